This is an optimization exercise on Yosys and OpenROAD, whose aim is small area, a short achievable clock period and few clock cycles per item, not a production implementation. Only simulation tests tie the RTL to the original design; equivalence was not proved. The runs stand in the order in which they began. Some may have run side by side, so a run need not build on the results above it, and the first need not be the original design. Some runs may be left out. An edit can pass the tests and still lose a function that they never use.

==> flow/design.v <==
package rfa_pkg;
    localparam int OPERAND_BITS = 16;
    localparam int FIELD_BITS   = 16;
    localparam int OP_W         = (OPERAND_BITS < FIELD_BITS) ? OPERAND_BITS : FIELD_BITS;
    localparam int NORM_W      = OP_W + 1;
    localparam int PROD_W      = 2 * OP_W;
    localparam int SUM_W       = PROD_W + 1;
    localparam int MAG_W       = PROD_W;
    localparam int GCD_SHIFT_W = $clog2(MAG_W + 1);
    localparam int DIV_CNT_W   = $clog2(MAG_W);
    localparam int OPC_W = 3;
    localparam int NUM_W = 33;
    localparam int DEN_W = 31;
    localparam logic [OPC_W-1:0] OP_ADD = 3'd0;
    localparam logic [OPC_W-1:0] OP_SUB = 3'd1;
    localparam logic [OPC_W-1:0] OP_MUL = 3'd2;
    localparam logic [OPC_W-1:0] OP_DIV = 3'd3;
    localparam logic [OPC_W-1:0] OP_CMP = 3'd4;
    typedef struct packed {
        logic [OPC_W-1:0]             operation;
        logic signed [FIELD_BITS-1:0] num_a;
        logic signed [FIELD_BITS-1:0] den_a;
        logic signed [FIELD_BITS-1:0] num_b;
        logic signed [FIELD_BITS-1:0] den_b;
    } in_item_t;
    typedef struct packed {
        logic signed [NUM_W-1:0] res_num;
        logic [DEN_W-1:0]        res_den;
        logic                    is_less;
        logic                    is_equal;
        logic                    fault;
    } out_item_t;
    typedef enum logic [1:0] {
        MUL_P0,
        MUL_P1,
        MUL_P2
    } mul_sel_t;
    typedef struct packed {
        logic     load;
        logic     mul_en;
        mul_sel_t mul_sel;
        logic     combine;
        logic     prep;
        logic     gcd_step;
        logic     div_init;
        logic     div_step;
        logic     finish;
    } dp_cmd_t;
    typedef struct packed {
        logic fault;
        logic is_cmp;
        logic gcd_done;
        logic div_last;
    } dp_status_t;
endpackage
module rfa_ctrl (
    input  logic                clk,
    input  logic                rst_n,
    input  logic                in_valid,
    output logic                in_stall,
    output logic                out_valid,
    input  logic                out_stall,
    input  rfa_pkg::dp_status_t status,
    output rfa_pkg::dp_cmd_t    cmd
);
    typedef enum logic [3:0] {
        S_IDLE,
        S_MUL0,
        S_MUL1,
        S_MUL2,
        S_COMB,
        S_PREP,
        S_GCD,
        S_DIV,
        S_OUT
    } state_t;
    state_t state_reg;
    state_t state_next;
    logic   out_valid_reg;
    logic   out_valid_next;
    always_comb
    begin
        cmd        = '0;
        state_next = state_reg;
        unique case (state_reg)
            S_IDLE:
            begin
                if (in_valid)
                begin
                    cmd.load   = 1'b1;
                    state_next = S_MUL0;
                end
            end
            S_MUL0:
            begin
                cmd.mul_en  = 1'b1;
                cmd.mul_sel = rfa_pkg::MUL_P0;
                state_next  = status.fault ? S_OUT : S_MUL1;
            end
            S_MUL1:
            begin
                cmd.mul_en  = 1'b1;
                cmd.mul_sel = rfa_pkg::MUL_P1;
                state_next  = S_MUL2;
            end
            S_MUL2:
            begin
                cmd.mul_en  = 1'b1;
                cmd.mul_sel = rfa_pkg::MUL_P2;
                state_next  = S_COMB;
            end
            S_COMB:
            begin
                cmd.combine = 1'b1;
                state_next  = status.is_cmp ? S_OUT : S_PREP;
            end
            S_PREP:
            begin
                cmd.prep   = 1'b1;
                state_next = S_GCD;
            end
            S_GCD:
            begin
                if (status.gcd_done)
                begin
                    cmd.div_init = 1'b1;
                    state_next   = S_DIV;
                end
                else
                begin
                    cmd.gcd_step = 1'b1;
                end
            end
            S_DIV:
            begin
                cmd.div_step = 1'b1;
                if (status.div_last)
                begin
                    state_next = S_OUT;
                end
            end
            S_OUT:
            begin
                if (!out_valid_reg || !out_stall)
                begin
                    cmd.finish = 1'b1;
                    state_next = S_IDLE;
                end
            end
            default:
            begin
                state_next = S_IDLE;
            end
        endcase
    end
    always_comb
    begin
        if (cmd.finish)
        begin
            out_valid_next = 1'b1;
        end
        else if (out_valid_reg && !out_stall)
        begin
            out_valid_next = 1'b0;
        end
        else
        begin
            out_valid_next = out_valid_reg;
        end
    end
    always_ff @(posedge clk or negedge rst_n)
    begin
        if (!rst_n)
        begin
            state_reg     <= S_IDLE;
            out_valid_reg <= 1'b0;
        end
        else
        begin
            state_reg     <= state_next;
            out_valid_reg <= out_valid_next;
        end
    end
    assign in_stall  = (state_reg != S_IDLE);
    assign out_valid = out_valid_reg;
endmodule
module rfa_datapath (
    input  logic                clk,
    input  rfa_pkg::in_item_t   in_data,
    input  rfa_pkg::dp_cmd_t    cmd,
    output rfa_pkg::dp_status_t status,
    output rfa_pkg::out_item_t  result
);
    localparam int NORM_W      = rfa_pkg::NORM_W;
    localparam int PROD_W      = rfa_pkg::PROD_W;
    localparam int SUM_W       = rfa_pkg::SUM_W;
    localparam int MAG_W       = rfa_pkg::MAG_W;
    localparam int OP_W        = rfa_pkg::OP_W;
    localparam int GCD_SHIFT_W = rfa_pkg::GCD_SHIFT_W;
    localparam int DIV_CNT_W   = rfa_pkg::DIV_CNT_W;
    logic [rfa_pkg::OPC_W-1:0] op_reg;
    logic                      fault_reg;
    logic signed [NORM_W-1:0]  na_reg, da_reg, nb_reg, db_reg;
    logic signed [PROD_W-1:0]  p0_reg, p1_reg, p2_reg;
    logic signed [SUM_W-1:0]   rn_reg, rd_reg;
    logic                      neg_reg;
    logic                      less_reg, equal_reg;
    logic [MAG_W-1:0]          u_reg, v_reg;
    logic [GCD_SHIFT_W-1:0]    k_reg;
    logic [MAG_W-1:0]          div_reg;
    logic [MAG_W-1:0]          qn_reg, qd_reg;
    logic [MAG_W-1:0]          remn_reg, remd_reg;
    logic [DIV_CNT_W-1:0]      cnt_reg;
    rfa_pkg::out_item_t        result_reg;
    logic signed [NORM_W-1:0]   na_in, da_in, nb_in, db_in;
    logic                       fault_in;
    logic signed [NORM_W-1:0]   mul_a, mul_b;
    logic signed [2*NORM_W-1:0] mul_full;
    logic signed [PROD_W-1:0]   mul_prod;
    logic signed [SUM_W-1:0]    p0_ext, p1_ext, p2_ext;
    logic signed [SUM_W-1:0]    rn_comb, rd_comb;
    logic signed [SUM_W-1:0]    rn_fix, rd_fix, rn_abs;
    logic [MAG_W:0]             remn_sh, remd_sh, div_ext;
    logic                       qn_bit, qd_bit;
    logic signed [SUM_W-1:0]    qn_signed;
    rfa_pkg::out_item_t         result_next;
    always_comb
    begin
        na_in = NORM_W'(signed'(in_data.num_a[OP_W-1:0]));
        da_in = NORM_W'(signed'(in_data.den_a[OP_W-1:0]));
        nb_in = NORM_W'(signed'(in_data.num_b[OP_W-1:0]));
        db_in = NORM_W'(signed'(in_data.den_b[OP_W-1:0]));
        fault_in = (da_in == '0) || (db_in == '0) || (in_data.operation > rfa_pkg::OP_CMP)
                   || ((in_data.operation == rfa_pkg::OP_DIV) && (nb_in == '0));
    end
    always_comb
    begin
        unique case (cmd.mul_sel)
            rfa_pkg::MUL_P0:
            begin
                mul_a = na_reg;
                mul_b = (op_reg == rfa_pkg::OP_MUL) ? nb_reg : db_reg;
            end
            rfa_pkg::MUL_P1:
            begin
                mul_a = da_reg;
                mul_b = (op_reg == rfa_pkg::OP_MUL) ? db_reg : nb_reg;
            end
            default:
            begin
                mul_a = da_reg;
                mul_b = db_reg;
            end
        endcase
        mul_full = mul_a * mul_b;
        mul_prod = mul_full[PROD_W-1:0];
    end
    always_comb
    begin
        p0_ext = SUM_W'(p0_reg);
        p1_ext = SUM_W'(p1_reg);
        p2_ext = SUM_W'(p2_reg);
        unique case (op_reg)
            rfa_pkg::OP_ADD:
            begin
                rn_comb = p0_ext + p1_ext;
                rd_comb = p2_ext;
            end
            rfa_pkg::OP_SUB:
            begin
                rn_comb = p0_ext - p1_ext;
                rd_comb = p2_ext;
            end
            default:
            begin
                rn_comb = p0_ext;
                rd_comb = p1_ext;
            end
        endcase
    end
    always_comb
    begin
        rn_fix = (rd_reg < 0) ? -rn_reg : rn_reg;
        rd_fix = (rd_reg < 0) ? -rd_reg : rd_reg;
        rn_abs = (rn_fix < 0) ? -rn_fix : rn_fix;
    end
    always_comb
    begin
        div_ext = {1'b0, div_reg};
        remn_sh = {remn_reg, qn_reg[MAG_W-1]};
        remd_sh = {remd_reg, qd_reg[MAG_W-1]};
        qn_bit  = (remn_sh >= div_ext);
        qd_bit  = (remd_sh >= div_ext);
    end
    always_comb
    begin
        result_next = '0;
        qn_signed   = signed'(SUM_W'(qn_reg));
        if (fault_reg)
        begin
            result_next.fault = 1'b1;
        end
        else if (op_reg == rfa_pkg::OP_CMP)
        begin
            result_next.is_less  = less_reg;
            result_next.is_equal = equal_reg;
        end
        else
        begin
            result_next.res_num = rfa_pkg::NUM_W'(neg_reg ? -qn_signed : qn_signed);
            result_next.res_den = rfa_pkg::DEN_W'(qd_reg);
        end
    end
    always_ff @(posedge clk)
    begin
        if (cmd.load)
        begin
            op_reg    <= in_data.operation;
            fault_reg <= fault_in;
            na_reg    <= (da_in < 0) ? -na_in : na_in;
            da_reg    <= (da_in < 0) ? -da_in : da_in;
            nb_reg    <= (db_in < 0) ? -nb_in : nb_in;
            db_reg    <= (db_in < 0) ? -db_in : db_in;
        end
        if (cmd.mul_en)
        begin
            unique case (cmd.mul_sel)
                rfa_pkg::MUL_P0: p0_reg <= mul_prod;
                rfa_pkg::MUL_P1: p1_reg <= mul_prod;
                default:         p2_reg <= mul_prod;
            endcase
        end
        if (cmd.combine)
        begin
            rn_reg    <= rn_comb;
            rd_reg    <= rd_comb;
            less_reg  <= (p0_reg < p1_reg);
            equal_reg <= (p0_reg == p1_reg);
        end
        if (cmd.prep)
        begin
            neg_reg <= (rn_fix < 0);
            qn_reg  <= MAG_W'(rn_abs);
            qd_reg  <= MAG_W'(rd_fix);
            u_reg   <= MAG_W'(rn_abs);
            v_reg   <= MAG_W'(rd_fix);
            k_reg   <= '0;
        end
        else if (cmd.gcd_step)
        begin
            priority if (!u_reg[0] && !v_reg[0])
            begin
                u_reg <= u_reg >> 1;
                v_reg <= v_reg >> 1;
                k_reg <= k_reg + 1'b1;
            end
            else if (!u_reg[0])
            begin
                u_reg <= u_reg >> 1;
            end
            else if (!v_reg[0])
            begin
                v_reg <= v_reg >> 1;
            end
            else if (u_reg >= v_reg)
            begin
                u_reg <= u_reg - v_reg;
            end
            else
            begin
                v_reg <= v_reg - u_reg;
            end
        end
        if (cmd.div_init)
        begin
            div_reg  <= v_reg << k_reg;
            remn_reg <= '0;
            remd_reg <= '0;
            cnt_reg  <= DIV_CNT_W'(MAG_W - 1);
        end
        else if (cmd.div_step)
        begin
            remn_reg <= MAG_W'(qn_bit ? (remn_sh - div_ext) : remn_sh);
            remd_reg <= MAG_W'(qd_bit ? (remd_sh - div_ext) : remd_sh);
            qn_reg   <= {qn_reg[MAG_W-2:0], qn_bit};
            qd_reg   <= {qd_reg[MAG_W-2:0], qd_bit};
            cnt_reg  <= cnt_reg - 1'b1;
        end
        if (cmd.finish)
        begin
            result_reg <= result_next;
        end
    end
    assign status.fault    = fault_reg;
    assign status.is_cmp   = (op_reg == rfa_pkg::OP_CMP);
    assign status.gcd_done = (u_reg == '0);
    assign status.div_last = (cnt_reg == '0);
    assign result          = result_reg;
endmodule
module rational_fraction_alu (
    input  logic        clk,
    input  logic        rst_n,
    input  logic        in_valid,
    output logic        in_stall,
    input  logic [2:0]  in_op,
    input  logic [15:0] in_num_a,
    input  logic [15:0] in_den_a,
    input  logic [15:0] in_num_b,
    input  logic [15:0] in_den_b,
    output logic        out_valid,
    input  logic        out_stall,
    output logic [32:0] out_num,
    output logic [30:0] out_den,
    output logic        out_less,
    output logic        out_equal,
    output logic        out_fault
);
    rfa_pkg::dp_cmd_t    cmd;
    rfa_pkg::dp_status_t status;
    rfa_pkg::in_item_t   in_data;
    rfa_pkg::out_item_t  out_data;
    assign in_data.operation = in_op;
    assign in_data.num_a     = in_num_a;
    assign in_data.den_a     = in_den_a;
    assign in_data.num_b     = in_num_b;
    assign in_data.den_b     = in_den_b;
    assign out_num   = out_data.res_num;
    assign out_den   = out_data.res_den;
    assign out_less  = out_data.is_less;
    assign out_equal = out_data.is_equal;
    assign out_fault = out_data.fault;
    rfa_ctrl u_ctrl (
        .clk       (clk),
        .rst_n     (rst_n),
        .in_valid  (in_valid),
        .in_stall  (in_stall),
        .out_valid (out_valid),
        .out_stall (out_stall),
        .status    (status),
        .cmd       (cmd)
    );
    rfa_datapath u_datapath (
        .clk     (clk),
        .in_data (in_data),
        .cmd     (cmd),
        .status  (status),
        .result  (out_data)
    );
endmodule
==> flow/run.sh <==
#!/bin/bash
# synth_recipe.tcl (not shown) runs the flow's synth.tcl, then flattens the netlist and writes it again
# the make line also repeats each setting of config.mk as NAME=value (left out here)
make -C /OpenROAD-flow-scripts/flow DESIGN_CONFIG=/design/flow/config.mk WORK_HOME=/design/flow/orfs CLKGATE_MAP_FILE= SYNTH_SCRIPT=/design/flow/synth_recipe.tcl finish
==> flow/config.mk <==
export PLATFORM = sky130hd
export DESIGN_NAME = rational_fraction_alu
export DESIGN_NICKNAME = rational_fraction_alu
export VERILOG_FILES = /design/flow/design.v
export SDC_FILE = /design/flow/constraint.sdc
export NUM_CORES = 4
export LEC_CHECK = 0
export CAP_MARGIN = 20
export CORE_MARGIN = 2
export CORE_UTILIZATION = 40
export PLACE_DENSITY = 0.6
export SLEW_MARGIN = 20
==> flow/constraint.sdc <==
create_clock -name core_clock -period 10.0 [get_ports {clk}]
set_input_delay 2.0000 -clock core_clock [delete_from_list [all_inputs] [get_ports {clk}]]
set_output_delay 2.0000 -clock core_clock [all_outputs]
set_load 0.01 [all_outputs]
==> results of run 1 <==
[Yosys cell counts (68+ instances only)]
cell                       count  area share
sky130_fd_sc_hd__nand2_1     570       0.046
sky130_fd_sc_hd__inv_1       527       0.043
sky130_fd_sc_hd__nor2_1      513       0.041
sky130_fd_sc_hd__edfxtp_1    399        0.26
sky130_fd_sc_hd__o21ai_0     327       0.035
sky130_fd_sc_hd__a21oi_1     312       0.034
sky130_fd_sc_hd__fa_1        288        0.12
sky130_fd_sc_hd__ha_1        287       0.077
sky130_fd_sc_hd__xnor2_1     239       0.045
sky130_fd_sc_hd__clkbuf_1    207       0.017
sky130_fd_sc_hd__dfxtp_1     139       0.060
sky130_fd_sc_hd__xor2_1      117       0.022
sky130_fd_sc_hd__o31ai_1      88       0.014
sky130_fd_sc_hd__mux2i_1      77       0.017
sky130_fd_sc_hd__a21o_1       76       0.012
sky130_fd_sc_hd__nand3_1      75      0.0081
sky130_fd_sc_hd__nor3_1       68      0.0073
[metal layers]
layer / up-vias / routed length, um
li1: 17910 / -
met1: 18350 / 57580
met4: 2 / 8139
met2: 1104 / 71080
met5: - / 13
met3: 283 / 6618
[final cells by class]
type / instances / area (sq um)
Fill cell: 11250 / 63800
Antenna cell: 2 / 5.005
Sequential cell: 543 / 14890
Clock inverter: 46 / 574.3
Clock buffer: 82 / 1828
Tap cell: 1524 / 1907
Inverter: 531 / 1996
Timing Repair Buffer: 207 / 1899
Multi-Input combinational cell: 3822 / 28830
[through the flow]
step | util | instances | worst slack (ns) | hold WS (ns)
4_1_cts | 0.4486 | 6754 | 1.354 | 0.4672
5_1_grt | 0.4487 | 6755 | 0.7356 | 0.4888
2_1_floorplan | - | 5135 | 0.8536 | 0.4334
3_3_place_gp | 0.4278 | 6625 | 1.500 | 0.4562
3_5_place_dp | 0.4278 | 6626 | 1.393 | 0.4586
6_report | 0.4487 | 6757 | 1.354 | 0.4649
[critical path: cells and delay by family (launching register included)]
family | cells | cell delay, ns
AO/OA/AOI/OAI | 6 | 1.69
multiplexers | 2 | 1.15
XOR/XNOR | 1 | 0.15
buffers and inverters | 3 | 0.51
adder cells (fa/ha/maj) | 7 | 2.94
AND/OR/NAND/NOR | 6 | 1.41
flip-flops | 1 | 0.47
[path summary, 6_finish.rpt]
kind | start | end | slack [ns] | depth (start not counted)
hold / removal | u_datapath.qd_reg[1] | u_datapath.qd_reg[2] | 0.46 | 2
setup / recovery | u_ctrl.state_reg[3] | u_datapath.p0_reg[31] | 1.35 | 25
min in group asynchronous | rst_n | u_ctrl.state_reg[1] | 1.58 | 1
setup reg to reg | u_ctrl.state_reg[3] | u_datapath.p0_reg[31] | 1.35 | 25
max in group asynchronous | rst_n | u_ctrl.state_reg[3] | 8.21 | 1
hold reg to reg | u_datapath.qd_reg[1] | u_datapath.qd_reg[2] | 0.46 | 2
[kinds of logic after synthesis]
kind of cell / synth area share
AND/OR/NAND/NOR: 0.1506
AO/OA/AOI/OAI: 0.1647
buffers and inverters: 0.06248
adder cells (fa/ha/maj): 0.2012
flip-flops: 0.3202
XOR/XNOR: 0.06740
multiplexers: 0.03352
==> impl_results.md, run 1 <==
* Inserted Clock Buffers at 71
* Total Routed Length at 143400 um
* Count of input and output buffers at 139
* Area growth, synth to finish at 11.67%
* TritonCTS clock tree: done
* Min-Delay Path Class: reg2reg
* Cell area after placement at 49510 sq um
* Mapped Area at 46500 sq um
* Vias in the first global route at 37160
* Maximum count of clock buffers along a single path at 3
* Final-report max-slew violation count at 0
* Worst relative slew slack at 0.2578
* Global-route wire length before repair at 220300 um
* Required arrival time at the worst endpoint at 10.36 ns
* Most common cell after layout, fill and taps aside: sky130_fd_sc_hd__nand2_1
* Most frequently used flop master after synthesis: sky130_fd_sc_hd__edfxtp_1
* Via/cell ratio at 5.573
* Unrepaired setup endpoints after global routing: false
* Fin crit period at 8.646 ns
* Clock root buffer: sky130_fd_sc_hd__clkbuf_16
* Layout Nets at 5822
* First DRT Iteration DRCs at 2658
* Post-route clock period utilization at 0.8646
* Layout Skew at 0.04231 ns
* Met1 routing resource usage after global routing at 0.2881
* Die Outline Area at 119000 sq um
* Post-Synthesis Mean Instance Area at 9.056 sq um
* Number of placed I/O pins at 140
* Achievable clock frequency at 0.1157 GHz
* Sum of negative setup slack at 0 ns
* Flip-flop count of the largest register, all copies and words added at 67
* Kind of critical path: reg2reg
* Data arrival time of the critical path at 9.01 ns
* Largest net degree at the start of global routing at 89
* Critical path startpoint category: register
* Area inside the core boundary at 115700 sq um
* Cts repair resizes at 0
* All-Layer GR Usage at 0.2413
* Fraction of met3 tracks used by global routing at 0.02869
* Number of vias in the routed layout at 37650
* Skew-Pair Late Insertion Delay at 0.67 ns
* Hold Vio Cnt, Final at 0
* Transition time at the pin with the least slew margin at 1.105 ns
* Average wire per standard cell at 21.23 um
* Post-Layout Inst Area at 51930 sq um
* Site Rows at 125
* Maxcap violations at 0
* Drt first pass iters at 6
* Final Setup Violations at 0
* Share of synthesized area occupied by flip-flops and latches at 0.3202
* Syn nets at 5781
* Initial antenna violation count at 2
* CTS H-tree lvls at 3
* Slowest-stage cell, CP: sky130_fd_sc_hd__mux2i_1
* Setup fix buffers added after clock tree synthesis at 0
* Synthesized instance count at 5135
* DIE WIDTH at 345.0 um
* Number of clock sinks at 543
* Outcome: no timing/DRC/antenna violations
* Initial Utilization at 0.4018
* Count of state elements after synthesis at 543
* Worst-path clk slew at 0.06 ns
* Overall die height at 345.0 um
* Number of nets with antenna violations after detailed routing at 0
* Setup crit end kind: register
* Proportion of register bits with asynchronous set or reset after synthesis at 0.009208
* Count of unresolved DRC violations after routing at 0
* EDFF count, synth at 399
* Library cell appearing most often on the critical path: sky130_fd_sc_hd__fa_1
* Fraction of final layout cells with drive strength greater than 1 at 0.05334
* Cts-stage hold buffer count at 0
* Global-route met2 utilization at 0.4275
* Peak fanout along the critical path at 26
* Most congested layer reported by global routing: met2
* Estimated wirelength of the detail-placed design at 114000 um
* Commonest cells after routing, fill and taps aside: 569 x sky130_fd_sc_hd__nand2_1, 526 x sky130_fd_sc_hd__inv_1, 508 x sky130_fd_sc_hd__nor2_1
* Sum of overflow across all layers after global routing at 0
* Stage delay of the slowest cell on the critical path at 0.75 ns
* Yosys cell types at 88
* Weighted congestion reported at the end of routability-driven placement at 0.9690
* Number of warnings reported in the yosys synthesis log at 2
Testbench counts, summed over its fixed seeds: cycles 297,076, items 4,800.
Power of run 1 is not shown: default switching activity piles up to over one toggle a cycle in this logic, so the estimate is an artifact.
==> inputs of run 2 (changes only) <==
==> flow/design.v (replaced) <==
package rfa_pkg;
    localparam int OP_W  = 16;      
    localparam int MAG_W = 16;      
    localparam int U_W   = 32;      
    localparam int V_W   = 31;      
    localparam int NUM_W = 33;      
    localparam int DEN_W = 31;      
    localparam int SH    = 2;       
    localparam logic [2:0] OP_ADD = 3'd0;
    localparam logic [2:0] OP_SUB = 3'd1;
    localparam logic [2:0] OP_MUL = 3'd2;
    localparam logic [2:0] OP_DIV = 3'd3;
    localparam logic [2:0] OP_CMP = 3'd4;
    typedef enum logic [2:0] {
        S_IDLE,
        S_MUL1,
        S_MUL2,
        S_MUL3,
        S_GCD
    } state_t;
endpackage
module rfa_ctrl (
    input  logic              clk,
    input  logic              rst_n,
    input  logic              in_valid,
    output logic              in_stall,
    output logic              out_valid,
    input  logic              out_stall,
    input  logic              is_fault,
    input  logic              is_cmp,
    input  logic              is_muldiv,
    input  logic              gcd_done,
    output rfa_pkg::state_t   state,
    output logic              slot_free
);
    localparam rfa_pkg::state_t S_IDLE = rfa_pkg::S_IDLE;
    localparam rfa_pkg::state_t S_MUL1 = rfa_pkg::S_MUL1;
    localparam rfa_pkg::state_t S_MUL2 = rfa_pkg::S_MUL2;
    localparam rfa_pkg::state_t S_MUL3 = rfa_pkg::S_MUL3;
    localparam rfa_pkg::state_t S_GCD  = rfa_pkg::S_GCD;
    rfa_pkg::state_t state_reg, state_next;
    logic   ov_reg, finish;
    assign slot_free = !ov_reg || !out_stall;
    always_comb
    begin
        state_next = state_reg;
        finish     = 1'b0;
        unique case (state_reg)
            S_IDLE:
                if (in_valid) state_next = S_MUL1;
            S_MUL1:
                if (is_fault)
                begin
                    if (slot_free)
                    begin
                        finish     = 1'b1;
                        state_next = S_IDLE;
                    end
                end
                else
                begin
                    state_next = S_MUL2;
                end
            S_MUL2:
                if (!is_muldiv)  state_next = S_MUL3;
                else if (slot_free) state_next = S_GCD;
            S_MUL3:
                if (slot_free)
                begin
                    if (is_cmp)
                    begin
                        finish     = 1'b1;
                        state_next = S_IDLE;
                    end
                    else
                    begin
                        state_next = S_GCD;
                    end
                end
            S_GCD:
                if (gcd_done)
                begin
                    finish     = 1'b1;
                    state_next = S_IDLE;
                end
            default:
                state_next = S_IDLE;
        endcase
    end
    always_ff @(posedge clk or negedge rst_n)
    begin
        if (!rst_n)
        begin
            state_reg <= S_IDLE;
            ov_reg    <= 1'b0;
        end
        else
        begin
            state_reg <= state_next;
            if (finish)
                ov_reg <= 1'b1;
            else if (!out_stall)
                ov_reg <= 1'b0;
        end
    end
    assign state     = state_reg;
    assign in_stall  = (state_reg != S_IDLE);
    assign out_valid = ov_reg;
endmodule
module rfa_datapath (
    input  logic                 clk,
    input  rfa_pkg::state_t      state,
    input  logic                 slot_free,
    input  logic [2:0]           in_op,
    input  logic [15:0]          in_num_a,
    input  logic [15:0]          in_den_a,
    input  logic [15:0]          in_num_b,
    input  logic [15:0]          in_den_b,
    output logic                 is_fault,
    output logic                 is_cmp,
    output logic                 is_muldiv,
    output logic                 gcd_done,
    output logic [32:0]          out_num,
    output logic [30:0]          out_den,
    output logic                 out_less,
    output logic                 out_equal,
    output logic                 out_fault
);
    localparam int U_W   = rfa_pkg::U_W;
    localparam int V_W   = rfa_pkg::V_W;
    localparam int NUM_W = rfa_pkg::NUM_W;
    localparam int DEN_W = rfa_pkg::DEN_W;
    localparam int MAG_W = rfa_pkg::MAG_W;
    localparam int SH    = rfa_pkg::SH;
    localparam logic [2:0] OP_SUB = rfa_pkg::OP_SUB;
    localparam logic [2:0] OP_MUL = rfa_pkg::OP_MUL;
    localparam logic [2:0] OP_DIV = rfa_pkg::OP_DIV;
    localparam logic [2:0] OP_CMP = rfa_pkg::OP_CMP;
    localparam rfa_pkg::state_t S_IDLE = rfa_pkg::S_IDLE;
    localparam rfa_pkg::state_t S_MUL1 = rfa_pkg::S_MUL1;
    localparam rfa_pkg::state_t S_MUL2 = rfa_pkg::S_MUL2;
    localparam rfa_pkg::state_t S_MUL3 = rfa_pkg::S_MUL3;
    localparam rfa_pkg::state_t S_GCD  = rfa_pkg::S_GCD;
    logic             fault_r, cmp_r, muldiv_r, mul_r, sub_r, sa_r, sb_r;
    logic [U_W-1:0]   u;
    logic [V_W-1:0]   v;
    logic [NUM_W-1:0] m00, m01;
    logic [DEN_W-1:0] m10, m11;
    logic             less_r, equal_r, flt_r;
    logic [MAG_W-1:0] mag_na, mag_da, mag_nb, mag_db;
    logic             sa_in, sb_in, fault_in;
    always_comb
    begin
        mag_na = in_num_a[15] ? -in_num_a : in_num_a;
        mag_da = in_den_a[15] ? -in_den_a : in_den_a;
        mag_nb = in_num_b[15] ? -in_num_b : in_num_b;
        mag_db = in_den_b[15] ? -in_den_b : in_den_b;
        sa_in  = (in_num_a[15] ^ in_den_a[15]) && (in_num_a != '0);
        sb_in  = (in_num_b[15] ^ in_den_b[15]) && (in_num_b != '0);
        fault_in = (in_den_a == '0) || (in_den_b == '0) || (in_op > OP_CMP)
                   || ((in_op == OP_DIV) && (in_num_b == '0));
    end
    logic [MAG_W-1:0] mx, my;
    logic [2*MAG_W-1:0] prod;
    always_comb
    begin
        mx = (state == S_MUL1) ? u[MAG_W-1:0] : m00[2*MAG_W-1:MAG_W];
        if (state == S_MUL1)
            my = mul_r ? v[MAG_W-1:0] : m00[MAG_W-1:0];
        else if (state == S_MUL2)
            my = mul_r ? m00[MAG_W-1:0] : v[MAG_W-1:0];
        else
            my = m00[MAG_W-1:0];
        prod = mx * my;
    end
    logic [U_W-1:0] d_uv, d_vu, s_uv;
    logic           u_ge_v, u_eq_v, u_zero;
    always_comb
    begin
        d_uv   = u - U_W'(v);
        d_vu   = U_W'(v) - u;
        s_uv   = u + U_W'(v);
        u_ge_v = (u >= U_W'(v));
        u_eq_v = (u == U_W'(v));
        u_zero = (u == '0);
    end
    logic             u_odd, v_odd;
    logic [SH:0]      t_low;
    logic [$clog2(SH+1)-1:0] sh_u, sh_v, sh_t, sh_c, sh_a;
    logic [U_W-1:0]   u_step;
    logic [V_W-1:0]   v_step;
    logic [NUM_W-1:0] m00_step, m01_step, sum0;
    logic [DEN_W-1:0] m10_step, m11_step, sum1;
    function automatic logic [$clog2(SH+1)-1:0] tz(input logic [SH:0] w);
        tz = SH;
        for (int i = SH - 1; i >= 0; i--)
            if (w[i]) tz = i;
    endfunction
    always_comb
    begin
        u_odd = u[0];
        v_odd = v[0];
        t_low = u[SH:0] - v[SH:0];
        sh_u  = tz(u[SH:0]);
        sh_v  = tz(v[SH:0]);
        sh_t  = tz(t_low);
        sh_c  = (sh_u < sh_v) ? sh_u : sh_v;
        sum0  = m00 + m01;
        sum1  = m10 + m11;
        u_step   = u;
        v_step   = v;
        m00_step = m00;
        m01_step = m01;
        m10_step = m10;
        m11_step = m11;
        if (!u_odd && !v_odd)
        begin
            u_step = u >> sh_c;
            v_step = v >> sh_c;
        end
        else if (!u_odd)
        begin
            u_step   = u >> sh_u;
            m00_step = m00 << sh_u;
            m10_step = m10 << sh_u;
        end
        else if (!v_odd)
        begin
            v_step   = v >> sh_v;
            m01_step = m01 << sh_v;
            m11_step = m11 << sh_v;
        end
        else if (u_ge_v)
        begin
            u_step   = d_uv >> sh_t;
            m00_step = m00 << sh_t;
            m10_step = m10 << sh_t;
            m01_step = sum0;
            m11_step = sum1;
        end
        else
        begin
            v_step   = V_W'(d_vu >> sh_t);
            m01_step = m01 << sh_t;
            m11_step = m11 << sh_t;
            m00_step = sum0;
            m10_step = sum1;
        end
    end
    assign gcd_done = u_zero || (u_odd && v_odd && u_eq_v);
    logic             sb_eff, same_sign, comb_neg;
    logic [U_W-1:0]   comb_mag;
    logic             less_c, equal_c;
    always_comb
    begin
        sb_eff    = sb_r ^ sub_r;
        same_sign = (sa_r == sb_eff);
        if (same_sign)
        begin
            comb_mag = s_uv;
            comb_neg = sa_r;
        end
        else if (u_ge_v)
        begin
            comb_mag = d_uv;
            comb_neg = sa_r;
        end
        else
        begin
            comb_mag = d_vu;
            comb_neg = sb_eff;
        end
        unique case ({sa_r, sb_r})
            2'b00:   begin less_c = !u_ge_v;           equal_c = u_eq_v; end
            2'b11:   begin less_c = u_ge_v && !u_eq_v; equal_c = u_eq_v; end
            2'b10:   begin less_c = 1'b1;              equal_c = 1'b0;   end
            default: begin less_c = 1'b0;              equal_c = 1'b0;   end
        endcase
    end
    logic init_m;
    logic res_neg;
    always_comb
    begin
        init_m  = 1'b0;
        res_neg = sa_r ^ sb_r;
        unique case (state)
            S_MUL1:  init_m = fault_r && slot_free;
            S_MUL2:  init_m = muldiv_r && slot_free;
            S_MUL3:  init_m = slot_free;
            default: init_m = 1'b0;
        endcase
        if (state == S_MUL3)
            res_neg = comb_neg;
    end
    always_ff @(posedge clk)
    begin
        unique case (state)
            S_IDLE:
            begin
                fault_r  <= fault_in;
                cmp_r    <= (in_op == OP_CMP);
                muldiv_r <= (in_op == OP_MUL) || (in_op == OP_DIV);
                mul_r    <= (in_op == OP_MUL);
                sub_r    <= (in_op == OP_SUB);
                sa_r     <= sa_in;
                sb_r     <= sb_in;
                u        <= U_W'(mag_na);
                v        <= V_W'(mag_nb);
                m00      <= NUM_W'({mag_da, mag_db});
            end
            S_MUL1:
            begin
                u <= U_W'(prod);
            end
            S_MUL2:
            begin
                if (!muldiv_r || slot_free)
                    v <= V_W'(prod);
            end
            S_MUL3:
            begin
                if (slot_free)
                begin
                    u <= comb_mag;
                    v <= V_W'(prod);
                end
            end
            S_GCD:
            begin
                u   <= u_step;
                v   <= v_step;
                m00 <= m00_step;
                m01 <= m01_step;
                m10 <= m10_step;
                m11 <= m11_step;
            end
            default: ;
        endcase
        if (init_m)
        begin
            m00     <= res_neg ? '1 : NUM_W'(1);
            m01     <= '0;
            m10     <= '0;
            m11     <= DEN_W'(!fault_r && !cmp_r);
            less_r  <= !fault_r && cmp_r && less_c;
            equal_r <= !fault_r && cmp_r && equal_c;
            flt_r   <= fault_r;
        end
    end
    assign is_fault  = fault_r;
    assign is_cmp    = cmp_r;
    assign is_muldiv = muldiv_r;
    assign out_num   = m01;
    assign out_den   = m11;
    assign out_less  = less_r;
    assign out_equal = equal_r;
    assign out_fault = flt_r;
endmodule
module rational_fraction_alu (
    input  logic        clk,
    input  logic        rst_n,
    input  logic        in_valid,
    output logic        in_stall,
    input  logic [2:0]  in_op,
    input  logic [15:0] in_num_a,
    input  logic [15:0] in_den_a,
    input  logic [15:0] in_num_b,
    input  logic [15:0] in_den_b,
    output logic        out_valid,
    input  logic        out_stall,
    output logic [32:0] out_num,
    output logic [30:0] out_den,
    output logic        out_less,
    output logic        out_equal,
    output logic        out_fault
);
    rfa_pkg::state_t state;
    logic            slot_free;
    logic            is_fault, is_cmp, is_muldiv, gcd_done;
    rfa_ctrl u_ctrl (
        .clk       (clk),
        .rst_n     (rst_n),
        .in_valid  (in_valid),
        .in_stall  (in_stall),
        .out_valid (out_valid),
        .out_stall (out_stall),
        .is_fault  (is_fault),
        .is_cmp    (is_cmp),
        .is_muldiv (is_muldiv),
        .gcd_done  (gcd_done),
        .state     (state),
        .slot_free (slot_free)
    );
    rfa_datapath u_datapath (
        .clk       (clk),
        .state     (state),
        .slot_free (slot_free),
        .in_op     (in_op),
        .in_num_a  (in_num_a),
        .in_den_a  (in_den_a),
        .in_num_b  (in_num_b),
        .in_den_b  (in_den_b),
        .is_fault  (is_fault),
        .is_cmp    (is_cmp),
        .is_muldiv (is_muldiv),
        .gcd_done  (gcd_done),
        .out_num   (out_num),
        .out_den   (out_den),
        .out_less  (out_less),
        .out_equal (out_equal),
        .out_fault (out_fault)
    );
endmodule
==> impl_results.md, run 2 <==
* Drt first pass iters at 6 (unchanged)
* TritonCTS clock tree: done
* Fillers at 9337 (-17%)
* Fin crit period at 9.032 ns (+0.3866 ns)
* Worst-case hold path end point: u_datapath.m10[17]
* Layout Nets at 5323 (-8.6%)
* Share of synthesized area occupied by flip-flops and latches at 0.1493 (-0.1709)
* Estimated wirelength of the detail-placed design at 123100 um (+8.0%)
* Post-route clock period utilization at 0.9032 (+0.03866)
* Cts-stage hold buffer count at 0 (unchanged)
* Dpl cells at 5937 (-10%)
* Critical path's top delay family: adder cells
* Number of clock sinks at 205 (-62%)
* Count of unresolved DRC violations after routing at 0 (unchanged)
* Number of nets with antenna violations after detailed routing at 0 (unchanged)
* Site Rows at 111 (-11%)
* Initial antenna violation count at 2 (unchanged)
* Multi-input gate area in the final layout at 28960 sq um (+0.43%)
* Crit Reg-Reg Startpoint: u_ctrl.state_reg[0]
* Critical path startpoint category: register
* Clock root buffer: sky130_fd_sc_hd__clkbuf_16
* Proportion of register bits with asynchronous set or reset after synthesis at 0.01951 (+0.01030)
* Global-route wire length before repair at 244300 um (+11%)
* Most frequently used flop master after synthesis: sky130_fd_sc_hd__edfxtp_1
* Area growth, synth to finish at 9.512%
* Die Outline Area at 94490 sq um (-21%)
* Peak fanout along the critical path at 28 (+7.7%)
* Most common cell after layout, fill and taps aside: sky130_fd_sc_hd__nand2_1
* Library cell appearing most often on the critical path: sky130_fd_sc_hd__fa_1
* Initial Utilization at 0.4029 (+0.001094)
* Hold Vio Cnt, Final at 0 (unchanged)
* Worst-path clk slew at 0.07 ns (about the same)
* Stage delay of the slowest cell on the critical path at 0.77 ns (+0.02 ns)
* Area used by sequential logic in the layout at 5495 sq um (-63%)
* Transition time at the pin with the least slew margin at 1.197 ns (+0.09173 ns)
* Total Routed Length at 165700 um (+16%)
* Setup fix buffers added after clock tree synthesis at 0 (unchanged)
* Data arrival time of the critical path at 9.39 ns (+0.38 ns)
* Outcome: no timing/DRC/antenna violations
* Count of state elements after synthesis at 205 (-62%)
* Number of warnings reported in the yosys synthesis log at 2 (unchanged)
* Via/cell ratio at 6.476 (+16%)
* Weighted congestion reported at the end of routability-driven placement at 1.026 (+5.9%)
* DIE WIDTH at 307.4 um (-11%)
* Number of vias in the routed layout at 38810 (+3.1%)
* Sum of negative setup slack at 0 ns (unchanged)
* Post-Layout Inst Area at 40320 sq um (-22%)
* Largest net degree at the start of global routing at 192 (+120%)
* Mapped Area at 36820 sq um (-21%)
* Cts repair resizes at 0 (unchanged)
* Area share of the leading cell type in the synthesized netlist at 0.1117 (-0.1459)
* Top area cells in the synthesized netlist: sky130_fd_sc_hd__edfxtp_1 11%, sky130_fd_sc_hd__fa_1 11%, sky130_fd_sc_hd__ha_1 9.2%
* Synth area leader: sky130_fd_sc_hd__edfxtp_1
* Post-Synthesis Mean Instance Area at 7.634 sq um (-16%)
* Inserted Clock Buffers at 30 (-58%)
* All-Layer GR Usage at 0.3402 (+0.09890)
* Slowest-stage cell, CP: sky130_fd_sc_hd__a21boi_1
* Fraction of final layout cells with drive strength greater than 1 at 0.05367 (+0.0003358)
* Area inside the core boundary at 91390 sq um (-21%)
* Number of stages on the worst hold path at 2 (unchanged)
* Layout Skew at 0.04003 ns (-0.002275 ns)
* CTS H-tree lvls at 1 (-2)
* Min-Delay Path Class: reg2reg
* Number of placed I/O pins at 140 (unchanged)
* EDFF count, synth at 137 (-66%)
* First DRT Iteration DRCs at 4787 (+80%)
* Average wire per standard cell at 27.65 um (+30%)
* Most frequently used cell type in the post-synthesis netlist: sky130_fd_sc_hd__nand2_1
* Worst relative slew slack at 0.1936 (-0.06429)
* Skew-Pair Late Insertion Delay at 0.63 ns (-0.04 ns)
* Cell area after placement at 39330 sq um (-21%)
* Non-filler cells, final at 5993 (-11%)
* Antenna cells at 0 (-2)
* Reg2Reg Capture Point: u_datapath.v[24]
* Unrepaired setup endpoints after global routing: false
* Maximum count of clock buffers along a single path at 3 (unchanged)
* Number of cells on the worst reg-to-reg path at 27 (+8.0%)
* Achievable clock frequency at 0.1107 GHz (-4.3%)
* Final-report max-slew violation count at 0 (unchanged)
* Slack of the worst reg-to-reg path at 0.97 ns (-0.39 ns)
* Vias in the first global route at 36510 (-1.7%)
* Final Setup Violations at 0 (unchanged)
* Worst path buffer plus inverter count at 5 (+2)
* Commonest cells post-synth: 557 x sky130_fd_sc_hd__nand2_1, 507 x sky130_fd_sc_hd__nor2_1, 400 x sky130_fd_sc_hd__a21oi_1
* Commonest cells after routing, fill and taps aside: 556 x sky130_fd_sc_hd__nand2_1, 500 x sky130_fd_sc_hd__nor2_1, 399 x sky130_fd_sc_hd__a21oi_1
* Maxcap violations at 0 (unchanged)
* Count of input and output buffers at 139 (unchanged)
* Yosys cell types at 104 (+18%)
* Synthesized instance count at 4823 (-6.1%)
* Setup crit end kind: register
* Overall die height at 307.4 um (-11%)
* Launch point of the worst path: u_ctrl.state_reg[0]
* Sum of overflow across all layers after global routing at 0 (unchanged)
* Hold slack final at 0.5488 ns (+0.08386 ns)
* Required arrival time at the worst endpoint at 10.36 ns (about the same)
* Syn nets at 5363 (-7.2%)
* Source of the worst hold timing path: u_datapath.m10[17]
* Kind of critical path: reg2reg
-- run 2: through the flow --
step,util,setup slack (ns)
after floorplan,-,2.066
after global placement,0.4303,1.197
after detailed placement,0.4303,1.076
after CTS,0.4411,1.078
after global routing,0.4412,0.6600
final,0.4412,0.9677
-- run 2: routing by layer --
metal / GRT usage / vias up / routed length (um)
li1: - / 17290 / -
met1: 0.4561 / 18800 / 67300
met2: 0.5283 / 2283 / 72320
met3: 0.05760 / 435 / 16410
met4: 0.1689 / 4 / 9671
met5: 0 / - / 22
-- run 2: kinds of logic (layout without fill, tap and decap cells) --
group                      Yosys count  count (layout)  share of synthesized area
xor gates and xnor gates           213             213                    0.05087
muxes                              312             312                    0.08886
DFF                                205             205                     0.1493
adders and majority gates          469             469                     0.2000
AOI/OAI and AO/OA                 1548            1548                     0.2740
buffers and inverters              647             631                    0.06783
and+or+nand+nor                   1429            1429                     0.1693
-- run 2: how the worst max path moves through the flow --
stage,end,cells after the start,slack (ns)
2_1_floorplan,u_datapath.u[24],29,2.07
3_3_place_gp,u_datapath.u[24],27,1.20
3_5_place_dp,u_datapath.u[24],27,1.08
4_1_cts,u_datapath.v[24],27,1.08
5_1_grt,u_datapath.v[30],27,0.66
6_report,u_datapath.v[24],27,0.97
-- run 2: final cells by class --
type | instances | share of cell area
Timing Repair Buffer | 223 | 0.05170
Tap cell | 1186 | 0.03680
Inverter | 352 | 0.03277
Multi-Input combinational cell | 3971 | 0.7181
Sequential cell | 205 | 0.1363
Clock buffer | 41 | 0.02042
Clock inverter | 15 | 0.003910
-- run 2: tightest hold or removal path: stages, from the launching register on --
cell and delay (ns):
sky130_fd_sc_hd__dfxtp_1 0.37, sky130_fd_sc_hd__nand2_1 0.07, sky130_fd_sc_hd__o21ai_0 0.06
Testbench counts for the RTL of run 2, summed over its fixed seeds: cycles 82,932, items 4,800.
Power of run 2 is not shown: the default activity estimate is doubtful for this run.
==> inputs of run 3 (changes only) <==
--- a/flow/design.v
+++ b/flow/design.v
@@ -1,9 +1,7 @@
 package rfa_pkg;
-    localparam int OP_W  = 16;      
-    localparam int MAG_W = 16;      
     localparam int U_W   = 32;      
-    localparam int V_W   = 31;      
+    localparam int V_W   = 32;      
     localparam int NUM_W = 33;      
-    localparam int DEN_W = 31;      
-    localparam int SH    = 2;       
+    localparam int DEN_W = 32;      
+    localparam int SH    = 4;       
     localparam logic [2:0] OP_ADD = 3'd0;
@@ -18,2 +16,3 @@
         S_MUL3,
+        S_MUL4,
         S_GCD
@@ -39,5 +38,6 @@
     localparam rfa_pkg::state_t S_MUL3 = rfa_pkg::S_MUL3;
+    localparam rfa_pkg::state_t S_MUL4 = rfa_pkg::S_MUL4;
     localparam rfa_pkg::state_t S_GCD  = rfa_pkg::S_GCD;
     rfa_pkg::state_t state_reg, state_next;
-    logic   ov_reg, finish;
+    logic            ov_reg, finish;
     assign slot_free = !ov_reg || !out_stall;
@@ -51,21 +51,5 @@
             S_MUL1:
-                if (is_fault)
-                begin
-                    if (slot_free)
-                    begin
-                        finish     = 1'b1;
-                        state_next = S_IDLE;
-                    end
-                end
-                else
-                begin
-                    state_next = S_MUL2;
-                end
-            S_MUL2:
-                if (!is_muldiv)  state_next = S_MUL3;
-                else if (slot_free) state_next = S_GCD;
-            S_MUL3:
                 if (slot_free)
                 begin
-                    if (is_cmp)
+                    if (is_fault)
                     begin
@@ -76,5 +60,19 @@
                     begin
-                        state_next = S_GCD;
+                        state_next = S_MUL2;
                     end
                 end
+            S_MUL2:
+                state_next = S_MUL3;
+            S_MUL3:
+                state_next = is_muldiv ? S_GCD : S_MUL4;
+            S_MUL4:
+                if (is_cmp)
+                begin
+                    finish     = 1'b1;
+                    state_next = S_IDLE;
+                end
+                else
+                begin
+                    state_next = S_GCD;
+                end
             S_GCD:
@@ -132,4 +130,5 @@
     localparam int DEN_W = rfa_pkg::DEN_W;
-    localparam int MAG_W = rfa_pkg::MAG_W;
     localparam int SH    = rfa_pkg::SH;
+    localparam int SH_W  = $clog2(SH + 1);
+    localparam logic [2:0] OP_ADD = rfa_pkg::OP_ADD;
     localparam logic [2:0] OP_SUB = rfa_pkg::OP_SUB;
@@ -142,4 +141,6 @@
     localparam rfa_pkg::state_t S_MUL3 = rfa_pkg::S_MUL3;
+    localparam rfa_pkg::state_t S_MUL4 = rfa_pkg::S_MUL4;
     localparam rfa_pkg::state_t S_GCD  = rfa_pkg::S_GCD;
-    logic             fault_r, cmp_r, muldiv_r, mul_r, sub_r, sa_r, sb_r;
+    logic             fault_r, cmp_r, muldiv_r, mul_r, div_r, sub_r;
+    logic             sna_r, sda_r, snb_r, sdb_r;
     logic [U_W-1:0]   u;
@@ -149,38 +150,51 @@
     logic             less_r, equal_r, flt_r;
-    logic [MAG_W-1:0] mag_na, mag_da, mag_nb, mag_db;
-    logic             sa_in, sb_in, fault_in;
-    always_comb
-    begin
-        mag_na = in_num_a[15] ? -in_num_a : in_num_a;
-        mag_da = in_den_a[15] ? -in_den_a : in_den_a;
-        mag_nb = in_num_b[15] ? -in_num_b : in_num_b;
-        mag_db = in_den_b[15] ? -in_den_b : in_den_b;
-        sa_in  = (in_num_a[15] ^ in_den_a[15]) && (in_num_a != '0);
-        sb_in  = (in_num_b[15] ^ in_den_b[15]) && (in_num_b != '0);
-        fault_in = (in_den_a == '0) || (in_den_b == '0) || (in_op > OP_CMP)
-                   || ((in_op == OP_DIV) && (in_num_b == '0));
-    end
-    logic [MAG_W-1:0] mx, my;
-    logic [2*MAG_W-1:0] prod;
+    logic [15:0]      mx, my;
+    logic             mneg, sgn_d;
+    logic [NUM_W-1:0] ps, pc;
     always_comb
     begin
-        mx = (state == S_MUL1) ? u[MAG_W-1:0] : m00[2*MAG_W-1:MAG_W];
+        sgn_d = sda_r ^ sdb_r;
         if (state == S_MUL1)
-            my = mul_r ? v[MAG_W-1:0] : m00[MAG_W-1:0];
-        else if (state == S_MUL2)
-            my = mul_r ? m00[MAG_W-1:0] : v[MAG_W-1:0];
+        begin
+            mx   = u[15:0];
+            my   = mul_r ? u[31:16] : m10[15:0];
+            mneg = muldiv_r ? (sna_r ^ (mul_r ? snb_r : sdb_r)) : sgn_d;
+        end
+        else if (state == S_MUL2 && (muldiv_r ? div_r : 1'b1))
+        begin
+            mx   = m10[31:16];
+            my   = u[31:16];
+            mneg = div_r ? (sda_r ^ snb_r) : (sgn_d ^ !(sub_r || cmp_r));
+        end
         else
-            my = m00[MAG_W-1:0];
-        prod = mx * my;
+        begin
+            mx   = m10[31:16];
+            my   = m10[15:0];
+            mneg = sgn_d;
+        end
     end
-    logic [U_W-1:0] d_uv, d_vu, s_uv;
-    logic           u_ge_v, u_eq_v, u_zero;
+    rfa_booth_mul u_mul (
+        .x   (mx),
+        .y   (my),
+        .neg (mneg),
+        .s   (ps),
+        .c   (pc)
+    );
+    logic             comb_mode, ue, ve;
+    logic [U_W:0]     d_uv, d_vu;
+    logic [NUM_W-1:0] sum0;
+    logic [DEN_W-1:0] sum1;
+    logic             u_ge_v, u_eq_v, u_zero;
     always_comb
     begin
-        d_uv   = u - U_W'(v);
-        d_vu   = U_W'(v) - u;
-        s_uv   = u + U_W'(v);
-        u_ge_v = (u >= U_W'(v));
-        u_eq_v = (u == U_W'(v));
+        comb_mode = (state == S_MUL4);
+        ue     = comb_mode & u[U_W-1];
+        ve     = comb_mode & v[V_W-1];
+        d_uv   = {ue, u} - {ve, v};
+        d_vu   = {ve, v} - {ue, u};
+        u_ge_v = !d_uv[U_W];
+        u_eq_v = (u == v);
         u_zero = (u == '0);
+        sum0   = m00 + m01;
+        sum1   = m10 + m11;
     end
@@ -188,11 +202,11 @@
     logic [SH:0]      t_low;
-    logic [$clog2(SH+1)-1:0] sh_u, sh_v, sh_t, sh_c, sh_a;
+    logic [SH_W-1:0]  sh_u, sh_v, sh_t, sh_c;
     logic [U_W-1:0]   u_step;
     logic [V_W-1:0]   v_step;
-    logic [NUM_W-1:0] m00_step, m01_step, sum0;
-    logic [DEN_W-1:0] m10_step, m11_step, sum1;
-    function automatic logic [$clog2(SH+1)-1:0] tz(input logic [SH:0] w);
-        tz = SH;
+    logic [NUM_W-1:0] m00_step, m01_step;
+    logic [DEN_W-1:0] m10_step, m11_step;
+    function automatic logic [SH_W-1:0] tz(input logic [SH:0] w);
+        tz = SH_W'(SH);
         for (int i = SH - 1; i >= 0; i--)
-            if (w[i]) tz = i;
+            if (w[i]) tz = SH_W'(i);
     endfunction
@@ -207,4 +221,2 @@
         sh_c  = (sh_u < sh_v) ? sh_u : sh_v;
-        sum0  = m00 + m01;
-        sum1  = m10 + m11;
         u_step   = u;
@@ -234,3 +246,3 @@
         begin
-            u_step   = d_uv >> sh_t;
+            u_step   = d_uv[U_W-1:0] >> sh_t;
             m00_step = m00 << sh_t;
@@ -242,3 +254,3 @@
         begin
-            v_step   = V_W'(d_vu >> sh_t);
+            v_step   = d_vu[V_W-1:0] >> sh_t;
             m01_step = m01 << sh_t;
@@ -250,45 +262,18 @@
     assign gcd_done = u_zero || (u_odd && v_odd && u_eq_v);
-    logic             sb_eff, same_sign, comb_neg;
-    logic [U_W-1:0]   comb_mag;
-    logic             less_c, equal_c;
+    logic fault_in;
     always_comb
     begin
-        sb_eff    = sb_r ^ sub_r;
-        same_sign = (sa_r == sb_eff);
-        if (same_sign)
-        begin
-            comb_mag = s_uv;
-            comb_neg = sa_r;
-        end
-        else if (u_ge_v)
-        begin
-            comb_mag = d_uv;
-            comb_neg = sa_r;
-        end
-        else
-        begin
-            comb_mag = d_vu;
-            comb_neg = sb_eff;
-        end
-        unique case ({sa_r, sb_r})
-            2'b00:   begin less_c = !u_ge_v;           equal_c = u_eq_v; end
-            2'b11:   begin less_c = u_ge_v && !u_eq_v; equal_c = u_eq_v; end
-            2'b10:   begin less_c = 1'b1;              equal_c = 1'b0;   end
-            default: begin less_c = 1'b0;              equal_c = 1'b0;   end
-        endcase
+        fault_in = (in_den_a == '0) || (in_den_b == '0) || (in_op > OP_CMP)
+                   || ((in_op == OP_DIV) && (in_num_b == '0));
     end
-    logic init_m;
-    logic res_neg;
+    logic init_m, neg_res;
     always_comb
     begin
-        init_m  = 1'b0;
-        res_neg = sa_r ^ sb_r;
         unique case (state)
             S_MUL1:  init_m = fault_r && slot_free;
-            S_MUL2:  init_m = muldiv_r && slot_free;
-            S_MUL3:  init_m = slot_free;
+            S_MUL3:  init_m = muldiv_r;
+            S_MUL4:  init_m = 1'b1;
             default: init_m = 1'b0;
         endcase
-        if (state == S_MUL3)
-            res_neg = comb_neg;
+        neg_res = muldiv_r ? (sna_r ^ snb_r ^ sda_r ^ sdb_r) : d_uv[U_W];
     end
@@ -303,8 +288,10 @@
                 mul_r    <= (in_op == OP_MUL);
+                div_r    <= (in_op == OP_DIV);
                 sub_r    <= (in_op == OP_SUB);
-                sa_r     <= sa_in;
-                sb_r     <= sb_in;
-                u        <= U_W'(mag_na);
-                v        <= V_W'(mag_nb);
-                m00      <= NUM_W'({mag_da, mag_db});
+                sna_r    <= in_num_a[15];
+                sda_r    <= in_den_a[15];
+                snb_r    <= in_num_b[15];
+                sdb_r    <= in_den_b[15];
+                u        <= {in_num_b, in_num_a};
+                m10      <= {in_den_a, in_den_b};
             end
@@ -312,3 +299,7 @@
             begin
-                u <= U_W'(prod);
+                if (slot_free)
+                begin
+                    m00 <= ps;
+                    m01 <= pc;
+                end
             end
@@ -316,4 +307,5 @@
             begin
-                if (!muldiv_r || slot_free)
-                    v <= V_W'(prod);
+                u   <= U_W'(sum0);
+                m00 <= ps;
+                m01 <= pc;
             end
@@ -321,7 +313,10 @@
             begin
-                if (slot_free)
-                begin
-                    u <= comb_mag;
-                    v <= V_W'(prod);
-                end
+                v   <= V_W'(sum0);
+                m00 <= ps;
+                m01 <= pc;
+            end
+            S_MUL4:
+            begin
+                u <= u_ge_v ? d_uv[U_W-1:0] : d_vu[U_W-1:0];
+                v <= V_W'(sum0);
             end
@@ -340,3 +335,3 @@
         begin
-            m00     <= res_neg ? '1 : NUM_W'(1);
+            m00     <= neg_res ? '1 : NUM_W'(1);
             m01     <= '0;
@@ -344,4 +339,4 @@
             m11     <= DEN_W'(!fault_r && !cmp_r);
-            less_r  <= !fault_r && cmp_r && less_c;
-            equal_r <= !fault_r && cmp_r && equal_c;
+            less_r  <= !fault_r && cmp_r && d_uv[U_W];
+            equal_r <= !fault_r && cmp_r && u_eq_v;
             flt_r   <= fault_r;
@@ -353,3 +348,3 @@
     assign out_num   = m01;
-    assign out_den   = m11;
+    assign out_den   = m11[30:0];
     assign out_less  = less_r;
@@ -358,2 +353,62 @@
 endmodule
+module rfa_booth_mul (
+    input  logic [15:0] x,
+    input  logic [15:0] y,
+    input  logic        neg,
+    output logic [32:0] s,
+    output logic [32:0] c
+);
+    localparam int W = 33;
+    logic [17:0]  xe;
+    logic [16:0]  y_ext;
+    logic [W-1:0] rows [0:8];
+    logic [7:0]   dn;
+    logic [W-1:0] a0, b0, a1, b1, a2, b2, c0, d0, c1, d1, e0, f0;
+    localparam logic [W-1:0] K_ROW = W'(-(64'h0002_0000 + 64'h0008_0000 + 64'h0020_0000
+                                          + 64'h0080_0000 + 64'h0200_0000 + 64'h0800_0000
+                                          + 64'h2000_0000 + 64'h8000_0000));
+    assign xe    = {{2{x[15]}}, x};
+    assign y_ext = {y, 1'b0};
+    for (genvar i = 0; i < 8; i++)
+    begin : g_pp
+        logic        b2, b1, b0, one, two;
+        logic [17:0] pp;
+        assign b2    = y_ext[2*i+2];
+        assign b1    = y_ext[2*i+1];
+        assign b0    = y_ext[2*i];
+        assign one   = b1 ^ b0;
+        assign two   = (b2 & !b1 & !b0) | (!b2 & b1 & b0);
+        assign dn[i] = b2 ^ neg;
+        assign pp    = (({18{one}} & xe) | ({18{two}} & {xe[16:0], 1'b0})) ^ {18{dn[i]}};
+        assign rows[i] = W'({!pp[17], pp[16:0]}) << (2 * i);
+    end
+    always_comb
+    begin
+        rows[8] = K_ROW;
+        for (int i = 0; i < 8; i++)
+            rows[8][2*i] = dn[i];
+    end
+    function automatic logic [W-1:0] fa_s(input logic [W-1:0] p, input logic [W-1:0] q,
+                                          input logic [W-1:0] r);
+        fa_s = p ^ q ^ r;
+    endfunction
+    function automatic logic [W-1:0] fa_c(input logic [W-1:0] p, input logic [W-1:0] q,
+                                          input logic [W-1:0] r);
+        fa_c = ((p & q) | (p & r) | (q & r)) << 1;
+    endfunction
+    assign a0 = fa_s(rows[0], rows[1], rows[2]);
+    assign b0 = fa_c(rows[0], rows[1], rows[2]);
+    assign a1 = fa_s(rows[3], rows[4], rows[5]);
+    assign b1 = fa_c(rows[3], rows[4], rows[5]);
+    assign a2 = fa_s(rows[6], rows[7], rows[8]);
+    assign b2 = fa_c(rows[6], rows[7], rows[8]);
+    assign c0 = fa_s(a0, b0, a1);
+    assign d0 = fa_c(a0, b0, a1);
+    assign c1 = fa_s(b1, a2, b2);
+    assign d1 = fa_c(b1, a2, b2);
+    assign e0 = fa_s(c0, d0, c1);
+    assign f0 = fa_c(c0, d0, c1);
+    assign s  = fa_s(e0, f0, d1);
+    assign c  = fa_c(e0, f0, d1);
+endmodule
 module rational_fraction_alu (
==> impl_results.md, run 3 <==
* Proportion of register bits with asynchronous set or reset after synthesis at 0.01896 (-0.0005548)
* Layout Nets at 5466 (+2.7%)
* Layout Skew at 0.04348 ns (+0.003452 ns)
* Achievable clock frequency at 0.1466 GHz (+32%)
* Critical path's top delay family: adder cells
* Slack of the worst reg-to-reg path at 3.18 ns (+2.21 ns)
* Share of synthesized area occupied by flip-flops and latches at 0.1427 (-0.006551)
* Initial antenna violation count at 14 (+12)
* Skew-Pair Late Insertion Delay at 0.67 ns (+0.04 ns)
* Sum of overflow across all layers after global routing at 0 (unchanged)
* Sum of negative setup slack at 0 ns (unchanged)
* Post-Layout Inst Area at 43150 sq um (+7.0%)
* Data arrival time of the critical path at 7.22 ns (-2.17 ns)
* Synthesized instance count at 5278 (+9.4%)
* All-Layer GR Usage at 0.4072 (+0.06702)
* Syn nets at 5627 (+4.9%)
* Fillers at 10220 (+9.4%)
* Post-Synthesis Mean Instance Area at 7.522 sq um (-1.5%)
* Hold slack final at 0.6353 ns (+0.08647 ns)
* Number of stages on the worst hold path at 2 (unchanged)
* Critical path startpoint category: register
* Most frequently used cell type in the post-synthesis netlist: sky130_fd_sc_hd__nand2_1
* Cell area after placement at 42110 sq um (+7.1%)
* Cts repair resizes at 0 (unchanged)
* Slowest-stage cell, CP: sky130_fd_sc_hd__dfrtp_1
* Crit path setup slack, layout at 3.176 ns (+2.209 ns)
* Min-Delay Path Class: reg2reg
* Number of clock sinks at 211 (+2.9%)
* Unrepaired setup endpoints after global routing: false
* Setup crit end kind: register
* Area inside the core boundary at 98420 sq um (+7.7%)
* First DRT Iteration DRCs at 7257 (+52%)
* Number of cells on the worst reg-to-reg path at 18 (-33%)
* Weighted congestion reported at the end of routability-driven placement at 1.039 (+1.3%)
* Maxcap violations at 0 (unchanged)
* Setup fix buffers added after clock tree synthesis at 0 (unchanged)
* Final Setup Violations at 0 (unchanged)
* Commonest cells post-synth: 705 x sky130_fd_sc_hd__nand2_1, 565 x sky130_fd_sc_hd__mux2i_1, 446 x sky130_fd_sc_hd__a21oi_1
* Post-route clock period utilization at 0.6824 (-0.2209)
* Average wire per standard cell at 33.71 um (+22%)
* Clock root buffer: sky130_fd_sc_hd__clkbuf_16
* Worst relative slew slack at 0.09220 (-0.1014)
* Area growth, synth to finish at 8.685%
* EDFF count, synth at 142 (+3.6%)
* Number of vias in the routed layout at 45530 (+17%)
* Final-report max-slew violation count at 0 (unchanged)
* Worst path buffer plus inverter count at 5 (unchanged)
* CTS H-tree lvls at 1 (unchanged)
* Required arrival time at the worst endpoint at 10.40 ns (+0.04 ns)
* Global-route wire length before repair at 308600 um (+26%)
* Kind of critical path: reg2reg
* Yosys cell types at 95 (-8.7%)
* Initial Utilization at 0.4034 (+0.0004945)
* DIE WIDTH at 319.0 um (+3.8%)
* Overall die height at 319.0 um (+3.8%)
* Library cell appearing most often on the critical path: sky130_fd_sc_hd__fa_1
* Total Routed Length at 216900 um (+31%)
* Maximum count of clock buffers along a single path at 3 (unchanged)
* Vias in the first global route at 42680 (+17%)
* Transition time at the pin with the least slew margin at 1.327 ns (+0.1304 ns)
* Hold Vio Cnt, Final at 0 (unchanged)
* Number of nets with antenna violations after detailed routing at 0 (unchanged)
* Count of unresolved DRC violations after routing at 0 (unchanged)
* TritonCTS clock tree: done
* Commonest cells after routing, fill and taps aside: 702 x sky130_fd_sc_hd__nand2_1, 563 x sky130_fd_sc_hd__mux2i_1, 445 x sky130_fd_sc_hd__a21oi_1
* Peak fanout along the critical path at 32 (+14%)
* Site Rows at 115 (+3.6%)
* Synth area leader: sky130_fd_sc_hd__mux2i_1
* Most common cell after layout, fill and taps aside: sky130_fd_sc_hd__nand2_1
* Most frequently used flop master after synthesis: sky130_fd_sc_hd__edfxtp_1
* Outcome: no timing/DRC/antenna violations
* Count of input and output buffers at 139 (unchanged)
* Number of placed I/O pins at 140 (unchanged)
* Number of warnings reported in the yosys synthesis log at 4 (+2)
* Estimated wirelength of the detail-placed design at 159700 um (+30%)
* Pre-CTS setup slack at 3.326 ns (+2.250 ns)
* Top area cells in the synthesized netlist: sky130_fd_sc_hd__mux2i_1 14%, sky130_fd_sc_hd__edfxtp_1 11%, sky130_fd_sc_hd__nand2_1 6.7%
* Fin crit period at 6.824 ns (-2.209 ns)
* Stage delay of the slowest cell on the critical path at 0.82 ns (+0.05 ns)
* Worst-path clk slew at 0.06 ns (about the same)
* Count of state elements after synthesis at 211 (+2.9%)
* Die Outline Area at 101800 sq um (+7.7%)
* Inserted Clock Buffers at 31 (+3.3%)
* Cts-stage hold buffer count at 0 (unchanged)
* CP Depth at 18 (-33%)
* Largest net degree at the start of global routing at 132 (-31%)
* Area share of the leading cell type in the synthesized netlist at 0.1424 (+0.03071)
* Fraction of final layout cells with drive strength greater than 1 at 0.07489 (+0.02122)
* Via/cell ratio at 7.077 (+9.3%)
* Mapped Area at 39700 sq um (+7.8%)
* Drt first pass iters at 9 (+3)
* Chain of cells forming the critical path: nor2b_1, and2_1, buf_4, a21boi_4, buf_4, mux2i_1, xnor2_1, clkinv_1, xnor2_1, fa_1, inv_1, fa_1, fa_1, inv_1, fa_1, nand2_1, o211ai_1, a21o_1
-- run 3: kinds of logic (layout without fill, tap and decap cells) --
logic type	after synthesis	count (layout)	share of synthesized area
xor gates and xnor gates	292	292	0.06565
adders and majority gates	278	278	0.1050
muxes	652	652	0.1763
buffers and inverters	714	577	0.07444
other	0	6	0
and+or+nand+nor	1474	1474	0.1632
DFF	211	211	0.1427
AOI/OAI and AO/OA	1657	1657	0.2727
-- run 3: stage by stage --
step                      std cells  utilization
after floorplan                5278            -
after global placement         6371       0.4278
after detailed placement       6371       0.4279
after CTS                      6428       0.4381
after global routing           6429       0.4383
final                          6434       0.4384
-- run 3: cell type report --
type,instances,area (sq um),area share
multi-input combinational,4353,31390,0.7274
sequential,211,5665,0.1313
timing repair buffer,291,2608,0.06043
tap,1287,1610,0.03732
inverter,229,860.8,0.01995
clock buffer,38,812.0,0.01882
clock inverter,19,191.4,0.004436
antenna,6,15.01,0.0003480
-- run 3: worst paths after layout --
kind / start / end
setup / recovery: u_ctrl.state_reg[0] / u_datapath.m00[14]
max in group asynchronous: rst_n / u_ctrl.ov_reg
setup reg to reg: u_ctrl.state_reg[0] / u_datapath.m00[14]
min in group asynchronous: rst_n / u_ctrl.state_reg[0]
hold reg to reg: u_datapath.m01[3] / u_datapath.m01[3]
hold / removal: u_datapath.m01[3] / u_datapath.m01[3]
-- run 3: tightest hold or removal path: stages, from the launching register on --
cell and delay, ns:
sky130_fd_sc_hd__dfxtp_1 0.42, sky130_fd_sc_hd__nand2_1 0.10, sky130_fd_sc_hd__a21oi_1 0.07
-- run 3: metal layers --
layer,vias up,wire length [um],global-route usage
li1,19180,-,-
met1,21820,81540,0.5213
met2,3668,87590,0.5845
met3,853,29650,0.1221
met4,16,17990,0.2810
met5,-,94,0
Testbench counts for the RTL of run 3, summed over its fixed seeds: cycles 75,733, items 4,800.
Power of run 3 is left out: the tool's default activity adds up to more than one toggle a clock period on the data nets, which glitch-free logic cannot reach.
==> inputs of run 4 (changes only) <==
--- a/flow/design.v
+++ b/flow/design.v
@@ -148,3 +148,4 @@
     logic [NUM_W-1:0] m00, m01;
-    logic [DEN_W-1:0] m10, m11;
+    logic [31:0]      m10;
+    logic [30:0]      m11;
     logic             less_r, equal_r, flt_r;
@@ -185,3 +186,3 @@
     logic [NUM_W-1:0] sum0;
-    logic [DEN_W-1:0] sum1;
+    logic [30:0]      sum1;
     logic             u_ge_v, u_eq_v, u_zero;
@@ -198,11 +199,12 @@
         sum0   = m00 + m01;
-        sum1   = m10 + m11;
+        sum1   = m10[30:0] + m11;
     end
-    logic             u_odd, v_odd;
+    logic             u_odd, v_odd, both_even, u_even, v_even, sub_u, sub_v;
     logic [SH:0]      t_low;
-    logic [SH_W-1:0]  sh_u, sh_v, sh_t, sh_c;
-    logic [U_W-1:0]   u_step;
-    logic [V_W-1:0]   v_step;
+    logic [SH_W-1:0]  sh_u, sh_v, sh_t, sh_c, shu, shv, sh0, sh1;
+    logic [U_W-1:0]   u_src, u_shr;
+    logic [V_W-1:0]   v_src, v_shr;
     logic [NUM_W-1:0] m00_step, m01_step;
-    logic [DEN_W-1:0] m10_step, m11_step;
+    logic [31:0]      m10_step;
+    logic [30:0]      m11_step;
     function automatic logic [SH_W-1:0] tz(input logic [SH:0] w);
@@ -214,48 +216,26 @@
     begin
-        u_odd = u[0];
-        v_odd = v[0];
-        t_low = u[SH:0] - v[SH:0];
-        sh_u  = tz(u[SH:0]);
-        sh_v  = tz(v[SH:0]);
-        sh_t  = tz(t_low);
-        sh_c  = (sh_u < sh_v) ? sh_u : sh_v;
-        u_step   = u;
-        v_step   = v;
-        m00_step = m00;
-        m01_step = m01;
-        m10_step = m10;
-        m11_step = m11;
-        if (!u_odd && !v_odd)
-        begin
-            u_step = u >> sh_c;
-            v_step = v >> sh_c;
-        end
-        else if (!u_odd)
-        begin
-            u_step   = u >> sh_u;
-            m00_step = m00 << sh_u;
-            m10_step = m10 << sh_u;
-        end
-        else if (!v_odd)
-        begin
-            v_step   = v >> sh_v;
-            m01_step = m01 << sh_v;
-            m11_step = m11 << sh_v;
-        end
-        else if (u_ge_v)
-        begin
-            u_step   = d_uv[U_W-1:0] >> sh_t;
-            m00_step = m00 << sh_t;
-            m10_step = m10 << sh_t;
-            m01_step = sum0;
-            m11_step = sum1;
-        end
-        else
-        begin
-            v_step   = d_vu[V_W-1:0] >> sh_t;
-            m01_step = m01 << sh_t;
-            m11_step = m11 << sh_t;
-            m00_step = sum0;
-            m10_step = sum1;
-        end
+        u_odd     = u[0];
+        v_odd     = v[0];
+        both_even = !u_odd && !v_odd && !comb_mode;
+        u_even    = !u_odd && v_odd && !comb_mode;
+        v_even    = u_odd && !v_odd && !comb_mode;
+        sub_u     = (u_odd && v_odd || comb_mode) && u_ge_v;
+        sub_v     = (u_odd && v_odd || comb_mode) && !u_ge_v;
+        t_low     = u[SH:0] - v[SH:0];
+        sh_u      = tz(u[SH:0]);
+        sh_v      = tz(v[SH:0]);
+        sh_t      = comb_mode ? '0 : tz(t_low);
+        sh_c      = (sh_u < sh_v) ? sh_u : sh_v;
+        shu = both_even ? sh_c : u_even ? sh_u : sub_u ? sh_t : '0;
+        shv = both_even ? sh_c : v_even ? sh_v : sub_v ? sh_t : '0;
+        sh0 = u_even ? sh_u : sub_u ? sh_t : '0;
+        sh1 = v_even ? sh_v : sub_v ? sh_t : '0;
+        u_src = sub_u ? d_uv[U_W-1:0] : u;
+        v_src = sub_v ? d_vu[V_W-1:0] : v;
+        u_shr = u_src >> shu;
+        v_shr = v_src >> shv;
+        m00_step = sub_v ? sum0 : (m00 << sh0);
+        m10_step = sub_v ? 32'(sum1) : (m10 << sh0);
+        m01_step = sub_u ? sum0 : (m01 << sh1);
+        m11_step = sub_u ? sum1 : (m11 << sh1);
     end
@@ -268,3 +248,3 @@
     end
-    logic init_m, neg_res;
+    logic init_m, arith, neg_md, x_in_v;
     always_comb
@@ -277,3 +257,5 @@
         endcase
-        neg_res = muldiv_r ? (sna_r ^ snb_r ^ sda_r ^ sdb_r) : d_uv[U_W];
+        arith  = !fault_r && !cmp_r;
+        neg_md = sna_r ^ snb_r ^ sda_r ^ sdb_r;
+        x_in_v = comb_mode && !u_ge_v && arith;
     end
@@ -319,4 +301,4 @@
             begin
-                u <= u_ge_v ? d_uv[U_W-1:0] : d_vu[U_W-1:0];
-                v <= V_W'(sum0);
+                u <= u_ge_v ? u_shr : U_W'(sum0);
+                v <= u_ge_v ? V_W'(sum0) : v_shr;
             end
@@ -324,4 +306,4 @@
             begin
-                u   <= u_step;
-                v   <= v_step;
+                u   <= u_shr;
+                v   <= v_shr;
                 m00 <= m00_step;
@@ -335,6 +317,6 @@
         begin
-            m00     <= neg_res ? '1 : NUM_W'(1);
-            m01     <= '0;
-            m10     <= '0;
-            m11     <= DEN_W'(!fault_r && !cmp_r);
+            m00     <= (!arith || x_in_v) ? '0 : ((muldiv_r && neg_md) ? '1 : NUM_W'(1));
+            m01     <= x_in_v ? '1 : '0;
+            m10     <= 32'(x_in_v);
+            m11     <= 31'(arith && !x_in_v);
             less_r  <= !fault_r && cmp_r && d_uv[U_W];
@@ -348,3 +330,3 @@
     assign out_num   = m01;
-    assign out_den   = m11[30:0];
+    assign out_den   = m11;
     assign out_less  = less_r;
==> impl_results.md, run 4 <==
* Site Rows at 101 (-12%)
* Layout Skew at 0.08986 ns (+0.04637 ns)
* Fin crit period at 6.686 ns (-0.1371 ns)
* Number of vias in the routed layout at 30200 (-34%)
* Non-filler cells, final at 4621 (-28%)
* Die Outline Area at 78490 sq um (-23%)
* Data arrival time of the critical path at 6.97 ns (-0.25 ns)
* Drt first pass iters at 8 (-1)
* Top area cells in the synthesized netlist: sky130_fd_sc_hd__edfxtp_1 17%, sky130_fd_sc_hd__mux2i_1 14%, sky130_fd_sc_hd__ha_1 7.7%
* Dpl cells at 4567 (-28%)
* All-Layer GR Usage at 0.3125 (-0.09473)
* Transition time at the pin with the least slew margin at 1.105 ns (-0.2219 ns)
* Commonest cells post-synth: 419 x sky130_fd_sc_hd__mux2i_1, 291 x sky130_fd_sc_hd__nand2_1, 272 x sky130_fd_sc_hd__a21oi_1
* Largest net degree at the start of global routing at 62 (-53%)
* Yosys cell types at 93 (-2.1%)
* Hold Vio Cnt, Final at 0 (unchanged)
* Number of placed I/O pins at 140 (unchanged)
* Commonest cells after routing, fill and taps aside: 416 x sky130_fd_sc_hd__mux2i_1, 291 x sky130_fd_sc_hd__nand2_1, 268 x sky130_fd_sc_hd__a21oi_1
* Total Routed Length at 126700 um (-42%)
* Cts-stage hold buffer count at 0 (unchanged)
* Most common cell after layout, fill and taps aside: sky130_fd_sc_hd__mux2i_1
* Pre-CTS setup slack at 3.455 ns (+0.1287 ns)
* Stage delay of the slowest cell on the critical path at 0.71 ns (-0.11 ns)
* Initial antenna violation count at 4 (-10)
* Setup fix buffers added after clock tree synthesis at 0 (unchanged)
* TritonCTS clock tree: done
* Achievable clock frequency at 0.1496 GHz (+2.1%)
* Global-route wire length before repair at 187500 um (-39%)
* Required arrival time at the worst endpoint at 10.28 ns (-0.12 ns)
* Synthesized instance count at 3620 (-31%)
* Post-route clock period utilization at 0.6686 (-0.01371)
* Area share of the leading cell type in the synthesized netlist at 0.1723 (+0.02982)
* Post-Synthesis Mean Instance Area at 8.427 sq um (+12%)
* Layout Nets at 3970 (-27%)
* CTS H-tree lvls at 1 (unchanged)
* Vias in the first global route at 28460 (-33%)
* Area inside the core boundary at 75700 sq um (-23%)
* Most frequently used cell type in the post-synthesis netlist: sky130_fd_sc_hd__mux2i_1
* Min-Delay Path Class: reg2reg
* Average wire per standard cell at 27.41 um (-19%)
* Slack of the worst reg-to-reg path at 3.31 ns (+0.14 ns)
* First DRT Iteration DRCs at 3446 (-53%)
* Via/cell ratio at 6.535 (-7.6%)
* Number of stages on the worst hold path at 2 (unchanged)
* Weighted congestion reported at the end of routability-driven placement at 0.9814 (-5.5%)
* Count of state elements after synthesis at 210 (-0.47%)
* Worst-path clk slew at 0.06 ns (about the same)
* Crit Reg-Reg Startpoint: u_ctrl.state_reg[1]
* Clock root buffer: sky130_fd_sc_hd__clkbuf_16
* Number of warnings reported in the yosys synthesis log at 4 (unchanged)
* Most frequently used flop master after synthesis: sky130_fd_sc_hd__edfxtp_1
* Syn nets at 3970 (-29%)
* Worst relative slew slack at 0.2612 (+0.1690)
* Final Setup Violations at 0 (unchanged)
* Peak fanout along the critical path at 18 (-44%)
* Inserted Clock Buffers at 28 (-9.7%)
* Worst path buffer plus inverter count at 3 (-2)
* Crit path setup slack, layout at 3.314 ns (+0.1371 ns)
* Final-report max-slew violation count at 0 (unchanged)
* Sum of negative setup slack at 0 ns (unchanged)
* Estimated wirelength of the detail-placed design at 99120 um (-38%)
* Proportion of register bits with asynchronous set or reset after synthesis at 0.01905 (+0.00009027)
* CP Depth at 18 (unchanged)
* Library cell appearing most often on the critical path: sky130_fd_sc_hd__fa_1
* Maximum count of clock buffers along a single path at 3 (unchanged)
* Sum of overflow across all layers after global routing at 0 (unchanged)
* DIE WIDTH at 280.2 um (-12%)
* Count of input and output buffers at 139 (unchanged)
* Overall die height at 280.2 um (-12%)
* Number of nets with antenna violations after detailed routing at 0 (unchanged)
* Hold slack final at 0.6948 ns (+0.05954 ns)
* Worst-case hold path end point: u_datapath.m10[30]
* Chain of cells forming the critical path: nor3b_2, o21ai_0, or4_1, a21oi_1, a211oi_1, xnor2_1, o21ai_4, buf_4, xor2_4, xnor2_1, ha_1, inv_1, fa_1, fa_1, inv_1, fa_1, a221oi_1, o21ai_1
* Area growth, synth to finish at 10.90%
* Kind of critical path: reg2reg
* Critical path startpoint category: register
* Mapped Area at 30510 sq um (-23%)
* Skew-Pair Late Insertion Delay at 0.65 ns (-0.02 ns)
* Reg2Reg Capture Point: u_datapath.m00[16]
* Number of clock sinks at 210 (-0.47%)
* Fraction of final layout cells with drive strength greater than 1 at 0.06703 (-0.007855)
* Cts repair resizes at 0 (unchanged)
* EDFF count, synth at 175 (+23%)
* Maxcap violations at 0 (unchanged)
* Critical path's top delay family: adder cells
* Slowest-stage cell, CP: sky130_fd_sc_hd__dfrtp_1
* Source of the worst hold timing path: u_datapath.m10[30]
* Unrepaired setup endpoints after global routing: false
* Setup crit end kind: register
* Number of cells on the worst reg-to-reg path at 18 (unchanged)
* Count of unresolved DRC violations after routing at 0 (unchanged)
* Synth area leader: sky130_fd_sc_hd__edfxtp_1
* Outcome: no timing/DRC/antenna violations
* Share of synthesized area occupied by flip-flops and latches at 0.1959 (+0.05319)
* Initial Utilization at 0.4030 (about the same)
==> run 4: how the worst max path moves through the flow <==
stage | from | end | slack (ns)
2_1_floorplan | u_ctrl.state_reg[2] | u_datapath.m00[13] | 4.55
3_3_place_gp | u_ctrl.state_reg[1] | u_datapath.m00[21] | 3.19
3_5_place_dp | u_ctrl.state_reg[1] | u_datapath.m00[16] | 3.45
4_1_cts | u_ctrl.state_reg[1] | u_datapath.m00[16] | 3.34
5_1_grt | u_ctrl.state_reg[1] | u_datapath.m00[15] | 2.90
6_report | u_ctrl.state_reg[1] | u_datapath.m00[16] | 3.31
==> run 4: cells by family after synthesis <==
logic type	after synthesis	synth area share
buf+inv	478	0.06599
mux	461	0.1542
simple gates	790	0.1178
xor+xnor	285	0.08404
fa+ha+maj	279	0.1371
flops	210	0.1959
compound gates	1117	0.2450
==> run 4: routing by layer <==
layer,track usage,wire (um)
met2,0.4790,55600
met4,0.1362,6076
met5,0,26
met3,0.05521,11700
met1,0.4295,53260
==> run 4: area by class of cell <==
type                       instances  area, sq um
fill                            7568        41870
clock buffer                      31        732.0
clock inverter                    19        262.8
timing repair buffer             222         2014
tap                              978         1224
inverter                         226        848.3
sequential                       210         5976
multi-input combinational       2932        22770
antenna                            3        7.507
==> run 4: stage by stage <==
stage	instance area [sq um]	util
3_5_place_dp	32810	0.4335
4_1_cts	33810	0.4466
6_report	33830	0.4469
3_3_place_gp	32780	0.4330
5_1_grt	33820	0.4468
2_1_floorplan	30510	-
==> run 4: worst min-delay path: stages (launching register included) <==
cell	delay, ns
sky130_fd_sc_hd__dfxtp_1	0.42
sky130_fd_sc_hd__o211ai_1	0.17
sky130_fd_sc_hd__nand2_1	0.06
Testbench counts for the RTL of run 4, summed over its fixed seeds: cycles 75,733, items 4,800.
Power of run 4 is left out for the same reason.
==> inputs of run 5 (changes only) <==
--- a/flow/design.v
+++ b/flow/design.v
@@ -152,4 +152,8 @@
     logic [15:0]      mx, my;
-    logic             mneg, sgn_d;
+    logic             sgn_d;
     logic [NUM_W-1:0] ps, pc;
+    logic             selx_r;
+    logic             selx_n, sely_n, mneg_n;
+    logic [15:0]      y_n;
+    logic [7:0]       b_one_n, b_two_n, b_neg_n, b_one_r, b_two_r, b_neg_r;
     always_comb
@@ -157,19 +161,48 @@
         sgn_d = sda_r ^ sdb_r;
-        if (state == S_MUL1)
+        mx    = selx_r ? m10[31:16] : u[15:0];
+        selx_n = 1'b1;
+        sely_n = 1'b0;
+        mneg_n = sgn_d;
+        if (state == S_IDLE)
         begin
-            mx   = u[15:0];
-            my   = mul_r ? u[31:16] : m10[15:0];
-            mneg = muldiv_r ? (sna_r ^ (mul_r ? snb_r : sdb_r)) : sgn_d;
+            selx_n = 1'b0;
+            sely_n = (in_op == OP_MUL);
+            if (in_op == OP_MUL)
+                mneg_n = in_num_a[15] ^ in_num_b[15];
+            else if (in_op == OP_DIV)
+                mneg_n = in_num_a[15] ^ in_den_b[15];
+            else
+                mneg_n = in_den_a[15] ^ in_den_b[15];
         end
-        else if (state == S_MUL2 && (muldiv_r ? div_r : 1'b1))
+        else if (state == S_MUL1 && !mul_r)
         begin
-            mx   = m10[31:16];
-            my   = u[31:16];
-            mneg = div_r ? (sda_r ^ snb_r) : (sgn_d ^ !(sub_r || cmp_r));
+            sely_n = 1'b1;
+            mneg_n = div_r ? (sda_r ^ snb_r) : (sgn_d ^ !(sub_r || cmp_r));
         end
+    end
+    always_comb
+    begin
+        if (state == S_IDLE)
+            y_n = (in_op == OP_MUL) ? in_num_b : in_den_b;
         else
+            y_n = sely_n ? u[31:16] : m10[15:0];
+        for (int i = 0; i < 8; i++)
         begin
-            mx   = m10[31:16];
-            my   = m10[15:0];
-            mneg = sgn_d;
+            logic b2, b1, b0;
+            b2 = y_n[2*i+1];
+            b1 = y_n[2*i];
+            b0 = (i == 0) ? 1'b0 : y_n[2*i-1];
+            b_one_n[i] = b1 ^ b0;
+            b_two_n[i] = (b2 & !b1 & !b0) | (!b2 & b1 & b0);
+            b_neg_n[i] = b2 ^ mneg_n;
+        end
+    end
+    always_ff @(posedge clk)
+    begin
+        if (state == S_IDLE || (state == S_MUL1 && slot_free) || state == S_MUL2)
+        begin
+            selx_r  <= selx_n;
+            b_one_r <= b_one_n;
+            b_two_r <= b_two_n;
+            b_neg_r <= b_neg_n;
         end
@@ -178,4 +211,5 @@
         .x   (mx),
-        .y   (my),
-        .neg (mneg),
+        .one (b_one_r),
+        .two (b_two_r),
+        .dn  (b_neg_r),
         .s   (ps),
@@ -184,2 +218,4 @@
     logic             comb_mode, ue, ve;
+    always_ff @(posedge clk)
+        comb_mode <= (state == S_MUL3) && !muldiv_r;
     logic [U_W:0]     d_uv, d_vu;
@@ -190,3 +226,2 @@
     begin
-        comb_mode = (state == S_MUL4);
         ue     = comb_mode & u[U_W-1];
@@ -337,4 +372,5 @@
     input  logic [15:0] x,
-    input  logic [15:0] y,
-    input  logic        neg,
+    input  logic [7:0]  one,
+    input  logic [7:0]  two,
+    input  logic [7:0]  dn,
     output logic [32:0] s,
@@ -344,5 +380,3 @@
     logic [17:0]  xe;
-    logic [16:0]  y_ext;
     logic [W-1:0] rows [0:8];
-    logic [7:0]   dn;
     logic [W-1:0] a0, b0, a1, b1, a2, b2, c0, d0, c1, d1, e0, f0;
@@ -352,14 +386,6 @@
     assign xe    = {{2{x[15]}}, x};
-    assign y_ext = {y, 1'b0};
     for (genvar i = 0; i < 8; i++)
     begin : g_pp
-        logic        b2, b1, b0, one, two;
         logic [17:0] pp;
-        assign b2    = y_ext[2*i+2];
-        assign b1    = y_ext[2*i+1];
-        assign b0    = y_ext[2*i];
-        assign one   = b1 ^ b0;
-        assign two   = (b2 & !b1 & !b0) | (!b2 & b1 & b0);
-        assign dn[i] = b2 ^ neg;
-        assign pp    = (({18{one}} & xe) | ({18{two}} & {xe[16:0], 1'b0})) ^ {18{dn[i]}};
+        assign pp = (({18{one[i]}} & xe) | ({18{two[i]}} & {xe[16:0], 1'b0})) ^ {18{dn[i]}};
         assign rows[i] = W'({!pp[17], pp[16:0]}) << (2 * i);
--- a/flow/config.mk
+++ b/flow/config.mk
@@ -11,2 +11,3 @@
 export PLACE_DENSITY = 0.6
+export SETUP_SLACK_MARGIN = 5
 export SLEW_MARGIN = 20
==> impl_results.md, run 5 <==
* Layout Nets at 4044 (+1.9%)
* Outcome: no timing/DRC/antenna violations
* Initial antenna violation count at 2 (-2)
* Top area cells in the synthesized netlist: sky130_fd_sc_hd__edfxtp_1 19%, sky130_fd_sc_hd__mux2i_1 11%, sky130_fd_sc_hd__ha_1 7.4%
* Sum of overflow across all layers after global routing at 0 (unchanged)
* All-Layer GR Usage at 0.3207 (+0.008212)
* Achievable clock frequency at 0.1983 GHz (+33%)
* Drt first pass iters at 9 (+1)
* Area growth, synth to finish at 10.48%
* Commonest cells after routing, fill and taps aside: 342 x sky130_fd_sc_hd__mux2i_1, 318 x sky130_fd_sc_hd__nand2_1, 232 x sky130_fd_sc_hd__o21ai_0
* First DRT Iteration DRCs at 3944 (+14%)
* Clock root buffer: sky130_fd_sc_hd__clkbuf_16
* EDFF count, synth at 200 (+14%)
* DIE WIDTH at 284.8 um (+1.7%)
* Number of warnings reported in the yosys synthesis log at 4 (unchanged)
* Number of placed I/O pins at 140 (unchanged)
* Worst-path clk slew at 0.06 ns (about the same)
* Yosys cell types at 101 (+8.6%)
* Data arrival time of the critical path at 5.42 ns (-1.55 ns)
* Maxcap violations at 0 (unchanged)
* Peak fanout along the critical path at 23 (+5)
* Worst relative slew slack at 0.1382 (-0.1231)
* Count of state elements after synthesis at 236 (+12%)
* CTS H-tree lvls at 1 (unchanged)
* Via/cell ratio at 6.682 (+2.2%)
* Count of unresolved DRC violations after routing at 0 (unchanged)
* Largest net degree at the start of global routing at 73 (+18%)
* Number of nets with antenna violations after detailed routing at 0 (unchanged)
* Area used by sequential logic in the layout at 6746 sq um (+13%)
* Synth area leader: sky130_fd_sc_hd__edfxtp_1
* Unrepaired setup endpoints after global routing: true
* Commonest cells post-synth: 342 x sky130_fd_sc_hd__mux2i_1, 323 x sky130_fd_sc_hd__nand2_1, 234 x sky130_fd_sc_hd__o21ai_0
* Area inside the core boundary at 77720 sq um (+2.7%)
* Sum of negative setup slack at 0 ns (unchanged)
* Hold Vio Cnt, Final at 0 (unchanged)
* Global-route wire length before repair at 199400 um (+6.4%)
* Fin crit period at 5.042 ns (-1.644 ns)
* Critical path startpoint category: register
* Cts-stage hold buffer count at 0 (unchanged)
* Initial Utilization at 0.4058 (+0.002794)
* Average wire per standard cell at 28.67 um (+4.6%)
* Final-report max-slew violation count at 0 (unchanged)
* Syn nets at 4060 (+2.3%)
* Most common cell after layout, fill and taps aside: sky130_fd_sc_hd__mux2i_1
* Proportion of register bits with asynchronous set or reset after synthesis at 0.01695 (-0.002098)
* Number of cells on the worst reg-to-reg path at 12 (-6)
* Most frequently used cell type in the post-synthesis netlist: sky130_fd_sc_hd__mux2i_1
* Share of synthesized area occupied by flip-flops and latches at 0.2139 (+0.01802)
* Post-route clock period utilization at 0.5042 (-0.1644)
* Vias in the first global route at 29890 (+5.0%)
* Kind of critical path: reg2reg
* Min-Delay Path Class: reg2reg
* Dpl cells at 4680 (+2.5%)
* Post-Synthesis Mean Instance Area at 8.506 sq um (+0.93%)
* Fin util at 0.4483 (+0.001392)
* Overall die height at 284.8 um (+1.7%)
* Maximum count of clock buffers along a single path at 3 (unchanged)
* Count of input and output buffers at 139 (unchanged)
* Estimated wirelength of the detail-placed design at 102400 um (+3.3%)
* Mapped Area at 31540 sq um (+3.4%)
* Total Routed Length at 136200 um (+7.5%)
* Most frequently used flop master after synthesis: sky130_fd_sc_hd__edfxtp_1
* Final Setup Violations at 0 (unchanged)
* Non-filler cells, final at 4751 (+2.8%)
* Site Rows at 102 (+0.99%)
* Setup crit end kind: register
* TritonCTS clock tree: done
* Slack of the worst reg-to-reg path at 4.96 ns (+1.64 ns)
* Area share of the leading cell type in the synthesized netlist at 0.1904 (+0.01816)
* Number of vias in the routed layout at 31750 (+5.1%)
* Required arrival time at the worst endpoint at 10.38 ns (+0.10 ns)
* Antenna cells at 0 (-3)
* Skew-Pair Late Insertion Delay at 0.65 ns (about the same)
* Inserted Clock Buffers at 31 (+11%)
* Transition time at the pin with the least slew margin at 1.284 ns (+0.1781 ns)
* Fillers at 7728 (+2.1%)
* Synthesized instance count at 3708 (+2.4%)
* Number of stages on the worst hold path at 2 (unchanged)
* Fraction of final layout cells with drive strength greater than 1 at 0.06925 (+0.002221)
* Number of clock sinks at 236 (+12%)
* Layout Skew at 0.03447 ns (-0.05539 ns)
* Die Outline Area at 81110 sq um (+3.3%)
* Weighted congestion reported at the end of routability-driven placement at 1.034 (+5.4%)
* Multi-input gate area in the final layout at 22990 sq um (+0.97%)
==> run 5: cell count changes in the layout (fill, tap and decap cells not counted), moves of 22 or more <==
| cell | previous run | this run |
|---|---|---|
| sky130_fd_sc_hd__a221oi_1 | 76 | 42 |
| sky130_fd_sc_hd__o22ai_1 | 50 | 17 |
| sky130_fd_sc_hd__a21oi_1 | 268 | 223 |
| sky130_fd_sc_hd__nand3_1 | 42 | 92 |
| sky130_fd_sc_hd__edfxtp_1 | 175 | 200 |
| sky130_fd_sc_hd__nor2b_1 | 11 | 37 |
| sky130_fd_sc_hd__a22oi_1 | 120 | 142 |
| sky130_fd_sc_hd__mux2i_1 | 416 | 342 |
| sky130_fd_sc_hd__nor2_1 | 215 | 166 |
| sky130_fd_sc_hd__a31oi_1 | 23 | 67 |
| sky130_fd_sc_hd__o21ai_0 | 195 | 232 |
| sky130_fd_sc_hd__nand2_1 | 291 | 318 |
==> run 5: what timing repair did <==
item                                    in CTS  in global routing
endpoints found under the setup margin     144                139
setup buffers                                6                  9
gates cloned                                 2                  2
gates resized for setup                     21                 25
pin swaps                                    3                  1
==> run 5: logic make-up after synthesis <==
logic type | share of synthesized area
multiplexers | 0.1218
AND/OR/NAND/NOR | 0.1269
adder cells (fa/ha/maj) | 0.1339
XOR/XNOR | 0.07165
AO/OA/AOI/OAI | 0.2664
buffers and inverters | 0.06558
flip-flops | 0.2139
==> run 5: per-stage QoR <==
step | cell area (sq um) | worst slack, ns | hold slack (ns)
2_1_floorplan | 31540 | 5.549 | 0.5056
3_3_place_gp | 33550 | 4.022 | 0.5408
3_5_place_dp | 33550 | 4.017 | 0.5444
4_1_cts | 34640 | 4.969 | 0.5545
5_1_grt | 34840 | 4.940 | 0.5987
6_report | 34840 | 4.958 | 0.5649
==> run 5: area by class of cell <==
cell class | count | area share
clock inverter | 15 | 0.003268
inverter | 206 | 0.02223
sequential | 236 | 0.1936
multi-input combinational | 2994 | 0.6597
tap | 1040 | 0.03735
clock buffer | 37 | 0.02348
timing repair buffer | 223 | 0.06033
==> run 5: worst paths after layout <==
path                                        start                  end
worst max register to register   u_datapath.u[29]     u_datapath.v[12]
worst min register to register  u_datapath.m10[1]    u_datapath.m10[1]
max in group asynchronous                   rst_n  u_ctrl.state_reg[1]
min in group asynchronous                   rst_n  u_ctrl.state_reg[2]
worst max-delay path             u_datapath.u[29]     u_datapath.v[12]
worst min-delay path            u_datapath.m10[1]    u_datapath.m10[1]
==> run 5: worst max-delay path: stages (launching register included) <==
cell and delay (ns):
sky130_fd_sc_hd__edfxtp_1 0.72, sky130_fd_sc_hd__ha_1 0.45, sky130_fd_sc_hd__a21o_1 0.20, sky130_fd_sc_hd__a21o_1 0.20
sky130_fd_sc_hd__a221o_1 0.50, sky130_fd_sc_hd__a21oi_4 0.35, sky130_fd_sc_hd__a22oi_4 0.16, sky130_fd_sc_hd__buf_12 0.18
sky130_fd_sc_hd__nor2_8 0.54, sky130_fd_sc_hd__mux2i_1 0.45, sky130_fd_sc_hd__mux2i_1 0.25, sky130_fd_sc_hd__mux4_2 0.53
sky130_fd_sc_hd__a21o_1 0.19
==> run 5: layer usage <==
metal,wire [um],share of wire,track usage
met1,54940,0.40,0.4443
met4,5782,0.042,0.1109
met3,15850,0.12,0.05712
met2,59560,0.44,0.5015
met5,59,0.00043,0
Testbench counts for the RTL of run 5, summed over its fixed seeds: cycles 75,733, items 4,800.
Power of run 5 is left out for the same reason.
==> inputs of run 6 (changes only) <==
--- a/flow/design.v
+++ b/flow/design.v
@@ -32,3 +32,4 @@
     output rfa_pkg::state_t   state,
-    output logic              slot_free
+    output logic              slot_free,
+    output logic              take
 );
@@ -41,3 +42,3 @@
     rfa_pkg::state_t state_reg, state_next;
-    logic            ov_reg, finish;
+    logic            ov_reg, finish, can_take;
     assign slot_free = !ov_reg || !out_stall;
@@ -49,3 +50,3 @@
             S_IDLE:
-                if (in_valid) state_next = S_MUL1;
+                state_next = S_IDLE;
             S_MUL1:
@@ -86,2 +87,6 @@
         endcase
+        can_take = (state_reg == S_IDLE) || (finish && state_reg != S_MUL1);
+        take     = in_valid && can_take;
+        if (take)
+            state_next = S_MUL1;
     end
@@ -104,3 +109,3 @@
     assign state     = state_reg;
-    assign in_stall  = (state_reg != S_IDLE);
+    assign in_stall  = !can_take;
     assign out_valid = ov_reg;
@@ -111,2 +116,3 @@
     input  logic                 slot_free,
+    input  logic                 take,
     input  logic [2:0]           in_op,
@@ -156,3 +162,2 @@
     logic             selx_n, sely_n, mneg_n;
-    logic [15:0]      y_n;
     logic [7:0]       b_one_n, b_two_n, b_neg_n, b_one_r, b_two_r, b_neg_r;
@@ -165,3 +170,3 @@
         mneg_n = sgn_d;
-        if (state == S_IDLE)
+        if (take)
         begin
@@ -182,18 +187,26 @@
     end
-    always_comb
-    begin
-        if (state == S_IDLE)
-            y_n = (in_op == OP_MUL) ? in_num_b : in_den_b;
-        else
-            y_n = sely_n ? u[31:16] : m10[15:0];
+    logic [15:0] y_in, y_held;
+    logic [7:0]  in_one, in_two, in_b2, hd_one, hd_two, hd_b2;
+    logic        in_neg;
+    function automatic logic [23:0] booth_enc(input logic [15:0] y);
+        logic [16:0] ye;
+        ye = {y, 1'b0};
         for (int i = 0; i < 8; i++)
         begin
-            logic b2, b1, b0;
-            b2 = y_n[2*i+1];
-            b1 = y_n[2*i];
-            b0 = (i == 0) ? 1'b0 : y_n[2*i-1];
-            b_one_n[i] = b1 ^ b0;
-            b_two_n[i] = (b2 & !b1 & !b0) | (!b2 & b1 & b0);
-            b_neg_n[i] = b2 ^ mneg_n;
+            booth_enc[i]      = ye[2*i+1] ^ ye[2*i];
+            booth_enc[8 + i]  = (ye[2*i+2] & !ye[2*i+1] & !ye[2*i])
+                                | (!ye[2*i+2] & ye[2*i+1] & ye[2*i]);
+            booth_enc[16 + i] = ye[2*i+2];
         end
+    endfunction
+    always_comb
+    begin
+        y_in   = (in_op == OP_MUL) ? in_num_b : in_den_b;
+        y_held = sely_n ? u[31:16] : m10[15:0];
+        {in_b2, in_two, in_one} = booth_enc(y_in);
+        {hd_b2, hd_two, hd_one} = booth_enc(y_held);
+        in_neg  = mneg_n;
+        b_one_n = take ? in_one : hd_one;
+        b_two_n = take ? in_two : hd_two;
+        b_neg_n = (take ? in_b2 : hd_b2) ^ {8{mneg_n}};
     end
@@ -201,3 +214,3 @@
     begin
-        if (state == S_IDLE || (state == S_MUL1 && slot_free) || state == S_MUL2)
+        if (take || (state == S_MUL1 && slot_free) || state == S_MUL2)
         begin
@@ -299,17 +312,2 @@
         unique case (state)
-            S_IDLE:
-            begin
-                fault_r  <= fault_in;
-                cmp_r    <= (in_op == OP_CMP);
-                muldiv_r <= (in_op == OP_MUL) || (in_op == OP_DIV);
-                mul_r    <= (in_op == OP_MUL);
-                div_r    <= (in_op == OP_DIV);
-                sub_r    <= (in_op == OP_SUB);
-                sna_r    <= in_num_a[15];
-                sda_r    <= in_den_a[15];
-                snb_r    <= in_num_b[15];
-                sdb_r    <= in_den_b[15];
-                u        <= {in_num_b, in_num_a};
-                m10      <= {in_den_a, in_den_b};
-            end
             S_MUL1:
@@ -354,3 +352,2 @@
             m01     <= x_in_v ? '1 : '0;
-            m10     <= 32'(x_in_v);
             m11     <= 31'(arith && !x_in_v);
@@ -360,2 +357,19 @@
         end
+        if (init_m && state != S_MUL1)
+            m10 <= 32'(x_in_v);
+        if (take)
+        begin
+            fault_r  <= fault_in;
+            cmp_r    <= (in_op == OP_CMP);
+            muldiv_r <= (in_op == OP_MUL) || (in_op == OP_DIV);
+            mul_r    <= (in_op == OP_MUL);
+            div_r    <= (in_op == OP_DIV);
+            sub_r    <= (in_op == OP_SUB);
+            sna_r    <= in_num_a[15];
+            sda_r    <= in_den_a[15];
+            snb_r    <= in_num_b[15];
+            sdb_r    <= in_den_b[15];
+            u        <= {in_num_b, in_num_a};
+            m10      <= {in_den_a, in_den_b};
+        end
     end
@@ -440,3 +454,3 @@
     rfa_pkg::state_t state;
-    logic            slot_free;
+    logic            slot_free, take;
     logic            is_fault, is_cmp, is_muldiv, gcd_done;
@@ -454,3 +468,4 @@
         .state     (state),
-        .slot_free (slot_free)
+        .slot_free (slot_free),
+        .take      (take)
     );
@@ -460,2 +475,3 @@
         .slot_free (slot_free),
+        .take      (take),
         .in_op     (in_op),
==> impl_results.md, run 6 <==
* Share of synthesized area occupied by flip-flops and latches at 0.2230 (+0.009104)
* Site Rows at 103 (+0.98%)
* First DRT Iteration DRCs at 4215 (+6.9%)
* Critical path's top delay family: simple AND/OR/NAND/NOR gates
* Reg2Reg Capture Point: u_datapath.v[0]
* Estimated wirelength of the detail-placed design at 101400 um (-1.0%)
* Min-Delay Path Class: reg2reg
* Worst relative slew slack at 0.1611 (+0.02293)
* Number of cells on the worst reg-to-reg path at 15 (+3)
* Stage delay of the slowest cell on the critical path at 0.54 ns (-0.18 ns)
* Most frequently used cell type in the post-synthesis netlist: sky130_fd_sc_hd__nand2_1
* Clock root buffer: sky130_fd_sc_hd__clkbuf_16
* Cts-stage hold buffer count at 0 (unchanged)
* Worst-path clk slew at 0.07 ns (about the same)
* Via/cell ratio at 6.546 (-2.0%)
* Fin crit period at 5.066 ns (+0.02380 ns)
* Count of state elements after synthesis at 236 (unchanged)
* Number of placed I/O pins at 140 (unchanged)
* Fraction of final layout cells with drive strength greater than 1 at 0.09216 (+0.02291)
* Dpl cells at 4714 (+0.73%)
* Hold Vio Cnt, Final at 0 (unchanged)
* EDFF count, synth at 231 (+16%)
* Unrepaired setup endpoints after global routing: true
* Fillers at 7809 (+1.0%)
* Skew-Pair Late Insertion Delay at 0.65 ns (about the same)
* Total Routed Length at 136300 um (about the same)
* Commonest cells post-synth: 357 x sky130_fd_sc_hd__nand2_1, 324 x sky130_fd_sc_hd__mux2i_1, 269 x sky130_fd_sc_hd__a21oi_1
* Critical path startpoint category: register
* Die Outline Area at 81370 sq um (+0.33%)
* Final Setup Violations at 0 (unchanged)
* DIE WIDTH at 285.3 um (+0.16%)
* Worst-case hold path end point: u_datapath.comb_mode
* Cell area after placement at 33860 sq um (+0.91%)
* Non-filler cells, final at 4827 (+1.6%)
* Mapped Area at 31640 sq um (+0.33%)
* Global-route wire length before repair at 200400 um (+0.47%)
* Post-Layout Inst Area at 35990 sq um (+3.3%)
* Crit Reg-Reg Startpoint: u_datapath.u[17]
* Source of the worst hold timing path: u_datapath.muldiv_r
* Kind of critical path: reg2out
* Layout Skew at 0.07987 ns (+0.04541 ns)
* All-Layer GR Usage at 0.3231 (+0.002420)
* Transition time at the pin with the least slew margin at 1.254 ns (-0.02942 ns)
* Chain of cells forming the critical path: ha_4, nand2_4, nor4_4, and3_4, a31o_4, a31oi_4, or2_4, clkbuf_2
* Number of warnings reported in the yosys synthesis log at 4 (unchanged)
* Yosys cell types at 106 (+5.0%)
* Top area cells in the synthesized netlist: sky130_fd_sc_hd__edfxtp_1 22%, sky130_fd_sc_hd__mux2i_1 10%, sky130_fd_sc_hd__ha_1 7.4%
* Most congested layer reported by global routing: met2
* Most frequently used flop master after synthesis: sky130_fd_sc_hd__edfxtp_1
* Fin util at 0.4578 (+0.009451)
* Global-route met2 utilization at 0.4746 (-0.02688)
* Worst path buffer plus inverter count at 1 (unchanged)
* Peak fanout along the critical path at 5 (-78%)
* Average wire per standard cell at 28.23 um (-1.5%)
* Commonest cells after routing, fill and taps aside: 350 x sky130_fd_sc_hd__nand2_1, 316 x sky130_fd_sc_hd__mux2i_1, 261 x sky130_fd_sc_hd__a21oi_1
* Proportion of register bits with asynchronous set or reset after synthesis at 0.01695 (unchanged)
* Post-Synthesis Mean Instance Area at 8.479 sq um (-0.32%)
* Area share of the leading cell type in the synthesized netlist at 0.2192 (+0.02879)
* Outcome: no timing/DRC/antenna violations
* Syn nets at 4084 (+0.59%)
* Overall die height at 285.3 um (+0.16%)
* Most common cell after layout, fill and taps aside: sky130_fd_sc_hd__nand2_1
* Fraction of met3 tracks used by global routing at 0.06232 (+0.005200)
* Final-report max-slew violation count at 0 (unchanged)
* Slowest-stage cell, CP: sky130_fd_sc_hd__edfxtp_1
* Number of nets with antenna violations after detailed routing at 0 (unchanged)
* Count of unresolved DRC violations after routing at 0 (unchanged)
* Number of stages on the worst hold path at 1 (-1)
* Initial antenna violation count at 1 (-1)
* Post-route clock period utilization at 0.5066 (+0.002380)
* Achievable clock frequency at 0.1974 GHz (-0.47%)
* Number of vias in the routed layout at 31600 (-0.47%)
* Setup crit end kind: output port
* Sum of overflow across all layers after global routing at 0 (unchanged)
* Layout Nets at 4105 (+1.5%)
* Largest net degree at the start of global routing at 64 (-12%)
* Number of clock sinks at 236 (unchanged)
* Required arrival time at the worst endpoint at 8.00 ns (-2.38 ns)
* Maximum count of clock buffers along a single path at 3 (unchanged)
* Maxcap violations at 0 (unchanged)
* Slack of the worst reg-to-reg path at 5.03 ns (+0.07 ns)
* Drt first pass iters at 6 (-3)
* Weighted congestion reported at the end of routability-driven placement at 0.9954 (-3.8%)
* Data arrival time of the critical path at 3.07 ns (-2.35 ns)
* Vias in the first global route at 29980 (+0.31%)
* Synthesized instance count at 3732 (+0.65%)
* CTS H-tree lvls at 1 (unchanged)
* Count of input and output buffers at 139 (unchanged)
* Sum of negative setup slack at 0 ns (unchanged)
* Area inside the core boundary at 78610 sq um (+1.1%)
* Initial Utilization at 0.4025 (-0.003277)
* TritonCTS clock tree: done
* Area growth, synth to finish at 13.72%
* Synth area leader: sky130_fd_sc_hd__edfxtp_1
* Inserted Clock Buffers at 30 (-3.2%)
* Met1 routing resource usage after global routing at 0.4498 (+0.005472)
==> run 6: cell count changes after synthesis, sizes merged, moves of 18 or more <==
cell | before | now
a22oi | 144 | 167
nor3 | 55 | 33
edfxtp | 200 | 231
a211oi | 77 | 43
buf | 118 | 136
a221o | 14 | 39
dfxtp | 32 | 1
nand3 | 92 | 69
nor2 | 177 | 228
a31oi | 69 | 46
nand2 | 324 | 360
a21oi | 231 | 271
==> run 6: repair_timing <==
| action | CTS | global route |
|---|---|---|
| pin swaps | 22 | 9 |
| endpoints found under the setup margin | 242 | 131 |
| gates cloned | 4 | 1 |
| setup buffers | 39 | 13 |
| resized for setup | 98 | 43 |
| endpoints found under the hold margin | 0 | 0 |
==> run 6: layout make-up <==
class                   instances  area, sq um  share of cell area
inverters                     195        737.0             0.02048
well taps                    1050         1314             0.03651
clock buffers                  34        765.7             0.02128
repair buffers                268         2490             0.06919
flip-flops and latches        236         7057              0.1961
diodes                          1        2.502          0.00006954
clock inverters                21        219.0            0.006085
multi-input cells            3022        23400              0.6503
==> run 6: worst max-delay path by stage <==
stage / endpoint / cells after the start / start / slack, ns
global placement: u_datapath.b_two_r[6] / 15 / u_datapath.u[17] / 3.78
floorplan: u_datapath.b_neg_r[0] / 3 / out_stall / 5.53
CTS: in_stall / 8 / u_datapath.u[23] / 4.91
finish: in_stall / 8 / u_datapath.u[16] / 4.93
global route: u_datapath.v[0] / 17 / u_datapath.u[0] / 4.95
detailed placement: u_datapath.b_two_r[6] / 9 / in_op[0] / 3.79
==> run 6: metal layers <==
| metal | wire length, um | share of wire | vias up |
|---|---|---|---|
| met1 | 55760 | 0.41 | 15460 |
| li1 | - | - | 13910 |
| met3 | 15260 | 0.11 | 313 |
| met5 | 8 | 0.000059 | - |
| met4 | 8117 | 0.060 | 2 |
| met2 | 57120 | 0.42 | 1916 |
==> run 6: cells by family after synthesis <==
logic type               synth area share
AND/OR/NAND/NOR                    0.1278
adder cells (fa/ha/maj)            0.1334
flip-flops                         0.2230
AO/OA/AOI/OAI                      0.2607
multiplexers                       0.1142
XOR/XNOR                          0.07754
buffers and inverters             0.06331
==> run 6: stage by stage <==
stage / worst slack (ns) / hold slack (ns)
6_report: 4.934 / 0.6613
3_5_place_dp: 3.793 / 0.6445
4_1_cts: 4.909 / 0.6576
5_1_grt: 4.949 / 0.6943
3_3_place_gp: 3.784 / 0.6399
2_1_floorplan: 5.533 / 0.4828
Testbench counts for the RTL of run 6, summed over its fixed seeds: cycles 70,941, items 4,800.
Power of run 6 is left out for the same reason.
==> inputs of run 7 (changes only) <==
--- a/flow/design.v
+++ b/flow/design.v
@@ -237,2 +237,8 @@
     logic             u_ge_v, u_eq_v, u_zero;
+    rfa_sub2 #(.W(U_W + 1)) u_sub (
+        .a    ({ue, u}),
+        .b    ({ve, v}),
+        .d_ab (d_uv),
+        .d_ba (d_vu)
+    );
     always_comb
@@ -241,4 +247,2 @@
         ve     = comb_mode & v[V_W-1];
-        d_uv   = {ue, u} - {ve, v};
-        d_vu   = {ve, v} - {ue, u};
         u_ge_v = !d_uv[U_W];
@@ -271,3 +275,3 @@
         sub_v     = (u_odd && v_odd || comb_mode) && !u_ge_v;
-        t_low     = u[SH:0] - v[SH:0];
+        t_low     = d_uv[SH:0];
         sh_u      = tz(u[SH:0]);
@@ -435,2 +439,39 @@
 endmodule
+module rfa_sub2 #(
+    parameter int W = 33
+) (
+    input  logic [W-1:0] a,
+    input  logic [W-1:0] b,
+    output logic [W-1:0] d_ab,
+    output logic [W-1:0] d_ba
+);
+    localparam int L = $clog2(W);
+    logic [W-1:0] g [0:L];
+    logic [W-1:0] p [0:L];
+    logic [W-1:0] p0;
+    assign p0   = a ^ ~b;
+    assign g[0] = a & ~b;
+    assign p[0] = p0;
+    for (genvar l = 0; l < L; l++)
+    begin : g_lvl
+        for (genvar i = 0; i < W; i++)
+        begin : g_bit
+            if (i >= (1 << l))
+            begin : g_node
+                assign g[l+1][i] = g[l][i] | (p[l][i] & g[l][i-(1<<l)]);
+                assign p[l+1][i] = p[l][i] & p[l][i-(1<<l)];
+            end
+            else
+            begin : g_pass
+                assign g[l+1][i] = g[l][i];
+                assign p[l+1][i] = p[l][i];
+            end
+        end
+    end
+    logic [W-1:0] c0, c1;
+    assign c0 = {g[L][W-2:0], 1'b0};
+    assign c1 = {g[L][W-2:0] | p[L][W-2:0], 1'b1};
+    assign d_ab = p0 ^ c1;
+    assign d_ba = ~(p0 ^ c0);
+endmodule
 module rational_fraction_alu (
==> impl_results.md, run 7 <==
* Outcome: no timing/DRC/antenna violations
* Largest family of logic cells by synthesized area: compound AO/OA/AOI/OAI gates
* Number of vias in the routed layout at 30470 (-3.6%)
* Hold Vio Cnt, Final at 0 (unchanged)
* Most frequently used flop master after synthesis: sky130_fd_sc_hd__edfxtp_1
* Most common cell after layout, fill and taps aside: sky130_fd_sc_hd__mux2i_1
* Maxcap violations at 0 (unchanged)
* Required arrival time at the worst endpoint at 8.00 ns (about the same)
* Number of cells on the worst reg-to-reg path at 15 (unchanged)
* Most congested layer reported by global routing: met2
* Multi-input gate area in the final layout at 22330 sq um (-4.6%)
* Site Rows at 101 (-1.9%)
* Critical path startpoint category: register
* All-Layer GR Usage at 0.3248 (+0.001722)
* First DRT Iteration DRCs at 3734 (-11%)
* Vias in the first global route at 28360 (-5.4%)
* CTS H-tree lvls at 1 (unchanged)
* Simple-gate share of the synthesized area at 0.1241 (-0.003667)
* Yosys cell types at 103 (-2.8%)
* Layout Nets at 3897 (-5.1%)
* Weighted congestion reported at the end of routability-driven placement at 1.009 (+1.4%)
* Synthesized instance count at 3518 (-5.7%)
* Kind of critical path: reg2out
* Skew-Pair Late Insertion Delay at 0.60 ns (-0.05 ns)
* Peak fanout along the critical path at 6 (+1)
* Final-report max-slew violation count at 0 (unchanged)
* Largest net degree at the start of global routing at 64 (unchanged)
* Area used by sequential logic in the layout at 7057 sq um (unchanged)
* TritonCTS clock tree: done
* Total Routed Length at 133600 um (-2.0%)
* Drt first pass iters at 6 (unchanged)
* Share of synthesized area occupied by flip-flops and latches at 0.2295 (+0.006526)
* Final Setup Violations at 0 (unchanged)
* Layout Skew at 0.01927 ns (-0.06060 ns)
* Post-route clock period utilization at 0.4935 (-0.01310)
* Average wire per standard cell at 28.85 um (+2.2%)
* Count of state elements after synthesis at 236 (unchanged)
* Met1 routing resource usage after global routing at 0.4257 (-0.02408)
* Cts-stage hold buffer count at 0 (unchanged)
* Compound-gate portion of the synthesized area at 0.2527 (-0.008000)
* Fraction of met3 tracks used by global routing at 0.09926 (+0.03694)
* Transition time at the pin with the least slew margin at 1.283 ns (+0.02853 ns)
* Maximum count of clock buffers along a single path at 3 (unchanged)
* Commonest cells post-synth: 338 x sky130_fd_sc_hd__mux2i_1, 257 x sky130_fd_sc_hd__nand2_1, 231 x sky130_fd_sc_hd__edfxtp_1
* Commonest cells after routing, fill and taps aside: 337 x sky130_fd_sc_hd__mux2i_1, 251 x sky130_fd_sc_hd__nand2_1, 231 x sky130_fd_sc_hd__edfxtp_1
* Slack of the worst reg-to-reg path at 5.14 ns (+0.11 ns)
* Number of warnings reported in the yosys synthesis log at 7 (+3)
* Crit Reg-Reg Startpoint: u_datapath.v[0]
* Die Outline Area at 79090 sq um (-2.8%)
* Share of the synthesized netlist area taken by xor and xnor gates at 0.08034 (+0.002798)
* Fin crit period at 4.935 ns (-0.1310 ns)
* Number of clock sinks at 236 (unchanged)
* Reg2Reg Capture Point: u_datapath.u[1]
* Share of synthesized area spent on multiplexers at 0.1276 (+0.01340)
* Initial Utilization at 0.4041 (+0.001600)
* Sum of overflow across all layers after global routing at 0 (unchanged)
* Count of input and output buffers at 139 (unchanged)
* Area inside the core boundary at 76080 sq um (-3.2%)
* Estimated wirelength of the detail-placed design at 101100 um (-0.26%)
* Most frequently used cell type in the post-synthesis netlist: sky130_fd_sc_hd__mux2i_1
* Number of placed I/O pins at 140 (unchanged)
* Clock root buffer: sky130_fd_sc_hd__clkbuf_16
* Inserted Clock Buffers at 31 (+3.3%)
* Number of nets with antenna violations after detailed routing at 0 (unchanged)
* Top area cells in the synthesized netlist: sky130_fd_sc_hd__edfxtp_1 23%, sky130_fd_sc_hd__mux2i_1 11%, sky130_fd_sc_hd__ha_1 6.3%
* Global-route met2 utilization at 0.4819 (+0.007289)
* Worst relative slew slack at 0.1388 (-0.02233)
* Setup crit end kind: output port
* Adder and majority cell fraction of the synthesized area at 0.1240 (-0.009364)
* Overall die height at 281.2 um (-1.4%)
* Capturing element of the worst setup path: in_stall
* Initial antenna violation count at 8 (+7)
* Sum of negative setup slack at 0 ns (unchanged)
* DIE WIDTH at 281.2 um (-1.4%)
* Launch point of the worst path: u_datapath.u[6]
* Fraction of final layout cells with drive strength greater than 1 at 0.1054 (+0.01323)
* Post-Synthesis Mean Instance Area at 8.739 sq um (+3.1%)
* Area growth, synth to finish at 13.76% (about the same)
* EDFF count, synth at 231 (unchanged)
* Syn nets at 3838 (-6.0%)
* Fillers at 7442 (-4.7%)
* Global-route wire length before repair at 191400 um (-4.5%)
* Achievable clock frequency at 0.2026 GHz (+2.7%)
* Mapped Area at 30740 sq um (-2.8%)
* Proportion of register bits with asynchronous set or reset after synthesis at 0.01695 (unchanged)
* Data arrival time of the critical path at 2.93 ns (-0.14 ns)
* Synth area leader: sky130_fd_sc_hd__edfxtp_1
* Unrepaired setup endpoints after global routing: false
* Area share of the leading cell type in the synthesized netlist at 0.2256 (+0.006415)
* Min-Delay Path Class: reg2reg
* Via/cell ratio at 6.581 (+0.54%)
* Count of unresolved DRC violations after routing at 0 (unchanged)
* Worst-path clk slew at 0.06 ns (about the same)
[run 7: changes by cell type after synthesis, sizes merged, moves of 13 or more]
cell	change
a21oi	-70
xor2	-14
nor2	-47
xnor2	+18
nand3	+40
ha	-31
o21ai	+13
a221o	-22
nor3	+15
nand2	-100
o21bai	-15
inv	-31
[run 7: how the worst min path moves through the flow]
| stage | to | cells after the start | from |
|---|---|---|---|
| 2_1_floorplan | u_datapath.comb_mode | 1 | u_datapath.muldiv_r |
| 3_3_place_gp | u_datapath.flt_r | 0 | u_datapath.fault_r |
| 3_5_place_dp | u_datapath.flt_r | 0 | u_datapath.fault_r |
| 4_1_cts | u_datapath.flt_r | 0 | u_datapath.fault_r |
| 5_1_grt | u_datapath.flt_r | 0 | u_datapath.fault_r |
| 6_report | u_datapath.flt_r | 0 | u_datapath.fault_r |
[run 7: kinds of logic after synthesis]
kind of cell / Yosys count
buffers and inverters: 438
AND/OR/NAND/NOR: 796
AO/OA/AOI/OAI: 1135
XOR/XNOR: 282
flip-flops: 236
adder cells (fa/ha/maj): 249
multiplexers: 382
[run 7: what timing repair did]
item,4_1_cts,5_1_grt
gates cloned,1,0
pin swaps,8,16
setup endpoints to repair,242,196
resized for setup,61,48
setup buffers,28,57
[run 7: per-layer routing]
layer  vias to the layer above  wire length [um]
met5                         -                24
met3                       384             16610
met1                     14750             52550
met2                      1948             56370
met4                         4              8014
li1                      13380                 -
[run 7: worst max-delay path, stage by stage, from the launching register on]
cell and delay (ns):
sky130_fd_sc_hd__edfxtp_1 0.49, sky130_fd_sc_hd__ha_4 0.36, sky130_fd_sc_hd__nand4_1 0.21, sky130_fd_sc_hd__nor4_4 0.42, sky130_fd_sc_hd__a41o_1 0.33, sky130_fd_sc_hd__a31oi_1 0.11
sky130_fd_sc_hd__nor2_1 0.19, sky130_fd_sc_hd__inv_1 0.10, sky130_fd_sc_hd__clkbuf_2 0.14
[run 7: area by class of cell]
cell class / count / area share
repair buffers: 300 / 0.07777
diodes: 4 / 0.0002862
clock inverters: 17 / 0.004579
flip-flops and latches: 236 / 0.2018
clock buffers: 35 / 0.02261
inverters: 163 / 0.01764
well taps: 1030 / 0.03685
multi-input cells: 2845 / 0.6385
[run 7: stage by stage]
step | instance area [sq um] | worst slack [ns] | cells | util | hold slack, ns
floorplan | 30740 | 5.401 | 3518 | - | 0.4828
global placement | 32790 | 4.184 | 4487 | 0.4311 | 0.5950
detailed placement | 32800 | 4.088 | 4487 | 0.4311 | 0.5923
CTS | 34200 | 4.874 | 4568 | 0.4496 | 0.6057
global route | 34960 | 4.989 | 4626 | 0.4596 | 0.6278
finish | 34970 | 5.065 | 4630 | 0.4597 | 0.5982
Testbench counts for the RTL of run 7, summed over its fixed seeds: cycles 70,941, items 4,800.
Power of run 7 is left out for the same reason.
==> inputs of run 8 (changes only) <==
==> flow/flow/run.sh (new file) <==
#!/bin/bash
export SETUP_SLACK_MARGIN=5.8
bash standard.sh > standard.log 2>&1
==> flow/standard.sh (new file) <==
#!/bin/bash
# synth_recipe.tcl (not shown) runs the flow's synth.tcl, then flattens the netlist and writes it again
# the make line also repeats each setting of config.mk as NAME=value (left out here)
make -C /OpenROAD-flow-scripts/flow DESIGN_CONFIG=/design/flow/config.mk WORK_HOME=/design/flow/orfs CLKGATE_MAP_FILE= SYNTH_SCRIPT=/design/flow/synth_recipe.tcl "${@:-finish}"
--- a/flow/config.mk
+++ b/flow/config.mk
@@ -9,5 +9,4 @@
 export CORE_MARGIN = 2
-export CORE_UTILIZATION = 40
-export PLACE_DENSITY = 0.6
-export SETUP_SLACK_MARGIN = 5
+export CORE_UTILIZATION = 50
+export PLACE_DENSITY = 0.65
 export SLEW_MARGIN = 20
removed: flow/run.sh
==> impl_results.md, run 8 <==
* Min-Delay Path Class: reg2reg
* Area inside the core boundary at 60580 sq um (-20%)
* Global-route wire length before repair at 205500 um (+7.4%)
* Worst relative slew slack at -0.06529 (-0.2041)
* Estimated wirelength of the detail-placed design at 103000 um (+1.9%)
* EDFF count, synth at 231 (unchanged)
* Post-Synthesis Mean Instance Area at 8.739 sq um (unchanged)
* CTS H-tree lvls at 2 (+1)
* Source of the worst hold timing path: u_ctrl.ov_reg
* Proportion of register bits with asynchronous set or reset after synthesis at 0.01695 (unchanged)
* Largest net degree at the start of global routing at 66 (+3.1%)
* Synthesized instance count at 3518 (unchanged)
* Count of input and output buffers at 139 (unchanged)
* Required arrival time at the worst endpoint at 8.00 ns (about the same)
* Top area cells in the synthesized netlist: sky130_fd_sc_hd__edfxtp_1 23%, sky130_fd_sc_hd__mux2i_1 11%, sky130_fd_sc_hd__ha_1 6.3%
* Launch point of the worst path: u_datapath.u[6]
* Initial antenna violation count at 12 (+4)
* Layout Nets at 4033 (+3.5%)
* Skew-Pair Late Insertion Delay at 0.59 ns (about the same)
* Number of nets with antenna violations after detailed routing at 0 (unchanged)
* Slowest-stage cell, CP: sky130_fd_sc_hd__edfxtp_1
* Via/cell ratio at 7.218 (+9.7%)
* Number of clock sinks at 236 (unchanged)
* Count of unresolved DRC violations after routing at 0 (unchanged)
* Most common cell after layout, fill and taps aside: sky130_fd_sc_hd__mux2i_1
* Stage delay of the slowest cell on the critical path at 0.53 ns (+0.04 ns)
* Area growth, synth to finish at 24.00%
* Layout Skew at 0.03298 ns (+0.01371 ns)
* First DRT Iteration DRCs at 5369 (+44%)
* Number of stages on the worst hold path at 2 (+2)
* Hold Vio Cnt, Final at 0 (unchanged)
* Yosys cell types at 103 (unchanged)
* Post-route clock period utilization at 0.4906 (-0.002841)
* Most frequently used cell type in the post-synthesis netlist: sky130_fd_sc_hd__mux2i_1
* Peak fanout along the critical path at 2 (-4)
* Commonest cells post-synth: 338 x sky130_fd_sc_hd__mux2i_1, 257 x sky130_fd_sc_hd__nand2_1, 231 x sky130_fd_sc_hd__edfxtp_1
* Transition time at the pin with the least slew margin at 1.587 ns (+0.3039 ns)
* Maxcap violations at 1 (+1)
* Total Routed Length at 147000 um (+10%)
* Die Outline Area at 63490 sq um (-20%)
* Critical path's top delay family: simple AND/OR/NAND/NOR gates
* Setup crit end kind: output port
* Vias in the first global route at 30630 (+8.0%)
* Share of synthesized area occupied by flip-flops and latches at 0.2295 (unchanged)
* Area share of the leading cell type in the synthesized netlist at 0.2256 (unchanged)
* Chain of cells forming the critical path: ha_4, nand4_1, nor4_4, a41o_4, a31oi_1, nor2_1, inv_1, buf_2
* Unrepaired setup endpoints after global routing: true
* Cts-stage hold buffer count at 0 (unchanged)
* Count of state elements after synthesis at 236 (unchanged)
* Syn nets at 3838 (unchanged)
* Crit Reg-Reg Startpoint: u_datapath.u[6]
* Kind of critical path: reg2out
* Fin crit period at 4.906 ns (-0.02841 ns)
* Sum of overflow across all layers after global routing at 0 (unchanged)
* Number of warnings reported in the yosys synthesis log at 7 (unchanged)
* Drt first pass iters at 8 (+2)
* Synth area leader: sky130_fd_sc_hd__edfxtp_1
* Final-report max-slew violation count at 7 (+7)
* Clock root buffer: sky130_fd_sc_hd__clkbuf_16
* Site Rows at 90 (-11%)
* Slack of the worst reg-to-reg path at 5.31 ns (+0.17 ns)
* Fraction of final layout cells with drive strength greater than 1 at 0.1937 (+0.08829)
* Mapped Area at 30740 sq um (unchanged)
* Sum of negative setup slack at 0 ns (unchanged)
* TritonCTS clock tree: done
* Maximum count of clock buffers along a single path at 3 (unchanged)
* DIE WIDTH at 252.0 um (-10%)
* Number of placed I/O pins at 140 (unchanged)
* Final Setup Violations at 0 (unchanged)
* Layout check fault list: capacitance limit, slew limit
* Worst path buffer plus inverter count at 2 (unchanged)
* Initial Utilization at 0.5075 (+0.1033)
* All-Layer GR Usage at 0.4363 (+0.1115)
* Worst-case hold path end point: u_ctrl.ov_reg
* Reg2Reg Capture Point: u_datapath.m00[15]
* Number of vias in the routed layout at 32680 (+7.2%)
* Data arrival time of the critical path at 2.91 ns (-0.02 ns)
* Worst-path clk slew at 0.06 ns (about the same)
* Most frequently used flop master after synthesis: sky130_fd_sc_hd__edfxtp_1
* Inserted Clock Buffers at 34 (+9.7%)
* Average wire per standard cell at 32.47 um (+13%)
* Number of cells on the worst reg-to-reg path at 15 (unchanged)
* Overall die height at 252.0 um (-10%)
* Critical path startpoint category: register
* Achievable clock frequency at 0.2038 GHz (+0.58%)
* Weighted congestion reported at the end of routability-driven placement at 1.028 (+1.8%)
* Commonest cells after routing, fill and taps aside: 326 x sky130_fd_sc_hd__mux2i_1, 245 x sky130_fd_sc_hd__nand2_1, 231 x sky130_fd_sc_hd__edfxtp_1
* Outcome: finished with violations
==> run 8: cell counts after synthesis <==
No cell type changed its count.
==> run 8: worst register-to-register path, stage by stage, from the launching register on <==
cell and delay [ns]:
sky130_fd_sc_hd__edfxtp_1 0.53, sky130_fd_sc_hd__buf_4 0.20, sky130_fd_sc_hd__buf_6 0.10, sky130_fd_sc_hd__buf_6 0.12, sky130_fd_sc_hd__mux2_4 0.34, sky130_fd_sc_hd__buf_6 0.15, sky130_fd_sc_hd__buf_6 0.12, sky130_fd_sc_hd__a22oi_2 0.21
sky130_fd_sc_hd__xnor2_2 0.11, sky130_fd_sc_hd__fa_1 0.60, sky130_fd_sc_hd__fa_2 0.47, sky130_fd_sc_hd__fa_1 0.51, sky130_fd_sc_hd__inv_1 0.06, sky130_fd_sc_hd__fa_2 0.52, sky130_fd_sc_hd__o21ai_2 0.08, sky130_fd_sc_hd__a222oi_1 0.33
==> run 8: worst max-delay path by stage <==
stage                         endpoint  slack [ns]  cells after the start
floorplan              u_datapath.u[0]        5.81                      4
global placement    u_datapath.m00[31]        4.01                     13
detailed placement  u_datapath.m00[31]        3.93                     13
CTS                           in_stall        5.17                      9
global route                  in_stall        5.05                      9
finish                        in_stall        5.09                      8
==> run 8: routing by layer <==
| layer | track usage | wire length (um) | vias to the layer above |
|---|---|---|---|
| met3 | 0.1307 | 20800 | 660 |
| met5 | 0 | 184 | - |
| met1 | 0.5597 | 52760 | 15660 |
| li1 | - | - | 13670 |
| met2 | 0.6302 | 59840 | 2669 |
| met4 | 0.2975 | 13420 | 14 |
==> run 8: what timing repair did <==
action,in CTS,in global routing
pin swaps,103,91
gates resized for setup,343,164
gates cloned,12,11
setup endpoints to repair,278,263
setup buffers,118,94
==> run 8: cell type report <==
class                      instances  area, sq um
sequential                       236         7057
tap                              782        978.4
clock buffer                      41        907.1
timing repair inverter             2        15.01
multi-input combinational       2850        23850
inverter                         163        626.9
antenna                            7        17.52
clock inverter                    20        222.7
timing repair buffer             426         4446
fill                            5102        22460
==> run 8: kinds of logic after synthesis <==
family	share of synthesized area
simple gates	0.1241
buf+inv	0.06162
flops	0.2295
mux	0.1276
fa+ha+maj	0.1240
compound gates	0.2527
xor+xnor	0.08034
==> run 8: per-stage QoR <==
step	instance area (sq um)	std cells	util	setup WS, ns	hold WS, ns
after floorplan	30760	3518	-	5.812	0.4828
after global routing	38110	4522	0.6290	5.054	0.6113
after CTS	36280	4414	0.5989	5.173	0.5982
after detailed placement	32410	4223	0.5349	3.930	0.5769
after global placement	32350	4221	0.5340	4.005	0.5730
final	38120	4527	0.6292	5.094	0.6000
Power of run 8 is left out for the same reason.
==> inputs of run 9 (changes only) <==
--- a/flow/design.v
+++ b/flow/design.v
@@ -253,3 +253,3 @@
     end
-    logic             u_odd, v_odd, both_even, u_even, v_even, sub_u, sub_v;
+    logic             gcd_act, u_odd, v_odd, both_even, u_even, v_even, sub_u, sub_v;
     logic [SH:0]      t_low;
@@ -270,7 +270,8 @@
         v_odd     = v[0];
-        both_even = !u_odd && !v_odd && !comb_mode;
-        u_even    = !u_odd && v_odd && !comb_mode;
-        v_even    = u_odd && !v_odd && !comb_mode;
-        sub_u     = (u_odd && v_odd || comb_mode) && u_ge_v;
-        sub_v     = (u_odd && v_odd || comb_mode) && !u_ge_v;
+        gcd_act   = (state == S_GCD);
+        both_even = !u_odd && !v_odd && gcd_act;
+        u_even    = !u_odd && v_odd && gcd_act;
+        v_even    = u_odd && !v_odd && gcd_act;
+        sub_u     = (u_odd && v_odd && gcd_act || comb_mode) && u_ge_v;
+        sub_v     = (u_odd && v_odd && gcd_act || comb_mode) && !u_ge_v;
         t_low     = d_uv[SH:0];
@@ -313,41 +314,19 @@
     end
+    logic mul_load;
+    always_comb
+        mul_load = (state == S_MUL1 && slot_free) || state == S_MUL2 || state == S_MUL3;
     always_ff @(posedge clk)
     begin
-        unique case (state)
-            S_MUL1:
-            begin
-                if (slot_free)
-                begin
-                    m00 <= ps;
-                    m01 <= pc;
-                end
-            end
-            S_MUL2:
-            begin
-                u   <= U_W'(sum0);
-                m00 <= ps;
-                m01 <= pc;
-            end
-            S_MUL3:
-            begin
-                v   <= V_W'(sum0);
-                m00 <= ps;
-                m01 <= pc;
-            end
-            S_MUL4:
-            begin
-                u <= u_ge_v ? u_shr : U_W'(sum0);
-                v <= u_ge_v ? V_W'(sum0) : v_shr;
-            end
-            S_GCD:
-            begin
-                u   <= u_shr;
-                v   <= v_shr;
-                m00 <= m00_step;
-                m01 <= m01_step;
-                m10 <= m10_step;
-                m11 <= m11_step;
-            end
-            default: ;
-        endcase
+        if (state == S_MUL2 || (state == S_MUL4 && !u_ge_v))
+            u <= U_W'(sum0);
+        else
+            u <= u_shr;
+        if (state == S_MUL3 || (state == S_MUL4 && u_ge_v))
+            v <= V_W'(sum0);
+        else
+            v <= v_shr;
+        m00 <= mul_load ? ps : m00_step;
+        m01 <= mul_load ? pc : m01_step;
+        m10 <= m10_step;
+        m11 <= m11_step;
         if (init_m)
==> flow/run.sh (new file) <==
#!/bin/bash
# synth_recipe.tcl (not shown) runs the flow's synth.tcl, then flattens the netlist and writes it again
# the make line also repeats each setting of config.mk as NAME=value (left out here)
make -C /OpenROAD-flow-scripts/flow DESIGN_CONFIG=/design/flow/config.mk WORK_HOME=/design/flow/orfs CLKGATE_MAP_FILE= SYNTH_SCRIPT=/design/flow/synth_recipe.tcl finish
--- a/flow/config.mk
+++ b/flow/config.mk
@@ -9,4 +9,5 @@
 export CORE_MARGIN = 2
-export CORE_UTILIZATION = 50
-export PLACE_DENSITY = 0.65
+export CORE_UTILIZATION = 40
+export PLACE_DENSITY = 0.6
+export SETUP_SLACK_MARGIN = 5
 export SLEW_MARGIN = 20
removed: flow/flow/run.sh
removed: flow/standard.sh
==> impl_results.md, run 9 <==
* Fraction of final layout cells with drive strength greater than 1 at 0.08949 (-0.1042)
* Count of unresolved DRC violations after routing at 0 (unchanged)
* Fillers at 7407 (+45%)
* Most common cell after layout, fill and taps aside: sky130_fd_sc_hd__mux2i_1
* All-Layer GR Usage at 0.3332 (-0.1031)
* Area growth, synth to finish at 12.03%
* Largest net degree at the start of global routing at 92 (+39%)
* Via/cell ratio at 6.771 (-6.2%)
* Most frequently used cell type in the post-synthesis netlist: sky130_fd_sc_hd__mux2i_1
* Unrepaired setup endpoints after global routing: true
* Estimated wirelength of the detail-placed design at 103000 um (about the same)
* Area share of the leading cell type in the synthesized netlist at 0.1229 (-0.1027)
* Initial Utilization at 0.4056 (-0.1018)
* Area used by sequential logic in the layout at 5215 sq um (-26%)
* Achievable clock frequency at 0.1939 GHz (-4.9%)
* Number of stages on the worst hold path at 1 (-1)
* Initial antenna violation count at 8 (-4)
* Sum of negative setup slack at 0 ns (unchanged)
* Multi-input gate area in the final layout at 23660 sq um (-0.81%)
* EDFF count, synth at 46 (-80%)
* Min-Delay Path Class: reg2reg
* Maximum count of clock buffers along a single path at 3 (unchanged)
* Count of state elements after synthesis at 236 (unchanged)
* Setup crit end kind: output port
* Synth area leader: sky130_fd_sc_hd__dfxtp_1
* Yosys cell types at 110 (+6.8%)
* Total Routed Length at 135700 um (-7.7%)
* Fin crit period at 5.157 ns (+0.2503 ns)
* Number of vias in the routed layout at 32180 (-1.5%)
* Hold Vio Cnt, Final at 0 (unchanged)
* Commonest cells post-synth: 316 x sky130_fd_sc_hd__mux2i_1, 263 x sky130_fd_sc_hd__nand2_1, 260 x sky130_fd_sc_hd__a21oi_1
* Maxcap violations at 0 (-1)
* Data arrival time of the critical path at 3.16 ns (+0.25 ns)
* Worst-path clk slew at 0.06 ns (about the same)
* Critical path startpoint category: register
* Die Outline Area at 77970 sq um (+23%)
* Average wire per standard cell at 28.56 um (-12%)
* Worst relative slew slack at 0.1523 (+0.2176)
* Skew-Pair Late Insertion Delay at 0.61 ns (+0.02 ns)
* Share of synthesized area occupied by flip-flops and latches at 0.1718 (-0.05776)
* Syn nets at 4104 (+6.9%)
* Inserted Clock Buffers at 30 (-12%)
* Number of warnings reported in the yosys synthesis log at 7 (unchanged)
* Number of clock sinks at 236 (unchanged)
* Global-route wire length before repair at 198100 um (-3.6%)
* Final Setup Violations at 0 (unchanged)
* Required arrival time at the worst endpoint at 8.00 ns (about the same)
* Outcome: no timing/DRC/antenna violations
* Most frequently used flop master after synthesis: sky130_fd_sc_hd__dfxtp_1
* Overall die height at 279.2 um (+11%)
* Synthesized instance count at 3784 (+7.6%)
* Peak fanout along the critical path at 6 (+4)
* Number of nets with antenna violations after detailed routing at 0 (unchanged)
* Post-Synthesis Mean Instance Area at 8.007 sq um (-8.4%)
* Kind of critical path: reg2out
* Final-report max-slew violation count at 0 (-7)
* Count of input and output buffers at 139 (unchanged)
* Layout Skew at 0.01605 ns (-0.01693 ns)
* First DRT Iteration DRCs at 4338 (-19%)
* Area inside the core boundary at 74700 sq um (+23%)
* Number of cells on the worst reg-to-reg path at 13 (-2)
* Transition time at the pin with the least slew margin at 1.262 ns (-0.3241 ns)
* TritonCTS clock tree: done
* Drt first pass iters at 8 (unchanged)
* Weighted congestion reported at the end of routability-driven placement at 1.001 (-2.6%)
* Number of placed I/O pins at 140 (unchanged)
* Proportion of register bits with asynchronous set or reset after synthesis at 0.01695 (unchanged)
* Site Rows at 100 (+11%)
* Vias in the first global route at 29800 (-2.7%)
* DIE WIDTH at 279.2 um (+11%)
* Sum of overflow across all layers after global routing at 0 (unchanged)
* Post-route clock period utilization at 0.5157 (+0.02503)
* Clock root buffer: sky130_fd_sc_hd__clkbuf_16
* Layout Nets at 4073 (+0.99%)
* Top area cells in the synthesized netlist: sky130_fd_sc_hd__dfxtp_1 12%, sky130_fd_sc_hd__mux2i_1 10%, sky130_fd_sc_hd__ha_1 6.4%
* CTS H-tree lvls at 1 (-1)
* Mapped Area at 30300 sq um (-1.4%)
* Commonest cells after routing, fill and taps aside: 316 x sky130_fd_sc_hd__mux2i_1, 259 x sky130_fd_sc_hd__a21oi_1, 256 x sky130_fd_sc_hd__nand2_1
-- run 9: cell count changes after synthesis, moves of 22 or more --
cell | before | now
sky130_fd_sc_hd__xor2_1 | 102 | 136
sky130_fd_sc_hd__mux2i_1 | 338 | 316
sky130_fd_sc_hd__o211ai_1 | 48 | 78
sky130_fd_sc_hd__nor2_1 | 178 | 215
sky130_fd_sc_hd__a21oi_1 | 198 | 260
sky130_fd_sc_hd__edfxtp_1 | 231 | 46
sky130_fd_sc_hd__dfxtp_1 | 1 | 186
sky130_fd_sc_hd__a211oi_1 | 46 | 96
sky130_fd_sc_hd__a21o_1 | 71 | 45
sky130_fd_sc_hd__xnor2_1 | 180 | 131
-- run 9: routing by layer --
metal  global-route usage  wire, um  vias to the layer above
met5             0.001251        27                        -
met4               0.1909      8944                        4
met3              0.07221     14970                      447
met2               0.5006     57720                     2130
met1               0.4399     54060                    15460
li1                     -         -                    14140
-- run 9: logic make-up after synthesis --
family,synth area share
xor+xnor,0.07718
simple gates,0.1482
mux,0.1264
compound gates,0.2852
flops,0.1718
buf+inv,0.06537
fa+ha+maj,0.1259
-- run 9: layout make-up --
cell class | count | share of cell area
Antenna cell | 6 | 0.0004423
Clock buffer | 41 | 0.02602
Clock inverter | 15 | 0.004423
Inverter | 170 | 0.01895
Multi-Input combinational cell | 3077 | 0.6970
Sequential cell | 236 | 0.1536
Tap cell | 969 | 0.03572
Timing Repair Buffer | 238 | 0.06384
-- run 9: worst max-delay path, stage by stage (launching register included) --
cell and delay (ns):
sky130_fd_sc_hd__dfxtp_1 0.44, sky130_fd_sc_hd__ha_1 0.48, sky130_fd_sc_hd__nand4_1 0.25, sky130_fd_sc_hd__nor2_1 0.30, sky130_fd_sc_hd__and4_4 0.28, sky130_fd_sc_hd__o211ai_1 0.09, sky130_fd_sc_hd__and2_1 0.17, sky130_fd_sc_hd__or2_2 0.29
sky130_fd_sc_hd__clkdlybuf4s15_1 0.24
-- run 9: metrics by stage --
step | cell area [sq um] | hold WS [ns] | utilization | setup slack [ns] | instances
CTS | 33520 | 0.5319 | 0.4488 | 4.803 | 4726
detailed placement | 32230 | 0.5246 | 0.4314 | 4.447 | 4661
global route | 33940 | 0.5584 | 0.4543 | 4.810 | 4748
floorplan | 30300 | 0.5028 | - | 5.573 | 3784
finish | 33950 | 0.5387 | 0.4544 | 4.843 | 4752
global placement | 32210 | 0.5126 | 0.4312 | 4.467 | 4660
-- run 9: worst paths after layout --
path                                startpoint                   to  slack [ns]
min reg2reg                u_ctrl.state_reg[2]  u_ctrl.state_reg[1]        0.54
max                           u_datapath.u[31]             in_stall        4.84
min                        u_ctrl.state_reg[2]  u_ctrl.state_reg[1]        0.54
min in group asynchronous                rst_n  u_ctrl.state_reg[0]        1.60
max in group asynchronous                rst_n  u_ctrl.state_reg[1]        8.22
max reg2reg                    u_datapath.v[0]     u_datapath.v[14]        5.07
-- run 9: timing repair --
action,CTS,global route
pin swaps,3,6
gates cloned,0,0
setup endpoints to repair,38,107
hold buffers,0,0
setup buffers,9,20
gates resized for setup,42,43
Testbench counts for the RTL of run 9, summed over its fixed seeds: cycles 70,941, items 4,800.
Power of run 9 is left out for the same reason.
==> inputs of run 10 (changes only) <==
--- a/flow/config.mk
+++ b/flow/config.mk
@@ -9,4 +9,4 @@
 export CORE_MARGIN = 2
-export CORE_UTILIZATION = 40
-export PLACE_DENSITY = 0.6
+export CORE_UTILIZATION = 55
+export PLACE_DENSITY = 0.7
 export SETUP_SLACK_MARGIN = 5
==> impl_results.md, run 10 <==
* Outcome: no timing/DRC/antenna violations
* Clock root buffer: sky130_fd_sc_hd__clkbuf_16
* Slack of the worst reg-to-reg path at 5.06 ns (about the same)
* Total Routed Length at 135500 um (-0.13%)
* Most frequently used cell type in the post-synthesis netlist: sky130_fd_sc_hd__mux2i_1
* Chain of cells forming the critical path: ha_2, nand4_1, nor2_2, and4_4, o211ai_1, and2_1, or2_2, dlygate4sd2_1
* Area inside the core boundary at 54770 sq um (-27%)
* Synthesized instance count at 3784 (unchanged)
* Cell area after placement at 31930 sq um (-0.93%)
* Fin crit period at 5.283 ns (+0.1267 ns)
* Layout Nets at 4076 (+0.074%)
* Critical path startpoint category: register
* Maximum count of clock buffers along a single path at 3 (unchanged)
* Skew-Pair Late Insertion Delay at 0.62 ns (about the same)
* TritonCTS clock tree: done
* Setup crit end kind: output port
* Final Setup Violations at 0 (unchanged)
* Overall die height at 238.7 um (-15%)
* Site Rows at 86 (-14%)
* Count of input and output buffers at 139 (unchanged)
* Non-filler cells, final at 4486 (-5.6%)
* Count of state elements after synthesis at 236 (unchanged)
* Stage delay of the slowest cell on the critical path at 0.49 ns (about the same)
* Peak fanout along the critical path at 6 (unchanged)
* Area share of the leading cell type in the synthesized netlist at 0.1229 (unchanged)
* Unrepaired setup endpoints after global routing: true
* Fraction of final layout cells with drive strength greater than 1 at 0.08947 (about the same)
* Count of unresolved DRC violations after routing at 0 (unchanged)
* Worst-path clk slew at 0.06 ns (about the same)
* Syn nets at 4104 (unchanged)
* Proportion of register bits with asynchronous set or reset after synthesis at 0.01695 (unchanged)
* Commonest cells post-synth: 316 x sky130_fd_sc_hd__mux2i_1, 263 x sky130_fd_sc_hd__nand2_1, 260 x sky130_fd_sc_hd__a21oi_1
* Drt first pass iters at 7 (-1)
* Share of synthesized area occupied by flip-flops and latches at 0.1718 (unchanged)
* Min-Delay Path Class: reg2reg
* Inserted Clock Buffers at 30 (unchanged)
* Average wire per standard cell at 30.22 um (+5.8%)
* Layout Skew at 0.02946 ns (+0.01341 ns)
* Estimated wirelength of the detail-placed design at 101300 um (-1.7%)
* Initial Utilization at 0.5532 (+0.1476)
* Hold slack final at 0.6658 ns (+0.1271 ns)
* Data arrival time of the critical path at 3.28 ns (+0.12 ns)
* Die Outline Area at 56980 sq um (-27%)
* Mapped Area at 30300 sq um (unchanged)
* Sum of overflow across all layers after global routing at 0 (unchanged)
* Post-Synthesis Mean Instance Area at 8.007 sq um (unchanged)
* All-Layer GR Usage at 0.4615 (+0.1283)
* Worst relative slew slack at 0.1215 (-0.03080)
* Number of warnings reported in the yosys synthesis log at 7 (unchanged)
* Post-route clock period utilization at 0.5283 (+0.01267)
* Yosys cell types at 110 (unchanged)
* Vias in the first global route at 30530 (+2.4%)
* Kind of critical path: reg2out
* EDFF count, synth at 46 (unchanged)
* First DRT Iteration DRCs at 5164 (+19%)
* Initial antenna violation count at 5 (-3)
* Required arrival time at the worst endpoint at 8.00 ns (about the same)
* Hold Vio Cnt, Final at 0 (unchanged)
* Number of vias in the routed layout at 32840 (+2.1%)
* DIE WIDTH at 238.7 um (-15%)
* Fillers at 5076 (-31%)
* Slowest-stage cell, CP: sky130_fd_sc_hd__ha_2
* Achievable clock frequency at 0.1893 GHz (-2.4%)
* Global-route wire length before repair at 197800 um (-0.15%)
* CTS H-tree lvls at 1 (unchanged)
* Largest net degree at the start of global routing at 92 (unchanged)
* Dpl cells at 4403 (-5.5%)
* Commonest cells after routing, fill and taps aside: 316 x sky130_fd_sc_hd__mux2i_1, 259 x sky130_fd_sc_hd__a21oi_1, 257 x sky130_fd_sc_hd__nand2_1
* Maxcap violations at 0 (unchanged)
* Top area cells in the synthesized netlist: sky130_fd_sc_hd__dfxtp_1 12%, sky130_fd_sc_hd__mux2i_1 10%, sky130_fd_sc_hd__ha_1 6.4%
* Area growth, synth to finish at 10.73%
* Synth area leader: sky130_fd_sc_hd__dfxtp_1
* Number of nets with antenna violations after detailed routing at 0 (unchanged)
* Weighted congestion reported at the end of routability-driven placement at 1.059 (+5.8%)
* Transition time at the pin with the least slew margin at 1.313 ns (+0.05082 ns)
* Number of placed I/O pins at 140 (unchanged)
* Sum of negative setup slack at 0 ns (unchanged)
* Most common cell after layout, fill and taps aside: sky130_fd_sc_hd__mux2i_1
* Post-Layout Inst Area at 33550 sq um (-1.2%)
* Number of clock sinks at 236 (unchanged)
* Final-report max-slew violation count at 0 (unchanged)
* Most frequently used flop master after synthesis: sky130_fd_sc_hd__dfxtp_1
* Via/cell ratio at 7.321 (+8.1%)
==> run 10: cell counts after synthesis <==
No cell type changed its count.
==> run 10: what timing repair did <==
item | in CTS | in global routing
resized for setup | 72 | 13
setup endpoints to repair | 46 | 78
hold buffers | 0 | 0
pin swaps | 8 | 8
setup buffers | 7 | 18
==> run 10: path summary, 6_finish.rpt <==
path | from | to | cells after the start
setup / recovery | u_datapath.u[31] | in_stall | 8
hold / removal | u_datapath.m11[29] | u_datapath.m11[29] | 2
setup reg to reg | u_datapath.u[27] | u_datapath.v[3] | 13
hold reg to reg | u_datapath.m11[29] | u_datapath.m11[29] | 2
max in group asynchronous | rst_n | u_ctrl.state_reg[2] | 1
min in group asynchronous | rst_n | u_ctrl.ov_reg | 1
==> run 10: cell type report <==
class                           count  area, sq um  area share
Multi-Input combinational cell   3077        23650      0.7050
Sequential cell                   236         5216      0.1555
Timing Repair Buffer              241         2176     0.06485
Tap cell                          704        880.8     0.02625
Clock buffer                       42        867.1     0.02584
Inverter                          170        643.1     0.01917
Clock inverter                     12        103.9    0.003095
Antenna cell                        4        10.01   0.0002983
==> run 10: through the flow <==
step	worst slack [ns]	util
floorplan	5.573	-
global placement	4.533	0.5829
detailed placement	4.418	0.5829
CTS	4.864	0.6081
global route	4.722	0.6124
finish	4.717	0.6126
==> run 10: metal layers <==
metal  vias to the layer above  part of all wire  track usage
li1                      14140                 -            -
met1                     15550              0.38       0.6052
met2                      2554              0.40       0.6485
met3                       592              0.14       0.1428
met4                         4             0.080       0.3072
met5                         -           0.00051            0
==> run 10: critical path: cells and delay by family, from the launching register on <==
| family | cells | cell delay [ns] |
|---|---|---|
| AO/OA/AOI/OAI | 1 | 0.10 |
| adder cells (fa/ha/maj) | 1 | 0.49 |
| buffers and inverters | 1 | 0.29 |
| flip-flops | 1 | 0.47 |
| AND/OR/NAND/NOR | 5 | 1.31 |
==> run 10: logic make-up (layout without fill, tap and decap cells) <==
family,count (synthesis),after routing,share of synthesized area
AOI/OAI and AO/OA,1274,1274,0.2852
and+or+nand+nor,919,919,0.1482
buffers and inverters,471,465,0.06537
muxes,368,368,0.1264
xor gates and xnor gates,267,267,0.07718
adders and majority gates,249,249,0.1259
DFF,236,236,0.1718
other,0,4,0
Power of run 10 is left out for the same reason.
==> inputs of run 11 (changes only) <==
--- a/flow/design.v
+++ b/flow/design.v
@@ -43,2 +43,3 @@
     logic            ov_reg, finish, can_take;
+    logic            idle_r, gcd_r, m4_r;
     assign slot_free = !ov_reg || !out_stall;
@@ -87,3 +88,3 @@
         endcase
-        can_take = (state_reg == S_IDLE) || (finish && state_reg != S_MUL1);
+        can_take = idle_r || (gcd_r && gcd_done) || (m4_r && is_cmp);
         take     = in_valid && can_take;
@@ -98,2 +99,5 @@
             ov_reg    <= 1'b0;
+            idle_r    <= 1'b1;
+            gcd_r     <= 1'b0;
+            m4_r      <= 1'b0;
         end
@@ -102,2 +106,5 @@
             state_reg <= state_next;
+            idle_r    <= (state_next == S_IDLE);
+            gcd_r     <= (state_next == S_GCD);
+            m4_r      <= (state_next == S_MUL4);
             if (finish)
@@ -253,3 +260,3 @@
     end
-    logic             gcd_act, u_odd, v_odd, both_even, u_even, v_even, sub_u, sub_v;
+    logic             gcd_act, both_odd, u_odd, v_odd, both_even, u_even, v_even, sub_u, sub_v;
     logic [SH:0]      t_low;
@@ -281,10 +288,11 @@
         sh_c      = (sh_u < sh_v) ? sh_u : sh_v;
-        shu = both_even ? sh_c : u_even ? sh_u : sub_u ? sh_t : '0;
-        shv = both_even ? sh_c : v_even ? sh_v : sub_v ? sh_t : '0;
-        sh0 = u_even ? sh_u : sub_u ? sh_t : '0;
-        sh1 = v_even ? sh_v : sub_v ? sh_t : '0;
-        u_src = sub_u ? d_uv[U_W-1:0] : u;
-        v_src = sub_v ? d_vu[V_W-1:0] : v;
-        u_shr = u_src >> shu;
-        v_shr = v_src >> shv;
+        both_odd = (u_odd && v_odd && gcd_act) || comb_mode;
+        shu = both_even ? sh_c : u_even ? sh_u : both_odd ? sh_t : '0;
+        shv = both_even ? sh_c : v_even ? sh_v : both_odd ? sh_t : '0;
+        sh0 = u_even ? sh_u : both_odd ? sh_t : '0;
+        sh1 = v_even ? sh_v : both_odd ? sh_t : '0;
+        u_src = both_odd ? d_uv[U_W-1:0] : u;
+        v_src = both_odd ? d_vu[V_W-1:0] : v;
+        u_shr = sub_v ? u : (u_src >> shu);
+        v_shr = sub_u ? v : (v_src >> shv);
         m00_step = sub_v ? sum0 : (m00 << sh0);
@@ -294,3 +302,6 @@
     end
-    assign gcd_done = u_zero || (u_odd && v_odd && u_eq_v);
+    logic zero_r;
+    always_ff @(posedge clk)
+        zero_r <= (state == S_MUL4 && u_eq_v) || (state == S_MUL3 && muldiv_r && u_zero);
+    assign gcd_done = zero_r || (u_odd && v_odd && u_eq_v);
     logic fault_in;
--- a/flow/config.mk
+++ b/flow/config.mk
@@ -9,4 +9,4 @@
 export CORE_MARGIN = 2
-export CORE_UTILIZATION = 55
-export PLACE_DENSITY = 0.7
+export CORE_UTILIZATION = 40
+export PLACE_DENSITY = 0.6
 export SETUP_SLACK_MARGIN = 5
==> impl_results.md, run 11 <==
* Total Routed Length at 131100 um (-3.3%)
* Compound-gate portion of the synthesized area at 0.2636 (-0.02163)
* Share of the synthesized netlist area taken by xor and xnor gates at 0.07647 (-0.0007076)
* All-Layer GR Usage at 0.3244 (-0.1372)
* Chain of cells forming the critical path: ha_4, nand4_1, nor3_4, a41o_4, a221o_1, inv_1, dlygate4sd2_1
* Area inside the core boundary at 75570 sq um (+38%)
* Count of unresolved DRC violations after routing at 0 (unchanged)
* Maxcap violations at 0 (unchanged)
* Transition time at the pin with the least slew margin at 1.265 ns (-0.04835 ns)
* Commonest cells after routing, fill and taps aside: 381 x sky130_fd_sc_hd__nand2_1, 314 x sky130_fd_sc_hd__mux2i_1, 298 x sky130_fd_sc_hd__nor2_1
* Area share of the leading cell type in the synthesized netlist at 0.1069 (-0.01604)
* Min-Delay Path Class: reg2reg
* First DRT Iteration DRCs at 3856 (-25%)
* Count of input and output buffers at 139 (unchanged)
* TritonCTS clock tree: done
* Slowest-stage cell, CP: sky130_fd_sc_hd__edfxtp_1
* Achievable clock frequency at 0.2030 GHz (+7.2%)
* Worst-path clk slew at 0.06 ns (about the same)
* Peak fanout along the critical path at 11 (+5)
* Required arrival time at the worst endpoint at 8.00 ns (about the same)
* Post-route clock period utilization at 0.4927 (-0.03568)
* Layout Nets at 4109 (+0.81%)
* Data arrival time of the critical path at 2.93 ns (-0.35 ns)
* Setup crit end kind: output port
* Share of synthesized area spent on multiplexers at 0.1228 (-0.003594)
* Synth area leader: sky130_fd_sc_hd__edfxtp_1
* Global-route wire length before repair at 192200 um (-2.8%)
* Vias in the first global route at 28960 (-5.1%)
* Mapped Area at 30350 sq um (+0.17%)
* Adder and majority cell fraction of the synthesized area at 0.1248 (-0.001037)
* Average wire per standard cell at 27.36 um (-9.5%)
* Kind of critical path: reg2out
* Largest net degree at the start of global routing at 98 (+6.5%)
* Synthesized instance count at 3800 (+0.42%)
* Hold Vio Cnt, Final at 0 (unchanged)
* Area growth, synth to finish at 13.20%
* Clock root buffer: sky130_fd_sc_hd__clkbuf_16
* Number of warnings reported in the yosys synthesis log at 7 (unchanged)
* Count of state elements after synthesis at 240 (+1.7%)
* Largest family of logic cells by synthesized area: compound AO/OA/AOI/OAI gates
* Maximum count of clock buffers along a single path at 3 (unchanged)
* Estimated wirelength of the detail-placed design at 97830 um (-3.4%)
* Weighted congestion reported at the end of routability-driven placement at 1.006 (-5.0%)
* Sum of negative setup slack at 0 ns (unchanged)
* Share of synthesized area occupied by flip-flops and latches at 0.1951 (+0.02333)
* Drt first pass iters at 8 (+1)
* Sum of overflow across all layers after global routing at 0 (unchanged)
* Final Setup Violations at 0 (unchanged)
* Yosys cell types at 100 (-9.1%)
* Syn nets at 4119 (+0.37%)
* Critical path's top delay family: simple AND/OR/NAND/NOR gates
* Initial antenna violation count at 2 (-3)
* Inserted Clock Buffers at 34 (+13%)
* Most frequently used cell type in the post-synthesis netlist: sky130_fd_sc_hd__nand2_1
* Site Rows at 101 (+17%)
* Overall die height at 279.5 um (+17%)
* Most common cell after layout, fill and taps aside: sky130_fd_sc_hd__nand2_1
* DIE WIDTH at 279.5 um (+17%)
* Final-report max-slew violation count at 0 (unchanged)
* Critical path startpoint category: register
* Via/cell ratio at 6.488 (-11%)
* Skew-Pair Late Insertion Delay at 0.61 ns (about the same)
* Most frequently used flop master after synthesis: sky130_fd_sc_hd__dfxtp_1
* Number of clock sinks at 240 (+1.7%)
* Fin crit period at 4.927 ns (-0.3568 ns)
* Die Outline Area at 78100 sq um (+37%)
* Initial Utilization at 0.4016 (-0.1516)
* Number of nets with antenna violations after detailed routing at 0 (unchanged)
* Unrepaired setup endpoints after global routing: false
* Fillers at 7563 (+49%)
* Outcome: no timing/DRC/antenna violations
* Proportion of register bits with asynchronous set or reset after synthesis at 0.02917 (+0.01222)
* Post-Synthesis Mean Instance Area at 7.987 sq um (-0.25%)
* Simple-gate share of the synthesized area at 0.1542 (+0.005933)
* Commonest cells post-synth: 383 x sky130_fd_sc_hd__nand2_1, 316 x sky130_fd_sc_hd__mux2i_1, 302 x sky130_fd_sc_hd__nor2_1
* Fraction of final layout cells with drive strength greater than 1 at 0.08467 (-0.004800)
* Antenna cells at 0 (-4)
* EDFF count, synth at 108 (+130%)
* Layout Skew at 0.05553 ns (+0.02606 ns)
* Number of vias in the routed layout at 31100 (-5.3%)
* Top area cells in the synthesized netlist: sky130_fd_sc_hd__edfxtp_1 11%, sky130_fd_sc_hd__mux2i_1 10%, sky130_fd_sc_hd__dfxtp_1 8.2%
* CTS H-tree lvls at 2 (+1)
* Worst relative slew slack at 0.1507 (+0.02914)
* Stage delay of the slowest cell on the critical path at 0.53 ns (+0.04 ns)
* Number of placed I/O pins at 140 (unchanged)
* Worst path buffer plus inverter count at 2 (+1)
[run 11: area by class of cell]
cell class | count | area (sq um) | share of cell area
flip-flops and latches | 240 | 5922 | 0.1724
clock inverters | 14 | 242.7 | 0.007065
repair buffers | 259 | 2298 | 0.06690
well taps | 978 | 1224 | 0.03562
clock buffers | 47 | 970.9 | 0.02826
multi-input cells | 3085 | 23060 | 0.6711
inverters | 170 | 641.9 | 0.01868
[run 11: final timing paths]
kind | depth (start not counted) | end | slack [ns] | from
max | 7 | in_stall | 5.07 | u_datapath.u[16]
min | 1 | u_datapath.comb_mode | 0.65 | u_datapath.muldiv_r
max reg2reg | 11 | u_datapath.u[26] | 5.11 | u_ctrl.state_reg[1]
min reg2reg | 1 | u_datapath.comb_mode | 0.65 | u_datapath.muldiv_r
max in group asynchronous | 1 | u_ctrl.idle_r | 8.03 | rst_n
min in group asynchronous | 1 | u_ctrl.m4_r | 1.66 | rst_n
[run 11: routing by layer]
metal  GRT usage  part of all wire
met5           0          0.000092
met4      0.1430             0.049
met3     0.05263             0.098
met2      0.4973              0.43
met1      0.4486              0.42
[run 11: what timing repair did]
item | CTS | global route
setup buffers | 42 | 11
pin swaps | 12 | 5
endpoints found under the hold margin | 0 | 0
endpoints found under the setup margin | 1 | 1
hold buffers | 0 | 0
resized for setup | 63 | 2
[run 11: cell families (layout without fill, tap and decap cells)]
logic type,Yosys count,after routing
muxes,365,365
AOI/OAI and AO/OA,1174,1174
adders and majority gates,249,249
DFF,240,240
and+or+nand+nor,1032,1032
xor gates and xnor gates,265,265
buffers and inverters,475,490
[run 11: per-stage QoR]
stage / hold WS [ns] / cell area (sq um) / utilization / std cells / setup slack [ns]
floorplan: 0.4663 / 30350 / - / 3800 / 5.551
global placement: 0.6390 / 32330 / 0.4278 / 4678 / 4.865
detailed placement: 0.6260 / 32340 / 0.4279 / 4678 / 4.811
CTS: 0.6373 / 34230 / 0.4529 / 4781 / 5.117
global route: 0.6724 / 34360 / 0.4546 / 4793 / 5.004
finish: 0.6502 / 34360 / 0.4546 / 4793 / 5.073
[run 11: worst reg2reg max path: cells and delay by family (launching register included)]
kind / cells / cell delay [ns]
compound gates: 6 / 1.60
buf+inv: 2 / 0.56
mux: 1 / 0.32
flops: 1 / 0.57
simple gates: 2 / 1.60
Testbench counts for the RTL of run 11, summed over its fixed seeds: cycles 70,941, items 4,800.
Power of run 11 is left out for the same reason.
==> inputs of run 12 (changes only) <==
--- a/flow/design.v
+++ b/flow/design.v
@@ -260,2 +260,4 @@
     end
+    logic             md_init;
+    logic [SH_W-1:0]  sh_d, sh_m;
     logic             gcd_act, both_odd, u_odd, v_odd, both_even, u_even, v_even, sub_u, sub_v;
@@ -289,4 +291,7 @@
         both_odd = (u_odd && v_odd && gcd_act) || comb_mode;
-        shu = both_even ? sh_c : u_even ? sh_u : both_odd ? sh_t : '0;
-        shv = both_even ? sh_c : v_even ? sh_v : both_odd ? sh_t : '0;
+        md_init = (state == S_MUL3) && muldiv_r;
+        sh_d    = tz(sum0[SH:0]);
+        sh_m    = (sh_u < sh_d) ? sh_u : sh_d;
+        shu = both_even ? sh_c : (u_even || md_init) ? sh_u : both_odd ? sh_t : '0;
+        shv = both_even ? sh_c : v_even ? sh_v : md_init ? sh_d : both_odd ? sh_t : '0;
         sh0 = u_even ? sh_u : both_odd ? sh_t : '0;
@@ -294,3 +299,3 @@
         u_src = both_odd ? d_uv[U_W-1:0] : u;
-        v_src = both_odd ? d_vu[V_W-1:0] : v;
+        v_src = both_odd ? d_vu[V_W-1:0] : md_init ? V_W'(sum0) : v;
         u_shr = sub_v ? u : (u_src >> shu);
@@ -313,2 +318,6 @@
     logic init_m, arith, neg_md, x_in_v;
+    function automatic logic [NUM_W-1:0] pow2(input logic [SH_W-1:0] k, input logic ng);
+        for (int j = 0; j < NUM_W; j++)
+            pow2[j] = ng ? (j >= k) : (j == k);
+    endfunction
     always_comb
@@ -334,3 +343,3 @@
             u <= u_shr;
-        if (state == S_MUL3 || (state == S_MUL4 && u_ge_v))
+        if ((state == S_MUL3 && !muldiv_r) || (state == S_MUL4 && u_ge_v))
             v <= V_W'(sum0);
@@ -344,5 +353,7 @@
         begin
-            m00     <= (!arith || x_in_v) ? '0 : ((muldiv_r && neg_md) ? '1 : NUM_W'(1));
+            m00     <= (!arith || x_in_v) ? '0
+                       : muldiv_r ? pow2(SH_W'(sh_u - sh_m), neg_md) : NUM_W'(1);
             m01     <= x_in_v ? '1 : '0;
-            m11     <= 31'(arith && !x_in_v);
+            m11     <= (muldiv_r && arith) ? 31'(pow2(SH_W'(sh_d - sh_m), 1'b0))
+                                : 31'(arith && !x_in_v);
             less_r  <= !fault_r && cmp_r && d_uv[U_W];
==> impl_results.md, run 12 <==
* Cts-stage hold buffer count at 0 (unchanged)
* Post-route clock period utilization at 0.4954 (+0.002743)
* Vias in the first global route at 29570 (+2.1%)
* Share of synthesized area occupied by flip-flops and latches at 0.1919 (-0.003235)
* Number of nets with antenna violations after detailed routing at 0 (unchanged)
* Commonest cells post-synth: 438 x sky130_fd_sc_hd__nand2_1, 312 x sky130_fd_sc_hd__mux2i_1, 287 x sky130_fd_sc_hd__nor2_1
* Global-route wire length before repair at 192600 um (+0.19%)
* Unrepaired setup endpoints after global routing: true
* Layout Nets at 4209 (+2.4%)
* TritonCTS clock tree: done
* Peak fanout along the critical path at 7 (-4)
* Initial Utilization at 0.4050 (+0.003385)
* Site Rows at 101 (unchanged)
* Count of state elements after synthesis at 240 (unchanged)
* Count of unresolved DRC violations after routing at 0 (unchanged)
* Via/cell ratio at 6.419 (-1.1%)
* Initial antenna violation count at 2 (unchanged)
* Hold Vio Cnt, Final at 0 (unchanged)
* Kind of critical path: reg2out
* Setup crit end kind: output port
* Sum of negative setup slack at 0 ns (unchanged)
* Die Outline Area at 79400 sq um (+1.7%)
* All-Layer GR Usage at 0.3196 (-0.004772)
* Most common cell after layout, fill and taps aside: sky130_fd_sc_hd__nand2_1
* Skew-Pair Late Insertion Delay at 0.65 ns (+0.04 ns)
* Worst-path clk slew at 0.07 ns (about the same)
* Most frequently used flop master after synthesis: sky130_fd_sc_hd__dfxtp_1
* Synth area leader: sky130_fd_sc_hd__edfxtp_1
* Outcome: no timing/DRC/antenna violations
* Required arrival time at the worst endpoint at 8.00 ns (about the same)
* Chain of cells forming the critical path: ha_4, nand4_1, nor4_4, buf_4, a31o_4, a221o_1, inv_1, dlymetal6s2s_1
* Final Setup Violations at 0 (unchanged)
* Number of vias in the routed layout at 31680 (+1.9%)
* Area inside the core boundary at 76200 sq um (+0.84%)
* Clock root buffer: sky130_fd_sc_hd__clkbuf_16
* First DRT Iteration DRCs at 4277 (+11%)
* DIE WIDTH at 281.8 um (+0.83%)
* Met1 routing resource usage after global routing at 0.4452 (-0.003393)
* Post-Synthesis Mean Instance Area at 7.950 sq um (-0.46%)
* Min-Delay Path Class: reg2reg
* Drt first pass iters at 8 (unchanged)
* EDFF count, synth at 108 (unchanged)
* Fin util at 0.4579 (+0.003258)
* Area growth, synth to finish at 13.05%
* Global-route met2 utilization at 0.4805 (-0.01677)
* Transition time at the pin with the least slew margin at 1.294 ns (+0.02902 ns)
* Top area cells in the synthesized netlist: sky130_fd_sc_hd__edfxtp_1 11%, sky130_fd_sc_hd__mux2i_1 10%, sky130_fd_sc_hd__dfxtp_1 8.1%
* Most frequently used cell type in the post-synthesis netlist: sky130_fd_sc_hd__nand2_1
* Mapped Area at 30860 sq um (+1.7%)
* Number of placed I/O pins at 140 (unchanged)
* Layout Skew at 0.07921 ns (+0.02369 ns)
* Sum of overflow across all layers after global routing at 0 (unchanged)
* Worst relative slew slack at 0.1312 (-0.01949)
* Fraction of met3 tracks used by global routing at 0.05403 (+0.001400)
* Stage delay of the slowest cell on the critical path at 0.57 ns (+0.04 ns)
* Weighted congestion reported at the end of routability-driven placement at 0.9876 (-1.8%)
* Fillers at 7541 (-0.29%)
* Largest net degree at the start of global routing at 97 (-1.0%)
* Count of input and output buffers at 139 (unchanged)
* Most congested layer reported by global routing: met2
* Syn nets at 4210 (+2.2%)
* Yosys cell types at 95 (-5.0%)
* Number of clock sinks at 240 (unchanged)
* Estimated wirelength of the detail-placed design at 97720 um (-0.12%)
* Fraction of final layout cells with drive strength greater than 1 at 0.08784 (+0.003170)
* CTS H-tree lvls at 1 (-1)
* Synthesized instance count at 3882 (+2.2%)
* Maxcap violations at 0 (unchanged)
* Final-report max-slew violation count at 0 (unchanged)
* Achievable clock frequency at 0.2019 GHz (-0.55%)
* Antenna cells at 0 (unchanged)
* Average wire per standard cell at 26.63 um (-2.6%)
* Commonest cells after routing, fill and taps aside: 435 x sky130_fd_sc_hd__nand2_1, 312 x sky130_fd_sc_hd__mux2i_1, 279 x sky130_fd_sc_hd__nor2_1
* Proportion of register bits with asynchronous set or reset after synthesis at 0.02917 (unchanged)
* Maximum count of clock buffers along a single path at 3 (unchanged)
* Area share of the leading cell type in the synthesized netlist at 0.1051 (-0.001772)
* Data arrival time of the critical path at 2.95 ns (+0.02 ns)
* Slowest-stage cell, CP: sky130_fd_sc_hd__edfxtp_1
* Overall die height at 281.8 um (+0.83%)
* Total Routed Length at 131400 um (+0.24%)
* Number of warnings reported in the yosys synthesis log at 7 (unchanged)
* Fin crit period at 4.954 ns (+0.02743 ns)
* Inserted Clock Buffers at 30 (-12%)
* Critical path startpoint category: register
==> run 12: cell types whose count changed in the layout (fill, tap and decap cells not counted), moves of 14 or more <==
cell / previous run / this run
sky130_fd_sc_hd__nand2b_1: 17 / 31
sky130_fd_sc_hd__a211oi_1: 73 / 58
sky130_fd_sc_hd__xor2_1: 89 / 103
sky130_fd_sc_hd__nor2_1: 298 / 279
sky130_fd_sc_hd__a21oi_1: 227 / 267
sky130_fd_sc_hd__o211ai_1: 57 / 41
sky130_fd_sc_hd__a221o_1: 39 / 58
sky130_fd_sc_hd__nand2_1: 381 / 435
==> run 12: metrics by stage <==
stage	cells	hold WS (ns)	setup slack (ns)	cell area, sq um
after floorplan	3882	0.5552	5.585	30860
after global placement	4816	0.6034	4.608	32970
after detailed placement	4816	0.5946	4.573	32970
after CTS	4908	0.6178	4.797	34500
after global routing	4935	0.6749	4.942	34890
final	4935	0.6206	5.046	34890
==> run 12: path summary, 6_finish.rpt <==
check / to / depth (start not counted) / slack [ns] / startpoint
worst max-delay path: in_stall / 8 / 5.05 / u_datapath.u[8]
worst min-delay path: u_ctrl.ov_reg / 2 / 0.62 / u_ctrl.ov_reg
worst max register to register: u_datapath.u[15] / 15 / 5.08 / u_datapath.v[0]
worst min register to register: u_ctrl.ov_reg / 2 / 0.62 / u_ctrl.ov_reg
max in group asynchronous: u_ctrl.idle_r / 1 / 8.10 / rst_n
min in group asynchronous: u_ctrl.m4_r / 1 / 1.61 / rst_n
==> run 12: critical path, delay by kind of cell, from the launching register on <==
family	cells	cell delay, ns
flip-flops	1	0.57
AND/OR/NAND/NOR	2	0.51
AO/OA/AOI/OAI	2	0.41
adder cells (fa/ha/maj)	1	0.40
buffers and inverters	3	0.39
==> run 12: kinds of logic (layout without fill, tap and decap cells) <==
group / after synthesis / after routing / synth area share
XOR/XNOR: 279 / 279 / 0.07917
AND/OR/NAND/NOR: 1089 / 1090 / 0.1613
AO/OA/AOI/OAI: 1164 / 1164 / 0.2548
buffers and inverters: 491 / 513 / 0.06486
multiplexers: 362 / 362 / 0.1207
flip-flops: 240 / 240 / 0.1919
adder cells (fa/ha/maj): 257 / 257 / 0.1273
==> run 12: area by class of cell <==
class,count,area (sq um),share of cell area
Sequential cell,240,5922,0.1697
Tap cell,1030,1289,0.03693
Timing Repair Buffer,277,2467,0.07071
Inverter,180,675.6,0.01936
Clock buffer,42,835.8,0.02395
Clock inverter,14,123.9,0.003550
Multi-Input combinational cell,3152,23580,0.6758
==> run 12: per-layer routing <==
layer,vias to the layer above,wire (um)
met5,-,26
met4,4,7195
met3,329,14670
met2,1837,55210
met1,15300,54340
li1,14210,-
==> run 12: timing repair <==
| item | 4_1_cts | 5_1_grt |
|---|---|---|
| pin swaps | 3 | 16 |
| endpoints found under the hold margin | 0 | 0 |
| setup buffers | 36 | 26 |
| gates resized for setup | 57 | 37 |
| endpoints found under the setup margin | 34 | 177 |
| gates cloned | 0 | 1 |
Testbench counts for the RTL of run 12, summed over its fixed seeds: cycles 68,636, items 4,800.
Power of run 12 is left out for the same reason.
==> inputs of run 13 (changes only) <==
--- a/flow/design.v
+++ b/flow/design.v
@@ -5,3 +5,3 @@
     localparam int DEN_W = 32;      
-    localparam int SH    = 4;       
+    localparam int SH    = 3;       
     localparam logic [2:0] OP_ADD = 3'd0;
==> impl_results.md, run 13 <==
* Post-Synthesis Mean Instance Area at 7.848 sq um (-1.3%)
* Setup crit end kind: output port
* Overall die height at 272.8 um (-3.2%)
* Chain of cells forming the critical path: ha_4, nand4_1, nor2_2, and3_1, a21oi_2, o21a_4, dlygate4sd2_1
* Area inside the core boundary at 71490 sq um (-6.2%)
* Drt first pass iters at 6 (-2)
* Die Outline Area at 74410 sq um (-6.3%)
* Number of clock sinks at 240 (unchanged)
* Vias in the first global route at 27080 (-8.4%)
* Sum of negative setup slack at 0 ns (unchanged)
* Number of placed I/O pins at 140 (unchanged)
* Share of synthesized area occupied by flip-flops and latches at 0.2049 (+0.01306)
* Kind of critical path: reg2out
* DIE WIDTH at 272.8 um (-3.2%)
* Weighted congestion reported at the end of routability-driven placement at 0.9607 (-2.7%)
* Fraction of final layout cells with drive strength greater than 1 at 0.07469 (-0.01315)
* Site Rows at 98 (-3.0%)
* Maxcap violations at 0 (unchanged)
* Initial antenna violation count at 5 (+3)
* Global-route wire length before repair at 177100 um (-8.0%)
* Number of vias in the routed layout at 29650 (-6.4%)
* Count of state elements after synthesis at 240 (unchanged)
* Stage delay of the slowest cell on the critical path at 0.57 ns (about the same)
* Area used by sequential logic in the layout at 5922 sq um (unchanged)
* Critical path startpoint category: register
* Clock root buffer: sky130_fd_sc_hd__clkbuf_16
* Initial Utilization at 0.4042 (-0.0007959)
* Hold Vio Cnt, Final at 0 (unchanged)
* Unrepaired setup endpoints after global routing: true
* Inserted Clock Buffers at 31 (+3.3%)
* Min-Delay Path Class: reg2reg
* Number of warnings reported in the yosys synthesis log at 7 (unchanged)
* Top area cells in the synthesized netlist: sky130_fd_sc_hd__edfxtp_1 11%, sky130_fd_sc_hd__dfxtp_1 8.7%, sky130_fd_sc_hd__ha_1 7.0%
* Final Setup Violations at 0 (unchanged)
* Yosys cell types at 98 (+3.2%)
* All-Layer GR Usage at 0.3089 (-0.01072)
* Fillers at 7061 (-6.4%)
* Multi-input gate area in the final layout at 21550 sq um (-8.6%)
* Via/cell ratio at 6.398 (-0.32%)
* First DRT Iteration DRCs at 3839 (-10%)
* CTS H-tree lvls at 1 (unchanged)
* Layout Nets at 3980 (-5.4%)
* Post-route clock period utilization at 0.4957 (about the same)
* Mapped Area at 28900 sq um (-6.4%)
* Synth area leader: sky130_fd_sc_hd__edfxtp_1
* Dpl cells at 4536 (-5.8%)
* Fin crit period at 4.957 ns (+0.003430 ns)
* Average wire per standard cell at 25.75 um (-3.3%)
* Sum of overflow across all layers after global routing at 0 (unchanged)
* Maximum count of clock buffers along a single path at 3 (unchanged)
* Most common cell after layout, fill and taps aside: sky130_fd_sc_hd__nand2_1
* Peak fanout along the critical path at 9 (+2)
* Transition time at the pin with the least slew margin at 1.113 ns (-0.1805 ns)
* Synthesized instance count at 3682 (-5.2%)
* Most frequently used cell type in the post-synthesis netlist: sky130_fd_sc_hd__nand2_1
* EDFF count, synth at 108 (unchanged)
* TritonCTS clock tree: done
* Worst relative slew slack at 0.2552 (+0.1240)
* Cts-stage hold buffer count at 0 (unchanged)
* Most frequently used flop master after synthesis: sky130_fd_sc_hd__dfxtp_1
* Proportion of register bits with asynchronous set or reset after synthesis at 0.02917 (unchanged)
* Commonest cells after routing, fill and taps aside: 418 x sky130_fd_sc_hd__nand2_1, 263 x sky130_fd_sc_hd__o21ai_0, 236 x sky130_fd_sc_hd__a21oi_1
* Layout Skew at 0.02139 ns (-0.05783 ns)
* Number of nets with antenna violations after detailed routing at 0 (unchanged)
* Achievable clock frequency at 0.2017 GHz (about the same)
* Estimated wirelength of the detail-placed design at 88580 um (-9.4%)
* Outcome: no timing/DRC/antenna violations
* Worst-path clk slew at 0.07 ns (about the same)
* Area growth, synth to finish at 12.62%
* Syn nets at 4005 (-4.9%)
* Area share of the leading cell type in the synthesized netlist at 0.1122 (+0.007152)
* Count of unresolved DRC violations after routing at 0 (unchanged)
* Slowest-stage cell, CP: sky130_fd_sc_hd__edfxtp_1
* Final-report max-slew violation count at 0 (unchanged)
* Total Routed Length at 119300 um (-9.2%)
* Commonest cells post-synth: 421 x sky130_fd_sc_hd__nand2_1, 264 x sky130_fd_sc_hd__o21ai_0, 242 x sky130_fd_sc_hd__a21oi_1
* Data arrival time of the critical path at 2.96 ns (about the same)
* Largest net degree at the start of global routing at 83 (-14%)
* Count of input and output buffers at 139 (unchanged)
* Non-filler cells, final at 4634 (-6.1%)
* Skew-Pair Late Insertion Delay at 0.61 ns (-0.04 ns)
* Required arrival time at the worst endpoint at 8.00 ns (about the same)
[run 13: changes by cell type after synthesis, moves of 21 or more]
cell / change
sky130_fd_sc_hd__a221o_1: -50
sky130_fd_sc_hd__mux2i_1: -114
sky130_fd_sc_hd__a31oi_1: -33
sky130_fd_sc_hd__nor2_1: -53
sky130_fd_sc_hd__nor2b_1: +23
sky130_fd_sc_hd__clkbuf_1: +21
sky130_fd_sc_hd__o21ai_0: +52
sky130_fd_sc_hd__a21oi_1: -28
sky130_fd_sc_hd__a211oi_1: +74
sky130_fd_sc_hd__nor3_1: +26
[run 13: area by class of cell]
cell class,count,share of cell area
multi-input combinational,2971,0.6621
antenna,2,0.0001538
timing repair buffer,243,0.06774
tap,950,0.03652
clock inverter,15,0.004421
inverter,170,0.01961
sequential,240,0.1820
clock buffer,43,0.02745
[run 13: what timing repair did]
action,CTS,global route
cloned,0,1
resized for setup,58,11
endpoints found under the setup margin,120,189
endpoints found under the hold margin,0,0
pin swaps,10,1
setup buffers,35,2
[run 13: path summary, 6_finish.rpt]
| path | startpoint | end | slack (ns) | depth (start not counted) |
|---|---|---|---|---|
| hold / removal | u_ctrl.ov_reg | u_ctrl.ov_reg | 0.59 | 2 |
| setup / recovery | u_datapath.u[19] | in_stall | 5.04 | 7 |
| hold reg to reg | u_ctrl.ov_reg | u_ctrl.ov_reg | 0.59 | 2 |
| min in group asynchronous | rst_n | u_ctrl.gcd_r | 1.66 | 1 |
| max in group asynchronous | rst_n | u_ctrl.idle_r | 8.06 | 1 |
| setup reg to reg | u_datapath.u[0] | u_datapath.u[25] | 5.19 | 14 |
[run 13: logic make-up (layout without fill, tap and decap cells)]
kind of cell | Yosys count | in the layout | synth area share
compound gates | 1139 | 1140 | 0.2591
buf+inv | 472 | 471 | 0.06491
xor+xnor | 279 | 279 | 0.08456
other cells | 0 | 2 | 0
mux | 227 | 227 | 0.08049
fa+ha+maj | 253 | 253 | 0.1331
simple gates | 1072 | 1072 | 0.1729
flops | 240 | 240 | 0.2049
[run 13: worst max-delay path, delay by kind of cell (launching register included)]
| family | cells | cell delay [ns] |
|---|---|---|
| buffers and inverters | 1 | 0.29 |
| DFF | 1 | 0.57 |
| and+or+nand+nor | 3 | 0.72 |
| AOI/OAI and AO/OA | 2 | 0.34 |
| adders and majority gates | 1 | 0.42 |
[run 13: per-stage QoR]
step / setup slack (ns) / cell area (sq um) / util / hold slack (ns)
CTS: 5.016 / 32470 / 0.4542 / 0.5910
global placement: 4.601 / 30880 / 0.4320 / 0.5803
finish: 5.043 / 32540 / 0.4552 / 0.5875
global route: 4.972 / 32540 / 0.4552 / 0.6584
detailed placement: 4.489 / 30880 / 0.4320 / 0.5496
floorplan: 5.436 / 28900 / - / 0.5265
[run 13: metal layers]
| layer | vias up | track usage | share of wire |
|---|---|---|---|
| met5 | - | 0 | 0.00010 |
| met4 | 2 | 0.1176 | 0.042 |
| met3 | 269 | 0.06274 | 0.10 |
| met2 | 1657 | 0.4695 | 0.43 |
| met1 | 14340 | 0.4291 | 0.42 |
| li1 | 13380 | - | - |
Testbench counts for the RTL of run 13, summed over its fixed seeds: cycles 72,118, items 4,800.
Power of run 13 is left out for the same reason.
==> inputs of run 14 (changes only) <==
--- a/flow/config.mk
+++ b/flow/config.mk
@@ -10,2 +10,4 @@
 export CORE_UTILIZATION = 40
+export CTS_CLUSTER_DIAMETER = 60
+export CTS_CLUSTER_SIZE = 30
 export PLACE_DENSITY = 0.6
==> impl_results.md, run 14 <==
* Outcome: no timing/DRC/antenna violations
* EDFF count, synth at 108 (unchanged)
* Number of vias in the routed layout at 29680 (+0.10%)
* Pre-CTS setup slack at 4.489 ns (unchanged)
* Die Outline Area at 74410 sq um (unchanged)
* Worst-path clk slew at 0.07 ns (about the same)
* Layout Skew at 0.07847 ns (+0.05709 ns)
* Share of the synthesized netlist area taken by xor and xnor gates at 0.08456 (unchanged)
* Number of clock sinks at 240 (unchanged)
* Area inside the core boundary at 71490 sq um (unchanged)
* Required arrival time at the worst endpoint at 8.00 ns (about the same)
* Global-route wire length before repair at 176600 um (-0.26%)
* Area share of the leading cell type in the synthesized netlist at 0.1122 (unchanged)
* Total Routed Length at 119600 um (+0.23%)
* Skew-Pair Late Insertion Delay at 0.65 ns (+0.04 ns)
* Hold Vio Cnt, Final at 0 (unchanged)
* Achievable clock frequency at 0.2054 GHz (+1.8%)
* Reg2Reg Capture Point: u_datapath.m00[20]
* Layout Nets at 3989 (+0.23%)
* Yosys cell types at 98 (unchanged)
* Proportion of register bits with asynchronous set or reset after synthesis at 0.02917 (unchanged)
* Initial Utilization at 0.4042 (unchanged)
* Inserted Clock Buffers at 30 (-3.2%)
* Fraction of final layout cells with drive strength greater than 1 at 0.07995 (+0.005258)
* Setup crit end kind: output port
* Unrepaired setup endpoints after global routing: false
* Largest family of logic cells by synthesized area: compound AO/OA/AOI/OAI gates
* CTS H-tree lvls at 1 (unchanged)
* Drt first pass iters at 6 (unchanged)
* Most common cell after layout, fill and taps aside: sky130_fd_sc_hd__nand2_1
* Worst relative slew slack at 0.2147 (-0.04052)
* Share of synthesized area spent on multiplexers at 0.08049 (unchanged)
* Fillers at 7067 (+0.085%)
* Number of warnings reported in the yosys synthesis log at 7 (unchanged)
* Critical path startpoint category: register
* Syn nets at 4005 (unchanged)
* Post-Synthesis Mean Instance Area at 7.848 sq um (unchanged)
* Most frequently used flop master after synthesis: sky130_fd_sc_hd__dfxtp_1
* All-Layer GR Usage at 0.3087 (about the same)
* Area growth, synth to finish at 13.17%
* Transition time at the pin with the least slew margin at 1.174 ns (+0.06057 ns)
* Count of unresolved DRC violations after routing at 0 (unchanged)
* Weighted congestion reported at the end of routability-driven placement at 0.9607 (unchanged)
* Number of nets with antenna violations after detailed routing at 0 (unchanged)
* DIE WIDTH at 272.8 um (unchanged)
* Number of stages on the worst hold path at 2 (unchanged)
* Count of input and output buffers at 139 (unchanged)
* Site Rows at 98 (unchanged)
* Adder and majority cell fraction of the synthesized area at 0.1331 (unchanged)
* Synth area leader: sky130_fd_sc_hd__edfxtp_1
* Area used by sequential logic in the layout at 5922 sq um (unchanged)
* Count of state elements after synthesis at 240 (unchanged)
* Maximum count of clock buffers along a single path at 3 (unchanged)
* Number of placed I/O pins at 140 (unchanged)
* Top area cells in the synthesized netlist: sky130_fd_sc_hd__edfxtp_1 11%, sky130_fd_sc_hd__dfxtp_1 8.7%, sky130_fd_sc_hd__ha_1 7.0%
* TritonCTS clock tree: done
* Commonest cells after routing, fill and taps aside: 418 x sky130_fd_sc_hd__nand2_1, 263 x sky130_fd_sc_hd__o21ai_0, 236 x sky130_fd_sc_hd__a21oi_1
* Capturing element of the worst setup path: in_stall
* Synthesized instance count at 3682 (unchanged)
* First DRT Iteration DRCs at 4102 (+6.9%)
* Share of synthesized area occupied by flip-flops and latches at 0.2049 (unchanged)
* Simple-gate share of the synthesized area at 0.1729 (unchanged)
* Data arrival time of the critical path at 2.87 ns (-0.09 ns)
* Vias in the first global route at 27110 (+0.11%)
* Sum of overflow across all layers after global routing at 0 (unchanged)
* Sum of negative setup slack at 0 ns (unchanged)
* Peak fanout along the critical path at 7 (-2)
* Cts-stage hold buffer count at 0 (unchanged)
* Post-route clock period utilization at 0.4868 (-0.008954)
* Most frequently used cell type in the post-synthesis netlist: sky130_fd_sc_hd__nand2_1
* Final Setup Violations at 0 (unchanged)
* Slack of the worst reg-to-reg path at 5.20 ns (about the same)
* Commonest cells post-synth: 421 x sky130_fd_sc_hd__nand2_1, 264 x sky130_fd_sc_hd__o21ai_0, 242 x sky130_fd_sc_hd__a21oi_1
* Initial antenna violation count at 5 (unchanged)
* Crit path setup slack, layout at 5.132 ns (+0.08954 ns)
* Hold slack final at 0.5888 ns (+0.001270 ns)
* Estimated wirelength of the detail-placed design at 88580 um (unchanged)
* Mapped Area at 28900 sq um (unchanged)
* Number of cells on the worst reg-to-reg path at 12 (-2)
* Launch point of the worst path: u_datapath.u[7]
* Multi-input gate area in the final layout at 21600 sq um (+0.24%)
* Maxcap violations at 0 (unchanged)
* Fin crit period at 4.868 ns (-0.08954 ns)
* Average wire per standard cell at 25.77 um (about the same)
* Final-report max-slew violation count at 0 (unchanged)
* Kind of critical path: reg2out
* Via/cell ratio at 6.395 (about the same)
* Compound-gate portion of the synthesized area at 0.2591 (unchanged)
* Clock root buffer: sky130_fd_sc_hd__clkbuf_16
* Min-Delay Path Class: reg2reg
* Crit Reg-Reg Startpoint: u_datapath.selx_r
* Largest net degree at the start of global routing at 83 (unchanged)
* Overall die height at 272.8 um (unchanged)
-- run 14: cell types whose count changed in the layout (fill, tap and decap cells not counted), moves of 3 or more --
cell and change:
sky130_fd_sc_hd__buf_4 +10, sky130_fd_sc_hd__clkbuf_1 -6, sky130_fd_sc_hd__clkinv_2 -6, sky130_fd_sc_hd__inv_6 +6, sky130_fd_sc_hd__clkinv_8 +5, sky130_fd_sc_hd__clkbuf_8 -4
sky130_fd_sc_hd__clkbuf_16 -3, sky130_fd_sc_hd__ha_4 +3
-- run 14: layout make-up --
cell class,count,share of cell area
inverter,170,0.01951
clock inverter,25,0.009489
multi-input combinational,2971,0.6605
sequential,240,0.1811
clock buffer,31,0.02307
antenna,1,0.00007652
timing repair buffer,253,0.06990
tap,950,0.03635
-- run 14: worst min-delay path by stage --
stage	start	to
finish	u_ctrl.ov_reg	u_ctrl.ov_reg
global route	u_ctrl.ov_reg	u_ctrl.ov_reg
CTS	u_ctrl.ov_reg	u_ctrl.ov_reg
detailed placement	u_ctrl.ov_reg	u_ctrl.ov_reg
global placement	u_ctrl.ov_reg	u_ctrl.ov_reg
floorplan	u_datapath.fault_r	u_datapath.flt_r
-- run 14: what timing repair did --
item                       4_1_cts  5_1_grt
resized for setup               58       20
gates cloned                     0        1
pin swaps                        9        6
setup buffers                   34       13
setup endpoints to repair      126      191
-- run 14: cell families (layout without fill, tap and decap cells) --
logic type / Yosys count / in the layout
mux: 227 / 227
simple gates: 1072 / 1072
flops: 240 / 240
fa+ha+maj: 253 / 253
buf+inv: 472 / 479
other cells: 0 / 1
xor+xnor: 279 / 279
compound gates: 1139 / 1140
-- run 14: critical path: stages, from the launching register on --
cell and delay [ns]:
sky130_fd_sc_hd__edfxtp_1 0.51, sky130_fd_sc_hd__ha_4 0.36, sky130_fd_sc_hd__nand4_1 0.23, sky130_fd_sc_hd__nor4_4 0.38
sky130_fd_sc_hd__and3_4 0.24, sky130_fd_sc_hd__a21oi_2 0.09, sky130_fd_sc_hd__o21a_4 0.24, sky130_fd_sc_hd__dlymetal6s2s_1 0.17
-- run 14: per-stage QoR --
stage,area (sq um),instances,utilization
2_1_floorplan,28900,3682,-
4_1_cts,32490,4626,0.4545
6_report,32700,4641,0.4575
3_5_place_dp,30880,4536,0.4320
3_3_place_gp,30880,4536,0.4320
5_1_grt,32700,4640,0.4574
-- run 14: per-layer routing --
| layer | share of wire | track usage | vias up |
|---|---|---|---|
| met1 | 0.42 | 0.4289 | 14320 |
| met2 | 0.43 | 0.4681 | 1688 |
| met3 | 0.10 | 0.06142 | 274 |
| met4 | 0.044 | 0.1220 | 4 |
| met5 | 0.00023 | 0 | - |
| li1 | - | - | 13390 |
Power of run 14 is left out for the same reason.
==> inputs of run 15 (changes only) <==
--- a/flow/config.mk
+++ b/flow/config.mk
@@ -9,6 +9,4 @@
 export CORE_MARGIN = 2
-export CORE_UTILIZATION = 40
-export CTS_CLUSTER_DIAMETER = 60
-export CTS_CLUSTER_SIZE = 30
-export PLACE_DENSITY = 0.6
+export CORE_UTILIZATION = 45
+export PLACE_DENSITY = 0.65
 export SETUP_SLACK_MARGIN = 5
==> impl_results.md, run 15 <==
* Average wire per standard cell at 25.70 um (-0.27%)
* Estimated wirelength of the detail-placed design at 86430 um (-2.4%)
* Site Rows at 92 (-6.1%)
* Stage delay of the slowest cell on the critical path at 0.52 ns (about the same)
* Transition time at the pin with the least slew margin at 1.107 ns (-0.06679 ns)
* Kind of critical path: reg2out
* Data arrival time of the critical path at 2.99 ns (+0.12 ns)
* Unrepaired setup endpoints after global routing: true
* Global-route wire length before repair at 173200 um (-1.9%)
* Most frequently used flop master after synthesis: sky130_fd_sc_hd__dfxtp_1
* Most frequently used cell type in the post-synthesis netlist: sky130_fd_sc_hd__nand2_1
* Proportion of register bits with asynchronous set or reset after synthesis at 0.02917 (unchanged)
* Fin crit period at 4.991 ns (+0.1231 ns)
* Most common cell after layout, fill and taps aside: sky130_fd_sc_hd__nand2_1
* Number of vias in the routed layout at 29440 (-0.82%)
* First DRT Iteration DRCs at 3669 (-11%)
* Peak fanout along the critical path at 8 (+1)
* Chain of cells forming the critical path: ha_4, nand4_1, nor4_4, and3_4, a21oi_2, o21a_4, dlymetal6s2s_1
* Overall die height at 257.4 um (-5.6%)
* Sum of overflow across all layers after global routing at 0 (unchanged)
* All-Layer GR Usage at 0.3379 (+0.02920)
* Layout Nets at 3984 (-0.13%)
* Fillers at 6162 (-13%)
* Clock root buffer: sky130_fd_sc_hd__clkbuf_16
* Inserted Clock Buffers at 31 (+3.3%)
* Maxcap violations at 0 (unchanged)
* Achievable clock frequency at 0.2004 GHz (-2.5%)
* Via/cell ratio at 6.491 (+1.5%)
* Skew-Pair Late Insertion Delay at 0.62 ns (-0.03 ns)
* Critical path startpoint category: register
* DIE WIDTH at 257.4 um (-5.6%)
* Fraction of final layout cells with drive strength greater than 1 at 0.07868 (-0.001270)
* Total Routed Length at 116500 um (-2.6%)
* Mapped Area at 28900 sq um (unchanged)
* CTS H-tree lvls at 1 (unchanged)
* Area growth, synth to finish at 12.60%
* Die Outline Area at 66260 sq um (-11%)
* Post-route clock period utilization at 0.4991 (+0.01231)
* Hold Vio Cnt, Final at 0 (unchanged)
* Area inside the core boundary at 63310 sq um (-11%)
* Largest net degree at the start of global routing at 95 (+14%)
* Commonest cells after routing, fill and taps aside: 417 x sky130_fd_sc_hd__nand2_1, 263 x sky130_fd_sc_hd__o21ai_0, 235 x sky130_fd_sc_hd__a21oi_1
* TritonCTS clock tree: done
* Number of clock sinks at 240 (unchanged)
* Synth area leader: sky130_fd_sc_hd__edfxtp_1
* Cts-stage hold buffer count at 0 (unchanged)
* Weighted congestion reported at the end of routability-driven placement at 1.000 (+4.1%)
* Required arrival time at the worst endpoint at 8.00 ns (about the same)
* Share of synthesized area occupied by flip-flops and latches at 0.2049 (unchanged)
* Outcome: no timing/DRC/antenna violations
* Yosys cell types at 98 (unchanged)
* Number of placed I/O pins at 140 (unchanged)
* Vias in the first global route at 27220 (+0.42%)
* Number of nets with antenna violations after detailed routing at 0 (unchanged)
* Number of cells on the worst reg-to-reg path at 14 (+2)
* Count of state elements after synthesis at 240 (unchanged)
* Min-Delay Path Class: reg2reg
* Sum of negative setup slack at 0 ns (unchanged)
* Final-report max-slew violation count at 0 (unchanged)
* Drt first pass iters at 9 (+3)
* EDFF count, synth at 108 (unchanged)
* Maximum count of clock buffers along a single path at 3 (unchanged)
* Count of input and output buffers at 139 (unchanged)
* Worst relative slew slack at 0.2592 (+0.04446)
* Worst-path clk slew at 0.07 ns (about the same)
* Initial Utilization at 0.4564 (+0.05220)
* Number of warnings reported in the yosys synthesis log at 7 (unchanged)
* Initial antenna violation count at 3 (-2)
* Commonest cells post-synth: 421 x sky130_fd_sc_hd__nand2_1, 264 x sky130_fd_sc_hd__o21ai_0, 242 x sky130_fd_sc_hd__a21oi_1
* Post-Synthesis Mean Instance Area at 7.848 sq um (unchanged)
* Number of stages on the worst hold path at 2 (unchanged)
* Fin util at 0.5139 (+0.05646)
* Slowest-stage cell, CP: sky130_fd_sc_hd__edfxtp_1
* Syn nets at 4005 (unchanged)
* Synthesized instance count at 3682 (unchanged)
* Setup crit end kind: output port
* Area share of the leading cell type in the synthesized netlist at 0.1122 (unchanged)
* Top area cells in the synthesized netlist: sky130_fd_sc_hd__edfxtp_1 11%, sky130_fd_sc_hd__dfxtp_1 8.7%, sky130_fd_sc_hd__ha_1 7.0%
* Final Setup Violations at 0 (unchanged)
* Count of unresolved DRC violations after routing at 0 (unchanged)
* Layout Skew at 0.02603 ns (-0.05245 ns)
run 15: cell counts after synthesis:
No cell type changed its count.
run 15: through the flow:
step | hold slack (ns) | std cells | instance area, sq um | worst slack [ns]
floorplan | 0.5265 | 3682 | 28900 | 5.436
global placement | 0.6237 | 4431 | 30740 | 4.640
detailed placement | 0.5856 | 4431 | 30740 | 4.438
CTS | 0.6262 | 4524 | 32420 | 4.882
global route | 0.6588 | 4532 | 32530 | 4.982
finish | 0.6263 | 4535 | 32540 | 5.009
run 15: what timing repair did:
item | in CTS | in global routing
setup buffers | 35 | 7
cloned | 0 | 1
resized for setup | 58 | 12
pin swaps | 9 | 6
setup endpoints to repair | 120 | 148
hold endpoints to repair | 0 | 0
run 15: critical path, delay by kind of cell, from the launching register on:
kind / cells / cell delay [ns]
simple gates: 3 / 0.98
flops: 1 / 0.52
buf+inv: 1 / 0.17
fa+ha+maj: 1 / 0.38
compound gates: 2 / 0.33
run 15: per-layer routing:
metal / vias up / track usage / wire length [um]
met5: - / 0 / 38
met4: 6 / 0.1522 / 6003
met3: 315 / 0.06432 / 13000
met2: 1698 / 0.5090 / 49530
met1: 14050 / 0.4677 / 47970
li1: 13370 / - / -
run 15: kinds of logic after synthesis:
kind of cell / Yosys count / synth area share
muxes: 227 / 0.08049
and+or+nand+nor: 1072 / 0.1729
adders and majority gates: 253 / 0.1331
DFF: 240 / 0.2049
xor gates and xnor gates: 279 / 0.08456
buffers and inverters: 472 / 0.06491
AOI/OAI and AO/OA: 1139 / 0.2591
run 15: path summary, 6_finish.rpt:
path / to / slack (ns) / start
setup / recovery: in_stall / 5.01 / u_datapath.u[6]
hold / removal: u_ctrl.ov_reg / 0.63 / u_ctrl.ov_reg
setup reg to reg: u_datapath.v[14] / 5.19 / u_datapath.u[0]
hold reg to reg: u_ctrl.ov_reg / 0.63 / u_ctrl.ov_reg
min in group asynchronous: u_ctrl.ov_reg / 1.65 / rst_n
max in group asynchronous: u_ctrl.idle_r / 8.07 / rst_n
run 15: cell type report:
cell class	instances	area [sq um]	area share
well taps	846	1059	0.03253
repair buffers	247	2232	0.06860
diodes	3	7.507	0.0002307
clock buffers	39	860.8	0.02646
flip-flops and latches	240	5922	0.1820
multi-input cells	2971	21560	0.6627
clock inverters	19	256.5	0.007883
inverters	170	638.1	0.01961
Power of run 15 is left out for the same reason.

==> re-timing with driven ports <==
The results above use ideal ports. As a check the final layouts listed here were re-extracted and re-timed, cells and wires unchanged. Step 1, drivers: a clkbuf_16 drives clk and a buf_2 each remaining input, both assumed. Step 2, shift: input delay + t, output delay - t, t = (earliest + latest rising clock arrival at the registers) / 2. This alone moves slack from input paths to output paths. a / b / c = ideal ports / drivers / drivers and shift; a / b = the first two.
run | shift t [ns] | setup slack, ns | latest minus earliest clock arrival (ns)
run 1 | 0.720 | 1.354 / 1.354 / 1.354 | 0.043 / 0.044
run 2 | 0.677 | 0.968 / 0.968 / 0.968 | 0.040 / 0.040
run 3 | 0.719 | 3.176 / 3.176 / 3.176 | 0.043 / 0.044
run 4 | 0.663 | 3.314 / 3.314 / 3.314 | 0.090 / 0.090
run 5 | 0.697 | 4.958 / 4.958 / 4.446 | 0.035 / 0.034
run 6 | 0.670 | 4.934 / 4.873 / 4.520 | 0.080 / 0.080
run 7 | 0.655 | 5.065 / 5.004 / 4.640 | 0.019 / 0.019
run 8 | 0.639 | 5.094 / 5.029 / 5.313 | 0.033 / 0.033
run 9 | 0.668 | 4.843 / 4.780 / 4.691 | 0.016 / 0.016
run 10 | 0.676 | 4.717 / 4.643 / 4.533 | 0.030 / 0.029
run 11 | 0.647 | 5.073 / 5.006 / 4.948 | 0.056 / 0.056
run 12 | 0.676 | 5.046 / 4.983 / 4.598 | 0.081 / 0.081
run 13 | 0.667 | 5.043 / 4.974 / 4.588 | 0.022 / 0.021
run 14 | 0.677 | 5.132 / 5.063 / 4.511 | 0.078 / 0.079
run 15 | 0.673 | 5.009 / 4.943 / 4.749 | 0.026 / 0.026
The setup slack of run 14, which loses most, moves by -0.069 ns with the drivers and by -0.621 ns with both steps.
